Context: an optimization exercise on an open-source flow, tuned for small area, a short achievable clock period and few clock cycles. The choices shown serve that exercise and are no tape-out recipe.
Function was checked by simulation only, so behaviour that the tests miss may differ from the original.
Runs are listed by start time; runs that overlapped did not see each other's results, and the first one shown may already differ from the original design.
Not every run is shown, and edits may drop behaviour that the tests do not exercise.

==> design/flow/design.v <==
`default_nettype none
package id_range_pkg;
    localparam int ID_W       = 40;
    localparam int MAX_DIGITS = 13;
    localparam int SUM_W      = 64;
    localparam int COUNT_W    = 40;
    localparam int NDIG_W     = 4;
    localparam int BIT_CNT_W  = $clog2(ID_W + 1);
    typedef logic [ID_W-1:0] id_t;
    typedef logic [3:0]      digit_t;
    typedef digit_t [MAX_DIGITS-1:0] bcd_t;
    typedef struct packed {
        id_t lo;
        id_t hi;
    } range_t;
    typedef struct packed {
        logic valid;
        logic last;
        id_t  value;
        bcd_t digits;
    } candidate_t;
    typedef struct packed {
        logic valid;
        logic last;
        logic invalid;
        id_t  value;
    } verdict_t;
endpackage
`default_nettype wire
`timescale 1ns/1ps
`default_nettype none
module bin_to_bcd (
    input  logic clk,
    input  logic reset,
    input  logic conv_start,
    input  id_range_pkg::id_t  conv_value,
    output logic conv_done,
    output id_range_pkg::bcd_t conv_digits
);
    localparam int ID_W       = id_range_pkg::ID_W;
    localparam int MAX_DIGITS = id_range_pkg::MAX_DIGITS;
    localparam int SUM_W      = id_range_pkg::SUM_W;
    localparam int COUNT_W    = id_range_pkg::COUNT_W;
    localparam int NDIG_W     = id_range_pkg::NDIG_W;
    localparam int BIT_CNT_W  = id_range_pkg::BIT_CNT_W;
    typedef id_range_pkg::id_t        id_t;
    typedef id_range_pkg::bcd_t       bcd_t;
    typedef id_range_pkg::range_t     range_t;
    typedef id_range_pkg::candidate_t candidate_t;
    typedef id_range_pkg::verdict_t   verdict_t;
    logic                 active;
    logic [BIT_CNT_W-1:0] bit_cnt;
    id_t                  shift_bin;
    bcd_t                 bcd;
    function automatic bcd_t dabble_step(input logic [(4 * MAX_DIGITS)-1:0] d, input logic bit_in);
        logic [(4 * MAX_DIGITS)-1:0] adj;
        adj = d;
        for (int i = 0; i < MAX_DIGITS; i++) begin
            if (d[4*i +: 4] >= 4'd5) begin
                adj[4*i +: 4] = d[4*i +: 4] + 4'd3;
            end
        end
        dabble_step = {adj[(4 * MAX_DIGITS)-2:0], bit_in};
    endfunction
    always_ff @(posedge clk or posedge reset) begin
        if (reset) begin
            active    <= 1'b0;
            bit_cnt   <= '0;
            conv_done <= 1'b0;
        end else begin
            conv_done <= 1'b0;
            if (conv_start) begin
                active  <= 1'b1;
                bit_cnt <= BIT_CNT_W'(1);
            end else if (active) begin
                bit_cnt <= bit_cnt + BIT_CNT_W'(1);
                if (bit_cnt == BIT_CNT_W'(ID_W - 1)) begin
                    active    <= 1'b0;
                    conv_done <= 1'b1;
                end
            end
        end
    end
    always_ff @(posedge clk) begin
        if (conv_start) begin
            shift_bin <= conv_value << 1;
            bcd       <= dabble_step('0, conv_value[ID_W-1]);
        end else if (active) begin
            shift_bin <= shift_bin << 1;
            bcd       <= dabble_step(bcd, shift_bin[ID_W-1]);
        end
    end
    assign conv_digits = bcd;
endmodule
`default_nettype wire
`timescale 1ns/1ps
`default_nettype none
module range_walker (
    input  logic       clk,
    input  logic       reset,
    input  logic       walk_start,
    input  id_range_pkg::range_t     walk_range,
    input  id_range_pkg::bcd_t       start_digits,
    output id_range_pkg::candidate_t cand
);
    localparam int ID_W       = id_range_pkg::ID_W;
    localparam int MAX_DIGITS = id_range_pkg::MAX_DIGITS;
    localparam int SUM_W      = id_range_pkg::SUM_W;
    localparam int COUNT_W    = id_range_pkg::COUNT_W;
    localparam int NDIG_W     = id_range_pkg::NDIG_W;
    localparam int BIT_CNT_W  = id_range_pkg::BIT_CNT_W;
    typedef id_range_pkg::id_t        id_t;
    typedef id_range_pkg::bcd_t       bcd_t;
    typedef id_range_pkg::range_t     range_t;
    typedef id_range_pkg::candidate_t candidate_t;
    typedef id_range_pkg::verdict_t   verdict_t;
    logic walking;
    logic empty_slot;
    logic at_hi;
    id_t  cur_value;
    bcd_t cur_digits;
    function automatic bcd_t bcd_inc(input logic [(4 * MAX_DIGITS)-1:0] d);
        logic [(4 * MAX_DIGITS)-1:0] r;
        logic carry;
        r     = d;
        carry = 1'b1;
        for (int i = 0; i < MAX_DIGITS; i++) begin
            if (carry) begin
                if (d[4*i +: 4] == 4'd9) begin
                    r[4*i +: 4] = 4'd0;
                end else begin
                    r[4*i +: 4] = d[4*i +: 4] + 4'd1;
                    carry       = 1'b0;
                end
            end
        end
        bcd_inc = r;
    endfunction
    assign at_hi = (cur_value == walk_range.hi);
    always_ff @(posedge clk or posedge reset) begin
        if (reset) begin
            walking    <= 1'b0;
            empty_slot <= 1'b0;
        end else begin
            empty_slot <= 1'b0;
            if (walk_start) begin
                if (walk_range.lo > walk_range.hi) begin
                    empty_slot <= 1'b1;
                end else begin
                    walking <= 1'b1;
                end
            end else if (walking && at_hi) begin
                walking <= 1'b0;
            end
        end
    end
    always_ff @(posedge clk) begin
        if (walk_start) begin
            cur_value  <= walk_range.lo;
            cur_digits <= start_digits;
        end else if (walking && !at_hi) begin
            cur_value  <= cur_value + ID_W'(1);
            cur_digits <= bcd_inc(cur_digits);
        end
    end
    always_comb begin
        cand.valid  = walking;
        cand.last   = (walking && at_hi) || empty_slot;
        cand.value  = cur_value;
        cand.digits = cur_digits;
    end
endmodule
`default_nettype wire
`timescale 1ns/1ps
`default_nettype none
module repeat_detector (
    input  logic       clk,
    input  logic       reset,
    input  id_range_pkg::candidate_t cand,
    output id_range_pkg::verdict_t   verdict
);
    localparam int ID_W       = id_range_pkg::ID_W;
    localparam int MAX_DIGITS = id_range_pkg::MAX_DIGITS;
    localparam int SUM_W      = id_range_pkg::SUM_W;
    localparam int COUNT_W    = id_range_pkg::COUNT_W;
    localparam int NDIG_W     = id_range_pkg::NDIG_W;
    localparam int BIT_CNT_W  = id_range_pkg::BIT_CNT_W;
    typedef id_range_pkg::id_t        id_t;
    typedef id_range_pkg::bcd_t       bcd_t;
    typedef id_range_pkg::range_t     range_t;
    typedef id_range_pkg::candidate_t candidate_t;
    typedef id_range_pkg::verdict_t   verdict_t;
    logic [NDIG_W-1:0]     ndig;
    logic [MAX_DIGITS/2:1] period_hit;
    logic                  repeated;
    logic [4*MAX_DIGITS-1:0] dig;
    assign dig = cand.digits;
    logic valid_q;
    logic last_q;
    logic invalid_q;
    id_t  value_q;
    always_comb begin
        ndig = '0;
        for (int i = 0; i < MAX_DIGITS; i++) begin
            if (dig[4*i +: 4] != 4'd0) begin
                ndig = NDIG_W'(i + 1);
            end
        end
    end
    always_comb begin
        period_hit = '0;
        for (int p = 1; p <= MAX_DIGITS / 2; p++) begin
            period_hit[p] = (int'(ndig) > p) && ((int'(ndig) % p) == 0);
            for (int i = 0; i + p < MAX_DIGITS; i++) begin
                if ((i + p < int'(ndig)) && (dig[4*i +: 4] != dig[4*(i + p) +: 4])) begin
                    period_hit[p] = 1'b0;
                end
            end
        end
    end
    assign repeated = |period_hit;
    always_ff @(posedge clk or posedge reset) begin
        if (reset) begin
            valid_q <= 1'b0;
            last_q  <= 1'b0;
        end else begin
            valid_q <= cand.valid;
            last_q  <= cand.last;
        end
    end
    always_ff @(posedge clk) begin
        invalid_q <= repeated;
        value_q   <= cand.value;
    end
    always_comb begin
        verdict.valid   = valid_q;
        verdict.last    = last_q;
        verdict.invalid = invalid_q;
        verdict.value   = value_q;
    end
endmodule
`default_nettype wire
`timescale 1ns/1ps
`default_nettype none
module scan_control (
    input  logic               clk,
    input  logic               reset,
    input  logic               start,
    input  id_range_pkg::range_t             range_in,
    output logic               conv_start,
    output id_range_pkg::id_t                conv_value,
    input  logic               conv_done,
    input  id_range_pkg::bcd_t               conv_digits,
    output logic               walk_start,
    output id_range_pkg::range_t             walk_range,
    output id_range_pkg::bcd_t               start_digits,
    input  id_range_pkg::verdict_t           verdict,
    output logic               busy,
    output logic               done,
    output logic [id_range_pkg::SUM_W-1:0]   sum,
    output logic [id_range_pkg::COUNT_W-1:0] invalid_count
);
    localparam int ID_W       = id_range_pkg::ID_W;
    localparam int MAX_DIGITS = id_range_pkg::MAX_DIGITS;
    localparam int SUM_W      = id_range_pkg::SUM_W;
    localparam int COUNT_W    = id_range_pkg::COUNT_W;
    localparam int NDIG_W     = id_range_pkg::NDIG_W;
    localparam int BIT_CNT_W  = id_range_pkg::BIT_CNT_W;
    typedef id_range_pkg::id_t        id_t;
    typedef id_range_pkg::bcd_t       bcd_t;
    typedef id_range_pkg::range_t     range_t;
    typedef id_range_pkg::candidate_t candidate_t;
    typedef id_range_pkg::verdict_t   verdict_t;
    typedef enum logic [1:0] {
        st_idle,
        st_convert,
        st_walk
    } state_t;
    state_t state;
    logic   accept;
    assign accept = (state == st_idle) && start;
    assign conv_start = accept;
    assign conv_value = range_in.lo;
    assign busy = (state != st_idle);
    always_ff @(posedge clk or posedge reset) begin
        if (reset) begin
            state         <= st_idle;
            walk_start    <= 1'b0;
            done          <= 1'b0;
            sum           <= '0;
            invalid_count <= '0;
        end else begin
            walk_start <= 1'b0;
            done       <= 1'b0;
            case (state)
                st_idle: begin
                    if (start) begin
                        state         <= st_convert;
                        sum           <= '0;
                        invalid_count <= '0;
                    end
                end
                st_convert: begin
                    if (conv_done) begin
                        state      <= st_walk;
                        walk_start <= 1'b1;
                    end
                end
                st_walk: begin
                    if (verdict.valid && verdict.invalid) begin
                        sum           <= sum + SUM_W'(verdict.value);
                        invalid_count <= invalid_count + COUNT_W'(1);
                    end
                    if (verdict.last) begin
                        done  <= 1'b1;
                        state <= st_idle;
                    end
                end
                default: begin
                    state <= st_idle;
                end
            endcase
        end
    end
    always_ff @(posedge clk) begin
        if (accept) begin
            walk_range <= range_in;
        end
        if ((state == st_convert) && conv_done) begin
            start_digits <= conv_digits;
        end
    end
endmodule
`default_nettype wire
`timescale 1ns/1ps
`default_nettype none
module id_range_scanner (
    input  logic               clk,
    input  logic               reset,
    input  logic               start,
    input  logic [79:0]        range_in,
    output logic               busy,
    output logic               done,
    output logic [63:0]        sum,
    output logic [39:0]        invalid_count
);
    localparam int ID_W       = id_range_pkg::ID_W;
    localparam int MAX_DIGITS = id_range_pkg::MAX_DIGITS;
    localparam int SUM_W      = id_range_pkg::SUM_W;
    localparam int COUNT_W    = id_range_pkg::COUNT_W;
    localparam int NDIG_W     = id_range_pkg::NDIG_W;
    localparam int BIT_CNT_W  = id_range_pkg::BIT_CNT_W;
    typedef id_range_pkg::id_t        id_t;
    typedef id_range_pkg::bcd_t       bcd_t;
    typedef id_range_pkg::range_t     range_t;
    typedef id_range_pkg::candidate_t candidate_t;
    typedef id_range_pkg::verdict_t   verdict_t;
    range_t     range_s;
    assign range_s = range_in;
    logic       conv_start;
    id_t        conv_value;
    logic       conv_done;
    bcd_t       conv_digits;
    logic       walk_start;
    range_t     walk_range;
    bcd_t       start_digits;
    candidate_t cand;
    verdict_t   verdict;
    scan_control u_ctrl (
        .clk          (clk),
        .reset        (reset),
        .start        (start),
        .range_in     (range_s),
        .conv_start   (conv_start),
        .conv_value   (conv_value),
        .conv_done    (conv_done),
        .conv_digits  (conv_digits),
        .walk_start   (walk_start),
        .walk_range   (walk_range),
        .start_digits (start_digits),
        .verdict      (verdict),
        .busy         (busy),
        .done         (done),
        .sum          (sum),
        .invalid_count(invalid_count)
    );
    bin_to_bcd u_conv (
        .clk        (clk),
        .reset      (reset),
        .conv_start (conv_start),
        .conv_value (conv_value),
        .conv_done  (conv_done),
        .conv_digits(conv_digits)
    );
    range_walker u_walker (
        .clk         (clk),
        .reset       (reset),
        .walk_start  (walk_start),
        .walk_range  (walk_range),
        .start_digits(start_digits),
        .cand        (cand)
    );
    repeat_detector u_detect (
        .clk    (clk),
        .reset  (reset),
        .cand   (cand),
        .verdict(verdict)
    );
endmodule
`default_nettype wire
==> design/flow/run.sh <==
#!/bin/bash
# synth_recipe.tcl (not shown) runs the flow's synth.tcl, then flattens the netlist and writes it again
# the make line also repeats each setting of config.mk as NAME=value (left out here)
make -C /OpenROAD-flow-scripts/flow DESIGN_CONFIG=/design/flow/config.mk WORK_HOME=/design/flow/orfs CLKGATE_MAP_FILE= SYNTH_SCRIPT=/design/flow/synth_recipe.tcl finish
==> design/flow/config.mk <==
export PLATFORM = sky130hd
export DESIGN_NAME = id_range_scanner
export DESIGN_NICKNAME = id_range_scanner
export VERILOG_FILES = /design/flow/design.v
export SDC_FILE = /design/flow/constraint.sdc
export NUM_CORES = 4
export LEC_CHECK = 0
export CAP_MARGIN = 20
export CORE_MARGIN = 2
export CORE_UTILIZATION = 45
export SLEW_MARGIN = 20
==> design/flow/constraint.sdc <==
create_clock -name core_clock -period 4.2 [get_ports {clk}]
set_input_delay 0.8400 -clock core_clock [delete_from_list [all_inputs] [get_ports {clk}]]
set_output_delay 0.8400 -clock core_clock [all_outputs]
set_load 0.01 [all_outputs]
==> impl_metrics.tcl, run 1 <==
set metrics [dict create \
    globalRouteOverflowTotal 0 \
    crit-reg2reg-launch "u_walker.cur_digits[41]" \
    holdPathEnd "u_ctrl.state[0]" \
    register_to_register_setup_slack_ps 180 \
    clock_insertion_delay_at_the_later_pin_of_the_skew_report_ps 610 \
    synth_compound_gate_area_share_pct 12.4 \
    synth.avg_cell_area_sq_um 9.61 \
    clk_pin_slew_ps 60 \
    timing_hold_violations_final 0 \
    period_share_pct 95.8 \
    maxCapViolCount 0 \
    synthCells 2803 \
    timing.max_slew.rel_slack_pct 36.0 \
    globalRouteTotalUtil_pct 23.6 \
    seq_area_frac_synth_pct 47.4 \
    critical_path_arrival_ps 4530 \
    antenna_found_initial 5 \
    detailedRoute.firstPassIterationCount 22 \
    worst-r2r-cell-count 14 \
    grt_pass1_vias 20100 \
    portBuffers 188 \
    drt-vias-per-instance 5.55 \
    design.die.area_sq_mm 0.0618 \
    yosys.cell_types.count 78 \
    placed_area_sq_mm 0.0298 \
    timing.setup.tns_ps 0 \
    worst_setup_path_startpoint "u_walker.cur_digits[41]" \
    fmax_mhz 249 \
    std_cell_rows 89 \
    setup.worst_path.start_class "register" \
    die-height_um 249 \
    ys_dominant_reg_cell "sky130_fd_sc_hd__edfxtp_1" \
    route.final.wire_length_um 74500 \
    layout_commonest_cell "sky130_fd_sc_hd__nand2_1" \
    final_layout_size_suffix_gt1_share_pct 6.31 \
    clock_tree.root_cell "sky130_fd_sc_hd__clkbuf_16" \
    postSynthRegisterBits 476 \
    globalplace.congestion 0.933 \
    worstSetupPathType "reg2reg" \
    yosys.area_share.adder_pct 5.56 \
    sinks_on_the_clock_net 476 \
    hpwlAfterDp_um 53400 \
    synth_area_sq_mm 0.0269 \
    share_of_the_synthesized_netlist_area_taken_by_xor_and_xnor_gates_pct 13.8 \
    hold-path-cell-count 1 \
    dp_cells 3682 \
    wl_per_cell_um 19.7 \
    initial_core_utilization_pct 45.6 \
    tightest_slew_ps 950 \
    synth.area.top_cells "sky130_fd_sc_hd__edfxtp_1 (29%), sky130_fd_sc_hd__dfrtp_1 (11%), sky130_fd_sc_hd__xnor2_1 (7.5%)" \
    postLayoutCoreUtil_pct 53.5 \
    synth_comb_area_leader "simple AND/OR/NAND/NOR gates" \
    synth_top_cell_area_share_pct 29.4 \
    simple_logic_cell_fraction_of_the_synthesized_area_pct 16.1 \
    detailroute.via_count 21000 \
    nNetsFinal 3169 \
    fin_cells 3788 \
    skew_ps 28.5 \
    period_needed_ps 4020 \
    postSynth.asyncResetShare_pct 25.2 \
    synth_area_leader_cell "sky130_fd_sc_hd__edfxtp_1" \
    core_area_sq_mm 0.0591 \
    synth_warn 4 \
    report.final.setup_viol 0 \
    number_of_drc_markers_in_iteration_0 1654 \
    min_from "u_conv.conv_done" \
    multiplexer_fraction_of_the_synthesized_cell_area_pct 0.711 \
    ant_nets 0 \
    floorplan.io_pins 189 \
    grt_setup_unrepaired "no" \
    cts_max_level 2 \
    flow.area_growth_from_synthesis_pct 17.5 \
    grt_first_pass_wirelength_um 116000 \
    grt_max_degree 240 \
    worst-path-max-fanout 9 \
    die_x_um 249 \
    status "no timing/DRC/antenna violations" \
    most-common-layout-cells "sky130_fd_sc_hd__nand2_1 (389), sky130_fd_sc_hd__edfxtp_1 (264), sky130_fd_sc_hd__o21ai_0 (246)" \
    edff_count_synth 264 \
    fin_area_sq_mm 0.0316 \
    worstReg2RegEnd "u_detect.invalid_q" \
    cts_buffers 53 \
    required_ps 4710 \
    end_kind "register" \
    tritoncts "built" \
    hold_path.class "reg2reg" \
    ctsLongestPathBuffers 3 \
    post-route-drc-count 0 \
    slew_violations 0 \
]
[worst max-delay path by stage]
stage | to | slack (ps)
3_3_place_gp | u_detect.invalid_q | 300
4_1_cts | u_detect.invalid_q | 140
3_5_place_dp | u_detect.invalid_q | 150
6_report | u_detect.invalid_q | 180
5_1_grt | u_detect.invalid_q | 50
2_1_floorplan | u_detect.invalid_q | 30
[Yosys cell counts, types with 9 or more instances]
master                     number
sky130_fd_sc_hd__a211oi_1      12
sky130_fd_sc_hd__a21o_1        30
sky130_fd_sc_hd__a21oi_1      145
sky130_fd_sc_hd__a22oi_1       12
sky130_fd_sc_hd__and2_1        14
sky130_fd_sc_hd__and3_1        21
sky130_fd_sc_hd__and4_1        18
sky130_fd_sc_hd__buf_1         31
sky130_fd_sc_hd__clkbuf_1     123
sky130_fd_sc_hd__dfrtp_1      120
sky130_fd_sc_hd__dfxtp_1       92
sky130_fd_sc_hd__edfxtp_1     264
sky130_fd_sc_hd__ha_1         118
sky130_fd_sc_hd__inv_1        123
sky130_fd_sc_hd__mux2i_1       18
sky130_fd_sc_hd__nand2_1      389
sky130_fd_sc_hd__nand2b_1      20
sky130_fd_sc_hd__nand3_1       56
sky130_fd_sc_hd__nand4_1       72
sky130_fd_sc_hd__nor2_1       173
sky130_fd_sc_hd__nor2b_1       30
sky130_fd_sc_hd__nor3_1        34
sky130_fd_sc_hd__nor4_1        38
sky130_fd_sc_hd__o21a_1        12
sky130_fd_sc_hd__o21ai_0      247
sky130_fd_sc_hd__o41ai_1        9
sky130_fd_sc_hd__or3_1         20
sky130_fd_sc_hd__or4_1         14
sky130_fd_sc_hd__xnor2_1      230
sky130_fd_sc_hd__xor2_1       193
[timing repair]
item                                    in CTS  in global routing
setup buffers                                0                  2
hold buffers                                 0                  0
gates resized for setup                      0                  1
endpoints found under the setup margin       0                  1
[metal layers]
| layer | vias up | wire (um) | GRT usage, % |
|---|---|---|---|
| li1 | 10200 | - | - |
| met1 | 10200 | 36200 | 35.5 |
| met2 | 578 | 32300 | 35.3 |
| met3 | 97 | 4550 | 3.49 |
| met4 | 4 | 1440 | 6.41 |
| met5 | - | 27 | 0 |
[flip-flops by register name (all words and copies together), names as in the netlist, 40 cells and up]
signal	flops
u_detect.value_q	40
u_walker.cur_value	40
u_walker.cur_digits	52
u_conv.bcd	52
u_ctrl.invalid_count	40
u_ctrl.sum	64
u_ctrl.start_digits	52
u_ctrl.walk_range	80
[worst max-delay path: stages (launching register included)]
cell	delay [ps]
sky130_fd_sc_hd__edfxtp_1	380
sky130_fd_sc_hd__or4_4	620
sky130_fd_sc_hd__or4_4	640
sky130_fd_sc_hd__or3_4	430
sky130_fd_sc_hd__inv_1	70
sky130_fd_sc_hd__ha_1	220
sky130_fd_sc_hd__ha_1	170
sky130_fd_sc_hd__a21oi_1	50
sky130_fd_sc_hd__buf_4	160
sky130_fd_sc_hd__o211ai_2	70
sky130_fd_sc_hd__nand2_2	90
sky130_fd_sc_hd__ha_1	210
sky130_fd_sc_hd__or4_1	520
sky130_fd_sc_hd__o31a_1	120
sky130_fd_sc_hd__o2111ai_2	180
[cells by family after synthesis]
| group | count (synthesis) |
|---|---|
| fa+ha+maj | 119 |
| buf+inv | 285 |
| flops | 476 |
| xor+xnor | 423 |
| simple gates | 920 |
| mux | 19 |
| compound gates | 561 |
[through the flow]
| step | hold slack (ps) | setup slack, ps |
|---|---|---|
| 3_3_place_gp | 446 | 300 |
| 6_report | 443 | 178 |
| 5_1_grt | 465 | 48.2 |
| 2_1_floorplan | 346 | 28.7 |
| 4_1_cts | 435 | 142 |
| 3_5_place_dp | 446 | 148 |
[layout make-up]
cell class              count  area, sq um
clock buffers              72         1520
diodes                      3         7.51
multi-input cells        2042        13100
well taps                 773          967
repair buffers            267         2520
clock inverters            28          273
inverters                 127          489
flip-flops and latches    476        12800
fillers                  5197        27500
Testbench counts, summed over its fixed seeds: cycles 260,345.
Power of run 1 is not shown: the default activity estimate is doubtful for this run.
==> run 2: changes to the inputs <==
==> design/flow/design.v (replaced) <==
`default_nettype none
package id_range_pkg;
    localparam int ID_W       = 40;
    localparam int MAX_DIGITS = 13;
    localparam int SUM_W      = 64;
    localparam int COUNT_W    = 40;
    localparam int NDIG_W     = 4;
    localparam int BIT_CNT_W  = $clog2(ID_W + 1);
    typedef logic [ID_W-1:0] id_t;
    typedef logic [3:0]      digit_t;
    typedef digit_t [MAX_DIGITS-1:0] bcd_t;
    typedef struct packed {
        id_t lo;
        id_t hi;
    } range_t;
    typedef struct packed {
        logic valid;
        logic last;
        id_t  value;
        bcd_t digits;
    } candidate_t;
    typedef struct packed {
        logic valid;
        logic last;
        logic invalid;
        id_t  value;
    } verdict_t;
endpackage
`default_nettype wire
`timescale 1ns/1ps
`default_nettype none
module irs_side #(
    parameter bit STRICT = 1'b1    
) (
    input  logic        clk,
    input  logic        load,
    input  logic [39:0] x_in,
    input  logic        conv,
    input  logic        scan,
    input  logic        scan_first,
    output logic [3:0]  ndig,
    output logic        fin_next,
    output logic [19:0] slot0,
    output logic [13:0] slot1,
    output logic [6:0]  slot2,
    output logic [6:1]  f
);
    localparam int K  = 5;     
    localparam int PL = 10;    
    logic [29:0] x;
    logic [51:0] bcd;
    logic [3:0]  k;       
    logic [2:0]  c;       
    logic [12:0] pa;      
    logic [12:0] ph;      
    logic [23:0] dl;      
    logic [6:1]  dec;
    logic [6:1]  lt;
    function automatic logic [3:0] add3(input logic [3:0] i);
        add3[3] = i[3] | (i[2] & i[0]) | (i[2] & i[1]);
        add3[2] = (i[3] & i[0]) | (i[2] & ~i[1] & ~i[0]);
        add3[1] = (i[3] & ~i[0]) | (~i[2] & i[1]) | (i[1] & i[0]);
        add3[0] = (i[3] & ~i[0]) | (~i[3] & ~i[2] & i[0]) | (i[2] & i[1] & ~i[0]);
    endfunction
    function automatic logic [51:0] dabble(input logic [51:0] b_in, input logic [K-1:0] bits);
        logic [51:0] b;
        b = b_in;
        for (int s = K - 1; s >= 0; s--) begin
            for (int i = 0; i < 13; i++) begin
                b[4*i +: 4] = add3(b[4*i +: 4]);
            end
            b = {b[50:0], bits[s]};
        end
        dabble = b;
    endfunction
    function automatic logic [15:0] first_bcd(input logic [PL-1:0] bits);
        logic [15:0] b;
        b = '0;
        for (int s = PL - 1; s >= 0; s--) begin
            for (int i = 0; i < 4; i++) begin
                b[4*i +: 4] = add3(b[4*i +: 4]);
            end
            b = {b[14:0], bits[s]};
        end
        first_bcd = b;
    endfunction
    function automatic logic [2:0] p_of(input logic [3:0] dg, input int j);
        logic [2:0] r;
        r = 3'd0;
        case (j)
            0: case (dg)
                   4'd2, 4'd3, 4'd5, 4'd7, 4'd11: r = 3'd1;
                   4'd4:  r = 3'd2;
                   4'd6:  r = 3'd3;
                   4'd8:  r = 3'd4;
                   4'd9:  r = 3'd3;
                   4'd10: r = 3'd5;
                   4'd12: r = 3'd6;
                   default: r = 3'd0;
               endcase
            1: case (dg)
                   4'd6, 4'd10: r = 3'd2;
                   4'd12: r = 3'd4;
                   default: r = 3'd0;
               endcase
            default: case (dg)
                   4'd6, 4'd10: r = 3'd1;
                   4'd12: r = 3'd2;
                   default: r = 3'd0;
               endcase
        endcase
        p_of = r;
    endfunction
    function automatic logic [3:0] pick(input logic [51:0] b, input logic [12:0] sel);
        logic [3:0] r;
        r = 4'd0;
        for (int i = 0; i < 13; i++) begin
            r = r | (b[4*i +: 4] & {4{sel[i]}});
        end
        pick = r;
    endfunction
    logic [12:0] lead;
    logic [3:0]  ndig_c;
    always_comb begin
        logic seen;
        seen   = 1'b0;
        ndig_c = 4'd0;
        for (int i = 12; i >= 0; i--) begin
            lead[i] = !seen && (bcd[4*i +: 4] != 4'd0);
            if (lead[i]) ndig_c = 4'(i + 1);
            seen = seen | lead[i];
        end
    end
    logic [12:0] pa_c;
    logic [3:0]  da, db, dh;
    logic        va, vb;
    logic [6:1]  dec_n;
    logic [6:1]  lt_n;
    logic [19:0] vnew;
    logic [2:0]  p0, p1, p2;
    assign pa_c = scan_first ? lead : pa;
    assign da   = pick(bcd, pa_c);
    assign db   = pick(bcd, {1'b0, pa_c[12:1]});
    assign dh   = pick(bcd, ph);
    assign va   = (pa_c != 13'd0);
    assign vb   = (pa_c[12:1] != 12'd0);
    assign p0   = p_of(ndig, 0);
    assign p1   = p_of(ndig, 1);
    assign p2   = p_of(ndig, 2);
    assign fin_next = (pa_c[12:2] == 11'd0);
    always_comb begin
        for (int p = 1; p <= 6; p++) begin
            logic [3:0] ua, ub;
            logic       ma, mb;
            ua = dl[4*(p-1) +: 4];
            ub = (p == 1) ? da : dl[4*(p-2) +: 4];
            ma = va && (k >= 4'(p)) && (da != ua);
            mb = vb && (k + 4'd1 >= 4'(p)) && (db != ub);
            dec_n[p] = dec[p] | ma | mb;
            lt_n[p]  = dec[p] ? lt[p] : (ma ? (da < ua) : (db < ub));
            f[p]     = dec[p] ? lt[p] : ~STRICT;
        end
    end
    assign vnew = {slot0[16:0], 3'b000} + {slot0[18:0], 1'b0} + 20'(dh);
    always_ff @(posedge clk) begin
        if (load) begin
            x     <= x_in[29:0];
            bcd   <= {36'd0, first_bcd(x_in[39:30])};
            k     <= 4'd0;
            c     <= 3'd0;
            dec   <= '0;
            slot0 <= '0;
        end else if (conv) begin
            bcd <= dabble(bcd, x[29:25]);
            x   <= {x[24:0], 5'd0};
        end else if (scan) begin
            if (scan_first) ndig <= ndig_c;
            k   <= k + 4'd2;
            c   <= c + 3'd1;
            pa  <= {2'b00, pa_c[12:2]};
            ph  <= scan_first ? {1'b0, lead[12:1]} : {1'b0, ph[12:1]};
            dl  <= {dl[15:0], da, db};
            dec <= dec_n;
            lt  <= lt_n;
            if (scan_first) begin
                slot0 <= 20'(da);
                slot2 <= 7'(da);
            end else begin
                if (4'(c) < 4'(p0)) slot0 <= vnew;
                if (4'(c) + 4'd1 == 4'(p1)) slot1 <= vnew[13:0];
                if (4'(c) + 4'd1 == 4'(p2)) slot2 <= vnew[6:0];
            end
        end
    end
endmodule
module id_range_scanner (
    input  logic               clk,
    input  logic               reset,
    input  logic               start,
    input  logic [79:0]        range_in,
    output logic               busy,
    output logic               done,
    output logic [63:0]        sum,
    output logic [39:0]        invalid_count
);
    localparam int NCONV = 6;    
    localparam int SW = 59;
    localparam int CW = 20;
    typedef enum logic [2:0] {
        S_IDLE, S_CONV, S_SCAN, S_FILL, S_TERM, S_HORN, S_MULT
    } st_t;
    st_t           state;
    logic          accept;
    logic          empty;
    logic [2:0]    ccnt;
    logic          first;
    logic [SW-1:0] acc_sum;
    logic [CW-1:0] acc_cnt;
    assign sum           = {{(64 - SW){1'b0}}, acc_sum};
    assign invalid_count = {{(40 - CW){1'b0}}, acc_cnt};
    logic [3:0]  dh, dl;
    logic        fin_h, fin_l;
    logic [19:0] h0, l0;
    logic [13:0] h1, l1;
    logic [6:0]  h2, l2;
    logic [6:1]  fh, fl;
    assign accept = (state == S_IDLE) && start;
    irs_side #(.STRICT(1'b1)) u_hi (
        .clk(clk), .load(accept), .x_in(range_in[39:0]),
        .conv(state == S_CONV), .scan(state == S_SCAN), .scan_first(first),
        .ndig(dh), .fin_next(fin_h), .slot0(h0), .slot1(h1), .slot2(h2), .f(fh)
    );
    irs_side #(.STRICT(1'b0)) u_lo (
        .clk(clk), .load(accept), .x_in(range_in[79:40]),
        .conv(state == S_CONV), .scan(state == S_SCAN), .scan_first(first),
        .ndig(dl), .fin_next(fin_l), .slot0(l0), .slot1(l1), .slot2(l2), .f(fl)
    );
    function automatic logic [1:0] nterms(input logic [3:0] dg);
        case (dg)
            4'd2, 4'd3, 4'd4, 4'd5, 4'd7, 4'd8, 4'd9, 4'd11: nterms = 2'd1;
            4'd6, 4'd10, 4'd12: nterms = 2'd3;
            default: nterms = 2'd0;
        endcase
    endfunction
    function automatic logic [2:0] p_of(input logic [3:0] dg, input logic [1:0] j);
        logic [2:0] r;
        r = 3'd0;
        case (j)
            2'd0: case (dg)
                   4'd2, 4'd3, 4'd5, 4'd7, 4'd11: r = 3'd1;
                   4'd4:  r = 3'd2;
                   4'd6:  r = 3'd3;
                   4'd8:  r = 3'd4;
                   4'd9:  r = 3'd3;
                   4'd10: r = 3'd5;
                   4'd12: r = 3'd6;
                   default: r = 3'd0;
               endcase
            2'd1: case (dg)
                   4'd6, 4'd10: r = 3'd2;
                   4'd12: r = 3'd4;
                   default: r = 3'd0;
               endcase
            default: case (dg)
                   4'd6, 4'd10: r = 3'd1;
                   4'd12: r = 3'd2;
                   default: r = 3'd0;
               endcase
        endcase
        p_of = r;
    endfunction
    function automatic logic [19:0] pw10m1(input logic [2:0] p);
        case (p)
            3'd1: pw10m1 = 20'd9;
            3'd2: pw10m1 = 20'd99;
            3'd3: pw10m1 = 20'd999;
            3'd4: pw10m1 = 20'd9999;
            3'd5: pw10m1 = 20'd99999;
            3'd6: pw10m1 = 20'd999999;
            default: pw10m1 = 20'd0;
        endcase
    endfunction
    function automatic logic rdig(input logic [3:0] i, input logic [2:0] p);
        case (p)
            3'd1:    rdig = 1'b1;
            3'd2:    rdig = !i[0];
            3'd3:    rdig = (i == 4'd0) || (i == 4'd3) || (i == 4'd6) || (i == 4'd9);
            3'd4:    rdig = (i == 4'd0) || (i == 4'd4) || (i == 4'd8);
            3'd5:    rdig = (i == 4'd0) || (i == 4'd5) || (i == 4'd10);
            3'd6:    rdig = (i == 4'd0) || (i == 4'd6);
            default: rdig = 1'b0;
        endcase
    endfunction
    logic [3:0]  td;       
    logic [1:0]  tj;       
    logic [3:0]  dlast;    
    logic        more;     
    logic [3:0]  d_first, d_last_c;
    logic [3:0]  td_c;
    logic [1:0]  tj_c;
    logic [2:0]  p_c;
    logic [19:0] bh_c, bl_c;
    logic [3:0]  nx_d;
    logic [1:0]  nx_j;
    logic        nx_more;
    assign d_first  = (dl < 4'd2) ? 4'd2 : dl;
    assign d_last_c = (dh > 4'd12) ? 4'd12 : dh;
    assign td_c     = (state == S_FILL) ? d_first : td;
    assign tj_c     = (state == S_FILL) ? 2'd0 : tj;
    assign p_c      = p_of(td_c, tj_c);
    always_comb begin
        logic [19:0] sh, sl;
        logic        ffh, ffl;
        case (tj_c)
            2'd0:    begin sh = h0;      sl = l0;      end
            2'd1:    begin sh = 20'(h1); sl = 20'(l1); end
            default: begin sh = 20'(h2); sl = 20'(l2); end
        endcase
        ffh = 1'b0;
        ffl = 1'b0;
        for (int q = 1; q <= 6; q++) begin
            if (p_c == 3'(q)) begin
                ffh = fh[q];
                ffl = fl[q];
            end
        end
        bh_c = (td_c == dh) ? sh - 20'(ffh) : pw10m1(p_c);
        bl_c = (td_c == dl) ? sl - 20'(ffl) : pw10m1(p_c - 3'd1);
    end
    always_comb begin
        if (2'(tj_c + 2'd1) < nterms(td_c)) begin
            nx_d = td_c;
            nx_j = tj_c + 2'd1;
        end else begin
            nx_d = td_c + 4'd1;
            nx_j = 2'd0;
        end
        nx_more = (nx_d <= ((state == S_FILL) ? d_last_c : dlast));
    end
    logic          pend;     
    logic [19:0]   bh_r, bl_r;
    logic [2:0]    p_r;
    logic          neg_r;
    logic [3:0]    dmp_r;    
    logic [20:0] n;
    logic [21:0] s;      
    logic        nz;
    assign n  = {1'b0, bh_r} - {1'b0, bl_r};
    assign s  = ({2'b00, bh_r} ^ {22{neg_r}}) + ({2'b00, bl_r} ^ {22{neg_r}}) + 22'd1;
    assign nz = (n != 21'd0);
    logic [SW-1:0] y;
    logic [21:0]   s_r;      
    logic [19:0]   n_r;
    logic          half;     
    logic          cnt_due;  
    logic [3:0]    hq;       
    logic [2:0]    tp;
    logic          neg;
    logic mult_last, take, fin_now;
    assign mult_last = (state == S_MULT) && (n_r[19:1] == 19'd0);
    assign take      = pend && ((state == S_TERM) || mult_last);
    assign fin_now   = ((state == S_TERM) || mult_last) && (!pend || (!nz && !more));
    always_ff @(posedge clk or posedge reset) begin
        if (reset) begin
            state <= S_IDLE;
            busy  <= 1'b0;
            done  <= 1'b0;
        end else begin
            done <= 1'b0;
            case (state)
                S_IDLE: begin
                    if (start) begin
                        state <= S_CONV;
                        busy  <= 1'b1;
                    end
                end
                S_CONV: begin
                    if (ccnt == 3'(NCONV - 1)) begin
                        if (empty) begin
                            state <= S_IDLE;
                            busy  <= 1'b0;
                            done  <= 1'b1;
                        end else begin
                            state <= S_SCAN;
                        end
                    end
                end
                S_SCAN: begin
                    if (fin_h && fin_l) state <= S_FILL;
                end
                S_FILL: begin
                    if (d_first > d_last_c) begin
                        state <= S_IDLE;
                        busy  <= 1'b0;
                        done  <= 1'b1;
                    end else begin
                        state <= S_TERM;
                    end
                end
                S_HORN: begin
                    if (hq == 4'd0) state <= S_MULT;
                end
                S_TERM, S_MULT: begin
                    if (fin_now) begin
                        state <= S_IDLE;
                        busy  <= 1'b0;
                        done  <= 1'b1;
                    end else if (take) begin
                        state <= nz ? S_HORN : S_TERM;
                    end
                end
                default: state <= S_IDLE;
            endcase
        end
    end
    always_ff @(posedge clk) begin
        first <= (state == S_CONV);
        case (state)
            S_IDLE: begin
                if (start) begin
                    empty   <= (range_in[79:40] > range_in[39:0]);
                    ccnt    <= 3'd0;
                    acc_sum <= '0;
                    acc_cnt <= '0;
                end
            end
            S_CONV: begin
                ccnt <= ccnt + 3'd1;
            end
            S_HORN: begin
                y  <= {y[SW-4:0], 3'd0} + {y[SW-2:0], 1'b0} + (rdig(hq, tp) ? SW'(signed'(s_r)) : SW'(0));
                hq <= hq - 4'd1;
                if (cnt_due) begin
                    acc_cnt <= neg ? acc_cnt - (half ? {n_r[CW-2:0], 1'b0} : n_r)
                                   : acc_cnt + (half ? {n_r[CW-2:0], 1'b0} : n_r);
                    cnt_due <= 1'b0;
                end
            end
            S_MULT: begin
                if (n_r[0]) acc_sum <= acc_sum + y;
                if (!mult_last) begin
                    y   <= {y[SW-2:0], 1'b0};
                    n_r <= {1'b0, n_r[19:1]};
                end
            end
            default: ;
        endcase
        if (take) begin
            cnt_due <= 1'b1;
            neg     <= neg_r;
            tp      <= p_r;
            hq      <= dmp_r - 4'd1;
            if (n[0]) begin
                half <= 1'b0;
                n_r  <= n[19:0];
                s_r  <= {s[21], s[21:1]};
                y    <= SW'(signed'({s[21], s[21:1]}));
            end else begin
                half <= 1'b1;
                n_r  <= n[20:1];
                s_r  <= s;
                y    <= SW'(signed'(s));
            end
        end
        if (state == S_FILL || take) begin
            if (state == S_FILL || more) begin
                pend  <= 1'b1;
                bh_r  <= bh_c;
                bl_r  <= bl_c;
                p_r   <= p_c;
                neg_r <= (tj_c == 2'd2);
                dmp_r <= td_c - 4'(p_c);
                td    <= nx_d;
                tj    <= nx_j;
                more  <= nx_more;
            end else begin
                pend  <= 1'b0;
            end
        end
        if (state == S_FILL) dlast <= d_last_c;
    end
endmodule
`default_nettype wire
--- a/design/flow/config.mk
+++ b/design/flow/config.mk
@@ -6,4 +6,5 @@
 export NUM_CORES = 4
 export LEC_CHECK = 0
+export ABC_AREA = 1
 export CAP_MARGIN = 20
 export CORE_MARGIN = 2
==> impl_metrics.tcl, run 2 <==
set metrics [dict create \
    status "finished with violations" \
    violatedChecks "setup timing" \
    design.die.area_sq_mm 0.127 \
    yosys.cell_types.count 87 \
    postSynthRegisterBits 643 \
    worstSetupPathType "reg2reg" \
    period_share_pct 107 \
    report.final.setup_viol 35 \
    initial_core_utilization_pct 45.3 \
    fin_cells 10100 \
    edff_count_synth 490 \
    clock_insertion_delay_at_the_later_pin_of_the_skew_report_ps 680 \
    end_kind "register" \
    antenna_cells 0 \
    grt_first_pass_wirelength_um 270000 \
    route.met3.wl_um 7260 \
    ctsLongestPathBuffers 3 \
    post-route-drc-count 0 \
    drt-vias-per-instance 5.41 \
    final_layout_size_suffix_gt1_share_pct 13.9 \
    synth_common_cells "sky130_fd_sc_hd__nand2_1 (1814), sky130_fd_sc_hd__inv_1 (1162), sky130_fd_sc_hd__nor2_1 (832)" \
    grt_setup_unrepaired "yes" \
    worst-path-max-fanout 10 \
    globalRouteOverflowTotal 0 \
    grt_pass1_vias 51900 \
    critical_path_arrival_ps 4920 \
    cts_max_level 3 \
    timing_hold_violations_final 0 \
    nNetsFinal 8959 \
    wl_per_cell_um 16.9 \
    postLayoutSetupSlackWorst_ps -306 \
    hpwlAfterDp_um 131000 \
    synth.avg_cell_area_sq_um 7.08 \
    number_of_drc_markers_in_iteration_0 3998 \
    seq_area_frac_synth_pct 31.8 \
    clk_pin_slew_ps 60 \
    slew_violations 0 \
    timing.max_slew.rel_slack_pct 36.4 \
    std_cell_rows 129 \
    fmax_mhz 222 \
    cts_buffers 82 \
    synth_top_cell_area_share_pct 26.3 \
    globalplace.congestion 0.919 \
    die_x_um 357 \
    synth_area_sq_mm 0.0559 \
    synth_warn 3 \
    portBuffers 163 \
    dp_cells 9903 \
    dr.max_layer_used "met4" \
    core_area_sq_mm 0.123 \
    ys_dominant_reg_cell "sky130_fd_sc_hd__edfxtp_1" \
    required_ps 4610 \
    hold_path.class "in2async" \
    detailroute.via_count 54800 \
    postSynth.asyncResetShare_pct 0.778 \
    globalRouteTotalUtil_pct 26.0 \
    sinks_on_the_clock_net 643 \
    synth.most_common_cell "sky130_fd_sc_hd__nand2_1" \
    period_needed_ps 4510 \
    tritoncts "built" \
    setup.worst_path.start_class "register" \
    most-common-layout-cells "sky130_fd_sc_hd__nand2_1 (1760), sky130_fd_sc_hd__inv_1 (1127), sky130_fd_sc_hd__nor2_1 (774)" \
    n_fill_cell 11800 \
    tightest_slew_ps 954 \
    detailedRoute.firstPassIterationCount 8 \
    skew_ps 32.1 \
    synth_area_leader_cell "sky130_fd_sc_hd__edfxtp_1" \
    ant_nets 0 \
    worst_setup_path_startpoint "hq[3]" \
    crit-reg2reg-launch "hq[3]" \
    route.final.wire_length_um 171000 \
    die-height_um 357 \
    maxCapViolCount 0 \
    largest_registers "acc_sum x59, y x59" \
    wirelength_met1_um 75500 \
    layout_commonest_cell "sky130_fd_sc_hd__nand2_1" \
    synthCells 7896 \
    floorplan.io_pins 189 \
    clock_tree.root_cell "sky130_fd_sc_hd__clkbuf_16" \
    dr_wl_met2_um 83900 \
    flow.area_growth_from_synthesis_pct 20.1 \
    grt_max_degree 124 \
    synth.area.top_cells "sky130_fd_sc_hd__edfxtp_1 (26%), sky130_fd_sc_hd__nand2_1 (12%), sky130_fd_sc_hd__ha_1 (8.8%)" \
    antenna_found_initial 0 \
]
==> run 2: cell types whose count changed after synthesis, sizes merged, moves of 103 or more <==
| cell | delta |
|---|---|
| a21oi | +484 |
| a31oi | +103 |
| dfrtp | -115 |
| edfxtp | +226 |
| ha | +275 |
| inv | +1093 |
| nand2 | +1460 |
| nand3 | +248 |
| nor2 | +700 |
| o21ai | +520 |
| xnor2 | -191 |
==> run 2: final cells by class <==
class	instances	area, sq um	area share (%)
repair buffers	618	5350	7.96
multi-input cells	5849	34600	51.5
flip-flops and latches	643	17800	26.5
clock inverters	50	599	0.892
well taps	1637	2050	3.05
clock buffers	99	2190	3.26
inverters	1225	4610	6.86
==> run 2: stage by stage <==
step | setup WS [ps] | util (%) | area (sq um) | setup TNS [ps] | hold slack [ps]
detailed placement | -361 | 50.3 | 62200 | -9970 | 431
global placement | -334 | 50.3 | 62200 | -6650 | 406
global route | -507 | 54.4 | 67200 | -16120 | 413
floorplan | -171 | - | 56300 | -565 | 400
finish | -306 | 54.4 | 67200 | -5480 | 387
CTS | -200 | 53.2 | 65700 | -2000 | 367
==> run 2: repair_timing <==
action,in CTS,in global routing
setup buffers,25,49
hold buffers,0,0
setup endpoints to repair,57,88
pin swaps,30,87
cloned,2,1
gates resized for setup,148,286
==> run 2: cells by family (layout without fill, tap and decap cells) <==
logic type,after synthesis,in the layout,synth area share [%]
AND/OR/NAND/NOR,3266,3266,24.4
multiplexers,3,3,0.0537
XOR/XNOR,155,155,2.43
adder cells (fa/ha/maj),457,457,11.1
flip-flops,643,643,31.8
other,1,25,0.00670
buffers and inverters,1428,1992,9.98
AO/OA/AOI/OAI,1943,1943,20.2
==> run 2: worst paths after layout <==
check / to / slack (ps) / depth (start not counted)
max in group asynchronous: state[2] / 3610 / 2
setup reg to reg: y[55] / -310 / 24
hold / removal: busy / 390 / 2
setup / recovery: y[55] / -310 / 24
min in group core_clock: tp[2] / 440 / 0
hold reg to reg: tp[2] / 440 / 0
==> run 2: metal layers <==
| layer | GRT usage [%] | vias up |
|---|---|---|
| li1 | - | 27600 |
| met1 | 33.4 | 25800 |
| met2 | 46.0 | 1176 |
| met3 | 2.87 | 237 |
| met4 | 7.14 | 0 |
| met5 | 0 | - |
==> run 2: worst max-delay path, stage by stage, from the launching register on <==
cell and delay (ps):
sky130_fd_sc_hd__edfxtp_1 450, sky130_fd_sc_hd__buf_4 180, sky130_fd_sc_hd__nor4_4 280, sky130_fd_sc_hd__o21ai_2 100, sky130_fd_sc_hd__a2bb2oi_2 170, sky130_fd_sc_hd__nor2_4 90
sky130_fd_sc_hd__buf_12 150, sky130_fd_sc_hd__nor2_4 100, sky130_fd_sc_hd__buf_6 140, sky130_fd_sc_hd__buf_8 180, sky130_fd_sc_hd__fa_1 470, sky130_fd_sc_hd__ha_4 290
sky130_fd_sc_hd__buf_4 140, sky130_fd_sc_hd__nand2_1 70, sky130_fd_sc_hd__nor2_1 80, sky130_fd_sc_hd__inv_1 80, sky130_fd_sc_hd__o21ai_1 220, sky130_fd_sc_hd__a21oi_2 50
sky130_fd_sc_hd__o211ai_1 400, sky130_fd_sc_hd__nand2_1 100, sky130_fd_sc_hd__o211ai_1 120, sky130_fd_sc_hd__or2_4 150, sky130_fd_sc_hd__nand3_1 50, sky130_fd_sc_hd__nand2_1 110
sky130_fd_sc_hd__nand2_1 50
Testbench counts for the RTL of run 2, summed over its fixed seeds: cycles 4,614.
Power of run 2 is left out: the tool's default activity adds up to more than one toggle a clock period on the data nets, which glitch-free logic cannot reach.
==> run 3: changes to the inputs <==
--- a/design/flow/design.v
+++ b/design/flow/design.v
@@ -46,13 +46,15 @@
     output logic [6:1]  f
 );
-    localparam int K  = 5;     
+    localparam int K  = 6;     
     localparam int PL = 10;    
-    logic [29:0] x;
+    logic [29:0] x;       
     logic [51:0] bcd;
-    logic [3:0]  k;       
     logic [2:0]  c;       
     logic [12:0] pa;      
     logic [12:0] ph;      
     logic [23:0] dl;      
+    logic [3:0]  k;
+    assign dl = x[23:0];
+    assign k  = {c, 1'b0};
     logic [6:1]  dec;
     logic [6:1]  lt;
@@ -167,18 +169,16 @@
             x     <= x_in[29:0];
             bcd   <= {36'd0, first_bcd(x_in[39:30])};
-            k     <= 4'd0;
             c     <= 3'd0;
             dec   <= '0;
             slot0 <= '0;
         end else if (conv) begin
-            bcd <= dabble(bcd, x[29:25]);
-            x   <= {x[24:0], 5'd0};
+            bcd <= dabble(bcd, x[29:24]);
+            x   <= {x[23:0], 6'd0};
         end else if (scan) begin
             if (scan_first) ndig <= ndig_c;
-            k   <= k + 4'd2;
             c   <= c + 3'd1;
             pa  <= {2'b00, pa_c[12:2]};
             ph  <= scan_first ? {1'b0, lead[12:1]} : {1'b0, ph[12:1]};
-            dl  <= {dl[15:0], da, db};
+            x[23:0] <= {dl[15:0], da, db};
             dec <= dec_n;
             lt  <= lt_n;
@@ -204,7 +204,8 @@
     output logic [39:0]        invalid_count
 );
-    localparam int NCONV = 6;    
+    localparam int NCONV = 5;    
     localparam int SW = 59;
     localparam int CW = 20;
+    localparam int HW = 43;
     typedef enum logic [2:0] {
         S_IDLE, S_CONV, S_SCAN, S_FILL, S_TERM, S_HORN, S_MULT
@@ -356,4 +357,5 @@
     logic [3:0]    hq;       
     logic [2:0]    tp;
+    logic          rbit;     
     logic          neg;
     logic mult_last, take, fin_now;
@@ -429,5 +431,7 @@
             end
             S_HORN: begin
-                y  <= {y[SW-4:0], 3'd0} + {y[SW-2:0], 1'b0} + (rdig(hq, tp) ? SW'(signed'(s_r)) : SW'(0));
+                y  <= SW'(signed'(HW'({y[HW-4:0], 3'd0} + {y[HW-2:0], 1'b0}
+                                       + (rbit ? HW'(signed'(s_r)) : HW'(0)))));
+                rbit <= rdig(hq - 4'd1, tp);
                 hq <= hq - 4'd1;
                 if (cnt_due) begin
@@ -451,4 +455,5 @@
             tp      <= p_r;
             hq      <= dmp_r - 4'd1;
+            rbit    <= rdig(dmp_r - 4'd1, p_r);
             if (n[0]) begin
                 half <= 1'b0;
==> impl_metrics.tcl, run 3 <==
set metrics [dict create \
    status "finished with violations" \
    violatedChecks "setup timing" \
    sinks_on_the_clock_net 590 \
    n_fill_cell 12100 \
    simple_logic_cell_fraction_of_the_synthesized_area_pct 27.7 \
    synth_top_cell_area_share_pct 24.1 \
    multiplexer_fraction_of_the_synthesized_cell_area_pct 0.109 \
    synth_common_cells "sky130_fd_sc_hd__nand2_1 (2187), sky130_fd_sc_hd__inv_1 (1047), sky130_fd_sc_hd__nor2_1 (670)" \
    postLayoutCoreUtil_pct 51.9 \
    seq_area_frac_synth_pct 29.4 \
    synth.most_common_cell "sky130_fd_sc_hd__nand2_1" \
    critical-path-max-stage-delay_ps 410 \
    globalRouteOverflowTotal 0 \
    globalRouteTotalUtil_pct 26.4 \
    worstReg2RegEnd "bh_r[8]" \
    post-route-drc-count 0 \
    fmax_mhz 233 \
    period_share_pct 102 \
    final_layout_size_suffix_gt1_share_pct 10.7 \
    timing.max_slew.rel_slack_pct 31.3 \
    timing.setup.tns_ps -302 \
    period_needed_ps 4290 \
    timing_hold_violations_final 0 \
    floorplan.io_pins 189 \
    worst-path-max-fanout 4 \
    clock_tree.root_cell "sky130_fd_sc_hd__clkbuf_16" \
    synth_compound_gate_area_share_pct 20.4 \
    yosys.cell_types.count 89 \
    globalplace.congestion 0.954 \
    grt_setup_unrepaired "yes" \
    skew_ps 31.5 \
    core_area_sq_mm 0.122 \
    clk_pin_slew_ps 70 \
    critical_path_arrival_ps 4680 \
    grt_max_degree 127 \
    yosys.area_share.adder_pct 10.2 \
    ant_nets 0 \
    critical_path.most_common_cell "sky130_fd_sc_hd__nor2_4" \
    die-height_um 355 \
    antenna_found_initial 1 \
    cts_buffers 76 \
    initial_core_utilization_pct 45.4 \
    postSynth.asyncResetShare_pct 0.847 \
    std_cell_rows 128 \
    maxCapViolCount 0 \
    report.final.setup_viol 6 \
    ctsLongestPathBuffers 3 \
    grt_first_pass_wirelength_um 271000 \
    multi_input_area_sq_mm 0.0342 \
    flow.area_growth_from_synthesis_pct 14.4 \
    tightest_slew_ps 1030 \
    layout_commonest_cell "sky130_fd_sc_hd__nand2_1" \
    tritoncts "built" \
    die_x_um 355 \
    hold_path.class "in2async" \
    edff_count_synth 443 \
    route.final.wire_length_um 171000 \
    wl_per_cell_um 17.0 \
    synth_warn 3 \
    detailroute.via_count 54900 \
    synth_comb_area_leader "simple AND/OR/NAND/NOR gates" \
    post_cts_hold_buffer_count 0 \
    postSynthRegisterBits 590 \
    crit-reg2reg-launch "state[2]" \
    portBuffers 163 \
    clock_insertion_delay_at_the_later_pin_of_the_skew_report_ps 670 \
    detailedRoute.firstPassIterationCount 6 \
    number_of_drc_markers_in_iteration_0 4294 \
    nNetsFinal 8876 \
    synth.avg_cell_area_sq_um 6.85 \
    synth_area_leader_cell "sky130_fd_sc_hd__edfxtp_1" \
    design.die.area_sq_mm 0.126 \
    worstSetupPathType "reg2reg" \
    register_to_register_setup_slack_ps -90 \
    drt-vias-per-instance 5.45 \
    slew_violations 0 \
    grt_pass1_vias 51300 \
    setup.worst_path.start_class "register" \
    worst-r2r-cell-count 31 \
    timing.critical_path.slowest_stage_cell "sky130_fd_sc_hd__dfrtp_1" \
    synth.area.top_cells "sky130_fd_sc_hd__edfxtp_1 (24%), sky130_fd_sc_hd__nand2_1 (15%), sky130_fd_sc_hd__ha_1 (8.5%)" \
    postLayoutSetupSlackWorst_ps -88.7 \
    synthCells 8068 \
    share_of_the_synthesized_netlist_area_taken_by_xor_and_xnor_gates_pct 2.17 \
    hpwlAfterDp_um 135000 \
    antenna_cells 0 \
    most-common-layout-cells "sky130_fd_sc_hd__nand2_1 (2175), sky130_fd_sc_hd__inv_1 (1033), sky130_fd_sc_hd__nor2_1 (656)" \
    largest_registers "acc_sum x59, y x59" \
    seq_area_sq_mm 0.0163 \
    end_kind "register" \
    synth_area_sq_mm 0.0553 \
    ys_dominant_reg_cell "sky130_fd_sc_hd__edfxtp_1" \
    cts_max_level 3 \
    required_ps 4590 \
]
-- run 3: logic make-up (layout without fill, tap and decap cells) --
| kind of cell | count (synthesis) | count (layout) |
|---|---|---|
| flip-flops | 590 | 590 |
| AND/OR/NAND/NOR | 3609 | 3609 |
| multiplexers | 6 | 6 |
| buffers and inverters | 1417 | 1757 |
| AO/OA/AOI/OAI | 1884 | 1884 |
| adder cells (fa/ha/maj) | 424 | 424 |
| XOR/XNOR | 137 | 137 |
| other | 1 | 25 |
-- run 3: worst max-delay path by stage --
stage / start / end / slack (ps) / depth (start not counted)
floorplan: state[2] / bh_r[16] / -180 / 33
global placement: u_lo.ndig[2] / bh_r[16] / -120 / 29
detailed placement: state[2] / bh_r[16] / -180 / 28
CTS: state[2] / bh_r[18] / -20 / 28
global route: state[2] / bh_r[8] / -350 / 31
finish: state[2] / bh_r[8] / -90 / 31
-- run 3: metal layers --
layer | global-route usage [%] | vias to the layer above | wire length [um]
li1 | - | 27700 | -
met1 | 35.9 | 25600 | 78700
met2 | 44.7 | 1319 | 80400
met3 | 2.63 | 227 | 7750
met4 | 6.74 | 0 | 4160
met5 | 0 | - | 0
-- run 3: area by class of cell --
cell class | count | area share [%]
Multi-Input combinational cell | 6085 | 54.1
Sequential cell | 590 | 25.7
Inverter | 1215 | 7.28
Timing Repair Buffer | 401 | 5.63
Clock buffer | 98 | 3.37
Tap cell | 1625 | 3.22
Clock inverter | 43 | 0.698
-- run 3: per-stage QoR --
step	hold WS (ps)	setup WS [ps]	instances	area, sq um
global placement	452	-119	9894	60100
floorplan	426	-179	8092	55600
global route	440	-346	10100	63200
detailed placement	452	-178	9894	60100
CTS	401	-17.6	10000	62700
finish	441	-88.7	10100	63200
-- run 3: worst max-delay path: cells and delay by family (launching register included) --
kind | cells | cell delay, ps
compound gates | 6 | 720
xor+xnor | 1 | 130
fa+ha+maj | 3 | 560
buf+inv | 8 | 870
flops | 1 | 410
simple gates | 13 | 1340
-- run 3: repair_timing --
action,in CTS,in global routing
endpoints found under the setup margin,8,65
setup buffers,8,14
gates resized for setup,10,109
pin swaps,11,44
Testbench counts for the RTL of run 3, summed over its fixed seeds: cycles 4,358.
Power of run 3 is left out for the same reason.
==> run 4: changes to the inputs <==
--- a/design/flow/design.v
+++ b/design/flow/design.v
@@ -1,29 +1,48 @@
 `default_nettype none
 package id_range_pkg;
-    localparam int ID_W       = 40;
-    localparam int MAX_DIGITS = 13;
-    localparam int SUM_W      = 64;
-    localparam int COUNT_W    = 40;
-    localparam int NDIG_W     = 4;
-    localparam int BIT_CNT_W  = $clog2(ID_W + 1);
-    typedef logic [ID_W-1:0] id_t;
-    typedef logic [3:0]      digit_t;
-    typedef digit_t [MAX_DIGITS-1:0] bcd_t;
-    typedef struct packed {
-        id_t lo;
-        id_t hi;
-    } range_t;
-    typedef struct packed {
-        logic valid;
-        logic last;
-        id_t  value;
-        bcd_t digits;
-    } candidate_t;
-    typedef struct packed {
-        logic valid;
-        logic last;
-        logic invalid;
-        id_t  value;
-    } verdict_t;
+    function automatic logic [64:0] add_sk(input logic [63:0] a, input logic [63:0] b,
+                                           input logic cin);
+        logic [63:0] g, p, gg, pp;
+        g = a & b;
+        p = a ^ b;
+        gg = g;
+        pp = p;
+        gg[0] = g[0] | (p[0] & cin);
+        for (int d = 1; d < 64; d = d * 2) begin
+            for (int i = 0; i < 64; i++) begin
+                if (((i / d) % 2) == 1) begin
+                    gg[i] = gg[i] | (pp[i] & gg[(i / d) * d - 1]);
+                    pp[i] = pp[i] & pp[(i / d) * d - 1];
+                end
+            end
+        end
+        add_sk = {gg[63], p ^ {gg[62:0], cin}};
+    endfunction
+    function automatic logic [64:0] add_bk(input logic [63:0] a, input logic [63:0] b,
+                                           input logic cin);
+        logic [63:0] g, p, gg, pp;
+        g = a & b;
+        p = a ^ b;
+        gg = g;
+        pp = p;
+        gg[0] = g[0] | (p[0] & cin);
+        for (int d = 1; d < 64; d = d * 2) begin
+            for (int i = 2 * d - 1; i < 64; i += 2 * d) begin
+                gg[i] = gg[i] | (pp[i] & gg[i - d]);
+                pp[i] = pp[i] & pp[i - d];
+            end
+        end
+        for (int d = 16; d >= 1; d = d / 2) begin
+            for (int i = 3 * d - 1; i < 64; i += 2 * d) begin
+                gg[i] = gg[i] | (pp[i] & gg[i - d]);
+                pp[i] = pp[i] & pp[i - d];
+            end
+        end
+        add_bk = {gg[63], p ^ {gg[62:0], cin}};
+    endfunction
+    function automatic logic [127:0] csa(input logic [63:0] a, input logic [63:0] b,
+                                         input logic [63:0] c);
+        csa = {(a & b) | (a & c) | (b & c), a ^ b ^ c};
+    endfunction
 endpackage
 `default_nettype wire
@@ -40,4 +59,5 @@
     input  logic        scan_first,
     output logic [3:0]  ndig,
+    output logic [3:0]  ndig_now,
     output logic        fin_next,
     output logic [19:0] slot0,
@@ -53,4 +73,5 @@
     logic [12:0] pa;      
     logic [12:0] ph;      
+    logic [3:0]  dh;      
     logic [23:0] dl;      
     logic [3:0]  k;
@@ -135,5 +156,5 @@
     end
     logic [12:0] pa_c;
-    logic [3:0]  da, db, dh;
+    logic [3:0]  da, db;
     logic        va, vb;
     logic [6:1]  dec_n;
@@ -144,5 +165,5 @@
     assign da   = pick(bcd, pa_c);
     assign db   = pick(bcd, {1'b0, pa_c[12:1]});
-    assign dh   = pick(bcd, ph);
+    assign ndig_now = ndig_c;
     assign va   = (pa_c != 13'd0);
     assign vb   = (pa_c[12:1] != 12'd0);
@@ -164,5 +185,11 @@
         end
     end
-    assign vnew = {slot0[16:0], 3'b000} + {slot0[18:0], 1'b0} + 20'(dh);
+    always_comb begin
+        logic [127:0] cs;
+        logic [64:0]  r;
+        cs   = id_range_pkg::csa(64'({slot0[16:0], 3'b000}), 64'({slot0[18:0], 1'b0}), 64'(dh));
+        r    = id_range_pkg::add_sk(64'(cs[19:0]), 64'({cs[82:64], 1'b0}), 1'b0);
+        vnew = r[19:0];
+    end
     always_ff @(posedge clk) begin
         if (load) begin
@@ -179,5 +206,6 @@
             c   <= c + 3'd1;
             pa  <= {2'b00, pa_c[12:2]};
-            ph  <= scan_first ? {1'b0, lead[12:1]} : {1'b0, ph[12:1]};
+            ph  <= scan_first ? {2'b00, lead[12:2]} : {1'b0, ph[12:1]};
+            dh  <= scan_first ? db : pick(bcd, ph);
             x[23:0] <= {dl[15:0], da, db};
             dec <= dec_n;
@@ -220,5 +248,5 @@
     assign sum           = {{(64 - SW){1'b0}}, acc_sum};
     assign invalid_count = {{(40 - CW){1'b0}}, acc_cnt};
-    logic [3:0]  dh, dl;
+    logic [3:0]  dh, dl, dh_now, dl_now;
     logic        fin_h, fin_l;
     logic [19:0] h0, l0;
@@ -230,10 +258,10 @@
         .clk(clk), .load(accept), .x_in(range_in[39:0]),
         .conv(state == S_CONV), .scan(state == S_SCAN), .scan_first(first),
-        .ndig(dh), .fin_next(fin_h), .slot0(h0), .slot1(h1), .slot2(h2), .f(fh)
+        .ndig(dh), .ndig_now(dh_now), .fin_next(fin_h), .slot0(h0), .slot1(h1), .slot2(h2), .f(fh)
     );
     irs_side #(.STRICT(1'b0)) u_lo (
         .clk(clk), .load(accept), .x_in(range_in[79:40]),
         .conv(state == S_CONV), .scan(state == S_SCAN), .scan_first(first),
-        .ndig(dl), .fin_next(fin_l), .slot0(l0), .slot1(l1), .slot2(l2), .f(fl)
+        .ndig(dl), .ndig_now(dl_now), .fin_next(fin_l), .slot0(l0), .slot1(l1), .slot2(l2), .f(fl)
     );
     function automatic logic [1:0] nterms(input logic [3:0] dg);
@@ -297,21 +325,15 @@
     logic [3:0]  dlast;    
     logic        more;     
-    logic [3:0]  d_first, d_last_c;
-    logic [3:0]  td_c;
-    logic [1:0]  tj_c;
     logic [2:0]  p_c;
     logic [19:0] bh_c, bl_c;
+    logic        fh_c, fl_c;
     logic [3:0]  nx_d;
     logic [1:0]  nx_j;
     logic        nx_more;
-    assign d_first  = (dl < 4'd2) ? 4'd2 : dl;
-    assign d_last_c = (dh > 4'd12) ? 4'd12 : dh;
-    assign td_c     = (state == S_FILL) ? d_first : td;
-    assign tj_c     = (state == S_FILL) ? 2'd0 : tj;
-    assign p_c      = p_of(td_c, tj_c);
+    assign p_c = p_of(td, tj);
     always_comb begin
         logic [19:0] sh, sl;
         logic        ffh, ffl;
-        case (tj_c)
+        case (tj)
             2'd0:    begin sh = h0;      sl = l0;      end
             2'd1:    begin sh = 20'(h1); sl = 20'(l1); end
@@ -326,19 +348,22 @@
             end
         end
-        bh_c = (td_c == dh) ? sh - 20'(ffh) : pw10m1(p_c);
-        bl_c = (td_c == dl) ? sl - 20'(ffl) : pw10m1(p_c - 3'd1);
+        bh_c = (td == dh) ? sh : pw10m1(p_c);
+        bl_c = (td == dl) ? sl : pw10m1(p_c - 3'd1);
+        fh_c = (td == dh) && ffh;
+        fl_c = (td == dl) && ffl;
     end
     always_comb begin
-        if (2'(tj_c + 2'd1) < nterms(td_c)) begin
-            nx_d = td_c;
-            nx_j = tj_c + 2'd1;
+        if (2'(tj + 2'd1) < nterms(td)) begin
+            nx_d = td;
+            nx_j = tj + 2'd1;
         end else begin
-            nx_d = td_c + 4'd1;
+            nx_d = td + 4'd1;
             nx_j = 2'd0;
         end
-        nx_more = (nx_d <= ((state == S_FILL) ? d_last_c : dlast));
+        nx_more = (nx_d <= dlast);
     end
     logic          pend;     
     logic [19:0]   bh_r, bl_r;
+    logic          fh_r, fl_r;
     logic [2:0]    p_r;
     logic          neg_r;
@@ -347,6 +372,21 @@
     logic [21:0] s;      
     logic        nz;
-    assign n  = {1'b0, bh_r} - {1'b0, bl_r};
-    assign s  = ({2'b00, bh_r} ^ {22{neg_r}}) + ({2'b00, bl_r} ^ {22{neg_r}}) + 22'd1;
+    always_comb begin
+        logic [64:0]  rn, rs;
+        logic [127:0] cs;
+        logic [20:0]  nbl;
+        logic [1:0]   kn;
+        logic [21:0]  ks;
+        nbl = ~{1'b0, bl_r};
+        kn  = 2'd1 - 2'(fh_r) + 2'(fl_r);
+        cs  = id_range_pkg::csa(64'(bh_r), 64'(nbl), 64'(kn));
+        rn  = id_range_pkg::add_bk(64'(cs[20:0]), 64'({cs[83:64], 1'b0}), 1'b0);
+        ks  = neg_r ? 22'd1 + 22'(fh_r) + 22'(fl_r) : 22'd1 - 22'(fh_r) - 22'(fl_r);
+        cs  = id_range_pkg::csa(64'({2'b00, bh_r} ^ {22{neg_r}}), 64'({2'b00, bl_r} ^ {22{neg_r}}),
+                                64'(ks));
+        rs  = id_range_pkg::add_bk(64'(cs[21:0]), 64'({cs[84:64], 1'b0}), 1'b0);
+        n   = rn[20:0];
+        s   = rs[21:0];
+    end
     assign nz = (n != 21'd0);
     logic [SW-1:0] y;
@@ -360,4 +400,26 @@
     logic          neg;
     logic mult_last, take, fin_now;
+    logic [40:0]   hi_ge_lo;
+    logic [HW-1:0] horner;
+    logic [CW-1:0] cnt_next;
+    logic [SW-1:0] sum_next;
+    always_comb begin
+        logic [64:0]  r;
+        logic [127:0] cs;
+        logic [CW-1:0] nc;
+        logic [39:0]   nlo;
+        nlo      = ~range_in[79:40];
+        r        = id_range_pkg::add_bk(64'(range_in[39:0]), 64'(nlo), 1'b1);
+        hi_ge_lo = r[40:0];
+        cs       = id_range_pkg::csa(64'({y[HW-4:0], 3'd0}), 64'({y[HW-2:0], 1'b0}),
+                                     rbit ? 64'(HW'(signed'(s_r))) : 64'd0);
+        r        = id_range_pkg::add_sk(64'(cs[HW-1:0]), 64'({cs[64+HW-2:64], 1'b0}), 1'b0);
+        horner   = r[HW-1:0];
+        nc       = half ? {n_r[CW-2:0], 1'b0} : n_r;
+        r        = id_range_pkg::add_bk(64'(acc_cnt), 64'(nc ^ {CW{neg}}), neg);
+        cnt_next = r[CW-1:0];
+        r        = id_range_pkg::add_sk(64'(acc_sum), 64'(y), 1'b0);
+        sum_next = r[SW-1:0];
+    end
     assign mult_last = (state == S_MULT) && (n_r[19:1] == 19'd0);
     assign take      = pend && ((state == S_TERM) || mult_last);
@@ -392,5 +454,5 @@
                 end
                 S_FILL: begin
-                    if (d_first > d_last_c) begin
+                    if (td > dlast) begin
                         state <= S_IDLE;
                         busy  <= 1'b0;
@@ -421,5 +483,5 @@
             S_IDLE: begin
                 if (start) begin
-                    empty   <= (range_in[79:40] > range_in[39:0]);
+                    empty   <= !hi_ge_lo[40];
                     ccnt    <= 3'd0;
                     acc_sum <= '0;
@@ -431,16 +493,14 @@
             end
             S_HORN: begin
-                y  <= SW'(signed'(HW'({y[HW-4:0], 3'd0} + {y[HW-2:0], 1'b0}
-                                       + (rbit ? HW'(signed'(s_r)) : HW'(0)))));
+                y  <= SW'(signed'(horner));
                 rbit <= rdig(hq - 4'd1, tp);
                 hq <= hq - 4'd1;
                 if (cnt_due) begin
-                    acc_cnt <= neg ? acc_cnt - (half ? {n_r[CW-2:0], 1'b0} : n_r)
-                                   : acc_cnt + (half ? {n_r[CW-2:0], 1'b0} : n_r);
+                    acc_cnt <= cnt_next;
                     cnt_due <= 1'b0;
                 end
             end
             S_MULT: begin
-                if (n_r[0]) acc_sum <= acc_sum + y;
+                if (n_r[0]) acc_sum <= sum_next;
                 if (!mult_last) begin
                     y   <= {y[SW-2:0], 1'b0};
@@ -473,7 +533,9 @@
                 bh_r  <= bh_c;
                 bl_r  <= bl_c;
+                fh_r  <= fh_c;
+                fl_r  <= fl_c;
                 p_r   <= p_c;
-                neg_r <= (tj_c == 2'd2);
-                dmp_r <= td_c - 4'(p_c);
+                neg_r <= (tj == 2'd2);
+                dmp_r <= td - 4'(p_c);
                 td    <= nx_d;
                 tj    <= nx_j;
@@ -483,5 +545,9 @@
             end
         end
-        if (state == S_FILL) dlast <= d_last_c;
+        if (state == S_SCAN && first) begin
+            td    <= (dl_now < 4'd2) ? 4'd2 : dl_now;
+            tj    <= 2'd0;
+            dlast <= (dh_now > 4'd12) ? 4'd12 : dh_now;
+        end
     end
 endmodule
==> impl_metrics.tcl, run 4 <==
set metrics [dict create \
    ant_nets 0 \
    globalplace.congestion 0.906 \
    ys_dominant_reg_cell "sky130_fd_sc_hd__edfxtp_1" \
    detailedRoute.firstPassIterationCount 5 \
    synth_warn 3 \
    share_of_the_synthesized_netlist_area_taken_by_xor_and_xnor_gates_pct 2.46 \
    end_kind "register" \
    multi_input_area_sq_mm 0.0325 \
    worst_setup_path_startpoint "fl_r" \
    skew_ps 33.4 \
    timing.critical_path.slowest_stage_cell "sky130_fd_sc_hd__fa_1" \
    hold_path.class "reg2reg" \
    synth_top_cell_area_share_pct 25.3 \
    cts_buffers 77 \
    synthCells 7514 \
    period_share_pct 96.7 \
    core_area_sq_mm 0.118 \
    largest_registers "acc_sum x59, y x59" \
    postSynthRegisterBits 610 \
    number_of_drc_markers_in_iteration_0 3469 \
    status "no timing/DRC/antenna violations" \
    seq_area_sq_mm 0.0168 \
    synth.most_common_cell "sky130_fd_sc_hd__nand2_1" \
    die-height_um 350 \
    crit-reg2reg-launch "fl_r" \
    tightest_slew_ps 983 \
    cp_cell_sequence "ha_2 -> inv_2 -> nor2_4 -> buf_6 -> fa_1 -> ha_4 -> buf_4 -> nand3_2 -> o21ai_2 -> nand3_2 -> o21ai_2 -> nand3_1 -> nand2_2 -> a21oi_2 -> o21bai_2 -> a21oi_2 -> fa_2 -> xor2_4 -> nand2_8 -> buf_6 -> o21ai_0" \
    worst-path-max-fanout 7 \
    placed_area_sq_mm 0.0576 \
    tritoncts "built" \
    drt-vias-per-instance 5.35 \
    crit_family "adder cells" \
    portBuffers 163 \
    nNetsFinal 8324 \
    cts_max_level 3 \
    grt_setup_unrepaired "yes" \
    critical_path_arrival_ps 4450 \
    postLayoutSetupSlackWorst_ps 140 \
    min_from "u_hi.dh[0]" \
    grt_max_degree 86 \
    hpwlAfterDp_um 118000 \
    floorplan.io_pins 189 \
    synth_comb_area_leader "simple AND/OR/NAND/NOR gates" \
    final_layout_size_suffix_gt1_share_pct 8.55 \
    dp_worst_setup_slack_ps -18.0 \
    synth_area_leader_cell "sky130_fd_sc_hd__edfxtp_1" \
    fmax_mhz 246 \
    period_needed_ps 4060 \
    clk_pin_slew_ps 60 \
    clock_tree.root_cell "sky130_fd_sc_hd__clkbuf_16" \
    multiplexer_fraction_of_the_synthesized_cell_area_pct 0.0558 \
    grt_pass1_vias 46300 \
    timing.setup.tns_ps 0 \
    post-route-drc-count 0 \
    timing.max_slew.rel_slack_pct 32.8 \
    grt_first_pass_wirelength_um 242000 \
    detailroute.via_count 49900 \
    die_x_um 350 \
    fin_area_sq_mm 0.0608 \
    initial_core_utilization_pct 45.5 \
    synth.area.top_cells "sky130_fd_sc_hd__edfxtp_1 (25%), sky130_fd_sc_hd__nand2_1 (15%), sky130_fd_sc_hd__ha_1 (9.3%)" \
    postSynth.asyncResetShare_pct 0.820 \
    route.final.wire_length_um 153000 \
    critical-path-max-stage-delay_ps 440 \
    setup.worst_path.start_class "register" \
    postLayoutCoreUtil_pct 51.4 \
    flow.area_growth_from_synthesis_pct 13.0 \
    sinks_on_the_clock_net 610 \
    edff_count_synth 454 \
    std_cell_rows 126 \
    antenna_found_initial 0 \
    most-common-layout-cells "sky130_fd_sc_hd__nand2_1 (2178), sky130_fd_sc_hd__inv_1 (1014), sky130_fd_sc_hd__nor2_1 (542)" \
    ctsLongestPathBuffers 3 \
    clock_insertion_delay_at_the_later_pin_of_the_skew_report_ps 660 \
    seq_area_frac_synth_pct 31.2 \
    cp.buffers_inverters 4 \
    wl_per_cell_um 16.4 \
    maxCapViolCount 0 \
    layout_commonest_cell "sky130_fd_sc_hd__nand2_1" \
    globalRouteOverflowTotal 0 \
    synth_area_sq_mm 0.0538 \
    yosys.cell_types.count 88 \
    worstSetupPathType "reg2reg" \
    synth_compound_gate_area_share_pct 15.9 \
    report.final.setup_viol 0 \
    synth.avg_cell_area_sq_um 7.16 \
    yosys.area_share.adder_pct 13.5 \
    globalRouteTotalUtil_pct 24.3 \
    design.die.area_sq_mm 0.122 \
    antenna_cells 0 \
    synth_common_cells "sky130_fd_sc_hd__nand2_1 (2198), sky130_fd_sc_hd__inv_1 (1021), sky130_fd_sc_hd__nor2_1 (548)" \
    n_fill_cell 11600 \
    required_ps 4590 \
    slew_violations 0 \
    timing_hold_violations_final 0 \
    simple_logic_cell_fraction_of_the_synthesized_area_pct 27.4 \
]
[run 4: timing repair]
| action | in CTS | in global routing |
|---|---|---|
| endpoints found under the setup margin | 7 | 54 |
| gates cloned | 0 | 6 |
| setup buffers | 1 | 20 |
| hold buffers | 0 | 0 |
| resized for setup | 3 | 98 |
| pin swaps | 0 | 44 |
[run 4: final cells by class]
cell class	count	area share, %
multi-input combinational	5620	53.5
sequential	610	27.6
inverter	1122	6.93
timing repair buffer	297	4.73
clock buffer	96	3.37
tap	1536	3.16
clock inverter	47	0.677
[run 4: cells by family (layout without fill, tap and decap cells)]
group / count (synthesis) / count (layout)
other: 1 / 25
XOR/XNOR: 151 / 151
flip-flops: 610 / 610
multiplexers: 3 / 3
AND/OR/NAND/NOR: 3503 / 3503
buffers and inverters: 1308 / 1562
adder cells (fa/ha/maj): 513 / 513
AO/OA/AOI/OAI: 1425 / 1425
[run 4: final timing paths]
| path | end | slack (ps) | depth (start not counted) |
|---|---|---|---|
| max | y[36] | 140 | 21 |
| min | u_hi.slot1[0] | 450 | 0 |
| max reg2reg | y[36] | 140 | 21 |
| min reg2reg | u_hi.slot1[0] | 450 | 0 |
| max in group asynchronous | state[1] | 3500 | 2 |
| min in group asynchronous | done | 520 | 2 |
[run 4: worst reg2reg max path, delay by kind of cell (launching register included)]
family,cells,cell delay [ps]
adder cells (fa/ha/maj),4,1350
AND/OR/NAND/NOR,6,750
AO/OA/AOI/OAI,6,690
buffers and inverters,4,460
flip-flops,1,370
XOR/XNOR,1,190
[run 4: per-layer routing]
metal / wire length, um / GRT usage (%) / up-vias / share of wire (%)
met5: 0 / 0 / - / 0
met4: 4070 / 6.96 / 0 / 2.7
met3: 6900 / 2.67 / 219 / 4.5
met2: 72300 / 41.3 / 1134 / 47
met1: 69600 / 32.7 / 23200 / 46
li1: - / - / 25400 / -
[run 4: metrics by stage]
step	instances	hold WS, ps
3_3_place_gp	9158	448
6_report	9328	453
2_1_floorplan	7538	427
3_5_place_dp	9158	439
5_1_grt	9328	476
4_1_cts	9302	453
Testbench counts for the RTL of run 4, summed over its fixed seeds: cycles 4,358.
Power of run 4 is left out for the same reason.
==> run 5: changes to the inputs <==
--- a/design/flow/design.v
+++ b/design/flow/design.v
@@ -81,8 +81,9 @@
     logic [6:1]  lt;
     function automatic logic [3:0] add3(input logic [3:0] i);
-        add3[3] = i[3] | (i[2] & i[0]) | (i[2] & i[1]);
-        add3[2] = (i[3] & i[0]) | (i[2] & ~i[1] & ~i[0]);
-        add3[1] = (i[3] & ~i[0]) | (~i[2] & i[1]) | (i[1] & i[0]);
-        add3[0] = (i[3] & ~i[0]) | (~i[3] & ~i[2] & i[0]) | (i[2] & i[1] & ~i[0]);
+        logic ge5;
+        ge5  = i[3] | (i[2] & (i[1] | i[0]));
+        add3 = {ge5, ge5 ? {i[3] & i[0], (i[3] & ~i[0]) | (i[1] & i[0]),
+                            (i[3] & ~i[0]) | (i[2] & i[1] & ~i[0])}
+                         : i[2:0]};
     endfunction
     function automatic logic [51:0] dabble(input logic [51:0] b_in, input logic [K-1:0] bits);
@@ -91,5 +92,5 @@
         for (int s = K - 1; s >= 0; s--) begin
             for (int i = 0; i < 13; i++) begin
-                b[4*i +: 4] = add3(b[4*i +: 4]);
+                if (i <= ((s == 0) ? 11 : (s <= 3) ? 10 : 9)) b[4*i +: 4] = add3(b[4*i +: 4]);
             end
             b = {b[50:0], bits[s]};
@@ -382,12 +383,12 @@
         cs  = id_range_pkg::csa(64'(bh_r), 64'(nbl), 64'(kn));
         rn  = id_range_pkg::add_bk(64'(cs[20:0]), 64'({cs[83:64], 1'b0}), 1'b0);
+        nz  = ((cs[20:0] ^ {cs[83:64], 1'b0}) != ({cs[19:0], 1'b0} | {cs[82:64], 2'b00}));
         ks  = neg_r ? 22'd1 + 22'(fh_r) + 22'(fl_r) : 22'd1 - 22'(fh_r) - 22'(fl_r);
         cs  = id_range_pkg::csa(64'({2'b00, bh_r} ^ {22{neg_r}}), 64'({2'b00, bl_r} ^ {22{neg_r}}),
                                 64'(ks));
-        rs  = id_range_pkg::add_bk(64'(cs[21:0]), 64'({cs[84:64], 1'b0}), 1'b0);
+        rs  = id_range_pkg::add_sk(64'(cs[21:0]), 64'({cs[84:64], 1'b0}), 1'b0);
         n   = rn[20:0];
         s   = rs[21:0];
     end
-    assign nz = (n != 21'd0);
     logic [SW-1:0] y;
     logic [21:0]   s_r;      
--- a/design/flow/config.mk
+++ b/design/flow/config.mk
@@ -10,3 +10,4 @@
 export CORE_MARGIN = 2
 export CORE_UTILIZATION = 45
+export SETUP_SLACK_MARGIN = 0.2
 export SLEW_MARGIN = 20
==> impl_metrics.tcl, run 5 <==
set metrics [dict create \
    status "no timing/DRC/antenna violations" \
    ant_nets 0 \
    yosys.cell_types.count 84 \
    antenna_cells 0 \
    clock_tree.root_cell "sky130_fd_sc_hd__clkbuf_16" \
    dp_cells 9096 \
    detailroute.via_count 49600 \
    worst-r2r-cell-count 18 \
    timing_hold_violations_final 0 \
    wl_per_cell_um 16.5 \
    multi_input_area_sq_mm 0.0323 \
    timing.max_slew.rel_slack_pct 28.5 \
    clock_insertion_delay_at_the_later_pin_of_the_skew_report_ps 660 \
    seq_area_frac_synth_pct 31.4 \
    post-route-drc-count 0 \
    post_cts_hold_buffer_count 0 \
    seq_area_sq_mm 0.0168 \
    nNetsFinal 8273 \
    most-common-layout-cells "sky130_fd_sc_hd__nand2_1 (2015), sky130_fd_sc_hd__inv_1 (970), sky130_fd_sc_hd__nor2_1 (635)" \
    synth_common_cells "sky130_fd_sc_hd__nand2_1 (2019), sky130_fd_sc_hd__inv_1 (977), sky130_fd_sc_hd__nor2_1 (643)" \
    tritoncts "built" \
    layout_commonest_cell "sky130_fd_sc_hd__nand2_1" \
    hold_path.class "in2async" \
    flow.area_growth_from_synthesis_pct 12.8 \
    slew_violations 0 \
    synth_area_sq_mm 0.0534 \
    std_cell_rows 126 \
    worst-path-max-fanout 12 \
    clk_pin_slew_ps 60 \
    globalRouteTotalUtil_pct 24.6 \
    synth_top_cell_area_share_pct 25.5 \
    report.final.setup_viol 0 \
    worstReg2RegEnd "y[29]" \
    critical_path_arrival_ps 4230 \
    number_of_drc_markers_in_iteration_0 3686 \
    worst_setup_path_startpoint "fh_r" \
    worstSetupPathType "reg2reg" \
    n_fill_cell 11600 \
    fin_area_sq_mm 0.0602 \
    antenna_found_initial 3 \
    postSynth.asyncResetShare_pct 0.820 \
    period_needed_ps 3850 \
    crit-reg2reg-launch "fh_r" \
    register_to_register_setup_slack_ps 350 \
    die_x_um 348 \
    core_area_sq_mm 0.118 \
    postSynthRegisterBits 610 \
    tightest_slew_ps 1070 \
    globalplace.congestion 0.932 \
    edff_count_synth 454 \
    drt-vias-per-instance 5.35 \
    globalRouteOverflowTotal 0 \
    synth_area_leader_cell "sky130_fd_sc_hd__edfxtp_1" \
    ys_dominant_reg_cell "sky130_fd_sc_hd__edfxtp_1" \
    grt_first_pass_wirelength_um 244000 \
    initial_core_utilization_pct 45.3 \
    required_ps 4580 \
    final_layout_size_suffix_gt1_share_pct 7.14 \
    fin_cells 9262 \
    grt_max_degree 93 \
    synthCells 7450 \
    synth.avg_cell_area_sq_um 7.17 \
    grt_pass1_vias 46600 \
    cts_buffers 76 \
    setup.worst_path.start_class "register" \
    largest_registers "acc_sum x59, y x59" \
    fmax_mhz 260 \
    period_share_pct 91.6 \
    placed_area_sq_mm 0.0572 \
    floorplan.io_pins 189 \
    grt_setup_unrepaired "yes" \
    final.hold.worst_slack_ps 416 \
    synth.most_common_cell "sky130_fd_sc_hd__nand2_1" \
    portBuffers 163 \
    synth_warn 3 \
    skew_ps 35.7 \
    setup.worst_path.end "y[29]" \
    cts_max_level 3 \
    design.die.area_sq_mm 0.121 \
    detailedRoute.firstPassIterationCount 8 \
    sinks_on_the_clock_net 610 \
    die-height_um 348 \
    end_kind "register" \
    timing.setup.tns_ps 0 \
    maxCapViolCount 0 \
    ctsLongestPathBuffers 3 \
    synth.area.top_cells "sky130_fd_sc_hd__edfxtp_1 (26%), sky130_fd_sc_hd__nand2_1 (14%), sky130_fd_sc_hd__ha_1 (9.8%)" \
    route.final.wire_length_um 153000 \
    hpwlAfterDp_um 118000 \
]
## run 5: changes by cell type after synthesis, sizes merged, moves of 14 or more
cell    before   now
o22ai       81    47
xor2       115   140
buf         78    63
nand2     2240  2064
o221ai      51    13
nand3      469   620
a31oi       56    42
nand4       71   125
nor2       582   678
o21ai      577   552
and2        28     3
nor3        51    36
inv       1117  1049
ha         401   419
## run 5: worst max-delay path, stage by stage, from the launching register on
cell and delay (ps):
sky130_fd_sc_hd__edfxtp_1 460, sky130_fd_sc_hd__ha_4 210, sky130_fd_sc_hd__inv_1 90, sky130_fd_sc_hd__nor2_4 60, sky130_fd_sc_hd__buf_12 150, sky130_fd_sc_hd__buf_12 130, sky130_fd_sc_hd__fa_1 480, sky130_fd_sc_hd__ha_1 370
sky130_fd_sc_hd__a21oi_1 160, sky130_fd_sc_hd__o21ai_1 120, sky130_fd_sc_hd__a21oi_2 200, sky130_fd_sc_hd__o31ai_4 100, sky130_fd_sc_hd__a21o_1 200, sky130_fd_sc_hd__a21o_1 160, sky130_fd_sc_hd__nand2_1 70, sky130_fd_sc_hd__nand2_1 120
sky130_fd_sc_hd__nand2_4 190, sky130_fd_sc_hd__clkbuf_16 190, sky130_fd_sc_hd__o21ai_0 80
## run 5: kinds of logic after synthesis
logic type	count (synthesis)	share of synthesized area [%]
adders and majority gates	525	13.8
and+or+nand+nor	3582	28.4
xor gates and xnor gates	177	2.90
DFF	610	31.4
AOI/OAI and AO/OA	1320	14.4
muxes	5	0.0984
buffers and inverters	1230	8.90
other	1	0.00702
## run 5: what timing repair did
| item | CTS | global route |
|---|---|---|
| pin swaps | 3 | 20 |
| gates resized for setup | 17 | 48 |
| cloned | 0 | 4 |
| setup buffers | 3 | 20 |
| setup endpoints to repair | 43 | 70 |
## run 5: how the worst min path moves through the flow
stage	cells after the start	end	from	slack [ps]
6_report	2	done	reset	420
5_1_grt	2	done	reset	440
4_1_cts	2	done	reset	400
3_5_place_dp	0	u_hi.slot1[0]	u_hi.dh[0]	440
3_3_place_gp	0	u_lo.slot1[0]	u_lo.dh[0]	430
2_1_floorplan	0	u_hi.slot1[0]	u_hi.dh[0]	430
## run 5: layout make-up
class	count	area share (%)
Tap cell	1536	3.19
Clock buffer	112	3.60
Clock inverter	27	0.451
Inverter	1057	6.60
Sequential cell	610	27.9
Multi-Input combinational cell	5634	53.7
Timing Repair Buffer	286	4.63
## run 5: metal layers
metal / wire [um] / vias up / track usage, %
met5: 37 / - / 0
met4: 4730 / 6 / 8.03
met3: 6320 / 227 / 2.32
met2: 72500 / 1063 / 42.2
met1: 69200 / 23100 / 32.5
li1: - / 25200 / -
## run 5: through the flow
step	util [%]	setup WS [ps]
2_1_floorplan	-	201
5_1_grt	51.1	72.4
3_5_place_dp	48.5	5.31
6_report	51.1	354
3_3_place_gp	48.5	42.1
4_1_cts	50.7	205
Testbench counts for the RTL of run 5, summed over its fixed seeds: cycles 4,358.
Power of run 5 is left out for the same reason.
==> run 6: changes to the inputs <==
--- a/design/flow/design.v
+++ b/design/flow/design.v
@@ -64,5 +64,6 @@
     output logic [13:0] slot1,
     output logic [6:0]  slot2,
-    output logic [6:1]  f
+    output logic [6:1]  f,
+    output logic [5:0]  xtop
 );
     localparam int K  = 6;     
@@ -167,4 +168,5 @@
     assign db   = pick(bcd, {1'b0, pa_c[12:1]});
     assign ndig_now = ndig_c;
+    assign xtop     = x[29:24];
     assign va   = (pa_c != 13'd0);
     assign vb   = (pa_c[12:1] != 12'd0);
@@ -190,5 +192,5 @@
         logic [64:0]  r;
         cs   = id_range_pkg::csa(64'({slot0[16:0], 3'b000}), 64'({slot0[18:0], 1'b0}), 64'(dh));
-        r    = id_range_pkg::add_sk(64'(cs[19:0]), 64'({cs[82:64], 1'b0}), 1'b0);
+        r    = id_range_pkg::add_bk(64'(cs[19:0]), 64'({cs[82:64], 1'b0}), 1'b0);
         vnew = r[19:0];
     end
@@ -238,9 +240,12 @@
     localparam int HW = 43;
     typedef enum logic [2:0] {
-        S_IDLE, S_CONV, S_SCAN, S_FILL, S_TERM, S_HORN, S_MULT
+        S_IDLE, S_CONV, S_SCAN, S_TERM, S_HORN, S_MULT
     } st_t;
     st_t           state;
     logic          accept;
+    logic          cmp_gt;   
+    logic          cmp_eq;   
     logic          empty;
+    logic [5:0]    xh_top, xl_top;
     logic [2:0]    ccnt;
     logic          first;
@@ -256,13 +261,16 @@
     logic [6:1]  fh, fl;
     assign accept = (state == S_IDLE) && start;
+    assign empty = cmp_gt || (cmp_eq && (xl_top > xh_top));
     irs_side #(.STRICT(1'b1)) u_hi (
         .clk(clk), .load(accept), .x_in(range_in[39:0]),
         .conv(state == S_CONV), .scan(state == S_SCAN), .scan_first(first),
-        .ndig(dh), .ndig_now(dh_now), .fin_next(fin_h), .slot0(h0), .slot1(h1), .slot2(h2), .f(fh)
+        .ndig(dh), .ndig_now(dh_now), .fin_next(fin_h), .slot0(h0), .slot1(h1), .slot2(h2), .f(fh),
+        .xtop(xh_top)
     );
     irs_side #(.STRICT(1'b0)) u_lo (
         .clk(clk), .load(accept), .x_in(range_in[79:40]),
         .conv(state == S_CONV), .scan(state == S_SCAN), .scan_first(first),
-        .ndig(dl), .ndig_now(dl_now), .fin_next(fin_l), .slot0(l0), .slot1(l1), .slot2(l2), .f(fl)
+        .ndig(dl), .ndig_now(dl_now), .fin_next(fin_l), .slot0(l0), .slot1(l1), .slot2(l2), .f(fl),
+        .xtop(xl_top)
     );
     function automatic logic [1:0] nterms(input logic [3:0] dg);
@@ -354,4 +362,14 @@
         fl_c = (td == dl) && ffl;
     end
+    logic zero_c;
+    always_comb begin
+        logic [127:0] cs;
+        logic [20:0]  nbl;
+        logic [1:0]   kn;
+        nbl    = ~{1'b0, bl_c};
+        kn     = 2'd1 - 2'(fh_c) + 2'(fl_c);
+        cs     = id_range_pkg::csa(64'(bh_c), 64'(nbl), 64'(kn));
+        zero_c = ((cs[20:0] ^ {cs[83:64], 1'b0}) == ({cs[19:0], 1'b0} | {cs[82:64], 2'b00}));
+    end
     always_comb begin
         if (2'(tj + 2'd1) < nterms(td)) begin
@@ -372,5 +390,4 @@
     logic [20:0] n;
     logic [21:0] s;      
-    logic        nz;
     always_comb begin
         logic [64:0]  rn, rs;
@@ -383,5 +400,4 @@
         cs  = id_range_pkg::csa(64'(bh_r), 64'(nbl), 64'(kn));
         rn  = id_range_pkg::add_bk(64'(cs[20:0]), 64'({cs[83:64], 1'b0}), 1'b0);
-        nz  = ((cs[20:0] ^ {cs[83:64], 1'b0}) != ({cs[19:0], 1'b0} | {cs[82:64], 2'b00}));
         ks  = neg_r ? 22'd1 + 22'(fh_r) + 22'(fl_r) : 22'd1 - 22'(fh_r) - 22'(fl_r);
         cs  = id_range_pkg::csa(64'({2'b00, bh_r} ^ {22{neg_r}}), 64'({2'b00, bl_r} ^ {22{neg_r}}),
@@ -400,6 +416,5 @@
     logic          rbit;     
     logic          neg;
-    logic mult_last, take, fin_now;
-    logic [40:0]   hi_ge_lo;
+    logic mult_last, free, take, pick, fin_now;
     logic [HW-1:0] horner;
     logic [CW-1:0] cnt_next;
@@ -409,8 +424,4 @@
         logic [127:0] cs;
         logic [CW-1:0] nc;
-        logic [39:0]   nlo;
-        nlo      = ~range_in[79:40];
-        r        = id_range_pkg::add_bk(64'(range_in[39:0]), 64'(nlo), 1'b1);
-        hi_ge_lo = r[40:0];
         cs       = id_range_pkg::csa(64'({y[HW-4:0], 3'd0}), 64'({y[HW-2:0], 1'b0}),
                                      rbit ? 64'(HW'(signed'(s_r))) : 64'd0);
@@ -424,6 +435,9 @@
     end
     assign mult_last = (state == S_MULT) && (n_r[19:1] == 19'd0);
-    assign take      = pend && ((state == S_TERM) || mult_last);
-    assign fin_now   = ((state == S_TERM) || mult_last) && (!pend || (!nz && !more));
+    assign free      = (state == S_TERM) || mult_last;
+    assign take      = pend && free;
+    assign pick      = ((state == S_TERM) || (state == S_HORN) || (state == S_MULT))
+                       && (!pend || take) && more;
+    assign fin_now   = free && !pend && (!more || (zero_c && !nx_more));
     always_ff @(posedge clk or posedge reset) begin
         if (reset) begin
@@ -452,14 +466,5 @@
                 end
                 S_SCAN: begin
-                    if (fin_h && fin_l) state <= S_FILL;
-                end
-                S_FILL: begin
-                    if (td > dlast) begin
-                        state <= S_IDLE;
-                        busy  <= 1'b0;
-                        done  <= 1'b1;
-                    end else begin
-                        state <= S_TERM;
-                    end
+                    if (fin_h && fin_l) state <= S_TERM;
                 end
                 S_HORN: begin
@@ -471,6 +476,6 @@
                         busy  <= 1'b0;
                         done  <= 1'b1;
-                    end else if (take) begin
-                        state <= nz ? S_HORN : S_TERM;
+                    end else if (free) begin
+                        state <= take ? S_HORN : S_TERM;
                     end
                 end
@@ -484,5 +489,6 @@
             S_IDLE: begin
                 if (start) begin
-                    empty   <= !hi_ge_lo[40];
+                    cmp_gt  <= (range_in[79:70] > range_in[39:30]);
+                    cmp_eq  <= (range_in[79:70] == range_in[39:30]);
                     ccnt    <= 3'd0;
                     acc_sum <= '0;
@@ -491,5 +497,7 @@
             end
             S_CONV: begin
-                ccnt <= ccnt + 3'd1;
+                ccnt   <= ccnt + 3'd1;
+                cmp_gt <= empty;
+                cmp_eq <= cmp_eq && (xl_top == xh_top);
             end
             S_HORN: begin
@@ -529,20 +537,18 @@
             end
         end
-        if (state == S_FILL || take) begin
-            if (state == S_FILL || more) begin
-                pend  <= 1'b1;
-                bh_r  <= bh_c;
-                bl_r  <= bl_c;
-                fh_r  <= fh_c;
-                fl_r  <= fl_c;
-                p_r   <= p_c;
-                neg_r <= (tj == 2'd2);
-                dmp_r <= td - 4'(p_c);
-                td    <= nx_d;
-                tj    <= nx_j;
-                more  <= nx_more;
-            end else begin
-                pend  <= 1'b0;
-            end
+        if (pick) begin
+            pend  <= !zero_c;
+            bh_r  <= bh_c;
+            bl_r  <= bl_c;
+            fh_r  <= fh_c;
+            fl_r  <= fl_c;
+            p_r   <= p_c;
+            neg_r <= (tj == 2'd2);
+            dmp_r <= td - 4'(p_c);
+            td    <= nx_d;
+            tj    <= nx_j;
+            more  <= nx_more;
+        end else if (take) begin
+            pend  <= 1'b0;
         end
         if (state == S_SCAN && first) begin
@@ -550,4 +556,6 @@
             tj    <= 2'd0;
             dlast <= (dh_now > 4'd12) ? 4'd12 : dh_now;
+            more  <= (((dl_now < 4'd2) ? 4'd2 : dl_now) <= ((dh_now > 4'd12) ? 4'd12 : dh_now));
+            pend  <= 1'b0;
         end
     end
==> impl_metrics.tcl, run 6 <==
set metrics [dict create \
    status "finished with violations" \
    violatedChecks "setup timing" \
    tritoncts "built" \
    end_kind "register" \
    postLayoutSetupSlackWorst_ps -117 \
    critical_path_arrival_ps 4830 \
    skew_ps 26.4 \
    critical_path.most_common_cell "sky130_fd_sc_hd__inv_2" \
    clock_tree.root_cell "sky130_fd_sc_hd__clkbuf_16" \
    synth_warn 3 \
    grt_setup_unrepaired "yes" \
    cts_max_level 3 \
    wl_per_cell_um 18.0 \
    sinks_on_the_clock_net 611 \
    post-route-drc-count 0 \
    synth_common_cells "sky130_fd_sc_hd__nand2_1 (2003), sky130_fd_sc_hd__inv_1 (928), sky130_fd_sc_hd__nand3_1 (698)" \
    route.final.wire_length_um 170000 \
    seq_area_sq_mm 0.0168 \
    period_needed_ps 4320 \
    antenna_found_initial 2 \
    critical-path-max-stage-delay_ps 550 \
    grt_util_met2_pct 46.6 \
    number_of_drc_markers_in_iteration_0 4047 \
    seq_area_frac_synth_pct 31.3 \
    placed_area_sq_mm 0.0589 \
    design.die.area_sq_mm 0.122 \
    use_met1_pct 35.2 \
    detailedRoute.firstPassIterationCount 8 \
    synth_area_leader_cell "sky130_fd_sc_hd__edfxtp_1" \
    most-common-layout-cells "sky130_fd_sc_hd__nand2_1 (1985), sky130_fd_sc_hd__inv_1 (908), sky130_fd_sc_hd__nand3_1 (686)" \
    groute.layer.met3.usage_pct 3.13 \
    period_share_pct 103 \
    postSynthRegisterBits 611 \
    synth.most_common_cell "sky130_fd_sc_hd__nand2_1" \
    n_fill_cell 11400 \
    timing.critical_path.slowest_stage_cell "sky130_fd_sc_hd__fa_2" \
    min_from "u_lo.dh[0]" \
    synth.avg_cell_area_sq_um 7.20 \
    synthCells 7461 \
    cts_buffers 78 \
    post_cts_hold_buffer_count 0 \
    hold-path-cell-count 0 \
    flow.area_growth_from_synthesis_pct 16.6 \
    globalplace.congestion 0.976 \
    synth_area_sq_mm 0.0537 \
    tightest_slew_ps 1060 \
    nNetsFinal 8508 \
    synth.area.top_cells "sky130_fd_sc_hd__edfxtp_1 (25%), sky130_fd_sc_hd__nand2_1 (14%), sky130_fd_sc_hd__ha_1 (10%)" \
    ctsLongestPathBuffers 3 \
    worst_setup_path_startpoint "td[0]" \
    clk_pin_slew_ps 60 \
    yosys.cell_types.count 74 \
    edff_count_synth 454 \
    portBuffers 163 \
    die_x_um 349 \
    ys_dominant_reg_cell "sky130_fd_sc_hd__edfxtp_1" \
    die-height_um 349 \
    initial_core_utilization_pct 45.4 \
    worst-path-max-fanout 5 \
    globalRouteOverflowTotal 0 \
    floorplan.io_pins 189 \
    final_layout_size_suffix_gt1_share_pct 11.5 \
    detailroute.via_count 51300 \
    setup.worst_path.start_class "register" \
    grt_pass1_vias 47700 \
    grt_first_pass_wirelength_um 264000 \
    report.final.setup_viol 4 \
    layout_commonest_cell "sky130_fd_sc_hd__nand2_1" \
    slew_violations 0 \
    maxCapViolCount 0 \
    worst-r2r-cell-count 28 \
    fin_area_sq_mm 0.0626 \
    synth_top_cell_area_share_pct 25.4 \
    grt_busiest_layer "met2" \
    timing_hold_violations_final 0 \
    largest_registers "acc_sum x59, y x59" \
    globalRouteTotalUtil_pct 27.2 \
    std_cell_rows 126 \
    drt-vias-per-instance 5.41 \
    clock_insertion_delay_at_the_later_pin_of_the_skew_report_ps 660 \
    grt_max_degree 104 \
    required_ps 4720 \
    worstSetupPathType "reg2reg" \
    core_area_sq_mm 0.118 \
    hpwlAfterDp_um 133000 \
    postSynth.asyncResetShare_pct 0.818 \
    hold_path.class "reg2reg" \
    crit-reg2reg-launch "td[0]" \
    ant_nets 0 \
    fmax_mhz 232 \
    timing.max_slew.rel_slack_pct 28.8 \
    multi_input_area_sq_mm 0.0330 \
]
## run 6: kinds of logic (layout without fill, tap and decap cells)
family | count (synthesis) | in the layout | share of synthesized area [%]
compound gates | 1282 | 1282 | 13.8
xor+xnor | 155 | 155 | 2.53
fa+ha+maj | 546 | 546 | 14.4
buf+inv | 1209 | 1667 | 8.75
flops | 611 | 611 | 31.3
mux | 2 | 2 | 0.0373
other cells | 1 | 27 | 0.00699
simple gates | 3655 | 3655 | 29.2
## run 6: timing repair
action / in CTS / in global routing
endpoints found under the setup margin: 33 / 83
pin swaps: 22 / 56
setup buffers: 18 / 44
gates resized for setup: 38 / 128
cloned: 0 / 3
## run 6: metal layers
| layer | vias up | wire length [um] | part of all wire, % |
|---|---|---|---|
| met4 | 2 | 6660 | 3.9 |
| met1 | 24000 | 73800 | 43 |
| met2 | 1330 | 81200 | 48 |
| li1 | 25700 | - | - |
| met5 | - | 7 | 0.0041 |
| met3 | 259 | 8680 | 5.1 |
## run 6: final timing paths
path	end	slack (ps)
setup reg to reg	busy	-120
min in group asynchronous	state[0]	550
max in group asynchronous	state[1]	3450
setup / recovery	busy	-120
hold reg to reg	u_lo.slot1[0]	450
hold / removal	u_lo.slot1[0]	450
## run 6: critical path, delay by kind of cell, from the launching register on
kind | cells | cell delay, ps
AO/OA/AOI/OAI | 8 | 1160
adder cells (fa/ha/maj) | 4 | 1030
buffers and inverters | 5 | 450
flip-flops | 1 | 420
AND/OR/NAND/NOR | 11 | 1130
## run 6: stage by stage
step                      util (%)  cells  setup WS, ps  TNS, ps  hold WS (ps)
after detailed placement      49.8   9270          -242     -602           437
after global placement        49.8   9270          -226     -553           424
after CTS                     52.2   9432         -7.08    -7.08           457
final                         52.9   9481          -117     -365           452
after global routing          52.9   9479          -460    -1790           490
after floorplan                  -   7485          31.2        0           417
## run 6: final cells by class
| type | instances | share of cell area, % |
|---|---|---|
| Multi-Input combinational cell | 5665 | 52.7 |
| Tap cell | 1536 | 3.07 |
| Antenna cell | 2 | 0.00800 |
| Timing Repair Buffer | 499 | 7.14 |
| Clock inverter | 44 | 0.670 |
| Inverter | 1024 | 6.16 |
| Clock buffer | 100 | 3.42 |
| Sequential cell | 611 | 26.9 |
Testbench counts for the RTL of run 6, summed over its fixed seeds: cycles 4,185.
Power of run 6 is not shown: the default activity estimate is doubtful for this run.
==> run 7: changes to the inputs <==
==> design/flow/design.v: back to that of run 5 <==
--- a/design/flow/config.mk
+++ b/design/flow/config.mk
@@ -10,4 +10,4 @@
 export CORE_MARGIN = 2
 export CORE_UTILIZATION = 45
-export SETUP_SLACK_MARGIN = 0.2
+export SETUP_SLACK_MARGIN = 0.5
 export SLEW_MARGIN = 20
==> impl_metrics.tcl, run 7 <==
set metrics [dict create \
    floorplan.io_pins 189 \
    grt_pass1_vias 46800 \
    layout_commonest_cell "sky130_fd_sc_hd__nand2_1" \
    edff_count_synth 454 \
    yosys.cell_types.count 84 \
    slew_violations 0 \
    synth.avg_cell_area_sq_um 7.17 \
    synth_area_sq_mm 0.0534 \
    worst-path-max-fanout 6 \
    timing.max_slew.rel_slack_pct 28.4 \
    globalplace.congestion 0.910 \
    clock_tree.root_cell "sky130_fd_sc_hd__clkbuf_16" \
    status "no timing/DRC/antenna violations" \
    sinks_on_the_clock_net 610 \
    placed_area_sq_mm 0.0573 \
    setup.worst_path.start_class "register" \
    period_needed_ps 3760 \
    tritoncts "built" \
    grt_first_pass_wirelength_um 246000 \
    flow.area_growth_from_synthesis_pct 15.9 \
    synth.most_common_cell "sky130_fd_sc_hd__nand2_1" \
    portBuffers 163 \
    globalRouteOverflowTotal 0 \
    detailroute.via_count 50100 \
    worst-r2r-cell-count 22 \
    timing_hold_violations_final 0 \
    synth.area.top_cells "sky130_fd_sc_hd__edfxtp_1 (26%), sky130_fd_sc_hd__nand2_1 (14%), sky130_fd_sc_hd__ha_1 (9.8%)" \
    grt_util_met2_pct 42.9 \
    post_cts_hold_buffer_count 0 \
    ys_dominant_reg_cell "sky130_fd_sc_hd__edfxtp_1" \
    use_met1_pct 32.4 \
    dp_cells 9106 \
    design.die.area_sq_mm 0.121 \
    critical_path_arrival_ps 4170 \
    ctsLongestPathBuffers 3 \
    synthCells 7450 \
    detailedRoute.firstPassIterationCount 6 \
    post-route-drc-count 0 \
    period_share_pct 89.6 \
    antenna_found_initial 2 \
    synth_area_leader_cell "sky130_fd_sc_hd__edfxtp_1" \
    drt-vias-per-instance 5.37 \
    cts_buffers 75 \
    fin_area_sq_mm 0.0619 \
    grt_busiest_layer "met2" \
    number_of_drc_markers_in_iteration_0 3323 \
    largest_registers "acc_sum x59, y x59" \
    initial_core_utilization_pct 45.3 \
    synth_top_cell_area_share_pct 25.5 \
    postSynth.asyncResetShare_pct 0.820 \
    die-height_um 348 \
    cts_max_level 3 \
    wl_per_cell_um 16.5 \
    die_x_um 348 \
    nNetsFinal 8344 \
    clock_insertion_delay_at_the_later_pin_of_the_skew_report_ps 650 \
    n_fill_cell 11500 \
    skew_ps 24.9 \
    tightest_slew_ps 1070 \
    route.final.wire_length_um 154000 \
    fin_cells 9335 \
    report.final.setup_viol 0 \
    groute.layer.met3.usage_pct 2.67 \
    hold_path.class "in2async" \
    std_cell_rows 126 \
    grt_setup_unrepaired "yes" \
    fmax_mhz 266 \
    ant_nets 0 \
    hpwlAfterDp_um 118000 \
    seq_area_frac_synth_pct 31.4 \
    core_area_sq_mm 0.118 \
    synth_common_cells "sky130_fd_sc_hd__nand2_1 (2019), sky130_fd_sc_hd__inv_1 (977), sky130_fd_sc_hd__nor2_1 (643)" \
    grt_max_degree 93 \
    synth_warn 3 \
    postSynthRegisterBits 610 \
    worstSetupPathType "reg2reg" \
    antenna_cells 0 \
    final_layout_size_suffix_gt1_share_pct 10.4 \
    clk_pin_slew_ps 60 \
    end_kind "register" \
    globalRouteTotalUtil_pct 24.8 \
    maxCapViolCount 0 \
    required_ps 4600 \
    most-common-layout-cells "sky130_fd_sc_hd__nand2_1 (1969), sky130_fd_sc_hd__inv_1 (955), sky130_fd_sc_hd__nor2_1 (630)" \
]
[run 7: cell count changes after synthesis, moves of 20 or more]
| cell | delta |
|---|---|
| sky130_fd_sc_hd__nor2_1 | +36 |
| sky130_fd_sc_hd__nand3_1 | -90 |
| sky130_fd_sc_hd__nand2_2 | -20 |
| sky130_fd_sc_hd__nand3_2 | -23 |
| sky130_fd_sc_hd__inv_1 | +49 |
| sky130_fd_sc_hd__a21oi_1 | -30 |
| sky130_fd_sc_hd__o21ai_0 | +20 |
[run 7: metrics by stage]
| stage | utilization (%) | hold WS (ps) | setup TNS, ps | worst slack [ps] |
|---|---|---|---|---|
| after global placement | 48.6 | 433 | 0 | 49.2 |
| after global routing | 52.5 | 444 | 0 | 133 |
| after floorplan | - | 427 | 0 | 238 |
| final | 52.5 | 412 | 0 | 436 |
| after detailed placement | 48.6 | 439 | -17.3 | -17.3 |
| after CTS | 51.4 | 391 | 0 | 458 |
[run 7: path summary, 6_finish.rpt]
path / slack (ps) / endpoint / from
worst max-delay path: 440 / y[33] / rbit
worst min-delay path: 410 / done / reset
worst max register to register: 440 / y[33] / rbit
max in group asynchronous: 3600 / state[2] / reset
min in group core_clock: 460 / u_lo.slot1[0] / u_lo.dh[0]
worst min register to register: 460 / u_lo.slot1[0] / u_lo.dh[0]
[run 7: area by class of cell]
type                            instances  area [sq um]  area share (%)
Multi-Input combinational cell       5636         33200            53.7
Sequential cell                       610         16800            27.1
Inverter                             1057          3980            6.43
Timing Repair Buffer                  356          3400            5.49
Clock buffer                          104          2180            3.52
Tap cell                             1536          1920            3.11
Clock inverter                         36           397           0.641
[run 7: cell families (layout without fill, tap and decap cells)]
kind of cell | Yosys count | after routing | synth area share, %
muxes | 5 | 5 | 0.0984
buffers and inverters | 1230 | 1553 | 8.90
xor gates and xnor gates | 177 | 177 | 2.90
other | 1 | 25 | 0.00702
and+or+nand+nor | 3582 | 3584 | 28.4
AOI/OAI and AO/OA | 1320 | 1320 | 14.4
adders and majority gates | 525 | 525 | 13.8
DFF | 610 | 610 | 31.4
[run 7: critical path, cell delays in order (launching register included)]
cell	delay (ps)
sky130_fd_sc_hd__edfxtp_1	420
sky130_fd_sc_hd__buf_6	160
sky130_fd_sc_hd__nand2_2	50
sky130_fd_sc_hd__inv_2	40
sky130_fd_sc_hd__fa_1	500
sky130_fd_sc_hd__fa_2	430
sky130_fd_sc_hd__nand3_2	80
sky130_fd_sc_hd__nand2_2	80
sky130_fd_sc_hd__nand2_2	90
sky130_fd_sc_hd__nand2_2	60
sky130_fd_sc_hd__nand2_2	80
sky130_fd_sc_hd__nand2_2	70
sky130_fd_sc_hd__a21oi_4	170
sky130_fd_sc_hd__o21ai_4	110
sky130_fd_sc_hd__a21oi_4	170
sky130_fd_sc_hd__inv_2	60
sky130_fd_sc_hd__nand3_2	80
sky130_fd_sc_hd__nand2_4	80
sky130_fd_sc_hd__fa_2	390
sky130_fd_sc_hd__xnor2_2	150
sky130_fd_sc_hd__a21oi_1	70
sky130_fd_sc_hd__o21ai_1	110
sky130_fd_sc_hd__nand2_1	60
[run 7: layer usage]
layer  vias to the layer above  wire, um
met5                         -        25
met4                         4      4490
met3                       238      6770
met2                      1045     74300
met1                     23400     68800
li1                      25400         -
[run 7: timing repair]
action	CTS	global route
gates resized for setup	73	209
gates cloned	3	7
pin swaps	30	84
hold endpoints to repair	0	0
endpoints found under the setup margin	69	118
setup buffers	42	37
Testbench counts for the RTL of run 7, summed over its fixed seeds: cycles 4,358.
Power of run 7 is not shown: default switching activity piles up to over one toggle a cycle in this logic, so the estimate is an artifact.
==> run 8: changes to the inputs <==
--- a/design/flow/design.v
+++ b/design/flow/design.v
@@ -64,9 +64,12 @@
     output logic [13:0] slot1,
     output logic [6:0]  slot2,
-    output logic [6:1]  f
+    output logic [6:1]  f,
+    output logic        conv_last,    
+    output logic        load_none     
 );
     localparam int K  = 6;     
     localparam int PL = 10;    
     logic [29:0] x;       
+    logic [2:0]  cleft;   
     logic [51:0] bcd;
     logic [2:0]  c;       
@@ -167,4 +170,25 @@
     assign db   = pick(bcd, {1'b0, pa_c[12:1]});
     assign ndig_now = ndig_c;
+    logic [2:0]  lz;
+    logic [39:0] xs;
+    always_comb begin
+        logic z;
+        z  = 1'b1;
+        lz = 3'd0;
+        for (int g = 0; g < 5; g++) begin
+            z = z && (x_in[39-6*g -: 6] == 6'd0);
+            if (z) lz = 3'(g + 1);
+        end
+        case (lz)
+            3'd0:    xs = x_in;
+            3'd1:    xs = {x_in[33:0], 6'd0};
+            3'd2:    xs = {x_in[27:0], 12'd0};
+            3'd3:    xs = {x_in[21:0], 18'd0};
+            3'd4:    xs = {x_in[15:0], 24'd0};
+            default: xs = {x_in[9:0], 30'd0};
+        endcase
+    end
+    assign load_none = (lz == 3'd5);
+    assign conv_last = (cleft <= 3'd1);
     assign va   = (pa_c != 13'd0);
     assign vb   = (pa_c[12:1] != 12'd0);
@@ -190,26 +214,40 @@
         logic [64:0]  r;
         cs   = id_range_pkg::csa(64'({slot0[16:0], 3'b000}), 64'({slot0[18:0], 1'b0}), 64'(dh));
-        r    = id_range_pkg::add_sk(64'(cs[19:0]), 64'({cs[82:64], 1'b0}), 1'b0);
+        r    = id_range_pkg::add_bk(64'(cs[19:0]), 64'({cs[82:64], 1'b0}), 1'b0);
         vnew = r[19:0];
     end
     always_ff @(posedge clk) begin
         if (load) begin
-            x     <= x_in[29:0];
-            bcd   <= {36'd0, first_bcd(x_in[39:30])};
+            pa  <= '0;
+            dec <= '0;
+        end else begin
+            pa  <= {2'b00, pa_c[12:2]};
+            dec <= dec_n;
+        end
+        ph <= scan_first ? {2'b00, lead[12:2]} : {1'b0, ph[12:1]};
+        dh <= scan_first ? db : pick(bcd, ph);
+        lt <= lt_n;
+    end
+    always_ff @(posedge clk) begin
+        if (load) begin
+            x <= xs[29:0];
+        end else if (conv && (cleft != 3'd0)) begin
+            x <= {x[23:0], 6'd0};
+        end else begin
+            x <= {6'd0, dl[15:0], da, db};
+        end
+    end
+    always_ff @(posedge clk) begin
+        if (load) begin
+            bcd   <= {36'd0, first_bcd(xs[39:30])};
+            cleft <= 3'd5 - lz;
             c     <= 3'd0;
-            dec   <= '0;
             slot0 <= '0;
-        end else if (conv) begin
-            bcd <= dabble(bcd, x[29:24]);
-            x   <= {x[23:0], 6'd0};
+        end else if (conv && (cleft != 3'd0)) begin
+            bcd   <= dabble(bcd, x[29:24]);
+            cleft <= cleft - 3'd1;
         end else if (scan) begin
             if (scan_first) ndig <= ndig_c;
             c   <= c + 3'd1;
-            pa  <= {2'b00, pa_c[12:2]};
-            ph  <= scan_first ? {2'b00, lead[12:2]} : {1'b0, ph[12:1]};
-            dh  <= scan_first ? db : pick(bcd, ph);
-            x[23:0] <= {dl[15:0], da, db};
-            dec <= dec_n;
-            lt  <= lt_n;
             if (scan_first) begin
                 slot0 <= 20'(da);
@@ -233,15 +271,14 @@
     output logic [39:0]        invalid_count
 );
-    localparam int NCONV = 5;    
     localparam int SW = 59;
     localparam int CW = 20;
     localparam int HW = 43;
     typedef enum logic [2:0] {
-        S_IDLE, S_CONV, S_SCAN, S_FILL, S_TERM, S_HORN, S_MULT
+        S_IDLE, S_CONV, S_SCAN, S_TERM, S_HORN, S_MULT
     } st_t;
     st_t           state;
     logic          accept;
     logic          empty;
-    logic [2:0]    ccnt;
+    logic          cl_h, cl_l, ln_h, ln_l;
     logic          first;
     logic [SW-1:0] acc_sum;
@@ -256,13 +293,22 @@
     logic [6:1]  fh, fl;
     assign accept = (state == S_IDLE) && start;
+    always_comb begin
+        logic [39:0] nlo;
+        logic [64:0] r;
+        nlo   = ~range_in[79:40];
+        r     = id_range_pkg::add_bk(64'(range_in[39:0]), 64'(nlo), 1'b1);
+        empty = !r[40];
+    end
     irs_side #(.STRICT(1'b1)) u_hi (
         .clk(clk), .load(accept), .x_in(range_in[39:0]),
         .conv(state == S_CONV), .scan(state == S_SCAN), .scan_first(first),
-        .ndig(dh), .ndig_now(dh_now), .fin_next(fin_h), .slot0(h0), .slot1(h1), .slot2(h2), .f(fh)
+        .ndig(dh), .ndig_now(dh_now), .fin_next(fin_h), .slot0(h0), .slot1(h1), .slot2(h2), .f(fh),
+        .conv_last(cl_h), .load_none(ln_h)
     );
     irs_side #(.STRICT(1'b0)) u_lo (
         .clk(clk), .load(accept), .x_in(range_in[79:40]),
         .conv(state == S_CONV), .scan(state == S_SCAN), .scan_first(first),
-        .ndig(dl), .ndig_now(dl_now), .fin_next(fin_l), .slot0(l0), .slot1(l1), .slot2(l2), .f(fl)
+        .ndig(dl), .ndig_now(dl_now), .fin_next(fin_l), .slot0(l0), .slot1(l1), .slot2(l2), .f(fl),
+        .conv_last(cl_l), .load_none(ln_l)
     );
     function automatic logic [1:0] nterms(input logic [3:0] dg);
@@ -332,5 +378,10 @@
     logic [1:0]  nx_j;
     logic        nx_more;
-    assign p_c = p_of(td, tj);
+    logic [2:0]  it_p;       
+    logic        it_eh;      
+    logic        it_el;      
+    logic        it_neg;     
+    logic [3:0]  it_dmp;     
+    assign p_c = it_p;
     always_comb begin
         logic [19:0] sh, sl;
@@ -349,8 +400,28 @@
             end
         end
-        bh_c = (td == dh) ? sh : pw10m1(p_c);
-        bl_c = (td == dl) ? sl : pw10m1(p_c - 3'd1);
-        fh_c = (td == dh) && ffh;
-        fl_c = (td == dl) && ffl;
+        bh_c = it_eh ? sh : pw10m1(p_c);
+        bl_c = it_el ? sl : pw10m1(p_c - 3'd1);
+        fh_c = it_eh && ffh;
+        fl_c = it_el && ffl;
+    end
+    logic        zero_c;
+    logic [20:0] nsv_c, ncv_c;
+    logic [21:0] ssv_c, scv_c;
+    always_comb begin
+        logic [127:0] cs;
+        logic [20:0]  nbl;
+        logic [1:0]   kn;
+        logic [21:0]  ks;
+        nbl    = ~{1'b0, bl_c};
+        kn     = 2'd1 - 2'(fh_c) + 2'(fl_c);
+        cs     = id_range_pkg::csa(64'(bh_c), 64'(nbl), 64'(kn));
+        zero_c = ((cs[20:0] ^ {cs[83:64], 1'b0}) == ({cs[19:0], 1'b0} | {cs[82:64], 2'b00}));
+        nsv_c  = cs[20:0];
+        ncv_c  = {cs[83:64], 1'b0};
+        ks     = it_neg ? 22'd1 + 22'(fh_c) + 22'(fl_c) : 22'd1 - 22'(fh_c) - 22'(fl_c);
+        cs     = id_range_pkg::csa(64'({2'b00, bh_c} ^ {22{it_neg}}), 64'({2'b00, bl_c} ^ {22{it_neg}}),
+                                   64'(ks));
+        ssv_c  = cs[21:0];
+        scv_c  = {cs[84:64], 1'b0};
     end
     always_comb begin
@@ -365,6 +436,6 @@
     end
     logic          pend;     
-    logic [19:0]   bh_r, bl_r;
-    logic          fh_r, fl_r;
+    logic [20:0]   nsv_r, ncv_r;
+    logic [21:0]   ssv_r, scv_r;
     logic [2:0]    p_r;
     logic          neg_r;
@@ -372,20 +443,8 @@
     logic [20:0] n;
     logic [21:0] s;      
-    logic        nz;
     always_comb begin
         logic [64:0]  rn, rs;
-        logic [127:0] cs;
-        logic [20:0]  nbl;
-        logic [1:0]   kn;
-        logic [21:0]  ks;
-        nbl = ~{1'b0, bl_r};
-        kn  = 2'd1 - 2'(fh_r) + 2'(fl_r);
-        cs  = id_range_pkg::csa(64'(bh_r), 64'(nbl), 64'(kn));
-        rn  = id_range_pkg::add_bk(64'(cs[20:0]), 64'({cs[83:64], 1'b0}), 1'b0);
-        nz  = ((cs[20:0] ^ {cs[83:64], 1'b0}) != ({cs[19:0], 1'b0} | {cs[82:64], 2'b00}));
-        ks  = neg_r ? 22'd1 + 22'(fh_r) + 22'(fl_r) : 22'd1 - 22'(fh_r) - 22'(fl_r);
-        cs  = id_range_pkg::csa(64'({2'b00, bh_r} ^ {22{neg_r}}), 64'({2'b00, bl_r} ^ {22{neg_r}}),
-                                64'(ks));
-        rs  = id_range_pkg::add_sk(64'(cs[21:0]), 64'({cs[84:64], 1'b0}), 1'b0);
+        rn  = id_range_pkg::add_bk(64'(nsv_r), 64'(ncv_r), 1'b0);
+        rs  = id_range_pkg::add_sk(64'(ssv_r), 64'(scv_r), 1'b0);
         n   = rn[20:0];
         s   = rs[21:0];
@@ -400,6 +459,5 @@
     logic          rbit;     
     logic          neg;
-    logic mult_last, take, fin_now;
-    logic [40:0]   hi_ge_lo;
+    logic mult_last, free, take, pick, fin_now;
     logic [HW-1:0] horner;
     logic [CW-1:0] cnt_next;
@@ -409,8 +467,4 @@
         logic [127:0] cs;
         logic [CW-1:0] nc;
-        logic [39:0]   nlo;
-        nlo      = ~range_in[79:40];
-        r        = id_range_pkg::add_bk(64'(range_in[39:0]), 64'(nlo), 1'b1);
-        hi_ge_lo = r[40:0];
         cs       = id_range_pkg::csa(64'({y[HW-4:0], 3'd0}), 64'({y[HW-2:0], 1'b0}),
                                      rbit ? 64'(HW'(signed'(s_r))) : 64'd0);
@@ -424,6 +478,9 @@
     end
     assign mult_last = (state == S_MULT) && (n_r[19:1] == 19'd0);
-    assign take      = pend && ((state == S_TERM) || mult_last);
-    assign fin_now   = ((state == S_TERM) || mult_last) && (!pend || (!nz && !more));
+    assign free      = (state == S_TERM) || mult_last;
+    assign take      = pend && free;
+    assign pick      = ((state == S_TERM) || (state == S_HORN) || (state == S_MULT))
+                       && (!pend || take) && more;
+    assign fin_now   = free && !pend && (!more || (zero_c && !nx_more));
     always_ff @(posedge clk or posedge reset) begin
         if (reset) begin
@@ -436,30 +493,13 @@
                 S_IDLE: begin
                     if (start) begin
-                        state <= S_CONV;
                         busy  <= 1'b1;
+                        state <= empty ? S_TERM : (ln_h && ln_l) ? S_SCAN : S_CONV;
                     end
                 end
                 S_CONV: begin
-                    if (ccnt == 3'(NCONV - 1)) begin
-                        if (empty) begin
-                            state <= S_IDLE;
-                            busy  <= 1'b0;
-                            done  <= 1'b1;
-                        end else begin
-                            state <= S_SCAN;
-                        end
-                    end
+                    if (cl_h && cl_l) state <= S_SCAN;
                 end
                 S_SCAN: begin
-                    if (fin_h && fin_l) state <= S_FILL;
-                end
-                S_FILL: begin
-                    if (td > dlast) begin
-                        state <= S_IDLE;
-                        busy  <= 1'b0;
-                        done  <= 1'b1;
-                    end else begin
-                        state <= S_TERM;
-                    end
+                    if (fin_h && fin_l) state <= S_TERM;
                 end
                 S_HORN: begin
@@ -471,6 +511,6 @@
                         busy  <= 1'b0;
                         done  <= 1'b1;
-                    end else if (take) begin
-                        state <= nz ? S_HORN : S_TERM;
+                    end else if (free) begin
+                        state <= take ? S_HORN : S_TERM;
                     end
                 end
@@ -480,17 +520,16 @@
     end
     always_ff @(posedge clk) begin
-        first <= (state == S_CONV);
+        first <= ((state == S_IDLE) && start && !empty && ln_h && ln_l)
+                 || ((state == S_CONV) && cl_h && cl_l);
+        y <= {y[SW-2:0], 1'b0};
         case (state)
             S_IDLE: begin
                 if (start) begin
-                    empty   <= !hi_ge_lo[40];
-                    ccnt    <= 3'd0;
                     acc_sum <= '0;
                     acc_cnt <= '0;
+                    more    <= 1'b0;
+                    pend    <= 1'b0;
                 end
             end
-            S_CONV: begin
-                ccnt <= ccnt + 3'd1;
-            end
             S_HORN: begin
                 y  <= SW'(signed'(horner));
@@ -505,5 +544,4 @@
                 if (n_r[0]) acc_sum <= sum_next;
                 if (!mult_last) begin
-                    y   <= {y[SW-2:0], 1'b0};
                     n_r <= {1'b0, n_r[19:1]};
                 end
@@ -529,25 +567,37 @@
             end
         end
-        if (state == S_FILL || take) begin
-            if (state == S_FILL || more) begin
-                pend  <= 1'b1;
-                bh_r  <= bh_c;
-                bl_r  <= bl_c;
-                fh_r  <= fh_c;
-                fl_r  <= fl_c;
-                p_r   <= p_c;
-                neg_r <= (tj == 2'd2);
-                dmp_r <= td - 4'(p_c);
-                td    <= nx_d;
-                tj    <= nx_j;
-                more  <= nx_more;
-            end else begin
-                pend  <= 1'b0;
-            end
+        if (pick) begin
+            pend  <= !zero_c;
+            nsv_r <= nsv_c;
+            ncv_r <= ncv_c;
+            ssv_r <= ssv_c;
+            scv_r <= scv_c;
+            p_r    <= p_c;
+            neg_r  <= it_neg;
+            dmp_r  <= it_dmp;
+            td     <= nx_d;
+            tj     <= nx_j;
+            more   <= nx_more;
+            it_p   <= p_of(nx_d, nx_j);
+            it_eh  <= (nx_d == dh);
+            it_el  <= (nx_d == dl);
+            it_neg <= (nx_j == 2'd2);
+            it_dmp <= nx_d - 4'(p_of(nx_d, nx_j));
+        end else if (take) begin
+            pend  <= 1'b0;
         end
         if (state == S_SCAN && first) begin
-            td    <= (dl_now < 4'd2) ? 4'd2 : dl_now;
-            tj    <= 2'd0;
+            logic [3:0] d0;
+            d0     = (dl_now < 4'd2) ? 4'd2 : dl_now;
+            td     <= d0;
+            tj     <= 2'd0;
+            it_p   <= p_of(d0, 2'd0);
+            it_eh  <= (d0 == dh_now);
+            it_el  <= (d0 == dl_now);
+            it_neg <= 1'b0;
+            it_dmp <= d0 - 4'(p_of(d0, 2'd0));
             dlast <= (dh_now > 4'd12) ? 4'd12 : dh_now;
+            more  <= (((dl_now < 4'd2) ? 4'd2 : dl_now) <= ((dh_now > 4'd12) ? 4'd12 : dh_now));
+            pend  <= 1'b0;
         end
     end
--- a/design/flow/config.mk
+++ b/design/flow/config.mk
@@ -10,4 +10,4 @@
 export CORE_MARGIN = 2
 export CORE_UTILIZATION = 45
-export SETUP_SLACK_MARGIN = 0.5
+export SETUP_SLACK_MARGIN = 0.3
 export SLEW_MARGIN = 20
==> impl_metrics.tcl, run 8 <==
set metrics [dict create \
    fmax_mhz 244 \
    die_x_um 349 \
    ys_dominant_reg_cell "sky130_fd_sc_hd__edfxtp_1" \
    drt-vias-per-instance 5.41 \
    grt_max_degree 94 \
    detailedRoute.firstPassIterationCount 6 \
    die-height_um 349 \
    edff_count_synth 334 \
    clock_insertion_delay_at_the_later_pin_of_the_skew_report_ps 650 \
    synth.avg_cell_area_sq_um 7.36 \
    floorplan.io_pins 189 \
    report.final.setup_viol 0 \
    postLayoutCoreUtil_pct 58.5 \
    tritoncts "built" \
    status "no timing/DRC/antenna violations" \
    hold_path.class "in2async" \
    globalplace.congestion 0.941 \
    std_cell_rows 126 \
    globalRouteTotalUtil_pct 25.6 \
    worst-path-max-fanout 22 \
    clock_tree.root_cell "sky130_fd_sc_hd__clkbuf_16" \
    sinks_on_the_clock_net 660 \
    synth.most_common_cell "sky130_fd_sc_hd__nand2_1" \
    slew_violations 0 \
    route.final.wire_length_um 163000 \
    grt_pass1_vias 49500 \
    post-route-drc-count 0 \
    final.hold.worst_slack_ps 404 \
    synth_area_leader_cell "sky130_fd_sc_hd__edfxtp_1" \
    synth_warn 3 \
    detailroute.via_count 52400 \
    fin_cells 9680 \
    postSynth.asyncResetShare_pct 0.758 \
    maxCapViolCount 0 \
    worstSetupPathType "reg2reg" \
    ant_nets 0 \
    nNetsFinal 8715 \
    wl_per_cell_um 16.9 \
    design.die.area_sq_mm 0.122 \
    critical_path_arrival_ps 4610 \
    globalRouteOverflowTotal 0 \
    cts_buffers 79 \
    ctsLongestPathBuffers 3 \
    hpwlAfterDp_um 122000 \
    largest_registers "acc_sum x59, y x59" \
    cts_max_level 3 \
    seq_area_frac_synth_pct 31.0 \
    period_needed_ps 4110 \
    number_of_drc_markers_in_iteration_0 3682 \
    synth_common_cells "sky130_fd_sc_hd__nand2_1 (1465), sky130_fd_sc_hd__inv_1 (1142), sky130_fd_sc_hd__nor2_1 (642)" \
    grt_setup_unrepaired "yes" \
    setup.worst_path.start_class "register" \
    period_share_pct 97.8 \
    synth_top_cell_area_share_pct 18.7 \
    skew_ps 31.4 \
    dp_cells 9311 \
    tightest_slew_ps 1400 \
    timing_hold_violations_final 0 \
    most-common-layout-cells "sky130_fd_sc_hd__nand2_1 (1330), sky130_fd_sc_hd__inv_1 (1089), sky130_fd_sc_hd__buf_4 (626)" \
    portBuffers 163 \
    core_area_sq_mm 0.118 \
    end_kind "register" \
    synth.area.top_cells "sky130_fd_sc_hd__edfxtp_1 (19%), sky130_fd_sc_hd__dfxtp_1 (12%), sky130_fd_sc_hd__nand2_1 (10%)" \
    initial_core_utilization_pct 45.4 \
    final_layout_size_suffix_gt1_share_pct 21.5 \
    flow.area_growth_from_synthesis_pct 28.9 \
    grt_first_pass_wirelength_um 256000 \
    timing.max_slew.rel_slack_pct 6.34 \
    synth_area_sq_mm 0.0536 \
    synthCells 7278 \
    required_ps 4700 \
    layout_commonest_cell "sky130_fd_sc_hd__nand2_1" \
    antenna_found_initial 2 \
    postSynthRegisterBits 660 \
    yosys.cell_types.count 84 \
    clk_pin_slew_ps 60 \
]
## run 8: cell count changes after synthesis, sizes merged, moves of 86 or more
cell	previous run	this run
nand3	620	357
inv	1049	1183
a21oi	433	528
dfxtp	151	321
o22ai	47	133
edfxtp	454	334
nand2	2064	1506
## run 8: repair_timing
item	4_1_cts	5_1_grt
resized for setup	284	680
gates cloned	1	5
setup buffers	91	125
hold buffers	0	0
pin swaps	121	285
endpoints found under the setup margin	86	221
## run 8: worst paths after layout
path / startpoint / endpoint / slack [ps] / cells past startpoint
setup / recovery: half / acc_cnt[19] / 90 / 24
hold / removal: reset / state[2] / 400 / 2
setup reg to reg: half / acc_cnt[19] / 90 / 24
hold reg to reg: it_dmp[3] / dmp_r[3] / 420 / 0
max in group asynchronous: reset / busy / 3620 / 2
min in group core_clock: it_dmp[3] / dmp_r[3] / 420 / 0
## run 8: through the flow
stage               setup TNS (ps)  setup slack (ps)  instance area (sq um)
finish                           0              94.2                  69000
global route                  -410              -174                  69000
CTS                              0               123                  65000
detailed placement           -6470              -345                  60500
global placement             -2260              -189                  60500
floorplan                        0               121                  53800
## run 8: critical path, stage by stage, from the launching register on
cell and delay, ps:
sky130_fd_sc_hd__edfxtp_1 400, sky130_fd_sc_hd__buf_6 160, sky130_fd_sc_hd__buf_6 160, sky130_fd_sc_hd__o21ai_1 170, sky130_fd_sc_hd__xor2_1 210, sky130_fd_sc_hd__inv_1 60
sky130_fd_sc_hd__ha_1 270, sky130_fd_sc_hd__nand2_1 70, sky130_fd_sc_hd__inv_1 50, sky130_fd_sc_hd__a221oi_2 300, sky130_fd_sc_hd__nor2_1 100, sky130_fd_sc_hd__a211oi_2 190
sky130_fd_sc_hd__nor2_1 70, sky130_fd_sc_hd__a211oi_2 180, sky130_fd_sc_hd__nor2_1 70, sky130_fd_sc_hd__a211oi_2 170, sky130_fd_sc_hd__nor2_1 80, sky130_fd_sc_hd__a211oi_2 180
sky130_fd_sc_hd__nor2_1 80, sky130_fd_sc_hd__a211oi_2 180, sky130_fd_sc_hd__fa_2 250, sky130_fd_sc_hd__xnor2_2 110, sky130_fd_sc_hd__xor2_1 210, sky130_fd_sc_hd__o21ai_1 80
sky130_fd_sc_hd__a21oi_1 130
## run 8: final cells by class
type                       count  area [sq um]
fill                       10700         49000
multi-input combinational   5250         35700
sequential                   660         16600
timing repair buffer         890          7780
inverter                    1197          4520
clock buffer                 110          2220
tap                         1536          1920
clock inverter                36           345
antenna                        1          2.50
## run 8: cells by family (layout without fill, tap and decap cells)
kind of cell	after synthesis	after routing	share of synthesized area, %
and+or+nand+nor	2725	2725	21.5
AOI/OAI and AO/OA	1733	1733	19.4
buffers and inverters	1392	2233	10.0
DFF	660	660	31.0
adders and majority gates	554	554	14.6
xor gates and xnor gates	208	208	3.42
muxes	5	5	0.0935
other	1	26	0.00700
## run 8: routing by layer
layer / global-route usage [%] / wire length [um] / vias up / part of all wire [%]
met5: 0 / 13 / - / 0.0080
met4: 8.15 / 5280 / 2 / 3.2
met3: 2.92 / 7080 / 311 / 4.3
met2: 43.9 / 78800 / 1327 / 48
met1: 33.5 / 72300 / 24600 / 44
li1: - / - / 26100 / -
Testbench counts for the RTL of run 8, summed over its fixed seeds: cycles 3,704.
Power of run 8 is left out for the same reason.
==> run 9: changes to the inputs <==
--- a/design/flow/design.v
+++ b/design/flow/design.v
@@ -453,5 +453,5 @@
     logic [21:0]   s_r;      
     logic [19:0]   n_r;
-    logic          half;     
+    logic [CW-1:0] cadd;     
     logic          cnt_due;  
     logic [3:0]    hq;       
@@ -466,11 +466,9 @@
         logic [64:0]  r;
         logic [127:0] cs;
-        logic [CW-1:0] nc;
         cs       = id_range_pkg::csa(64'({y[HW-4:0], 3'd0}), 64'({y[HW-2:0], 1'b0}),
                                      rbit ? 64'(HW'(signed'(s_r))) : 64'd0);
         r        = id_range_pkg::add_sk(64'(cs[HW-1:0]), 64'({cs[64+HW-2:64], 1'b0}), 1'b0);
         horner   = r[HW-1:0];
-        nc       = half ? {n_r[CW-2:0], 1'b0} : n_r;
-        r        = id_range_pkg::add_bk(64'(acc_cnt), 64'(nc ^ {CW{neg}}), neg);
+        r        = id_range_pkg::add_bk(64'(acc_cnt), 64'(cadd), neg);
         cnt_next = r[CW-1:0];
         r        = id_range_pkg::add_sk(64'(acc_sum), 64'(y), 1'b0);
@@ -555,11 +553,10 @@
             hq      <= dmp_r - 4'd1;
             rbit    <= rdig(dmp_r - 4'd1, p_r);
+            cadd    <= n[CW-1:0] ^ {CW{neg_r}};
             if (n[0]) begin
-                half <= 1'b0;
                 n_r  <= n[19:0];
                 s_r  <= {s[21], s[21:1]};
                 y    <= SW'(signed'({s[21], s[21:1]}));
             end else begin
-                half <= 1'b1;
                 n_r  <= n[20:1];
                 s_r  <= s;
--- a/design/flow/config.mk
+++ b/design/flow/config.mk
@@ -10,4 +10,4 @@
 export CORE_MARGIN = 2
 export CORE_UTILIZATION = 45
-export SETUP_SLACK_MARGIN = 0.3
+export SETUP_SLACK_MARGIN = 0.1
 export SLEW_MARGIN = 20
==> impl_metrics.tcl, run 9 <==
set metrics [dict create \
    status "no timing/DRC/antenna violations" \
    skew_ps 35.3 \
    tritoncts "built" \
    worstSetupPathType "reg2reg" \
    synth_area_sq_mm 0.0540 \
    portBuffers 163 \
    synth_common_cells "sky130_fd_sc_hd__nand2_1 (1419), sky130_fd_sc_hd__inv_1 (1167), sky130_fd_sc_hd__nor2_1 (638)" \
    layout_commonest_cell "sky130_fd_sc_hd__nand2_1" \
    timing.max_slew.rel_slack_pct 35.4 \
    multi_input_area_sq_mm 0.0333 \
    die-height_um 350 \
    seq_area_frac_synth_pct 31.8 \
    clock_tree.root_cell "sky130_fd_sc_hd__clkbuf_16" \
    fin_cells 9560 \
    clock_insertion_delay_at_the_later_pin_of_the_skew_report_ps 660 \
    worstReg2RegEnd "state[0]" \
    timing.critical_path.slowest_stage_cell "sky130_fd_sc_hd__edfxtp_1" \
    synth.area.top_cells "sky130_fd_sc_hd__edfxtp_1 (20%), sky130_fd_sc_hd__dfxtp_1 (12%), sky130_fd_sc_hd__ha_1 (10%)" \
    end_kind "register" \
    timing.critical_path.depth 25 \
    hold_path.class "in2async" \
    setup.worst_path.end "state[0]" \
    grt_pass1_vias 47700 \
    cts_max_level 3 \
    ys_dominant_reg_cell "sky130_fd_sc_hd__edfxtp_1" \
    globalRouteTotalUtil_pct 24.9 \
    nNetsFinal 8517 \
    hpwlAfterDp_um 122000 \
    design.die.area_sq_mm 0.123 \
    grt_setup_unrepaired "yes" \
    tightest_slew_ps 960 \
    die_x_um 350 \
    wl_per_cell_um 16.6 \
    clk_pin_slew_ps 60 \
    synth_area_leader_cell "sky130_fd_sc_hd__edfxtp_1" \
    drt-vias-per-instance 5.36 \
    worst-r2r-cell-count 25 \
    synth.most_common_cell "sky130_fd_sc_hd__nand2_1" \
    period_share_pct 97.6 \
    maxCapViolCount 0 \
    ant_nets 0 \
    crit-reg2reg-launch "it_p[0]" \
    route.final.wire_length_um 159000 \
    timing.setup.tns_ps 0 \
    globalRouteOverflowTotal 0 \
    slew_violations 0 \
    number_of_drc_markers_in_iteration_0 3809 \
    yosys.cell_types.count 82 \
    register_to_register_setup_slack_ps 100 \
    cts_buffers 81 \
    largest_registers "acc_sum x59, y x59" \
    post-route-drc-count 0 \
    core_area_sq_mm 0.119 \
    crit_family "simple AND/OR/NAND/NOR gates" \
    report.final.setup_viol 0 \
    std_cell_rows 127 \
    dp_cells 9317 \
    initial_core_utilization_pct 45.2 \
    synth_top_cell_area_share_pct 19.6 \
    setup.worst_path.start_class "register" \
    flow.area_growth_from_synthesis_pct 22.3 \
    n_fill_cell 11200 \
    post_cts_hold_buffer_count 0 \
    cp.buffers_inverters 5 \
    antenna_cells 0 \
    final_layout_size_suffix_gt1_share_pct 15.8 \
    globalplace.congestion 0.934 \
    synthCells 7246 \
    grt_first_pass_wirelength_um 249000 \
    sinks_on_the_clock_net 679 \
    worst_setup_path_startpoint "it_p[0]" \
    postSynth.asyncResetShare_pct 0.736 \
    edff_count_synth 353 \
    worst-path-max-fanout 6 \
    detailroute.via_count 51200 \
    floorplan.io_pins 189 \
    required_ps 4740 \
    ctsLongestPathBuffers 3 \
    antenna_found_initial 3 \
    timing_hold_violations_final 0 \
    critical-path-max-stage-delay_ps 530 \
    fmax_mhz 244 \
    critical_path_arrival_ps 4640 \
    synth.avg_cell_area_sq_um 7.45 \
    period_needed_ps 4100 \
    synth_warn 3 \
    detailedRoute.firstPassIterationCount 6 \
    most-common-layout-cells "sky130_fd_sc_hd__nand2_1 (1349), sky130_fd_sc_hd__inv_1 (1132), sky130_fd_sc_hd__nor2_1 (598)" \
    postSynthRegisterBits 679 \
    seq_area_sq_mm 0.0172 \
    grt_max_degree 94 \
]
[run 9: cell count changes in the layout (fill, tap and decap cells not counted), moves of 34 or more]
cell,previous run,this run
sky130_fd_sc_hd__buf_4,626,504
sky130_fd_sc_hd__inv_1,1089,1132
sky130_fd_sc_hd__nand2_2,142,99
sky130_fd_sc_hd__buf_6,68,27
sky130_fd_sc_hd__a21oi_2,76,38
sky130_fd_sc_hd__a21oi_1,429,463
[run 9: how the worst min path moves through the flow]
stage / end / from / cells past startpoint
2_1_floorplan: dmp_r[0] / it_dmp[0] / 0
3_3_place_gp: dmp_r[3] / it_dmp[3] / 0
3_5_place_dp: dmp_r[2] / it_dmp[2] / 0
4_1_cts: done / reset / 2
5_1_grt: busy / reset / 2
6_report: busy / reset / 2
[run 9: timing repair]
action	4_1_cts	5_1_grt
pin swaps	13	148
cloned	0	2
setup endpoints to repair	48	152
setup buffers	11	80
resized for setup	49	399
[run 9: metal layers]
layer  vias to the layer above  routed length, um  global-route usage [%]
li1                      25700                  -                       -
met1                     24000              71500                    33.3
met2                      1374              75300                    42.5
met3                       261               7800                    2.87
met4                         4               4290                    6.64
met5                         -                 28                       0
[run 9: layout make-up]
cell class              count  share of cell area [%]
repair buffers            715                    9.31
well taps                1612                    3.05
inverters                1223                    7.01
flip-flops and latches    679                    26.0
multi-input cells        5179                    50.4
clock inverters            49                   0.854
clock buffers             103                    3.41
[run 9: cell families after synthesis]
group,count (synthesis),share of synthesized area [%]
AOI/OAI and AO/OA,1717,19.1
xor gates and xnor gates,202,3.30
adders and majority gates,555,14.5
buffers and inverters,1412,10.2
DFF,679,31.8
muxes,5,0.0927
other,1,0.00694
and+or+nand+nor,2675,21.0
[run 9: worst register-to-register path: stages, from the launching register on]
cell and delay (ps):
sky130_fd_sc_hd__edfxtp_1 530, sky130_fd_sc_hd__buf_6 160, sky130_fd_sc_hd__nand2_4 60, sky130_fd_sc_hd__nor2_4 140
sky130_fd_sc_hd__a31oi_1 90, sky130_fd_sc_hd__o2111a_1 270, sky130_fd_sc_hd__nor3_2 210, sky130_fd_sc_hd__inv_1 100
sky130_fd_sc_hd__ha_2 200, sky130_fd_sc_hd__fa_1 500, sky130_fd_sc_hd__inv_1 80, sky130_fd_sc_hd__ha_2 180
sky130_fd_sc_hd__nor2_1 40, sky130_fd_sc_hd__a21oi_1 120, sky130_fd_sc_hd__o2111ai_1 150, sky130_fd_sc_hd__nor4_2 280
sky130_fd_sc_hd__buf_4 180, sky130_fd_sc_hd__nand2_2 50, sky130_fd_sc_hd__nand2_2 80, sky130_fd_sc_hd__nand3_2 80
sky130_fd_sc_hd__inv_2 90, sky130_fd_sc_hd__o31ai_4 60, sky130_fd_sc_hd__a21oi_1 150, sky130_fd_sc_hd__nand2_1 60
sky130_fd_sc_hd__nand2_1 70, sky130_fd_sc_hd__o21ai_1 60
[run 9: metrics by stage]
stage / instance area (sq um) / worst slack [ps] / utilization [%] / hold slack, ps
after floorplan: 54100 / 130 / - / 400
after global placement: 60500 / -181 / 50.7 / 407
after detailed placement: 60500 / -297 / 50.7 / 405
after CTS: 63600 / 90.8 / 53.2 / 358
after global routing: 66100 / -77.9 / 55.3 / 400
final: 66100 / 101 / 55.3 / 396
Testbench counts for the RTL of run 9, summed over its fixed seeds: cycles 3,704.
Power of run 9 is left out for the same reason.
==> run 10: changes to the inputs <==
--- a/design/flow/config.mk
+++ b/design/flow/config.mk
@@ -10,4 +10,4 @@
 export CORE_MARGIN = 2
 export CORE_UTILIZATION = 45
-export SETUP_SLACK_MARGIN = 0.1
+export SETUP_SLACK_MARGIN = 0.2
 export SLEW_MARGIN = 20
==> impl_metrics.tcl, run 10 <==
set metrics [dict create \
    status "no timing/DRC/antenna violations" \
    portBuffers 163 \
    postSynth.asyncResetShare_pct 0.736 \
    floorplan.io_pins 189 \
    grt_pass1_vias 48700 \
    slew_violations 0 \
    synth_common_cells "sky130_fd_sc_hd__nand2_1 (1419), sky130_fd_sc_hd__inv_1 (1167), sky130_fd_sc_hd__nor2_1 (638)" \
    cts_max_level 3 \
    timing.max_slew.rel_slack_pct 28.5 \
    edff_count_synth 353 \
    fmax_mhz 244 \
    crit-reg2reg-launch "rbit" \
    clock_insertion_delay_at_the_later_pin_of_the_skew_report_ps 660 \
    grt_first_pass_wirelength_um 251000 \
    synth_area_sq_mm 0.0540 \
    maxCapViolCount 0 \
    postLayoutSetupSlackWorst_ps 108 \
    synth_warn 3 \
    die_x_um 350 \
    yosys.cell_types.count 82 \
    grt_max_degree 94 \
    ys_dominant_reg_cell "sky130_fd_sc_hd__edfxtp_1" \
    detailroute.via_count 51300 \
    worstSetupPathType "reg2reg" \
    most-common-layout-cells "sky130_fd_sc_hd__nand2_1 (1328), sky130_fd_sc_hd__inv_1 (1119), sky130_fd_sc_hd__nor2_1 (581)" \
    critical-path-max-stage-delay_ps 540 \
    ant_nets 0 \
    critical_path_arrival_ps 4690 \
    synth.area.top_cells "sky130_fd_sc_hd__edfxtp_1 (20%), sky130_fd_sc_hd__dfxtp_1 (12%), sky130_fd_sc_hd__ha_1 (10%)" \
    timing_hold_violations_final 0 \
    hpwlAfterDp_um 122000 \
    synth.most_common_cell "sky130_fd_sc_hd__nand2_1" \
    route.final.wire_length_um 161000 \
    grt_setup_unrepaired "yes" \
    period_needed_ps 4090 \
    sinks_on_the_clock_net 679 \
    synth_top_cell_area_share_pct 19.6 \
    worstReg2RegEnd "y[53]" \
    clk_pin_slew_ps 60 \
    timing.critical_path.slowest_stage_cell "sky130_fd_sc_hd__fa_1" \
    register_to_register_setup_slack_ps 110 \
    report.final.setup_viol 0 \
    globalRouteTotalUtil_pct 25.0 \
    end_kind "register" \
    seq_area_frac_synth_pct 31.8 \
    synth_area_leader_cell "sky130_fd_sc_hd__edfxtp_1" \
    hold_path.class "in2async" \
    globalRouteOverflowTotal 0 \
    flow.area_growth_from_synthesis_pct 23.6 \
    largest_registers "acc_sum x59, y x59" \
    synthCells 7246 \
    cts_buffers 83 \
    core_area_sq_mm 0.119 \
    detailedRoute.firstPassIterationCount 6 \
    skew_ps 42.9 \
    post-route-drc-count 0 \
    setup.worst_path.start_class "register" \
    drt-vias-per-instance 5.34 \
    dp_worst_setup_slack_ps -298 \
    design.die.area_sq_mm 0.123 \
    layout_commonest_cell "sky130_fd_sc_hd__nand2_1" \
    final_layout_size_suffix_gt1_share_pct 17.1 \
    postSynthRegisterBits 679 \
    std_cell_rows 127 \
    antenna_found_initial 3 \
    tightest_slew_ps 1070 \
    number_of_drc_markers_in_iteration_0 3730 \
    ctsLongestPathBuffers 3 \
    worst-path-max-fanout 8 \
    worst-r2r-cell-count 25 \
    wl_per_cell_um 16.8 \
    die-height_um 350 \
    initial_core_utilization_pct 45.2 \
    clock_tree.root_cell "sky130_fd_sc_hd__clkbuf_16" \
    synth.avg_cell_area_sq_um 7.45 \
    required_ps 4800 \
    nNetsFinal 8551 \
    tritoncts "built" \
    period_share_pct 97.4 \
    globalplace.congestion 0.938 \
]
==> run 10: timing repair <==
| item | 4_1_cts | 5_1_grt |
|---|---|---|
| resized for setup | 91 | 492 |
| setup buffers | 55 | 80 |
| hold buffers | 0 | 0 |
| endpoints found under the setup margin | 77 | 193 |
| pin swaps | 39 | 187 |
| cloned | 0 | 3 |
==> run 10: routing by layer <==
layer	share of wire (%)	track usage, %	up-vias	wire [um]
li1	-	-	25700	-
met4	2.8	7.37	0	4580
met1	45	33.1	24000	72200
met2	48	43.2	1257	76700
met5	0	0	-	0
met3	4.6	2.47	269	7360
==> run 10: layout make-up <==
| class | instances | area [sq um] |
|---|---|---|
| multi-input cells | 5179 | 33700 |
| clock inverters | 36 | 415 |
| repair buffers | 747 | 6470 |
| inverters | 1223 | 4620 |
| clock buffers | 116 | 2420 |
| well taps | 1612 | 2020 |
| diodes | 1 | 2.50 |
| flip-flops and latches | 679 | 17200 |
| fillers | 11200 | 52700 |
==> run 10: how the worst max path moves through the flow <==
stage,from,endpoint,slack [ps],cells past startpoint
6_report,rbit,y[53],110,25
5_1_grt,it_p[0],state[0],-100,24
4_1_cts,it_p[0],state[0],130,26
3_5_place_dp,range_in[29],u_hi.bcd[5],-300,26
3_3_place_gp,range_in[29],u_hi.bcd[5],-200,26
2_1_floorplan,rbit,y[48],220,25
==> run 10: cells by family after synthesis <==
group,after synthesis,synth area share [%]
flops,679,31.8
mux,5,0.0927
fa+ha+maj,555,14.5
simple gates,2675,21.0
other cells,1,0.00694
compound gates,1717,19.1
xor+xnor,202,3.30
buf+inv,1412,10.2
==> run 10: stage by stage <==
step                cells  util (%)  hold WS, ps  area, sq um  TNS (ps)
CTS                  9509      53.5          378        64000         0
global placement     9302      50.6          406        60400     -2370
detailed placement   9302      50.6          405        60400     -4490
floorplan            7270         -          400        54100         0
finish               9593      55.9          408        66800         0
global route         9593      55.9          418        66800      -789
==> run 10: critical path: cells and delay by family, from the launching register on <==
| kind | cells | cell delay, ps |
|---|---|---|
| AO/OA/AOI/OAI | 10 | 1400 |
| adder cells (fa/ha/maj) | 2 | 770 |
| AND/OR/NAND/NOR | 8 | 630 |
| flip-flops | 1 | 520 |
| buffers and inverters | 4 | 500 |
| XOR/XNOR | 1 | 200 |
Power of run 10 is left out for the same reason.
==> run 11: changes to the inputs <==
--- a/design/flow/design.v
+++ b/design/flow/design.v
@@ -83,4 +83,5 @@
     logic [6:1]  dec;
     logic [6:1]  lt;
+    logic        top2;    
     function automatic logic [3:0] add3(input logic [3:0] i);
         logic ge5;
@@ -196,6 +197,8 @@
     assign p1   = p_of(ndig, 1);
     assign p2   = p_of(ndig, 2);
-    assign fin_next = (pa_c[12:2] == 11'd0);
+    assign fin_next = scan_first ? (pa_c[12:1] == 12'd0) : (pa_c[12:2] == 11'd0);
     always_comb begin
+        logic mx;
+        mx = !scan_first && (c == 3'd1) && top2 && (dl[3:0] != dl[7:4]);
         for (int p = 1; p <= 6; p++) begin
             logic [3:0] ua, ub;
@@ -203,8 +206,13 @@
             ua = dl[4*(p-1) +: 4];
             ub = (p == 1) ? da : dl[4*(p-2) +: 4];
-            ma = va && (k >= 4'(p)) && (da != ua);
-            mb = vb && (k + 4'd1 >= 4'(p)) && (db != ub);
-            dec_n[p] = dec[p] | ma | mb;
-            lt_n[p]  = dec[p] ? lt[p] : (ma ? (da < ua) : (db < ub));
+            ma = va && !scan_first && (k >= 4'(p)) && (da != ua);
+            mb = vb && !scan_first && (k + 4'd1 >= 4'(p)) && (db != ub);
+            if (p == 1) begin
+                dec_n[p] = dec[p] | mx | ma | mb;
+                lt_n[p]  = dec[p] ? lt[p] : mx ? (dl[3:0] < dl[7:4]) : (ma ? (da < ua) : (db < ub));
+            end else begin
+                dec_n[p] = dec[p] | ma | mb;
+                lt_n[p]  = dec[p] ? lt[p] : (ma ? (da < ua) : (db < ub));
+            end
             f[p]     = dec[p] ? lt[p] : ~STRICT;
         end
@@ -226,4 +234,5 @@
         end
         ph <= scan_first ? {2'b00, lead[12:2]} : {1'b0, ph[12:1]};
+        if (scan_first) top2 <= vb;
         dh <= scan_first ? db : pick(bcd, ph);
         lt <= lt_n;
@@ -282,4 +291,5 @@
     logic          cl_h, cl_l, ln_h, ln_l;
     logic          first;
+    logic          second;
     logic [SW-1:0] acc_sum;
     logic [CW-1:0] acc_cnt;
@@ -413,8 +423,17 @@
         logic [1:0]   kn;
         logic [21:0]  ks;
+        logic [19:0]  x1, y1, x2, y2;
+        logic         eq0, p1, m1;
+        x1     = bh_c;
+        y1     = ~bl_c;
+        x2     = bl_c;
+        y2     = ~bh_c;
+        eq0    = (bh_c == bl_c);
+        p1     = ((x1 ^ y1) == {(x1[18:0] | y1[18:0]), 1'b0});
+        m1     = ((x2 ^ y2) == {(x2[18:0] | y2[18:0]), 1'b0});
+        zero_c = (fh_c == fl_c) ? eq0 : fh_c ? p1 : m1;
         nbl    = ~{1'b0, bl_c};
         kn     = 2'd1 - 2'(fh_c) + 2'(fl_c);
         cs     = id_range_pkg::csa(64'(bh_c), 64'(nbl), 64'(kn));
-        zero_c = ((cs[20:0] ^ {cs[83:64], 1'b0}) == ({cs[19:0], 1'b0} | {cs[82:64], 2'b00}));
         nsv_c  = cs[20:0];
         ncv_c  = {cs[83:64], 1'b0};
@@ -457,5 +476,5 @@
     logic [3:0]    hq;       
     logic [2:0]    tp;
-    logic          rbit;     
+    logic [21:0]   sadd;     
     logic          neg;
     logic mult_last, free, take, pick, fin_now;
@@ -467,5 +486,5 @@
         logic [127:0] cs;
         cs       = id_range_pkg::csa(64'({y[HW-4:0], 3'd0}), 64'({y[HW-2:0], 1'b0}),
-                                     rbit ? 64'(HW'(signed'(s_r))) : 64'd0);
+                                     64'(HW'(signed'(sadd))));
         r        = id_range_pkg::add_sk(64'(cs[HW-1:0]), 64'({cs[64+HW-2:64], 1'b0}), 1'b0);
         horner   = r[HW-1:0];
@@ -518,4 +537,5 @@
     end
     always_ff @(posedge clk) begin
+        second <= first;
         first <= ((state == S_IDLE) && start && !empty && ln_h && ln_l)
                  || ((state == S_CONV) && cl_h && cl_l);
@@ -532,5 +552,5 @@
             S_HORN: begin
                 y  <= SW'(signed'(horner));
-                rbit <= rdig(hq - 4'd1, tp);
+                sadd <= rdig(hq - 4'd1, tp) ? s_r : 22'd0;
                 hq <= hq - 4'd1;
                 if (cnt_due) begin
@@ -552,13 +572,14 @@
             tp      <= p_r;
             hq      <= dmp_r - 4'd1;
-            rbit    <= rdig(dmp_r - 4'd1, p_r);
             cadd    <= n[CW-1:0] ^ {CW{neg_r}};
             if (n[0]) begin
                 n_r  <= n[19:0];
                 s_r  <= {s[21], s[21:1]};
+                sadd <= rdig(dmp_r - 4'd1, p_r) ? {s[21], s[21:1]} : 22'd0;
                 y    <= SW'(signed'({s[21], s[21:1]}));
             end else begin
                 n_r  <= n[20:1];
                 s_r  <= s;
+                sadd <= rdig(dmp_r - 4'd1, p_r) ? s : 22'd0;
                 y    <= SW'(signed'(s));
             end
@@ -584,17 +605,17 @@
             pend  <= 1'b0;
         end
-        if (state == S_SCAN && first) begin
+        if (state == S_SCAN && second) begin
             logic [3:0] d0;
-            d0     = (dl_now < 4'd2) ? 4'd2 : dl_now;
+            d0     = (dl < 4'd2) ? 4'd2 : dl;
             td     <= d0;
             tj     <= 2'd0;
             it_p   <= p_of(d0, 2'd0);
-            it_eh  <= (d0 == dh_now);
-            it_el  <= (d0 == dl_now);
+            it_eh  <= (d0 == dh);
+            it_el  <= (d0 == dl);
             it_neg <= 1'b0;
             it_dmp <= d0 - 4'(p_of(d0, 2'd0));
-            dlast <= (dh_now > 4'd12) ? 4'd12 : dh_now;
-            more  <= (((dl_now < 4'd2) ? 4'd2 : dl_now) <= ((dh_now > 4'd12) ? 4'd12 : dh_now));
-            pend  <= 1'b0;
+            dlast  <= (dh > 4'd12) ? 4'd12 : dh;
+            more   <= (((dl < 4'd2) ? 4'd2 : dl) <= ((dh > 4'd12) ? 4'd12 : dh));
+            pend   <= 1'b0;
         end
     end
--- a/design/flow/config.mk
+++ b/design/flow/config.mk
@@ -10,4 +10,4 @@
 export CORE_MARGIN = 2
 export CORE_UTILIZATION = 45
-export SETUP_SLACK_MARGIN = 0.2
+export SETUP_SLACK_MARGIN = 0.1
 export SLEW_MARGIN = 20
==> impl_metrics.tcl, run 11 <==
set metrics [dict create \
    grt_max_degree 93 \
    worstReg2RegEnd "y[53]" \
    core_area_sq_mm 0.120 \
    synth_area_sq_mm 0.0548 \
    flow.area_growth_from_synthesis_pct 22.9 \
    maxCapViolCount 0 \
    cts_max_level 3 \
    nNetsFinal 8590 \
    route.final.wire_length_um 166000 \
    worst-path-max-fanout 8 \
    most-common-layout-cells "sky130_fd_sc_hd__nand2_1 (1330), sky130_fd_sc_hd__inv_1 (1050), sky130_fd_sc_hd__nor2_1 (613)" \
    wl_per_cell_um 17.2 \
    critical-path-max-stage-delay_ps 600 \
    crit-reg2reg-launch "y[2]" \
    sinks_on_the_clock_net 697 \
    fmax_mhz 248 \
    initial_core_utilization_pct 45.5 \
    die_x_um 353 \
    largest_registers "acc_sum x59, y x59" \
    synthCells 7225 \
    fin_area_sq_mm 0.0673 \
    grt_pass1_vias 49800 \
    tritoncts "built" \
    floorplan.io_pins 189 \
    die-height_um 353 \
    clock_insertion_delay_at_the_later_pin_of_the_skew_report_ps 680 \
    period_share_pct 96.0 \
    std_cell_rows 127 \
    period_needed_ps 4030 \
    synth.most_common_cell "sky130_fd_sc_hd__nand2_1" \
    n_fill_cell 11200 \
    antenna_cells 0 \
    portBuffers 163 \
    synth_area_leader_cell "sky130_fd_sc_hd__edfxtp_1" \
    yosys.cell_types.count 76 \
    setup.worst_path.start_class "register" \
    clk_pin_slew_ps 60 \
    post_cts_hold_buffer_count 0 \
    status "no timing/DRC/antenna violations" \
    post-route-drc-count 0 \
    placed_area_sq_mm 0.0620 \
    ant_nets 0 \
    worst-r2r-cell-count 28 \
    postSynthRegisterBits 697 \
    design.die.area_sq_mm 0.125 \
    timing.critical_path.slowest_stage_cell "sky130_fd_sc_hd__fa_1" \
    timing.max_slew.rel_slack_pct 30.5 \
    worstSetupPathType "reg2reg" \
    postLayoutSetupSlackWorst_ps 169 \
    detailroute.via_count 52000 \
    critical_path_arrival_ps 4620 \
    report.final.setup_viol 0 \
    globalRouteTotalUtil_pct 25.6 \
    detailedRoute.firstPassIterationCount 6 \
    layout_commonest_cell "sky130_fd_sc_hd__nand2_1" \
    required_ps 4790 \
    final_layout_size_suffix_gt1_share_pct 17.7 \
    cts_buffers 82 \
    clock_tree.root_cell "sky130_fd_sc_hd__clkbuf_16" \
    register_to_register_setup_slack_ps 170 \
    edff_count_synth 376 \
    globalRouteOverflowTotal 0 \
    timing_hold_violations_final 0 \
    grt_setup_unrepaired "yes" \
    critical_path.most_common_cell "sky130_fd_sc_hd__nand2_2" \
    tightest_slew_ps 1040 \
    antenna_found_initial 3 \
    hold_path.class "in2async" \
    synth_top_cell_area_share_pct 20.6 \
    slew_violations 0 \
    skew_ps 33.0 \
    postSynth.asyncResetShare_pct 0.717 \
    ctsLongestPathBuffers 3 \
    grt_first_pass_wirelength_um 262000 \
    number_of_drc_markers_in_iteration_0 3772 \
    synth_common_cells "sky130_fd_sc_hd__nand2_1 (1389), sky130_fd_sc_hd__inv_1 (1082), sky130_fd_sc_hd__nor2_1 (654)" \
    synth.area.top_cells "sky130_fd_sc_hd__edfxtp_1 (21%), sky130_fd_sc_hd__dfxtp_1 (12%), sky130_fd_sc_hd__ha_1 (10%)" \
    synth.avg_cell_area_sq_um 7.58 \
    seq_area_frac_synth_pct 32.4 \
    synth_warn 3 \
    globalplace.congestion 0.958 \
    drt-vias-per-instance 5.40 \
    end_kind "register" \
    hpwlAfterDp_um 127000 \
    ys_dominant_reg_cell "sky130_fd_sc_hd__edfxtp_1" \
    dp_worst_setup_slack_ps -415 \
]
-- run 11: logic make-up after synthesis --
| family | share of synthesized area [%] |
|---|---|
| muxes | 0.0548 |
| xor gates and xnor gates | 3.30 |
| other | 0.00685 |
| adders and majority gates | 14.5 |
| DFF | 32.4 |
| AOI/OAI and AO/OA | 19.5 |
| and+or+nand+nor | 20.6 |
| buffers and inverters | 9.64 |
-- run 11: critical path: cells and delay by family, from the launching register on --
kind	cells	cell delay (ps)
buffers and inverters	3	480
AOI/OAI and AO/OA	7	970
xor gates and xnor gates	1	190
DFF	1	350
adders and majority gates	2	830
and+or+nand+nor	15	1140
-- run 11: layout make-up --
cell class                 count  area [sq um]  share of cell area (%)
multi-input combinational   5185         33700                    50.1
sequential                   697         17800                    26.4
timing repair buffer         800          6670                    9.91
inverter                    1176          4440                    6.60
clock buffer                 120          2330                    3.46
tap                         1612          2020                    3.00
clock inverter                32           345                   0.513
-- run 11: how the worst max path moves through the flow --
| stage | endpoint | cells after the start | startpoint | slack, ps |
|---|---|---|---|---|
| finish | y[53] | 28 | y[2] | 170 |
| global route | y[53] | 28 | sadd[3] | -70 |
| CTS | u_lo.lt[1] | 26 | u_lo.bcd[50] | 50 |
| detailed placement | u_hi.bcd[5] | 27 | range_in[23] | -410 |
| global placement | u_hi.bcd[5] | 27 | range_in[23] | -310 |
| floorplan | y[48] | 21 | sadd[21] | 180 |
-- run 11: metrics by stage --
step | TNS, ps | hold WS [ps] | utilization [%] | cells
global placement | -7190 | 403 | 51.5 | 9381
finish | 0 | 427 | 55.9 | 9622
global route | -907 | 436 | 55.9 | 9622
floorplan | 0 | 373 | - | 7249
CTS | 0 | 415 | 54.1 | 9551
detailed placement | -10640 | 417 | 51.5 | 9381
-- run 11: timing repair --
item | CTS | global route
cloned | 0 | 4
gates resized for setup | 88 | 383
setup buffers | 18 | 66
pin swaps | 22 | 144
setup endpoints to repair | 58 | 153
-- run 11: layer usage --
metal | vias to the layer above | wire, um | track usage (%) | part of all wire [%]
li1 | 25900 | - | - | -
met3 | 288 | 9220 | 3.24 | 5.6
met5 | - | 20 | 0 | 0.012
met1 | 24400 | 74500 | 34.2 | 45
met4 | 4 | 5040 | 8.30 | 3.0
met2 | 1452 | 77100 | 43.0 | 46
Testbench counts for the RTL of run 11, summed over its fixed seeds: cycles 3,711.
Power of run 11 is left out for the same reason.
==> run 12: changes to the inputs <==
--- a/design/flow/design.v
+++ b/design/flow/design.v
@@ -423,17 +423,8 @@
         logic [1:0]   kn;
         logic [21:0]  ks;
-        logic [19:0]  x1, y1, x2, y2;
-        logic         eq0, p1, m1;
-        x1     = bh_c;
-        y1     = ~bl_c;
-        x2     = bl_c;
-        y2     = ~bh_c;
-        eq0    = (bh_c == bl_c);
-        p1     = ((x1 ^ y1) == {(x1[18:0] | y1[18:0]), 1'b0});
-        m1     = ((x2 ^ y2) == {(x2[18:0] | y2[18:0]), 1'b0});
-        zero_c = (fh_c == fl_c) ? eq0 : fh_c ? p1 : m1;
         nbl    = ~{1'b0, bl_c};
         kn     = 2'd1 - 2'(fh_c) + 2'(fl_c);
         cs     = id_range_pkg::csa(64'(bh_c), 64'(nbl), 64'(kn));
+        zero_c = ((cs[20:0] ^ {cs[83:64], 1'b0}) == ({cs[19:0], 1'b0} | {cs[82:64], 2'b00}));
         nsv_c  = cs[20:0];
         ncv_c  = {cs[83:64], 1'b0};
@@ -499,5 +490,5 @@
     assign pick      = ((state == S_TERM) || (state == S_HORN) || (state == S_MULT))
                        && (!pend || take) && more;
-    assign fin_now   = free && !pend && (!more || (zero_c && !nx_more));
+    assign fin_now   = free && !pend && !more;
     always_ff @(posedge clk or posedge reset) begin
         if (reset) begin
==> impl_metrics.tcl, run 12 <==
set metrics [dict create \
    ant_nets 0 \
    synth_top_cell_area_share_pct 20.6 \
    seq_area_frac_synth_pct 32.4 \
    globalRouteTotalUtil_pct 25.5 \
    skew_ps 25.7 \
    initial_core_utilization_pct 45.5 \
    period_needed_ps 4060 \
    number_of_drc_markers_in_iteration_0 3438 \
    tightest_slew_ps 1020 \
    route.final.wire_length_um 163000 \
    grt_util_met2_pct 43.4 \
    clk_pin_slew_ps 60 \
    dp_worst_setup_slack_ps -326 \
    tritoncts "built" \
    grt_pass1_vias 49100 \
    drt-vias-per-instance 5.37 \
    globalplace.congestion 0.927 \
    groute.layer.met3.usage_pct 2.56 \
    use_met1_pct 34.0 \
    synth.area.top_cells "sky130_fd_sc_hd__edfxtp_1 (21%), sky130_fd_sc_hd__dfxtp_1 (12%), sky130_fd_sc_hd__nand2_1 (10%)" \
    fin_cells 9569 \
    die_x_um 353 \
    synth_warn 3 \
    end_kind "register" \
    status "no timing/DRC/antenna violations" \
    synth.most_common_cell "sky130_fd_sc_hd__nand2_1" \
    critical_path_arrival_ps 4600 \
    report.final.setup_viol 0 \
    detailroute.via_count 51400 \
    postLayoutSetupSlackWorst_ps 141 \
    antenna_cells 0 \
    maxCapViolCount 0 \
    largest_registers "acc_sum x59, y x59" \
    cts_buffers 83 \
    yosys.cell_types.count 79 \
    nNetsFinal 8533 \
    timing.setup.tns_ps 0 \
    ys_dominant_reg_cell "sky130_fd_sc_hd__edfxtp_1" \
    floorplan.io_pins 189 \
    grt_busiest_layer "met2" \
    std_cell_rows 127 \
    setup.worst_path.start_class "register" \
    wl_per_cell_um 17.1 \
    flow.area_growth_from_synthesis_pct 19.6 \
    synth.avg_cell_area_sq_um 7.48 \
    synth_area_sq_mm 0.0547 \
    detailedRoute.firstPassIterationCount 8 \
    slew_violations 0 \
    portBuffers 163 \
    clock_insertion_delay_at_the_later_pin_of_the_skew_report_ps 660 \
    die-height_um 353 \
    hpwlAfterDp_um 128000 \
    timing.max_slew.rel_slack_pct 31.6 \
    post-route-drc-count 0 \
    grt_setup_unrepaired "yes" \
    most-common-layout-cells "sky130_fd_sc_hd__nand2_1 (1467), sky130_fd_sc_hd__inv_1 (1114), sky130_fd_sc_hd__nor2_1 (618)" \
    timing_hold_violations_final 0 \
    synthCells 7315 \
    fmax_mhz 246 \
    postSynth.asyncResetShare_pct 0.717 \
    design.die.area_sq_mm 0.124 \
    edff_count_synth 376 \
    core_area_sq_mm 0.120 \
    required_ps 4740 \
    hold-path-cell-count 0 \
    worst-path-max-fanout 4 \
    globalRouteOverflowTotal 0 \
    antenna_found_initial 1 \
    cts_max_level 3 \
    post_cts_hold_buffer_count 0 \
    postSynthRegisterBits 697 \
    period_share_pct 96.7 \
    final_layout_size_suffix_gt1_share_pct 14.0 \
    worst-r2r-cell-count 18 \
    sinks_on_the_clock_net 697 \
    synth_area_leader_cell "sky130_fd_sc_hd__edfxtp_1" \
    grt_first_pass_wirelength_um 260000 \
    grt_max_degree 94 \
    dp_cells 9359 \
    layout_commonest_cell "sky130_fd_sc_hd__nand2_1" \
    ctsLongestPathBuffers 3 \
    hold_path.class "reg2reg" \
    worstSetupPathType "reg2reg" \
    synth_common_cells "sky130_fd_sc_hd__nand2_1 (1518), sky130_fd_sc_hd__inv_1 (1131), sky130_fd_sc_hd__nor2_1 (672)" \
    clock_tree.root_cell "sky130_fd_sc_hd__clkbuf_16" \
]
==> run 12: cell types whose count changed after synthesis, sizes merged, moves of 9 or more <==
cell     before   now
nand4        77    99
nor2        684   701
o21ai       663   631
xor2        155   146
nand2      1440  1555
nand3       325   341
clkbuf      131   141
a31oi        82    72
o2111ai      36    22
inv        1162  1181
==> run 12: cells by family after synthesis <==
family                   after synthesis  share of synthesized area (%)
AO/OA/AOI/OAI                       1667                           18.5
XOR/XNOR                             190                           3.07
adder cells (fa/ha/maj)              564                           14.5
buffers and inverters               1382                           9.72
flip-flops                           697                           32.4
multiplexers                           3                         0.0549
other                                  1                        0.00685
AND/OR/NAND/NOR                     2811                           21.7
==> run 12: repair_timing <==
item / CTS / global route
pin swaps: 3 / 88
endpoints found under the setup margin: 36 / 122
gates resized for setup: 45 / 263
setup buffers: 5 / 47
cloned: 0 / 2
==> run 12: cell type report <==
class | count | area, sq um
clock buffers | 120 | 2400
clock inverters | 36 | 339
fillers | 11500 | 54800
inverters | 1187 | 4470
multi-input cells | 5261 | 32900
flip-flops and latches | 697 | 17800
well taps | 1612 | 2020
repair buffers | 656 | 5540
==> run 12: through the flow <==
step	utilization (%)	hold WS, ps	instance area, sq um
floorplan	-	388	54800
global placement	50.8	403	61100
detailed placement	50.8	409	61100
global route	54.4	427	65400
finish	54.4	420	65400
CTS	53.3	423	64100
==> run 12: path summary, 6_finish.rpt <==
kind | start | to | slack, ps
setup / recovery | it_p[1] | pend | 140
hold / removal | it_dmp[1] | dmp_r[1] | 420
setup reg to reg | it_p[1] | pend | 140
hold reg to reg | it_dmp[1] | dmp_r[1] | 420
max in group asynchronous | reset | state[0] | 3430
min in group asynchronous | reset | state[2] | 480
==> run 12: metal layers <==
metal	wire length (um)	part of all wire [%]
met3	8080	4.9
met5	0	0
met4	4920	3.0
met2	76600	47
met1	73700	45
==> run 12: worst max-delay path: stages, from the launching register on <==
cell and delay [ps]:
sky130_fd_sc_hd__edfxtp_1 530, sky130_fd_sc_hd__inv_2 130, sky130_fd_sc_hd__nand2_2 70, sky130_fd_sc_hd__nor2_2 130, sky130_fd_sc_hd__o21a_1 200, sky130_fd_sc_hd__o32ai_2 90, sky130_fd_sc_hd__a21oi_2 180, sky130_fd_sc_hd__o41ai_2 110
sky130_fd_sc_hd__a2111oi_2 350, sky130_fd_sc_hd__buf_4 190, sky130_fd_sc_hd__inv_1 40, sky130_fd_sc_hd__ha_1 310, sky130_fd_sc_hd__fa_2 530, sky130_fd_sc_hd__inv_1 80, sky130_fd_sc_hd__a2111oi_4 350, sky130_fd_sc_hd__nand4_1 150
sky130_fd_sc_hd__o31ai_2 270, sky130_fd_sc_hd__buf_4 180, sky130_fd_sc_hd__a21oi_1 50
Testbench counts for the RTL of run 12, summed over its fixed seeds: cycles 3,826.
Power of run 12 is not shown: the default activity estimate is doubtful for this run.
==> run 13: changes to the inputs <==
--- a/design/flow/design.v
+++ b/design/flow/design.v
@@ -83,5 +83,4 @@
     logic [6:1]  dec;
     logic [6:1]  lt;
-    logic        top2;    
     function automatic logic [3:0] add3(input logic [3:0] i);
         logic ge5;
@@ -197,8 +196,6 @@
     assign p1   = p_of(ndig, 1);
     assign p2   = p_of(ndig, 2);
-    assign fin_next = scan_first ? (pa_c[12:1] == 12'd0) : (pa_c[12:2] == 11'd0);
+    assign fin_next = (pa_c[12:2] == 11'd0);
     always_comb begin
-        logic mx;
-        mx = !scan_first && (c == 3'd1) && top2 && (dl[3:0] != dl[7:4]);
         for (int p = 1; p <= 6; p++) begin
             logic [3:0] ua, ub;
@@ -206,13 +203,8 @@
             ua = dl[4*(p-1) +: 4];
             ub = (p == 1) ? da : dl[4*(p-2) +: 4];
-            ma = va && !scan_first && (k >= 4'(p)) && (da != ua);
-            mb = vb && !scan_first && (k + 4'd1 >= 4'(p)) && (db != ub);
-            if (p == 1) begin
-                dec_n[p] = dec[p] | mx | ma | mb;
-                lt_n[p]  = dec[p] ? lt[p] : mx ? (dl[3:0] < dl[7:4]) : (ma ? (da < ua) : (db < ub));
-            end else begin
-                dec_n[p] = dec[p] | ma | mb;
-                lt_n[p]  = dec[p] ? lt[p] : (ma ? (da < ua) : (db < ub));
-            end
+            ma = va && (k >= 4'(p)) && (da != ua);
+            mb = vb && (k + 4'd1 >= 4'(p)) && (db != ub);
+            dec_n[p] = dec[p] | ma | mb;
+            lt_n[p]  = dec[p] ? lt[p] : (ma ? (da < ua) : (db < ub));
             f[p]     = dec[p] ? lt[p] : ~STRICT;
         end
@@ -234,5 +226,4 @@
         end
         ph <= scan_first ? {2'b00, lead[12:2]} : {1'b0, ph[12:1]};
-        if (scan_first) top2 <= vb;
         dh <= scan_first ? db : pick(bcd, ph);
         lt <= lt_n;
@@ -284,5 +275,5 @@
     localparam int HW = 43;
     typedef enum logic [2:0] {
-        S_IDLE, S_CONV, S_SCAN, S_TERM, S_HORN, S_MULT
+        S_IDLE, S_CONV, S_SCAN, S_FILL, S_TERM, S_HORN, S_MULT
     } st_t;
     st_t           state;
@@ -291,5 +282,4 @@
     logic          cl_h, cl_l, ln_h, ln_l;
     logic          first;
-    logic          second;
     logic [SW-1:0] acc_sum;
     logic [CW-1:0] acc_cnt;
@@ -303,11 +293,4 @@
     logic [6:1]  fh, fl;
     assign accept = (state == S_IDLE) && start;
-    always_comb begin
-        logic [39:0] nlo;
-        logic [64:0] r;
-        nlo   = ~range_in[79:40];
-        r     = id_range_pkg::add_bk(64'(range_in[39:0]), 64'(nlo), 1'b1);
-        empty = !r[40];
-    end
     irs_side #(.STRICT(1'b1)) u_hi (
         .clk(clk), .load(accept), .x_in(range_in[39:0]),
@@ -388,10 +371,5 @@
     logic [1:0]  nx_j;
     logic        nx_more;
-    logic [2:0]  it_p;       
-    logic        it_eh;      
-    logic        it_el;      
-    logic        it_neg;     
-    logic [3:0]  it_dmp;     
-    assign p_c = it_p;
+    assign p_c = p_of(td, tj);
     always_comb begin
         logic [19:0] sh, sl;
@@ -410,28 +388,8 @@
             end
         end
-        bh_c = it_eh ? sh : pw10m1(p_c);
-        bl_c = it_el ? sl : pw10m1(p_c - 3'd1);
-        fh_c = it_eh && ffh;
-        fl_c = it_el && ffl;
-    end
-    logic        zero_c;
-    logic [20:0] nsv_c, ncv_c;
-    logic [21:0] ssv_c, scv_c;
-    always_comb begin
-        logic [127:0] cs;
-        logic [20:0]  nbl;
-        logic [1:0]   kn;
-        logic [21:0]  ks;
-        nbl    = ~{1'b0, bl_c};
-        kn     = 2'd1 - 2'(fh_c) + 2'(fl_c);
-        cs     = id_range_pkg::csa(64'(bh_c), 64'(nbl), 64'(kn));
-        zero_c = ((cs[20:0] ^ {cs[83:64], 1'b0}) == ({cs[19:0], 1'b0} | {cs[82:64], 2'b00}));
-        nsv_c  = cs[20:0];
-        ncv_c  = {cs[83:64], 1'b0};
-        ks     = it_neg ? 22'd1 + 22'(fh_c) + 22'(fl_c) : 22'd1 - 22'(fh_c) - 22'(fl_c);
-        cs     = id_range_pkg::csa(64'({2'b00, bh_c} ^ {22{it_neg}}), 64'({2'b00, bl_c} ^ {22{it_neg}}),
-                                   64'(ks));
-        ssv_c  = cs[21:0];
-        scv_c  = {cs[84:64], 1'b0};
+        bh_c = (td == dh) ? sh : pw10m1(p_c);
+        bl_c = (td == dl) ? sl : pw10m1(p_c - 3'd1);
+        fh_c = (td == dh) && ffh;
+        fl_c = (td == dl) && ffl;
     end
     always_comb begin
@@ -446,6 +404,6 @@
     end
     logic          pend;     
-    logic [20:0]   nsv_r, ncv_r;
-    logic [21:0]   ssv_r, scv_r;
+    logic [19:0]   bh_r, bl_r;
+    logic          fh_r, fl_r;
     logic [2:0]    p_r;
     logic          neg_r;
@@ -453,8 +411,20 @@
     logic [20:0] n;
     logic [21:0] s;      
+    logic        nz;
     always_comb begin
         logic [64:0]  rn, rs;
-        rn  = id_range_pkg::add_bk(64'(nsv_r), 64'(ncv_r), 1'b0);
-        rs  = id_range_pkg::add_sk(64'(ssv_r), 64'(scv_r), 1'b0);
+        logic [127:0] cs;
+        logic [20:0]  nbl;
+        logic [1:0]   kn;
+        logic [21:0]  ks;
+        nbl = ~{1'b0, bl_r};
+        kn  = 2'd1 - 2'(fh_r) + 2'(fl_r);
+        cs  = id_range_pkg::csa(64'(bh_r), 64'(nbl), 64'(kn));
+        rn  = id_range_pkg::add_bk(64'(cs[20:0]), 64'({cs[83:64], 1'b0}), 1'b0);
+        nz  = ((cs[20:0] ^ {cs[83:64], 1'b0}) != ({cs[19:0], 1'b0} | {cs[82:64], 2'b00}));
+        ks  = neg_r ? 22'd1 + 22'(fh_r) + 22'(fl_r) : 22'd1 - 22'(fh_r) - 22'(fl_r);
+        cs  = id_range_pkg::csa(64'({2'b00, bh_r} ^ {22{neg_r}}), 64'({2'b00, bl_r} ^ {22{neg_r}}),
+                                64'(ks));
+        rs  = id_range_pkg::add_sk(64'(cs[21:0]), 64'({cs[84:64], 1'b0}), 1'b0);
         n   = rn[20:0];
         s   = rs[21:0];
@@ -467,7 +437,8 @@
     logic [3:0]    hq;       
     logic [2:0]    tp;
-    logic [21:0]   sadd;     
+    logic          rbit;     
     logic          neg;
-    logic mult_last, free, take, pick, fin_now;
+    logic mult_last, take, fin_now;
+    logic [40:0]   hi_ge_lo;
     logic [HW-1:0] horner;
     logic [CW-1:0] cnt_next;
@@ -476,6 +447,11 @@
         logic [64:0]  r;
         logic [127:0] cs;
+        logic [39:0]   nlo;
+        nlo      = ~range_in[79:40];
+        r        = id_range_pkg::add_bk(64'(range_in[39:0]), 64'(nlo), 1'b1);
+        hi_ge_lo = r[40:0];
+        empty    = !hi_ge_lo[40];
         cs       = id_range_pkg::csa(64'({y[HW-4:0], 3'd0}), 64'({y[HW-2:0], 1'b0}),
-                                     64'(HW'(signed'(sadd))));
+                                     rbit ? 64'(HW'(signed'(s_r))) : 64'd0);
         r        = id_range_pkg::add_sk(64'(cs[HW-1:0]), 64'({cs[64+HW-2:64], 1'b0}), 1'b0);
         horner   = r[HW-1:0];
@@ -486,9 +462,6 @@
     end
     assign mult_last = (state == S_MULT) && (n_r[19:1] == 19'd0);
-    assign free      = (state == S_TERM) || mult_last;
-    assign take      = pend && free;
-    assign pick      = ((state == S_TERM) || (state == S_HORN) || (state == S_MULT))
-                       && (!pend || take) && more;
-    assign fin_now   = free && !pend && !more;
+    assign take      = pend && ((state == S_TERM) || mult_last);
+    assign fin_now   = ((state == S_TERM) || mult_last) && (!pend || (!nz && !more));
     always_ff @(posedge clk or posedge reset) begin
         if (reset) begin
@@ -509,5 +482,14 @@
                 end
                 S_SCAN: begin
-                    if (fin_h && fin_l) state <= S_TERM;
+                    if (fin_h && fin_l) state <= S_FILL;
+                end
+                S_FILL: begin
+                    if (td > dlast) begin
+                        state <= S_IDLE;
+                        busy  <= 1'b0;
+                        done  <= 1'b1;
+                    end else begin
+                        state <= S_TERM;
+                    end
                 end
                 S_HORN: begin
@@ -519,6 +501,6 @@
                         busy  <= 1'b0;
                         done  <= 1'b1;
-                    end else if (free) begin
-                        state <= take ? S_HORN : S_TERM;
+                    end else if (take) begin
+                        state <= nz ? S_HORN : S_TERM;
                     end
                 end
@@ -528,5 +510,4 @@
     end
     always_ff @(posedge clk) begin
-        second <= first;
         first <= ((state == S_IDLE) && start && !empty && ln_h && ln_l)
                  || ((state == S_CONV) && cl_h && cl_l);
@@ -535,13 +516,12 @@
             S_IDLE: begin
                 if (start) begin
+                    pend    <= 1'b0;
                     acc_sum <= '0;
                     acc_cnt <= '0;
-                    more    <= 1'b0;
-                    pend    <= 1'b0;
                 end
             end
             S_HORN: begin
                 y  <= SW'(signed'(horner));
-                sadd <= rdig(hq - 4'd1, tp) ? s_r : 22'd0;
+                rbit <= rdig(hq - 4'd1, tp);
                 hq <= hq - 4'd1;
                 if (cnt_due) begin
@@ -563,50 +543,37 @@
             tp      <= p_r;
             hq      <= dmp_r - 4'd1;
+            rbit    <= rdig(dmp_r - 4'd1, p_r);
             cadd    <= n[CW-1:0] ^ {CW{neg_r}};
             if (n[0]) begin
                 n_r  <= n[19:0];
                 s_r  <= {s[21], s[21:1]};
-                sadd <= rdig(dmp_r - 4'd1, p_r) ? {s[21], s[21:1]} : 22'd0;
                 y    <= SW'(signed'({s[21], s[21:1]}));
             end else begin
                 n_r  <= n[20:1];
                 s_r  <= s;
-                sadd <= rdig(dmp_r - 4'd1, p_r) ? s : 22'd0;
                 y    <= SW'(signed'(s));
             end
         end
-        if (pick) begin
-            pend  <= !zero_c;
-            nsv_r <= nsv_c;
-            ncv_r <= ncv_c;
-            ssv_r <= ssv_c;
-            scv_r <= scv_c;
-            p_r    <= p_c;
-            neg_r  <= it_neg;
-            dmp_r  <= it_dmp;
-            td     <= nx_d;
-            tj     <= nx_j;
-            more   <= nx_more;
-            it_p   <= p_of(nx_d, nx_j);
-            it_eh  <= (nx_d == dh);
-            it_el  <= (nx_d == dl);
-            it_neg <= (nx_j == 2'd2);
-            it_dmp <= nx_d - 4'(p_of(nx_d, nx_j));
-        end else if (take) begin
-            pend  <= 1'b0;
-        end
-        if (state == S_SCAN && second) begin
-            logic [3:0] d0;
-            d0     = (dl < 4'd2) ? 4'd2 : dl;
-            td     <= d0;
-            tj     <= 2'd0;
-            it_p   <= p_of(d0, 2'd0);
-            it_eh  <= (d0 == dh);
-            it_el  <= (d0 == dl);
-            it_neg <= 1'b0;
-            it_dmp <= d0 - 4'(p_of(d0, 2'd0));
-            dlast  <= (dh > 4'd12) ? 4'd12 : dh;
-            more   <= (((dl < 4'd2) ? 4'd2 : dl) <= ((dh > 4'd12) ? 4'd12 : dh));
-            pend   <= 1'b0;
+        if (state == S_FILL || take) begin
+            if (state == S_FILL || more) begin
+                pend  <= 1'b1;
+                bh_r  <= bh_c;
+                bl_r  <= bl_c;
+                fh_r  <= fh_c;
+                fl_r  <= fl_c;
+                p_r   <= p_c;
+                neg_r <= (tj == 2'd2);
+                dmp_r <= td - 4'(p_c);
+                td    <= nx_d;
+                tj    <= nx_j;
+                more  <= nx_more;
+            end else begin
+                pend  <= 1'b0;
+            end
+        end
+        if (state == S_SCAN && first) begin
+            td    <= (dl_now < 4'd2) ? 4'd2 : dl_now;
+            tj    <= 2'd0;
+            dlast <= (dh_now > 4'd12) ? 4'd12 : dh_now;
         end
     end
--- a/design/flow/config.mk
+++ b/design/flow/config.mk
@@ -10,4 +10,4 @@
 export CORE_MARGIN = 2
 export CORE_UTILIZATION = 45
-export SETUP_SLACK_MARGIN = 0.1
+export SETUP_SLACK_MARGIN = 0.2
 export SLEW_MARGIN = 20
==> impl_metrics.tcl, run 13 <==
set metrics [dict create \
    timing.critical_path.slowest_stage_cell "sky130_fd_sc_hd__fa_1" \
    worst-r2r-cell-count 29 \
    critical_path.most_common_cell "sky130_fd_sc_hd__nand2_2" \
    multi_input_area_sq_mm 0.0339 \
    edff_count_synth 304 \
    period_needed_ps 4240 \
    multiplexer_fraction_of_the_synthesized_cell_area_pct 0.0792 \
    final_layout_size_suffix_gt1_share_pct 18.5 \
    post-route-drc-count 0 \
    grt_setup_unrepaired "yes" \
    drt-vias-per-instance 5.42 \
    end_kind "register" \
    grt_max_degree 132 \
    share_of_the_synthesized_netlist_area_taken_by_xor_and_xnor_gates_pct 3.26 \
    ctsLongestPathBuffers 3 \
    layout_commonest_cell "sky130_fd_sc_hd__nand2_1" \
    core_area_sq_mm 0.115 \
    yosys.cell_types.count 85 \
    min_from "u_hi.dh[0]" \
    placed_area_sq_mm 0.0587 \
    worstSetupPathType "reg2reg" \
    globalRouteOverflowTotal 0 \
    detailroute.via_count 50900 \
    worst-path-max-fanout 8 \
    n_fill_cell 10600 \
    grt_first_pass_wirelength_um 249000 \
    antenna_found_initial 2 \
    route.final.wire_length_um 158000 \
    status "finished with violations" \
    synth.area.top_cells "sky130_fd_sc_hd__edfxtp_1 (18%), sky130_fd_sc_hd__dfxtp_1 (12%), sky130_fd_sc_hd__ha_1 (11%)" \
    die_x_um 344 \
    portBuffers 163 \
    clock_tree.root_cell "sky130_fd_sc_hd__clkbuf_16" \
    maxCapViolCount 0 \
    design.die.area_sq_mm 0.119 \
    hold-path-cell-count 0 \
    fin_area_sq_mm 0.0653 \
    critical-path-max-stage-delay_ps 470 \
    timing.max_slew.rel_slack_pct 28.1 \
    holdPathEnd "u_hi.slot1[0]" \
    hpwlAfterDp_um 119000 \
    nNetsFinal 8445 \
    tightest_slew_ps 1070 \
    floorplan.io_pins 189 \
    ant_nets 0 \
    largest_registers "acc_sum x59, y x59" \
    ys_dominant_reg_cell "sky130_fd_sc_hd__dfxtp_1" \
    slew_violations 0 \
    synth_warn 3 \
    synth.avg_cell_area_sq_um 7.33 \
    clock_insertion_delay_at_the_later_pin_of_the_skew_report_ps 660 \
    wl_per_cell_um 16.9 \
    period_share_pct 101 \
    postSynthRegisterBits 631 \
    sinks_on_the_clock_net 631 \
    crit-reg2reg-launch "neg_r" \
    postSynth.asyncResetShare_pct 0.792 \
    synth.most_common_cell "sky130_fd_sc_hd__nand2_1" \
    fmax_mhz 236 \
    std_cell_rows 124 \
    globalRouteTotalUtil_pct 25.7 \
    timing_hold_violations_final 0 \
    synth_top_cell_area_share_pct 17.5 \
    critical_path_arrival_ps 4840 \
    most-common-layout-cells "sky130_fd_sc_hd__nand2_1 (1354), sky130_fd_sc_hd__inv_1 (1065), sky130_fd_sc_hd__nor2_1 (555)" \
    globalplace.congestion 0.933 \
    cts_max_level 3 \
    worst_setup_path_startpoint "neg_r" \
    clk_pin_slew_ps 60 \
    seq_area_frac_synth_pct 30.1 \
    register_to_register_setup_slack_ps -40 \
    violatedChecks "setup timing" \
    post_cts_hold_buffer_count 0 \
    skew_ps 27.9 \
    number_of_drc_markers_in_iteration_0 3405 \
    report.final.setup_viol 25 \
    synth_comb_area_leader "simple AND/OR/NAND/NOR gates" \
    synth_area_leader_cell "sky130_fd_sc_hd__edfxtp_1" \
    synthCells 7106 \
    synth_area_sq_mm 0.0521 \
    initial_core_utilization_pct 45.4 \
    setup.worst_path.start_class "register" \
    yosys.area_share.adder_pct 15.0 \
    dr_wl_met2_um 75500 \
    hold_path.class "reg2reg" \
    seq_area_sq_mm 0.0157 \
    dr.max_layer_used "met5" \
    wirelength_met1_um 70200 \
    route.met3.wl_um 7470 \
    required_ps 4800 \
    synth_compound_gate_area_share_pct 19.3 \
    grt_pass1_vias 48400 \
    antenna_cells 0 \
    die-height_um 344 \
    cts_buffers 77 \
    postLayoutSetupSlackWorst_ps -43.6 \
    synth_common_cells "sky130_fd_sc_hd__nand2_1 (1434), sky130_fd_sc_hd__inv_1 (1097), sky130_fd_sc_hd__nor2_1 (608)" \
    tritoncts "built" \
    detailedRoute.firstPassIterationCount 6 \
    simple_logic_cell_fraction_of_the_synthesized_area_pct 22.2 \
    worstReg2RegEnd "y[54]" \
    flow.area_growth_from_synthesis_pct 25.3 \
]
==> run 13: cell types whose count changed after synthesis, sizes merged, moves of 15 or more <==
cell	previous run	this run
o22ai	125	141
o21bai	24	39
nand2	1555	1479
inv	1181	1148
a2111oi	20	4
nor2	701	641
edfxtp	376	304
nand3	341	368
nand4	99	81
a21oi	488	548
clkbuf	141	117
o21ai	631	587
==> run 13: worst max-delay path, delay by kind of cell, from the launching register on <==
kind            cells  cell delay, ps
compound gates      4             450
xor+xnor            1             180
fa+ha+maj           2             800
buf+inv             4             700
flops               1             450
simple gates       18            1590
==> run 13: area by class of cell <==
| class | instances | area share [%] |
|---|---|---|
| repair buffers | 781 | 10.5 |
| clock buffers | 101 | 3.26 |
| inverters | 1163 | 6.74 |
| multi-input cells | 5153 | 52.0 |
| flip-flops and latches | 631 | 24.1 |
| clock inverters | 40 | 0.586 |
| well taps | 1512 | 2.90 |
==> run 13: per-layer routing <==
metal	track usage, %	vias to the layer above
met3	3.08	324
met2	44.2	1297
li1	-	25300
met4	8.05	4
met5	0	-
met1	33.7	23900
==> run 13: repair_timing <==
| action | 4_1_cts | 5_1_grt |
|---|---|---|
| endpoints found under the setup margin | 111 | 202 |
| pin swaps | 38 | 209 |
| cloned | 3 | 6 |
| setup buffers | 54 | 91 |
| gates resized for setup | 83 | 545 |
==> run 13: how the worst max path moves through the flow <==
stage                  endpoint  slack, ps  cells past startpoint
finish                    y[54]        -40                     29
floorplan                 y[45]       -240                     33
CTS                       y[34]         30                     31
detailed placement  u_hi.bcd[2]       -260                     25
global route              y[23]       -280                     31
global placement     u_lo.lt[6]       -260                     26
==> run 13: through the flow <==
stage	TNS [ps]	utilization, %	cells	worst slack [ps]	hold slack [ps]
after floorplan	-8680	-	7130	-238	409
after global routing	-11930	56.9	9381	-281	472
final	-511	56.9	9381	-43.6	454
after CTS	0	54.0	9283	29.8	456
after detailed placement	-5280	51.2	9085	-260	434
after global placement	-2560	51.2	9085	-257	432
==> run 13: kinds of logic after synthesis <==
kind of cell             after synthesis
AO/OA/AOI/OAI                       1674
AND/OR/NAND/NOR                     2701
adder cells (fa/ha/maj)              555
multiplexers                           4
buffers and inverters               1346
flip-flops                           631
other                                  1
XOR/XNOR                             194
Testbench counts for the RTL of run 13, summed over its fixed seeds: cycles 3,877.
Power of run 13 is not shown: default switching activity piles up to over one toggle a cycle in this logic, so the estimate is an artifact.
==> run 14: changes to the inputs <==
--- a/design/flow/design.v
+++ b/design/flow/design.v
@@ -403,7 +403,27 @@
         nx_more = (nx_d <= dlast);
     end
+    logic [20:0] nsv_c, ncv_c;
+    logic [21:0] ssv_c, scv_c;
+    always_comb begin
+        logic [127:0] cs;
+        logic [20:0]  nbl;
+        logic [1:0]   kn;
+        logic [21:0]  ks;
+        logic         ng;
+        ng     = (tj == 2'd2);
+        nbl    = ~{1'b0, bl_c};
+        kn     = 2'd1 - 2'(fh_c) + 2'(fl_c);
+        cs     = id_range_pkg::csa(64'(bh_c), 64'(nbl), 64'(kn));
+        nsv_c  = cs[20:0];
+        ncv_c  = {cs[83:64], 1'b0};
+        ks     = ng ? 22'd1 + 22'(fh_c) + 22'(fl_c) : 22'd1 - 22'(fh_c) - 22'(fl_c);
+        cs     = id_range_pkg::csa(64'({2'b00, bh_c} ^ {22{ng}}), 64'({2'b00, bl_c} ^ {22{ng}}),
+                                   64'(ks));
+        ssv_c  = cs[21:0];
+        scv_c  = {cs[84:64], 1'b0};
+    end
     logic          pend;     
-    logic [19:0]   bh_r, bl_r;
-    logic          fh_r, fl_r;
+    logic [20:0]   nsv_r, ncv_r;
+    logic [21:0]   ssv_r, scv_r;
     logic [2:0]    p_r;
     logic          neg_r;
@@ -414,17 +434,7 @@
     always_comb begin
         logic [64:0]  rn, rs;
-        logic [127:0] cs;
-        logic [20:0]  nbl;
-        logic [1:0]   kn;
-        logic [21:0]  ks;
-        nbl = ~{1'b0, bl_r};
-        kn  = 2'd1 - 2'(fh_r) + 2'(fl_r);
-        cs  = id_range_pkg::csa(64'(bh_r), 64'(nbl), 64'(kn));
-        rn  = id_range_pkg::add_bk(64'(cs[20:0]), 64'({cs[83:64], 1'b0}), 1'b0);
-        nz  = ((cs[20:0] ^ {cs[83:64], 1'b0}) != ({cs[19:0], 1'b0} | {cs[82:64], 2'b00}));
-        ks  = neg_r ? 22'd1 + 22'(fh_r) + 22'(fl_r) : 22'd1 - 22'(fh_r) - 22'(fl_r);
-        cs  = id_range_pkg::csa(64'({2'b00, bh_r} ^ {22{neg_r}}), 64'({2'b00, bl_r} ^ {22{neg_r}}),
-                                64'(ks));
-        rs  = id_range_pkg::add_sk(64'(cs[21:0]), 64'({cs[84:64], 1'b0}), 1'b0);
+        rn  = id_range_pkg::add_bk(64'(nsv_r), 64'(ncv_r), 1'b0);
+        nz  = ((nsv_r ^ ncv_r) != ({nsv_r[19:0], 1'b0} | {ncv_r[19:0], 1'b0}));
+        rs  = id_range_pkg::add_sk(64'(ssv_r), 64'(scv_r), 1'b0);
         n   = rn[20:0];
         s   = rs[21:0];
@@ -558,8 +568,8 @@
             if (state == S_FILL || more) begin
                 pend  <= 1'b1;
-                bh_r  <= bh_c;
-                bl_r  <= bl_c;
-                fh_r  <= fh_c;
-                fl_r  <= fl_c;
+                nsv_r <= nsv_c;
+                ncv_r <= ncv_c;
+                ssv_r <= ssv_c;
+                scv_r <= scv_c;
                 p_r   <= p_c;
                 neg_r <= (tj == 2'd2);
==> impl_metrics.tcl, run 14 <==
set metrics [dict create \
    status "no timing/DRC/antenna violations" \
    nNetsFinal 8383 \
    clock_tree.root_cell "sky130_fd_sc_hd__clkbuf_16" \
    std_cell_rows 125 \
    ant_nets 0 \
    worst-path-max-fanout 7 \
    yosys.cell_types.count 83 \
    hold_path.class "in2async" \
    detailedRoute.firstPassIterationCount 6 \
    fin_area_sq_mm 0.0655 \
    grt_max_degree 94 \
    share_of_the_synthesized_netlist_area_taken_by_xor_and_xnor_gates_pct 3.47 \
    clk_pin_slew_ps 60 \
    post-route-drc-count 0 \
    cts_max_level 3 \
    synth_common_cells "sky130_fd_sc_hd__nand2_1 (1416), sky130_fd_sc_hd__inv_1 (1114), sky130_fd_sc_hd__nor2_1 (640)" \
    seq_area_frac_synth_pct 32.0 \
    grt_setup_unrepaired "yes" \
    flow.area_growth_from_synthesis_pct 23.9 \
    timing_hold_violations_final 0 \
    core_area_sq_mm 0.116 \
    most-common-layout-cells "sky130_fd_sc_hd__nand2_1 (1318), sky130_fd_sc_hd__inv_1 (1071), sky130_fd_sc_hd__nor2_1 (595)" \
    synthCells 7059 \
    multiplexer_fraction_of_the_synthesized_cell_area_pct 0.0592 \
    placed_area_sq_mm 0.0595 \
    wl_per_cell_um 16.9 \
    end_kind "register" \
    number_of_drc_markers_in_iteration_0 3251 \
    floorplan.io_pins 189 \
    period_share_pct 96.9 \
    tritoncts "built" \
    clock_insertion_delay_at_the_later_pin_of_the_skew_report_ps 660 \
    skew_ps 18.5 \
    design.die.area_sq_mm 0.120 \
    antenna_cells 0 \
    hpwlAfterDp_um 120000 \
    globalRouteTotalUtil_pct 25.1 \
    globalplace.congestion 0.914 \
    route.final.wire_length_um 157000 \
    synth_compound_gate_area_share_pct 19.1 \
    period_needed_ps 4070 \
    post_cts_hold_buffer_count 0 \
    synth_area_sq_mm 0.0529 \
    initial_core_utilization_pct 45.4 \
    synth_comb_area_leader "simple AND/OR/NAND/NOR gates" \
    report.final.setup_viol 0 \
    tightest_slew_ps 1070 \
    drt-vias-per-instance 5.37 \
    cts_buffers 81 \
    grt_pass1_vias 47800 \
    synth_warn 3 \
    die-height_um 347 \
    globalRouteOverflowTotal 0 \
    yosys.area_share.adder_pct 14.8 \
    slew_violations 0 \
    fmax_mhz 246 \
    antenna_found_initial 2 \
    ys_dominant_reg_cell "sky130_fd_sc_hd__edfxtp_1" \
    postSynth.asyncResetShare_pct 0.745 \
    layout_commonest_cell "sky130_fd_sc_hd__nand2_1" \
    detailroute.via_count 50100 \
    edff_count_synth 344 \
    postSynthRegisterBits 671 \
    final_layout_size_suffix_gt1_share_pct 17.3 \
    largest_registers "acc_sum x59, y x59" \
    ctsLongestPathBuffers 3 \
    timing.max_slew.rel_slack_pct 28.6 \
    setup.worst_path.start_class "register" \
    worstSetupPathType "reg2reg" \
    maxCapViolCount 0 \
    die_x_um 347 \
    portBuffers 163 \
    critical_path_arrival_ps 4550 \
    synth.most_common_cell "sky130_fd_sc_hd__nand2_1" \
    synth.area.top_cells "sky130_fd_sc_hd__edfxtp_1 (20%), sky130_fd_sc_hd__dfxtp_1 (12%), sky130_fd_sc_hd__ha_1 (10%)" \
    sinks_on_the_clock_net 671 \
    synth_area_leader_cell "sky130_fd_sc_hd__edfxtp_1" \
    required_ps 4680 \
    synth.avg_cell_area_sq_um 7.49 \
    synth_top_cell_area_share_pct 19.5 \
    simple_logic_cell_fraction_of_the_synthesized_area_pct 20.8 \
    grt_first_pass_wirelength_um 248000 \
]
## run 14: final cells by class
class                   instances  area (sq um)
multi-input cells            5064         33100
flip-flops and latches        671         16900
repair buffers                761          6530
well taps                    1524          1910
inverters                    1167          4420
clock buffers                 115          2310
fillers                     10900         50800
clock inverters                34           310
## run 14: repair_timing
action,in CTS,in global routing
cloned,2,1
setup endpoints to repair,101,218
gates resized for setup,76,496
pin swaps,19,164
setup buffers,19,110
hold endpoints to repair,0,0
## run 14: logic make-up after synthesis
family | count (synthesis)
compound gates | 1652
xor+xnor | 205
fa+ha+maj | 554
buf+inv | 1348
flops | 671
mux | 3
other cells | 1
simple gates | 2625
## run 14: worst max-delay path, cell delays in order, from the launching register on
cell and delay [ps]:
sky130_fd_sc_hd__dfxtp_4 350, sky130_fd_sc_hd__nor4_4 350, sky130_fd_sc_hd__inv_2 100, sky130_fd_sc_hd__nor2_4 150
sky130_fd_sc_hd__nand2_4 80, sky130_fd_sc_hd__nor2_4 140, sky130_fd_sc_hd__nor2_4 70, sky130_fd_sc_hd__nand2_2 80
sky130_fd_sc_hd__nand2_4 70, sky130_fd_sc_hd__nor2_4 160, sky130_fd_sc_hd__nand2_2 100, sky130_fd_sc_hd__nor2_4 140
sky130_fd_sc_hd__buf_6 120, sky130_fd_sc_hd__o21ai_4 50, sky130_fd_sc_hd__nor2_2 120, sky130_fd_sc_hd__a21oi_2 50
sky130_fd_sc_hd__buf_6 150, sky130_fd_sc_hd__o211ai_1 250, sky130_fd_sc_hd__a21oi_1 100, sky130_fd_sc_hd__nand4_1 180
sky130_fd_sc_hd__inv_2 60, sky130_fd_sc_hd__buf_12 150, sky130_fd_sc_hd__ha_4 250, sky130_fd_sc_hd__nand4_1 100
sky130_fd_sc_hd__o211ai_1 200, sky130_fd_sc_hd__o211ai_1 180, sky130_fd_sc_hd__o31ai_2 100
## run 14: stage by stage
step	utilization [%]	setup TNS, ps	instances	hold slack (ps)	setup WS, ps
after floorplan	-	0	7083	409	211
after global routing	56.3	-1660	9336	421	-162
after global placement	51.1	-2170	9054	426	-183
final	56.3	0	9336	436	131
after CTS	53.7	0	9224	413	122
after detailed placement	51.1	-4620	9054	427	-293
## run 14: worst paths after layout
| path | startpoint | endpoint | slack, ps | cells past startpoint |
|---|---|---|---|---|
| max | u_hi.bcd[51] | u_hi.lt[6] | 130 | 26 |
| min reg2reg | u_hi.dh[0] | u_hi.slot1[0] | 440 | 0 |
| min | reset | busy | 440 | 2 |
| max in group asynchronous | reset | state[1] | 3530 | 2 |
| min in group core_clock | u_hi.dh[0] | u_hi.slot1[0] | 440 | 0 |
| max reg2reg | u_hi.bcd[51] | u_hi.lt[6] | 130 | 26 |
## run 14: routing by layer
layer | track usage [%] | up-vias | share of wire (%)
li1 | - | 25100 | -
met4 | 6.60 | 4 | 2.7
met2 | 43.6 | 1139 | 48
met1 | 32.8 | 23600 | 45
met5 | 0 | - | 0.015
met3 | 3.04 | 256 | 4.5
Testbench counts for the RTL of run 14, summed over its fixed seeds: cycles 3,877.
Power of run 14 is left out for the same reason.

## re-timing with driven ports
The results above use ideal ports. As a check the final layouts listed here were re-extracted and re-timed, cells and wires unchanged. Step 1, drivers: a clkbuf_16 drives clk and a buf_2 each remaining input, both assumed. Step 2 times the ports against the registers' clock, not the clock port: input delays grow and output delays shrink by t, the midpoint of the rising clock arrivals with the driver on. Three values: ideal ports, drivers, drivers and shift; two values: the first two.
run | t (ns) | setup WS [ns] | worst hold slack (ns) | clock arrival spread, ns | worst slew at a driven data input, ns
run 1 | 0.662 | 0.178 / 0.178 / 0.178 | 0.443 / 0.443 / 0.443 | 0.028 / 0.028 | 0.10
run 2 | 0.736 | -0.306 / -0.306 / -0.306 | 0.387 / 0.334 / 0.439 | 0.032 / 0.032 | 0.05
run 3 | 0.736 | -0.089 / -0.089 / -0.089 | 0.441 / 0.386 / 0.467 | 0.034 / 0.033 | 0.05
run 4 | 0.722 | 0.140 / 0.140 / 0.140 | 0.453 / 0.453 / 0.453 | 0.034 / 0.034 | 0.10
run 5 | 0.720 | 0.354 / 0.354 / 0.290 | 0.416 / 0.359 / 0.461 | 0.038 / 0.037 | 0.07
run 6 | 0.724 | -0.117 / -0.117 / -0.117 | 0.452 / 0.452 / 0.452 | 0.026 / 0.027 | 0.09
run 7 | 0.718 | 0.436 / 0.436 / 0.293 | 0.412 / 0.354 / 0.457 | 0.027 / 0.027 | 0.07
run 8 | 0.721 | 0.094 / 0.094 / -0.203 | 0.404 / 0.388 / 0.418 | 0.036 / 0.036 | 0.10
run 9 | 0.727 | 0.101 / 0.101 / -0.274 | 0.396 / 0.384 / 0.416 | 0.040 / 0.040 | 0.11
run 10 | 0.712 | 0.108 / 0.108 / -0.284 | 0.408 / 0.402 / 0.414 | 0.043 / 0.043 | 0.10
run 11 | 0.741 | 0.169 / 0.169 / -0.306 | 0.427 / 0.370 / 0.428 | 0.034 / 0.034 | 0.11
run 12 | 0.716 | 0.141 / 0.141 / -0.367 | 0.420 / 0.420 / 0.420 | 0.027 / 0.027 | 0.06
run 13 | 0.716 | -0.044 / -0.044 / -0.271 | 0.454 / 0.454 / 0.454 | 0.029 / 0.029 | 0.15
run 14 | 0.718 | 0.131 / 0.131 / -0.349 | 0.436 / 0.388 / 0.437 | 0.018 / 0.019 | 0.17
Met with ideal ports but missed after step 2: setup timing in 6 of these runs. The setup slack of run 12, which loses most, moves by 0.000 ns with the drivers and by -0.508 ns with both steps.
